What follows belongs to an exercise in optimizing a design on an open flow for small area, a short achievable clock period and few clock cycles; a production flow would make more cautious choices.
At most, simulation tests tie the RTL to the original design; equivalence was not proved.
The runs stand in the order in which they began. Some may have run side by side, so a run need not build on the results above it, and the first need not be the original design.
Some runs may be left out. An edit can pass the tests and still lose a function that they never use.
The RTL of runs 3 to 7 and 9 was laid out without a check of its function.
The clock cells of runs 8 to 21 come from the design's own scripts or RTL, not from TritonCTS.
No driver is modelled on the clock port, so clock power and skew are understated where the tree is cut down; a real chip needs a root buffer or a tree.
No activity file was given, so power comes from the tool's default toggle rates.

==> run.sh <==
#!/bin/bash
# synth_recipe.tcl (not shown) runs the flow's synth.tcl, then flattens the netlist and writes it again
# the make line also repeats each setting of config.mk as NAME=value (left out here)
make -C /OpenROAD-flow-scripts/flow DESIGN_CONFIG=/design/flow/config.mk WORK_HOME=/design/flow/orfs CLKGATE_MAP_FILE= SYNTH_SCRIPT=/design/flow/synth_recipe.tcl finish
==> config.mk <==
export PLATFORM = sky130hd
export DESIGN_NAME = lz77_encoder
export DESIGN_NICKNAME = lz77_encoder
export VERILOG_FILES = /design/flow/design.v
export SDC_FILE = /design/flow/constraint.sdc
export NUM_CORES = 4
export LEC_CHECK = 0
export CAP_MARGIN = 20
export CORE_MARGIN = 2
export CORE_UTILIZATION = 40
export SLEW_MARGIN = 20
==> constraint.sdc <==
create_clock -name core_clock -period 17.0 [get_ports {clk}]
set_input_delay 3.4000 -clock core_clock [delete_from_list [all_inputs] [get_ports {clk}]]
set_output_delay 3.4000 -clock core_clock [all_outputs]
set_load 0.01 [all_outputs]
==> design.v <==
`default_nettype none
package lz77_code_pkg;
	localparam int CHAR_W = 8;
	typedef logic [CHAR_W-1:0] char_t;
	localparam char_t END_CHAR = 8'h24;
	localparam int SEARCH_LEN = 9;
	typedef logic [3:0] offset_t;
	localparam int MAX_MATCH = 7;
	typedef logic [2:0] len_t;
	typedef struct packed {
		offset_t offset;
		len_t    match_len;
		char_t   char_nxt;
	} code_t;
endpackage
`default_nettype wire
`default_nettype none
package lz77_window_pkg;
	localparam int LOOK_LEN = 8;
	localparam int STR_LEN = 32;
	typedef logic [5:0] pos_t;
	typedef logic [9*8-1:0] hist_t;
	typedef logic [LOOK_LEN*8-1:0] look_t;
	typedef logic [3:0] avail_t;
	typedef struct packed {
		hist_t  hist;
		look_t  look;
		avail_t avail;
		avail_t remain;
	} window_t;
	typedef logic [3:0] step_t;
endpackage
`default_nettype wire
`timescale 1ns/1ns
`default_nettype none
module lz77_encoder (
	input  logic                 clk,
	input  logic                 reset,
	input  logic                 char_req,
	input  lz77_code_pkg::char_t chardata,
	output logic                 char_ack,
	output logic                 valid,
	output lz77_code_pkg::code_t code,
	output logic                 finish
);
	localparam int SL = lz77_code_pkg::SEARCH_LEN;
	localparam lz77_code_pkg::char_t END_CHAR = lz77_code_pkg::END_CHAR;
	lz77_code_pkg::char_t           cin;       
	logic                           take;      
	logic                           virt;      
	logic                           loaded;    
	logic                           fin_pend;  
	logic [SL-1:0][7:0]             hist;      
	logic [SL-1:0]                  alive;     
	lz77_code_pkg::len_t            len;       
	logic [4:0]                     cnt;       
	lz77_code_pkg::offset_t         off_q;
	lz77_code_pkg::len_t            len_q;
	logic                           proc;
	logic                           is_end;
	lz77_code_pkg::char_t           x;
	logic [SL-1:0]                  eq;
	logic [SL-1:0]                  avail;
	logic [SL-1:0]                  alive_new;
	logic                           ends;
	lz77_code_pkg::offset_t         off_d;
	always_ff @(posedge clk)
		cin <= chardata;
	always_ff @(posedge clk or posedge reset) begin
		if (reset) begin
			char_ack <= 1'b0;
			take <= 1'b0;
		end else begin
			char_ack <= char_req && (char_ack || !loaded);
			take <= char_req && !char_ack && !loaded;
		end
	end
	assign proc = take || virt;
	assign is_end = virt || (cin == END_CHAR);
	assign x = virt ? END_CHAR : cin;
	always_comb begin
		for (int j = 0; j < SL; j++) begin
			eq[j] = (cin == hist[j]);
			avail[j] = (cnt > 5'(j));
		end
		alive_new = ((len == '0) ? avail : alive) & eq;
		ends = is_end || (alive_new == '0) || (len == 3'd7);
		off_d = '0;
		if (len != '0)
			for (int j = 0; j < SL; j++)
				if (alive[j])
					off_d = lz77_code_pkg::offset_t'(j);
	end
	always_ff @(posedge clk) begin
		if (proc) begin
			hist <= {hist[SL-2:0], x};
			alive <= alive_new;
		end
		off_q <= off_d;
		len_q <= len;
	end
	always_ff @(posedge clk or posedge reset) begin
		if (reset) begin
			virt <= 1'b0;
			loaded <= 1'b0;
			fin_pend <= 1'b0;
			valid <= 1'b0;
			finish <= 1'b0;
			len <= '0;
			cnt <= '0;
		end else begin
			virt <= take && (cnt == 5'd31) && !is_end;
			valid <= proc && ends;
			fin_pend <= proc && is_end;
			finish <= finish || fin_pend;
			if (proc) begin
				if (is_end || (take && cnt == 5'd31))
					loaded <= 1'b1;
				cnt <= cnt + 1'b1;
				len <= ends ? '0 : len + 1'b1;
			end
		end
	end
	assign code = {off_q, len_q, hist[0]};
endmodule
`default_nettype wire
==> impl_metrics.tcl, run 1 <==
set metrics [dict create \
    status "finished clean" \
    cts_root_buf "clkbuf_16" \
    yosys_warnings 1 \
    cts_repair_resize_count 0 \
    coreArea_sq_mm 0.0114 \
    hold_path_startpoint "len[1]$_DFFE_PP0N_" \
    rows 39 \
    ios 29 \
    fmax_mhz 213 \
    drive_above_1_share 0.0741 \
    wl_mm 8.07 \
    skew_ns 0.00843 \
    fillers 1007 \
    end_kind "output port" \
    synth_top_area_share 0.524 \
    r2r_start "len[0]$_DFFE_PP0N_" \
    cts_max_level 3 \
    tns_ns 0 \
    crit_path_max_incr_delay_ns 0.56 \
    syn_inst 323 \
    dp_hpwl_mm 5.56 \
    insertion_delay_ns 0.35 \
    dieWidth_um 112 \
    rsz0062_at_grt "false" \
    cp_max_fo 3 \
    ant_nets 0 \
    worst_pin_slew_ns 1.08 \
    drtIter0Drc 118 \
    hold_viol_final 0 \
    drc 0 \
    vdd_drop_max_mv 0.0504 \
    power.leakage_uw 0.00188 \
    period_share 0.276 \
    cts_tree "done" \
    grt_pass1_vias 2480 \
    crit_chain "clkdlybuf4s50_1" \
    synthTopCellsByArea "edfxtp_1, dfrtp_1, xor2_1" \
    vias_per_cell 4.99 \
    synth_seq_cells 111 \
    vias 2464 \
    yosysSeqAreaShare 0.670 \
    io_buffer_count 28 \
    syn_nets 342 \
    cts_made_buffers 9 \
    critPathBufInv 1 \
    routedWlPerCell_um 16.3 \
    grt_pass1_wl_mm 12.9 \
    critPathKind "register to output port" \
    slew_headroom 0.281 \
    slowest_stage "clkdlybuf4s50_1" \
    antenna_found_initial 0 \
    path_delay_family "buffers and inverters" \
    report.final.slew_viol_count 0 \
    antenna_cells 0 \
    min_path_type "register to register" \
    synth-edff-count 81 \
    area_delta_synth_final_pct 14.4 \
    grt_start_max_net_pins 86 \
    synth_cell_types 44 \
    worstPathArrival_ns 1.30 \
    ys.flop_type "edfxtp_1" \
    maxCapViolations 0 \
    synthArstFlopShare 0.135 \
    dr.pass1.iters 4 \
    fin_crit_ns 4.70 \
    start_kind "register" \
    p_per_area_mw_per_mm2 122 \
    crit_required_ns 13.60 \
    setup_viol 0 \
    fin_total_pwr_uw 647 \
    fp.dieArea_sq_mm 0.0125 \
    clk_path_buf_depth 2 \
    holdBufCountCts 0 \
    clk_pin_slew_ns 0.07 \
    post-cts-setup-buffers 0 \
    initial_core_util 0.408 \
    grt_usage 0.136 \
    critPathLaunch "hist[1]$_SDFFCE_PP0N_" \
    synth_area_sq_mm 0.00464 \
    overflow 0 \
    synth_area_per_cell_sq_um 14.4 \
    cts_sinks 111 \
    synth_top_area_cell "edfxtp_1" \
    fp.dieH_um 112 \
    gp_congestion 0.767 \
    layout.nets 365 \
]
cell usage after synthesis, types with 2 or more instances:
cell and count:
o211ai_1 2, o2111ai_1 4, a21oi_1 4, or2_2 3, nor2_1 10, o22ai_1 2, o21ai_0 6, nand3_1 6
edfxtp_1 81, and3_1 2, buf_2 8, dfxtp_1 15, nand2b_1 2, or3_1 2, nor4_1 14, xnor2_1 37
and2_1 2, a211o_1 2, o21a_1 3, inv_1 9, xor2_1 38, nor4b_1 2, buf_4 8, nor2b_1 8
nor3_1 7, ha_1 8, nand4_1 4, nand2_1 4, dfrtp_1 15
per-stage QoR:
stage	util	instances	setup WS (ns)	hold slack (ns)	instance area, sq um
5_1_grt	0.467	494	12.24	0.423	5310
4_1_cts	0.467	494	12.30	0.404	5310
2_1_floorplan	-	323	13.05	0.371	4640
3_3_place_gp	0.440	478	12.69	0.384	5000
6_report	0.467	494	12.30	0.399	5310
3_5_place_dp	0.440	478	12.67	0.388	5000
layout make-up:
type | instances | area, sq um | area share
clock buffer | 10 | 239 | 0.0450
sequential | 111 | 3110 | 0.585
inverter | 10 | 38.8 | 0.00731
clock inverter | 6 | 67.6 | 0.0127
tap | 143 | 179 | 0.0337
multi-input combinational | 184 | 1380 | 0.260
timing repair buffer | 30 | 295 | 0.0556
routing by layer:
metal | global-route usage | wire (um) | up-vias | share of wire
met3 | 0.0299 | 250 | 7 | 0.031
met2 | 0.217 | 3950 | 42 | 0.49
met4 | 0.0494 | 115 | 0 | 0.014
met5 | 0 | 0 | - | 0
li1 | - | - | 1206 | -
met1 | 0.186 | 3750 | 1209 | 0.46
power breakdown:
group / internal, uW / switching (uW)
Clock: 119 / 94.4
Sequential: 322 / 27.2
Combinational: 38.9 / 45.9
flip-flops by register name, summed over array words and instances, names as in the netlist, 3 cells and up:
register and cells:
hist 72, cnt 5, cin 8, len_q 3, alive 9, off_q 4
len 3
cell usage in the layout, fill, tap and decap left out, types with 2 or more instances in the layout:
cell and instances:
o21a_1 3, and2_1 2, or3_1 2, o22ai_1 2, nor3_1 7, xnor2_1 37, nand2_1 4, and3_1 2
clkinv_2 2, edfxtp_1 81, dfxtp_1 15, nor2b_1 8, dfrtp_1 15, nor4b_1 2, o21ai_0 6, nor4_1 14
nor2_1 10, o211ai_1 2, clkdlybuf4s50_1 28, a21oi_1 4, inv_1 9, clkbuf_16 9, or2_2 3, xor2_1 38
nand3_1 6, inv_6 2, o2111ai_1 4, buf_4 2, ha_1 8, clkinvlp_4 2, a211o_1 2, nand4_1 4
nand2b_1 2
kinds of logic after synthesis:
logic type,Yosys count,share of synthesized area
fa+ha+maj,8,0.0216
compound gates,29,0.0431
mux,1,0.00243
xor+xnor,75,0.142
buf+inv,28,0.0329
flops,111,0.670
simple gates,71,0.0889
path summary, 6_finish.rpt:
| check | to | slack [ns] | depth (start not counted) |
|---|---|---|---|
| max | code[1] | 12.30 | 1 |
| min | len_q[1]$_DFF_P_ | 0.40 | 0 |
| max reg2reg | len[1]$_DFFE_PP0N_ | 14.41 | 9 |
| min reg2reg | len_q[1]$_DFF_P_ | 0.40 | 0 |
| max in group asynchronous | len[2]$_DFFE_PP0N_ | 13.22 | 2 |
| min in group asynchronous | finish$_DFF_PP0_ | 3.41 | 2 |
Testbench counts, summed over its fixed seeds: cycles 14,502.
==> run 2: changes to the inputs <==
==> flow/run.sh (new file) <==
#!/bin/bash
# Standard ORFS layout, with fast port buffers and timing repair aimed past the
# 17 ns clock so that the achieved period (17 ns less setup slack) is pushed down.
set -euo pipefail
export BUFFER_PORTS_ARGS="-buffer_cell sky130_fd_sc_hd__buf_4"
export SETUP_SLACK_MARGIN=13
bash standard.sh > standard_flow.log 2>&1
==> standard.sh (new file) <==
#!/bin/bash
# synth_recipe.tcl (not shown) runs the flow's synth.tcl, then flattens the netlist and writes it again
# the make line also repeats each setting of config.mk as NAME=value (left out here)
make -C /OpenROAD-flow-scripts/flow DESIGN_CONFIG=/design/flow/config.mk WORK_HOME=/design/flow/orfs CLKGATE_MAP_FILE= SYNTH_SCRIPT=/design/flow/synth_recipe.tcl "${@:-finish}"
removed: run.sh
==> run 2 against run 1 <==
Maximum frequency is 9.0% higher. Global-route usage decreased by 0.48 points. Worst hold slack better by 0.0038 ns. Synthesized cell count did not move. Flip-flop and latch count is the same. Count of clock-buffer cells in the layout up 1. Wire length fell by 0.89%.
==> impl_metrics.tcl, run 2 <==
set metrics [dict create \
    insertion_delay_ns 0.34 \
    cp_max_fo 2 \
    synth_area_per_cell_sq_um 14.4 \
    clockPowerShare 0.308 \
    cts_root_buf "clkbuf_16" \
    ant_nets 0 \
    p_int_uw 466 \
    final_common_cell "edfxtp_1" \
    period_share 0.253 \
    r2r_start "len[0]$_DFFE_PP0N_" \
    grt_pass1_wl_mm 12.7 \
    synth_top_area_share 0.524 \
    worstPathArrival_ns 0.91 \
    crit_required_ns 13.60 \
    end_kind "output port" \
    setup_viol 0 \
    p_per_area_mw_per_mm2 118 \
    multi_input_area_sq_mm 0.00138 \
    netlist_top_cells_count "edfxtp_1, xor2_1, xnor2_1" \
    drc 0 \
    synth_compound_area_frac 0.0431 \
    vias_per_cell 4.97 \
    largest_reg_flops 72 \
    rsz0062_at_grt "true" \
    cts_made_buffers 9 \
    tns_ns 0 \
    place_ws_ns 13.02 \
    start_kind "register" \
    dp_hpwl_mm 5.43 \
    synth.most_common_cell "edfxtp_1" \
    yosys_warnings 1 \
    crit_chain "buf_6" \
    setup_slack_ns 12.69 \
    critPathLaunch "hist[6]$_SDFFCE_PP0N_" \
    synth_xor_area_frac 0.142 \
    antenna_found_initial 0 \
    vdd_drop_max_mv 0.0539 \
    synth_area_sq_mm 0.00464 \
    cts_max_level 3 \
    path_delay_family "flip-flops" \
    grt_start_max_net_pins 86 \
    synth_cell_types 44 \
    path_depth 1 \
    hold_viol_final 0 \
    final_cell_mix "edfxtp_1, xor2_1, xnor2_1, buf_4, buf_6" \
    coreArea_sq_mm 0.0114 \
    vias 2510 \
    antenna_cells 0 \
    p_sw_frac 0.261 \
    grt_usage 0.132 \
    synth-edff-count 81 \
    report.final.slew_viol_count 0 \
    grt_pass1_vias 2554 \
    critPathKind "register to output port" \
    syn_nets 342 \
    pwr-share-comb 0.139 \
    worst_pin_slew_ns 1.09 \
    ys.flop_type "edfxtp_1" \
    clk_path_buf_depth 2 \
    initial_core_util 0.408 \
    synthSimpleGateAreaFrac 0.0889 \
    fin_crit_ns 4.31 \
    skew_ns 0.00875 \
    synth_comb_area_leader "XOR/XNOR gates" \
    synth_seq_cells 111 \
    slowest_stage "edfxtp_1" \
    area_delta_synth_final_pct 15.6 \
    setup.worst_path.end "code[6]" \
    layout.nets 376 \
    seqPwrFrac 0.553 \
    synth_top_area_cell "edfxtp_1" \
    reg2reg_setup_slack_ns 14.40 \
    dieWidth_um 112 \
    status "finished clean" \
    dr.pass1.iters 4 \
    slew_headroom 0.276 \
    gp_congestion 0.767 \
    holdWs_ns 0.402 \
    cts_tree "done" \
    design_area_sq_mm 0.00536 \
    overflow 0 \
    wl_mm 8.00 \
    synth_mux_area_frac 0.00243 \
    synth_fa_ha_area_frac 0.0216 \
    power.leakage_uw 0.00197 \
    worstReg2RegEnd "len[1]$_DFFE_PP0N_" \
    switching_power_uw 165 \
    yosysSeqAreaShare 0.670 \
    maxCapViolations 0 \
    min_path_type "register to register" \
    fp.dieH_um 112 \
    fillers 975 \
    r2r_cells 9 \
    syn_inst 323 \
    cts_sinks 111 \
    clk_pin_slew_ns 0.07 \
    routedWlPerCell_um 15.8 \
    drtIter0Drc 140 \
    ios 29 \
    io_buffer_count 28 \
    synthArstFlopShare 0.135 \
    area.sequential_sq_mm 0.00312 \
    crit_path_max_incr_delay_ns 0.42 \
    placed_area_sq_mm 0.00493 \
    synthTopCellsByArea "edfxtp_1, dfrtp_1, xor2_1" \
    regMostFlops "hist" \
    reg_top3 "hist (72), alive (9), cin (8)" \
    critPathBufInv 1 \
    rows 39 \
    finish.utilization 0.472 \
    fmax_mhz 232 \
    drive_above_1_share 0.193 \
    fp.dieArea_sq_mm 0.0125 \
]
run 2: worst register-to-register path: stages, from the launching register on:
cell and delay [ns]:
dfrtp_1 0.40, inv_1 0.11, ha_1 0.20, nand2b_1 0.17, or4_4 0.47, o2111ai_1 0.21, nor4_1 0.10, or3_1 0.36
and4b_1 0.34, o22ai_1 0.11
run 2: per-layer routing:
metal  track usage  up-vias  wire length [um]
li1              -     1226                 -
met1         0.180     1237              3770
met2         0.211       38              3900
met3        0.0201        9               208
met4        0.0543        0               119
met5             0        -                 0
run 2: repair_timing:
| item | CTS | global route |
|---|---|---|
| setup buffers | 8 | 3 |
| hold buffers | 0 | 0 |
| cloned | 0 | 0 |
| endpoints found under the setup margin | 18 | 18 |
| pin swaps | 0 | 0 |
| gates resized for setup | 18 | 6 |
run 2: layout make-up:
cell class | count | share of cell area
inverters | 10 | 0.00723
clock inverters | 5 | 0.00630
well taps | 143 | 0.0334
repair buffers | 41 | 0.0693
clock buffers | 11 | 0.0453
flip-flops and latches | 111 | 0.581
multi-input cells | 184 | 0.258
run 2: stage by stage:
step	total power, uW	instances
after floorplan	413	323
after global placement	436	478
after detailed placement	438	478
after CTS	636	502
after global routing	660	505
final	631	505
run 2: worst min path at each step:
stage | startpoint | to | slack [ns] | depth (start not counted)
after floorplan | len[1]$_DFFE_PP0N_ | len_q[1]$_DFF_P_ | 0.37 | 0
after global routing | len[1]$_DFFE_PP0N_ | len_q[1]$_DFF_P_ | 0.43 | 0
after global placement | len[1]$_DFFE_PP0N_ | len_q[1]$_DFF_P_ | 0.38 | 0
after detailed placement | len[1]$_DFFE_PP0N_ | len_q[1]$_DFF_P_ | 0.39 | 0
final | len[1]$_DFFE_PP0N_ | len_q[1]$_DFF_P_ | 0.40 | 0
after CTS | len[1]$_DFFE_PP0N_ | len_q[1]$_DFF_P_ | 0.40 | 0
run 2: logic make-up (layout without fill, tap and decap cells):
family	after synthesis	count (layout)
AO/OA/AOI/OAI	29	29
multiplexers	1	1
adder cells (fa/ha/maj)	8	8
AND/OR/NAND/NOR	71	71
XOR/XNOR	75	75
buffers and inverters	28	67
flip-flops	111	111
run 2: power groups by stage:
stage | Combinational, uW | Sequential [uW] | Clock [uW]
floorplan | 68.6 | 345 | 0
global placement | 82.1 | 354 | 0
detailed placement | 82.9 | 355 | 0
CTS | 87.6 | 349 | 199
global route | 97.1 | 353 | 210
finish | 87.5 | 349 | 195
==> run 3: changes to the inputs <==
--- a/design.v
+++ b/design.v
@@ -64,19 +64,23 @@
 	logic [SL-1:0]                  alive_new;
 	logic                           ends;
 	lz77_code_pkg::offset_t         off_d;
+	logic                           fresh;     
+	logic                           end_now;   
 	always_ff @(posedge clk)
 		cin <= chardata;
+	assign fresh = char_req && !char_ack && !loaded;
+	assign end_now = fresh && (chardata == END_CHAR);
 	always_ff @(posedge clk or posedge reset) begin
 		if (reset) begin
 			char_ack <= 1'b0;
 			take <= 1'b0;
 		end else begin
 			char_ack <= char_req && (char_ack || !loaded);
-			take <= char_req && !char_ack && !loaded;
+			take <= fresh && (chardata != END_CHAR);
 		end
 	end
 	assign proc = take || virt;
-	assign is_end = virt || (cin == END_CHAR);
+	assign is_end = virt;
 	assign x = virt ? END_CHAR : cin;
 	always_comb begin
 		for (int j = 0; j < SL; j++) begin
@@ -92,8 +96,8 @@
 					off_d = lz77_code_pkg::offset_t'(j);
 	end
 	always_ff @(posedge clk) begin
-		if (proc) begin
-			hist <= {hist[SL-2:0], x};
+		if (proc || end_now) begin
+			hist <= {hist[SL-2:0], end_now ? END_CHAR : x};
 			alive <= alive_new;
 		end
 		off_q <= off_d;
@@ -109,10 +113,12 @@
 			len <= '0;
 			cnt <= '0;
 		end else begin
-			virt <= take && (cnt == 5'd31) && !is_end;
-			valid <= proc && ends;
-			fin_pend <= proc && is_end;
+			virt <= take && (cnt == 5'd31);
+			valid <= (proc && ends) || end_now;
+			fin_pend <= (proc && is_end) || end_now;
 			finish <= finish || fin_pend;
+			if (end_now)
+				loaded <= 1'b1;
 			if (proc) begin
 				if (is_end || (take && cnt == 5'd31))
 					loaded <= 1'b1;
==> run 3 against run 2 <==
Sequential power is 9.7% higher. Flip-flop and latch count stayed put. Critical path depth is 5 higher. Utilization is 2.1 points higher. Critical path type is now primary input to register. Largest cell class unchanged.
==> impl_metrics.tcl, run 3 <==
set metrics [dict create \
    status "finished clean" \
    syn_inst 335 \
    r2r_start "len[0]$_DFFE_PP0N_" \
    hold_viol_final 0 \
    synth_cell_types 56 \
    vias_per_cell 5.12 \
    netlist_top_cells_count "edfxtp_1, xnor2_1, xor2_1" \
    synth_top_area_share 0.507 \
    final_common_cell "edfxtp_1" \
    fillers 1029 \
    worst_pin_slew_ns 0.886 \
    start_kind "primary input" \
    maxCapViolations 0 \
    drt-met1-wl_mm 4.37 \
    grt_start_max_net_pins 21 \
    clk_pin_slew_ns 0.07 \
    cts_root_buf "clkbuf_16" \
    skew_ns 0.00781 \
    yosys_warnings 1 \
    io_buffer_count 28 \
    grt_usage 0.163 \
    tns_ns 0 \
    final_cell_mix "edfxtp_1, xnor2_1, xor2_1, buf_4, buf_6" \
    initial_core_util 0.405 \
    p_per_area_mw_per_mm2 128 \
    largest_reg_flops 72 \
    wl_mm 9.76 \
    clk_path_buf_depth 2 \
    synth.most_common_cell "edfxtp_1" \
    area.sequential_sq_mm 0.00312 \
    synth_seq_cells 111 \
    cts_sinks 111 \
    ys.flop_type "edfxtp_1" \
    critPathKind "primary input to register" \
    synth-edff-count 81 \
    rsz0062_at_grt "true" \
    power.leakage_uw 0.00219 \
    reg_top3 "hist (72), alive (9), cin (8)" \
    report.final.slew_viol_count 0 \
    dieWidth_um 114 \
    fin_total_pwr_uw 751 \
    insertion_delay_ns 0.35 \
    finish.utilization 0.493 \
    antenna_found_initial 1 \
    period_share 0.268 \
    vdd_drop_max_mv 0.0991 \
    dp_hpwl_mm 6.18 \
    r2r_cells 8 \
    critPathLaunch "chardata[6]" \
    coreArea_sq_mm 0.0119 \
    yosysSeqAreaShare 0.648 \
    min_path_type "register to register" \
    setup_viol 0 \
    crit_required_ns 17.05 \
    reg2reg_setup_slack_ns 14.32 \
    regMostFlops "hist" \
    overflow 0 \
    synthTopCellsByArea "edfxtp_1, xnor2_1, dfrtp_1" \
    dr_wl_met2_mm 4.73 \
    slew_headroom 0.408 \
    grt_pass1_vias 2875 \
    grt_pass1_wl_mm 15.4 \
    rows 40 \
    fin_crit_ns 4.55 \
    fmax_mhz 220 \
    gp_congestion 0.779 \
    multi_input_area_sq_mm 0.00174 \
    drive_above_1_share 0.258 \
    holdBufCountCts 0 \
    cts_max_level 3 \
    drtIter0Drc 194 \
    syn_nets 354 \
    dr.pass1.iters 4 \
    worstReg2RegEnd "len[2]$_DFFE_PP0N_" \
    synth_top_area_cell "edfxtp_1" \
    ant_nets 0 \
    cts_made_buffers 9 \
    drc 0 \
    antenna_cells 0 \
    cp_max_fo 8 \
    synthArstFlopShare 0.135 \
    setup.worst_path.end "hist[64]$_DFFE_PP_" \
    area_delta_synth_final_pct 21.8 \
    synth_area_sq_mm 0.00480 \
    synth_area_per_cell_sq_um 14.3 \
    fp.dieH_um 114 \
    vias 2740 \
    worstPathArrival_ns 4.60 \
    cts_tree "done" \
    fp.dieArea_sq_mm 0.0129 \
    layout.nets 402 \
    end_kind "register" \
    ios 29 \
    top_layer "met5" \
    routedWlPerCell_um 18.2 \
    route.met3.wl_um 387 \
]
[run 3: cell types whose count changed after synthesis, sizes merged, moves of 3 or more]
cell	before	now
inv	9	13
a22oi	0	3
nand3	6	3
nor4	14	8
and2	2	7
nor2b	8	2
xor2	38	27
xnor2	37	48
[run 3: cell type report]
type                       count  area share
sequential                   111       0.533
clock inverter                 5     0.00599
multi-input combinational    201       0.297
inverter                      13     0.00835
tap                          147      0.0315
timing repair buffer          47      0.0773
clock buffer                  11      0.0471
[run 3: what timing repair did]
action,CTS,global route
setup endpoints to repair,110,110
cloned,8,2
pin swaps,5,0
setup buffers,13,6
resized for setup,33,6
[run 3: stage by stage]
| step | setup WS (ns) | cell area (sq um) | hold WS [ns] | cells |
|---|---|---|---|---|
| final | 12.45 | 5850 | 0.437 | 535 |
| after global routing | 12.41 | 5850 | 0.461 | 535 |
| after CTS | 12.46 | 5760 | 0.444 | 527 |
| after detailed placement | 11.73 | 5110 | 0.428 | 490 |
| after global placement | 11.77 | 5110 | 0.430 | 490 |
| after floorplan | 12.19 | 4840 | 0.392 | 335 |
[run 3: layer usage]
layer,global-route usage,vias up
li1,-,1312
met5,0,-
met4,0.0740,2
met1,0.206,1344
met3,0.0436,20
met2,0.265,62
[run 3: logic make-up (layout without fill, tap and decap cells)]
| logic type | count (synthesis) | after routing | synth area share |
|---|---|---|---|
| compound gates | 36 | 36 | 0.0628 |
| xor+xnor | 75 | 75 | 0.137 |
| fa+ha+maj | 8 | 8 | 0.0209 |
| buf+inv | 33 | 76 | 0.0360 |
| flops | 111 | 111 | 0.648 |
| mux | 2 | 2 | 0.00469 |
| simple gates | 70 | 80 | 0.0912 |
[run 3: how the worst min path moves through the flow]
stage / startpoint / endpoint / depth (start not counted) / slack (ns)
after floorplan: len[1]$_DFFE_PP0N_ / len_q[1]$_DFF_P_ / 0 / 0.39
after global placement: len[1]$_DFFE_PP0N_ / len_q[1]$_DFF_P_ / 0 / 0.43
after detailed placement: fin_pend$_DFF_PP0_ / finish$_DFF_PP0_ / 1 / 0.43
after CTS: fin_pend$_DFF_PP0_ / finish$_DFF_PP0_ / 1 / 0.44
after global routing: fin_pend$_DFF_PP0_ / finish$_DFF_PP0_ / 1 / 0.46
final: fin_pend$_DFF_PP0_ / finish$_DFF_PP0_ / 1 / 0.44
[run 3: power by group]
group | internal (uW) | switching [uW] | total (uW)
clock | 118 | 96.9 | 215
combinational | 67.7 | 85.2 | 153
sequential | 345 | 38.5 | 383
[run 3: worst max-delay path: stages]
cell and delay, ns:
buf_6 0.10, nor4b_4 0.28, and4b_2 0.30, a31oi_4 0.19, buf_12 0.22, nand2_8 0.11
==> run 4: changes to the inputs <==
--- a/design.v
+++ b/design.v
@@ -56,39 +56,36 @@
 	logic [4:0]                     cnt;       
 	lz77_code_pkg::offset_t         off_q;
 	lz77_code_pkg::len_t            len_q;
-	logic                           proc;
+	lz77_code_pkg::char_t           chr_q;
+	logic                           fresh;
 	logic                           is_end;
-	lz77_code_pkg::char_t           x;
+	logic                           end_now;
 	logic [SL-1:0]                  eq;
 	logic [SL-1:0]                  avail;
 	logic [SL-1:0]                  alive_new;
 	logic                           ends;
 	lz77_code_pkg::offset_t         off_d;
-	logic                           fresh;     
-	logic                           end_now;   
+	assign fresh = char_req && !char_ack && !loaded;
+	assign is_end = (chardata == END_CHAR);
+	assign end_now = fresh && is_end;
 	always_ff @(posedge clk)
 		cin <= chardata;
-	assign fresh = char_req && !char_ack && !loaded;
-	assign end_now = fresh && (chardata == END_CHAR);
 	always_ff @(posedge clk or posedge reset) begin
 		if (reset) begin
 			char_ack <= 1'b0;
 			take <= 1'b0;
 		end else begin
 			char_ack <= char_req && (char_ack || !loaded);
-			take <= fresh && (chardata != END_CHAR);
+			take <= fresh && !is_end;
 		end
 	end
-	assign proc = take || virt;
-	assign is_end = virt;
-	assign x = virt ? END_CHAR : cin;
 	always_comb begin
 		for (int j = 0; j < SL; j++) begin
 			eq[j] = (cin == hist[j]);
 			avail[j] = (cnt > 5'(j));
 		end
 		alive_new = ((len == '0) ? avail : alive) & eq;
-		ends = is_end || (alive_new == '0) || (len == 3'd7);
+		ends = (alive_new == '0) || (len == 3'd7);
 		off_d = '0;
 		if (len != '0)
 			for (int j = 0; j < SL; j++)
@@ -96,12 +93,13 @@
 					off_d = lz77_code_pkg::offset_t'(j);
 	end
 	always_ff @(posedge clk) begin
-		if (proc || end_now) begin
-			hist <= {hist[SL-2:0], end_now ? END_CHAR : x};
+		if (take) begin
+			hist <= {hist[SL-2:0], cin};
 			alive <= alive_new;
 		end
 		off_q <= off_d;
 		len_q <= len;
+		chr_q <= virt ? END_CHAR : (take ? cin : chardata);
 	end
 	always_ff @(posedge clk or posedge reset) begin
 		if (reset) begin
@@ -114,19 +112,17 @@
 			cnt <= '0;
 		end else begin
 			virt <= take && (cnt == 5'd31);
-			valid <= (proc && ends) || end_now;
-			fin_pend <= (proc && is_end) || end_now;
+			valid <= (take && ends) || virt || end_now;
+			fin_pend <= virt || end_now;
 			finish <= finish || fin_pend;
-			if (end_now)
+			if (end_now || (take && cnt == 5'd31))
 				loaded <= 1'b1;
-			if (proc) begin
-				if (is_end || (take && cnt == 5'd31))
-					loaded <= 1'b1;
+			if (take) begin
 				cnt <= cnt + 1'b1;
 				len <= ends ? '0 : len + 1'b1;
 			end
 		end
 	end
-	assign code = {off_q, len_q, hist[0]};
+	assign code = {off_q, len_q, chr_q};
 endmodule
 `default_nettype wire
==> run 4 against run 3 <==
Still clean. Total power is 7.1% higher. Register-to-register slack improved by 0.11 ns. Count of clock-buffer cells in the layout is 14 higher. Clock skew up 0.0070 ns. Critical path depth is 5 lower. Critical path type is now register to output port. Critical endpoint is now char_ack. Largest cell class unchanged. Highest routed layer is now met4.
==> impl_metrics.tcl, run 4 <==
set metrics [dict create \
    status "finished clean" \
    netlist_top_cells_count "edfxtp_1, xnor2_1, dfxtp_1" \
    drtIter0Drc 173 \
    clk_pin_slew_ns 0.05 \
    final_cell_mix "edfxtp_1, xnor2_1, buf_6, clkbuf_16" \
    end_kind "output port" \
    rsz0062_at_grt "true" \
    synth_top_area_cell "edfxtp_1" \
    start_kind "register" \
    synth_area_per_cell_sq_um 14.7 \
    cts_sinks 119 \
    maxCapViolations 0 \
    synthArstFlopShare 0.126 \
    dr.pass1.iters 4 \
    drc 0 \
    ios 29 \
    ys.flop_type "edfxtp_1" \
    cts_tree "done" \
    insertion_delay_ns 0.41 \
    period_share 0.255 \
    syn_inst 332 \
    synth_top_area_share 0.499 \
    gp_congestion 0.774 \
    cts_max_level 4 \
    synth_seq_cells 119 \
    vdd_drop_max_mv 0.104 \
    path_delay_family "flip-flops" \
    fp.dieArea_sq_mm 0.0131 \
    tns_ns 0 \
    cp_max_fo 2 \
    r2r_start "len[0]$_DFFE_PP0P_" \
    r2r_cells 8 \
    coreArea_sq_mm 0.0120 \
    dieWidth_um 114 \
    final_common_cell "edfxtp_1" \
    vias 2641 \
    overflow 0 \
    holdWs_ns 0.398 \
    slowest_stage "dfrtp_1" \
    skew_ns 0.0148 \
    placed_area_sq_mm 0.00524 \
    worst_pin_slew_ns 0.865 \
    critPathBufInv 1 \
    initial_core_util 0.408 \
    path_depth 1 \
    crit_chain "buf_6" \
    rows 40 \
    worstReg2RegEnd "len[1]$_DFFE_PP0P_" \
    vias_per_cell 4.98 \
    synth-edff-count 81 \
    routedWlPerCell_um 16.0 \
    ant_nets 0 \
    design_area_sq_mm 0.00594 \
    worstPathArrival_ns 0.93 \
    reg_top3 "hist (72), alive (9)" \
    fmax_mhz 231 \
    drive_above_1_share 0.240 \
    wl_mm 8.50 \
    hold_path_startpoint "len[1]$_DFFE_PP0P_" \
    fin_crit_ns 4.33 \
    final-instance-count-excl-fill 530 \
    cts_root_buf "clkbuf_16" \
    crit_required_ns 13.60 \
    critPathLaunch "char_ack$_DFF_PP0_" \
    fin_total_pwr_uw 804 \
    hold_viol_final 0 \
    synth_cell_types 48 \
    crit_path_max_incr_delay_ns 0.40 \
    clk_path_buf_depth 2 \
    io_buffer_count 28 \
    placedCellCount 494 \
    synthTopCellsByArea "edfxtp_1, xnor2_1, dfxtp_1" \
    antenna_found_initial 0 \
    power.leakage_uw 0.00213 \
    dp_hpwl_mm 5.83 \
    min_path_type "register to register" \
    p_per_area_mw_per_mm2 135 \
    synth_area_sq_mm 0.00487 \
    area_delta_synth_final_pct 21.8 \
    grt_usage 0.143 \
    grt_pass1_wl_mm 13.7 \
    synth.most_common_cell "edfxtp_1" \
    fp.dieH_um 114 \
    antenna_cells 0 \
    critPathKind "register to output port" \
    report.final.slew_viol_count 0 \
    cts_made_buffers 17 \
    grt_start_max_net_pins 91 \
    yosys_warnings 1 \
    layout.nets 389 \
    regMostFlops "hist" \
    setup.worst_path.end "char_ack" \
    grt_pass1_vias 2663 \
    yosysSeqAreaShare 0.670 \
    reg2reg_setup_slack_ns 14.43 \
    largest_reg_flops 72 \
    syn_nets 351 \
    slew_headroom 0.423 \
    setup_viol 0 \
]
==> run 4: cell types whose count changed in the layout (fill, tap and decap cells not counted), moves of 8 or more <==
| cell | previous run | this run |
|---|---|---|
| buf_4 | 23 | 13 |
| xnor2_1 | 48 | 72 |
| dfxtp_2 | 6 | 14 |
| nand2_8 | 8 | 0 |
| xor2_1 | 27 | 3 |
==> run 4: cell families after synthesis <==
group	after synthesis	share of synthesized area
AOI/OAI and AO/OA	34	0.0572
xor gates and xnor gates	75	0.135
adders and majority gates	8	0.0205
buffers and inverters	27	0.0234
DFF	119	0.670
muxes	8	0.0167
and+or+nand+nor	61	0.0770
==> run 4: worst min path at each step <==
stage                                  end  depth (start not counted)
after floorplan           len_q[1]$_DFF_P_                          0
after global placement    len_q[1]$_DFF_P_                          0
after detailed placement  len_q[1]$_DFF_P_                          0
after CTS                 len_q[1]$_DFF_P_                          0
after global routing      len_q[1]$_DFF_P_                          0
final                     len_q[1]$_DFF_P_                          0
==> run 4: timing repair <==
item / CTS / global route
setup buffers: 4 / 0
pin swaps: 1 / 1
hold buffers: 0 / 0
gates resized for setup: 32 / 3
cloned: 0 / 0
setup endpoints to repair: 22 / 22
==> run 4: cell type report <==
| class | count | area (sq um) |
|---|---|---|
| clock buffer | 25 | 527 |
| clock inverter | 7 | 40.0 |
| fill | 1023 | 6020 |
| inverter | 12 | 45.0 |
| multi-input combinational | 186 | 1520 |
| sequential | 119 | 3290 |
| tap | 147 | 184 |
| timing repair buffer | 34 | 334 |
==> run 4: report_power, final <==
part	switching, uW	total (uW)	leakage, uW	internal, uW
clock	120	333	0.000285	213
sequential	31.3	372	0.00115	341
combinational	51.1	98.7	0.000695	47.5
total	202	804	0.00213	602
==> run 4: layer usage <==
metal / vias up / track usage / share of wire
met5: - / 0 / 0
met4: 0 / 0.0602 / 0.015
met3: 12 / 0.0482 / 0.038
met2: 44 / 0.224 / 0.49
met1: 1303 / 0.181 / 0.46
li1: 1282 / - / -
==> run 4: through the flow <==
stage                     setup WS, ns  utilization
after floorplan                  12.45            -
after global placement           12.23        0.438
after detailed placement         12.19        0.438
after CTS                        12.66        0.496
after global routing             12.63        0.496
final                            12.67        0.496
==> run 5: changes to the inputs <==
--- a/config.mk
+++ b/config.mk
@@ -7,5 +7,7 @@
 export LEC_CHECK = 0
 export CAP_MARGIN = 20
 export CORE_MARGIN = 2
-export CORE_UTILIZATION = 40
+export CORE_UTILIZATION = 60
+export CTS_CLUSTER_DIAMETER = 150
+export CTS_CLUSTER_SIZE = 60
 export SLEW_MARGIN = 20
==> run 5 against run 4 <==
Still clean on timing, DRC and antenna. Maximum frequency down 2.0%. Synthesized area unchanged. Flip-flop and latch count unchanged. Combinational power hardly changed. Die area fell by 32%. Count of clock-buffer cells in the layout shrank 3. Total power up 2.6%. Wire length rose by 4.4%. Final cell count is 8.7% lower. Via count increased by 2.2%. Clock power increased by 5%.
==> impl_metrics.tcl, run 5 <==
set metrics [dict create \
    status "finished clean" \
    worst_pin_slew_ns 1.03 \
    cts_max_level 4 \
    ant_nets 0 \
    synth_area_per_cell_sq_um 14.7 \
    synth_seq_cells 119 \
    worstPathArrival_ns 1.02 \
    dr.pass1.iters 4 \
    grt_pass1_wl_mm 13.9 \
    vias 2699 \
    synth-edff-count 81 \
    area.sequential_sq_mm 0.00329 \
    antenna_found_initial 0 \
    clk_pin_slew_ns 0.06 \
    grt_pass1_vias 2787 \
    synth_top_area_share 0.499 \
    slew_headroom 0.310 \
    routedWlPerCell_um 18.3 \
    fmax_mhz 226 \
    final-instance-count-excl-fill 484 \
    r2r_start "len[0]$_DFFE_PP0P_" \
    reg2reg_setup_slack_ns 13.97 \
    place_ws_ns 12.21 \
    netlist_top_cells_count "edfxtp_1, xnor2_1, dfxtp_1" \
    cts_tree "done" \
    rows 32 \
    synth.most_common_cell "edfxtp_1" \
    worstReg2RegEnd "len[2]$_DFFE_PP0P_" \
    insertion_delay_ns 0.51 \
    rsz0062_at_grt "true" \
    wl_mm 8.88 \
    dp_hpwl_mm 5.72 \
    io_buffer_count 28 \
    setup_viol 0 \
    synthTopCellsByArea "edfxtp_1, xnor2_1, dfxtp_1" \
    synthArstFlopShare 0.126 \
    fp.dieH_um 94.1 \
    ios 29 \
    syn_nets 351 \
    antenna_cells 0 \
    r2r_cells 8 \
    path_depth 1 \
    path_delay_family "flip-flops" \
    whs_path_depth 0 \
    syn_inst 332 \
    regMostFlops "hist" \
    tns_ns 0 \
    overflow 0 \
    final_cell_mix "edfxtp_1, xnor2_1, buf_6, clkbuf_16" \
    start_kind "register" \
    vdd_drop_max_mv 0.0795 \
    cts_made_buffers 17 \
    power.leakage_uw 0.00214 \
    layout.nets 388 \
    coreArea_sq_mm 0.00781 \
    clk_path_buf_depth 2 \
    holdBufCountCts 0 \
    area_delta_synth_final_pct 21.3 \
    fillers 497 \
    min_path_type "register to register" \
    crit_path_max_incr_delay_ns 0.39 \
    critPathBufInv 1 \
    grt_usage 0.220 \
    cp_max_fo 2 \
    report.final.slew_viol_count 0 \
    final_common_cell "edfxtp_1" \
    drive_above_1_share 0.236 \
    yosys_warnings 1 \
    ys.flop_type "edfxtp_1" \
    hold_end "len_q[1]$_DFF_P_" \
    slowest_stage "dfrtp_1" \
    yosysSeqAreaShare 0.670 \
    finish.utilization 0.757 \
    placedCellCount 448 \
    drtIter0Drc 177 \
    vias_per_cell 5.58 \
    synth_area_sq_mm 0.00487 \
    cts_sinks 119 \
    hold_viol_final 0 \
    p_per_area_mw_per_mm2 140 \
    gp_congestion 0.787 \
    holdWs_ns 0.407 \
    hold_path_startpoint "len[1]$_DFFE_PP0P_" \
    cts_root_buf "clkbuf_8" \
    synth_cell_types 48 \
    dieWidth_um 94.1 \
    skew_ns 0.00408 \
    synth_top_area_cell "edfxtp_1" \
    crit_chain "buf_6" \
    fin_crit_ns 4.42 \
    period_share 0.260 \
    multi_input_area_sq_mm 0.00152 \
    reg_top3 "hist (72), alive (9)" \
    maxCapViolations 0 \
    crit_required_ns 13.60 \
    largest_reg_flops 72 \
    setup_slack_ns 12.58 \
    end_kind "output port" \
    critPathKind "register to output port" \
    grt_start_max_net_pins 87 \
    fp.dieArea_sq_mm 0.00886 \
    drc 0 \
    initial_core_util 0.624 \
]
[run 5: metrics by stage]
step	cell area (sq um)	power (uW)
floorplan	4890	442
global placement	5170	468
detailed placement	5170	473
CTS	5870	826
global route	5910	855
finish	5910	825
[run 5: cells by family after synthesis]
family,share of synthesized area
AO/OA/AOI/OAI,0.0572
flip-flops,0.670
buffers and inverters,0.0234
AND/OR/NAND/NOR,0.0770
multiplexers,0.0167
XOR/XNOR,0.135
adder cells (fa/ha/maj),0.0205
[run 5: worst max path at each step]
stage / slack (ns) / end / from
3_5_place_dp: 12.21 / valid$_DFF_PP0_ / chardata[3]
6_report: 12.58 / char_ack / char_ack$_DFF_PP0_
4_1_cts: 12.56 / char_ack / char_ack$_DFF_PP0_
2_1_floorplan: 12.45 / valid$_DFF_PP0_ / chardata[3]
3_3_place_gp: 12.23 / valid$_DFF_PP0_ / chardata[3]
5_1_grt: 12.55 / char_ack / char_ack$_DFF_PP0_
[run 5: worst register-to-register path, stage by stage (launching register included)]
cell	delay (ns)
dfrtp_1	0.42
inv_1	0.09
ha_1	0.21
nor2b_1	0.83
o2111ai_1	0.21
nor4_1	0.47
nor2_1	0.14
a31oi_1	0.40
a31o_1	0.21
[run 5: layout make-up]
class                           count  share of cell area
Clock buffer                       22              0.0804
Clock inverter                     10              0.0191
Inverter                           12             0.00762
Multi-Input combinational cell    186               0.257
Sequential cell                   119               0.557
Tap cell                          102              0.0216
Timing Repair Buffer               33              0.0580
[run 5: routing by layer]
| layer | share of wire | global-route usage |
|---|---|---|
| met1 | 0.43 | 0.270 |
| met2 | 0.51 | 0.357 |
| met3 | 0.039 | 0.0666 |
| met4 | 0.023 | 0.101 |
| met5 | 0 | 0 |
[run 5: power breakdown]
group / internal, uW / switching [uW]
Sequential: 341 / 33.9
Combinational: 48.0 / 52.6
Clock: 226 / 124
[run 5: repair_timing]
action | 4_1_cts | 5_1_grt
pin swaps | 1 | 0
resized for setup | 29 | 6
setup buffers | 3 | 0
endpoints found under the setup margin | 22 | 22
==> run 6: changes to the inputs <==
--- a/design.v
+++ b/design.v
@@ -49,14 +49,12 @@
 	logic                           take;      
 	logic                           virt;      
 	logic                           loaded;    
-	logic                           fin_pend;  
 	logic [SL-1:0][7:0]             hist;      
 	logic [SL-1:0]                  alive;     
 	lz77_code_pkg::len_t            len;       
 	logic [4:0]                     cnt;       
 	lz77_code_pkg::offset_t         off_q;
 	lz77_code_pkg::len_t            len_q;
-	lz77_code_pkg::char_t           chr_q;
 	logic                           fresh;
 	logic                           is_end;
 	logic                           end_now;
@@ -69,7 +67,8 @@
 	assign is_end = (chardata == END_CHAR);
 	assign end_now = fresh && is_end;
 	always_ff @(posedge clk)
-		cin <= chardata;
+		cin <= ({8{virt}} & END_CHAR) | ({8{!virt && take}} & cin) |
+			({8{!virt && !take}} & chardata);
 	always_ff @(posedge clk or posedge reset) begin
 		if (reset) begin
 			char_ack <= 1'b0;
@@ -99,13 +98,11 @@
 		end
 		off_q <= off_d;
 		len_q <= len;
-		chr_q <= virt ? END_CHAR : (take ? cin : chardata);
 	end
 	always_ff @(posedge clk or posedge reset) begin
 		if (reset) begin
 			virt <= 1'b0;
 			loaded <= 1'b0;
-			fin_pend <= 1'b0;
 			valid <= 1'b0;
 			finish <= 1'b0;
 			len <= '0;
@@ -113,8 +110,7 @@
 		end else begin
 			virt <= take && (cnt == 5'd31);
 			valid <= (take && ends) || virt || end_now;
-			fin_pend <= virt || end_now;
-			finish <= finish || fin_pend;
+			finish <= finish || (valid && loaded && !virt);
 			if (end_now || (take && cnt == 5'd31))
 				loaded <= 1'b1;
 			if (take) begin
@@ -123,6 +119,6 @@
 			end
 		end
 	end
-	assign code = {off_q, len_q, chr_q};
+	assign code = {off_q, len_q, cin};
 endmodule
 `default_nettype wire
==> flow/run.sh (replaced) <==
#!/bin/bash
# Standard ORFS layout with fast port buffers, a lean clock tree (no dummy
# loads, large sink clusters) and timing repair aimed past the 17 ns clock so
# that the achieved period (17 ns less setup slack) is pushed down.
set -euo pipefail
export BUFFER_PORTS_ARGS="-buffer_cell sky130_fd_sc_hd__buf_4"
export SETUP_SLACK_MARGIN=13
export CTS_ARGS="-sink_clustering_enable -repair_clock_nets -dont_use_dummy_load -sink_clustering_size 40 -sink_clustering_max_diameter 100"
bash standard.sh > standard_flow.log 2>&1
--- a/config.mk
+++ b/config.mk
@@ -7,7 +7,5 @@
 export LEC_CHECK = 0
 export CAP_MARGIN = 20
 export CORE_MARGIN = 2
-export CORE_UTILIZATION = 60
-export CTS_CLUSTER_DIAMETER = 150
-export CTS_CLUSTER_SIZE = 60
+export CORE_UTILIZATION = 40
 export SLEW_MARGIN = 20
==> run 6 against run 5 <==
Synthesized cell count is 0.90% lower. Setup slack better by 0.13 ns. Critical path depth stayed put. Flip-flop and latch count is 9 lower. Count of clock-buffer cells in the layout is 13 lower. First-iteration DRC count is 22% lower.
==> impl_metrics.tcl, run 6 <==
set metrics [dict create \
    reg_top3 "hist (72), alive (9), cin (8)" \
    period_share 0.252 \
    netlist_top_cells_count "edfxtp_1, xnor2_1, nor2_1" \
    grt_usage 0.145 \
    critPathBufInv 1 \
    synthTopCellsByArea "edfxtp_1, xnor2_1, dfrtp_1" \
    vias_per_cell 5.08 \
    slew_headroom 0.444 \
    grt_start_max_net_pins 90 \
    clk_path_buf_depth 2 \
    fp.dieH_um 112 \
    wl_mm 8.50 \
    synth.most_common_cell "edfxtp_1" \
    overflow 0 \
    synth_area_per_cell_sq_um 14.3 \
    cp_max_fo 3 \
    worstPathArrival_ns 0.89 \
    syn_inst 329 \
    yosys_warnings 1 \
    fin_crit_ns 4.29 \
    vias 2572 \
    synth_top_area_share 0.517 \
    final_common_cell "edfxtp_1" \
    cts_root_buf "clkbuf_16" \
    tns_ns 0 \
    routedWlPerCell_um 16.8 \
    area_delta_synth_final_pct 16.4 \
    rows 39 \
    synth-edff-count 81 \
    rsz0062_at_grt "true" \
    reg2reg_setup_slack_ns 14.33 \
    maxCapViolations 0 \
    vdd_drop_max_mv 0.0673 \
    dp_hpwl_mm 6.05 \
    final_cell_mix "edfxtp_1, xnor2_1, buf_6, nor2_1, buf_4" \
    grt_pass1_vias 2629 \
    min_path_type "register to register" \
    skew_ns 0.0206 \
    start_kind "register" \
    path_delay_family "flip-flops" \
    setup_viol 0 \
    antenna_cells 0 \
    drtIter0Drc 138 \
    cts_made_buffers 9 \
    cts_sinks 110 \
    critPathKind "register to output port" \
    cts_max_level 3 \
    worst_pin_slew_ns 0.834 \
    antenna_found_initial 0 \
    coreArea_sq_mm 0.0115 \
    regMostFlops "hist" \
    synth_top_area_cell "edfxtp_1" \
    dr.pass1.iters 4 \
    status "finished clean" \
    layout.nets 384 \
    io_buffer_count 28 \
    fp.dieArea_sq_mm 0.0126 \
    crit_path_max_incr_delay_ns 0.41 \
    synth_area_sq_mm 0.00470 \
    largest_reg_flops 72 \
    drc 0 \
    cts_tree "done" \
    end_kind "output port" \
    syn_nets 348 \
    ys.flop_type "edfxtp_1" \
    holdBufCountCts 0 \
    p_per_area_mw_per_mm2 123 \
    synth_cell_types 45 \
    yosysSeqAreaShare 0.656 \
    ant_nets 0 \
    fmax_mhz 233 \
    gp_congestion 0.735 \
    grt_pass1_wl_mm 14.1 \
    synth_seq_cells 110 \
    fillers 1023 \
    hold_viol_final 0 \
    drive_above_1_share 0.226 \
    initial_core_util 0.410 \
    power.leakage_uw 0.00193 \
    crit_required_ns 13.60 \
    insertion_delay_ns 0.34 \
    crit_chain "buf_6" \
    ios 29 \
    slowest_stage "dfrtp_1" \
    dieWidth_um 112 \
    clk_pin_slew_ns 0.07 \
    fin_total_pwr_uw 674 \
    synthArstFlopShare 0.127 \
    report.final.slew_viol_count 0 \
]
==> run 6: power breakdown <==
part | internal, uW | switching [uW]
clock network | 93.6 | 82.4
logic | 68.5 | 76.5
registers | 324 | 28.7
total | 486 | 188
==> run 6: cell type report <==
cell class	instances	area [sq um]	area share
timing repair buffer	39	375	0.0686
tap	143	179	0.0327
sequential	110	3130	0.571
inverter	10	37.5	0.00686
multi-input combinational	195	1530	0.280
clock buffer	9	225	0.0412
==> run 6: logic make-up after synthesis <==
group,after synthesis,synth area share
AO/OA/AOI/OAI,28,0.0413
XOR/XNOR,75,0.140
adder cells (fa/ha/maj),8,0.0213
buffers and inverters,24,0.0226
flip-flops,110,0.656
multiplexers,9,0.0194
AND/OR/NAND/NOR,75,0.0998
==> run 6: worst paths after layout <==
path                                     from               end  cells after the start
max reg2reg                len[0]$_DFFE_PP0P_   valid$_DFF_PP0_                      9
max in group asynchronous               reset    take$_DFF_PP0_                      2
min reg2reg                len[1]$_DFFE_PP0P_  len_q[1]$_DFF_P_                      0
min in group asynchronous               reset  finish$_DFF_PP0_                      2
min                        len[1]$_DFFE_PP0P_  len_q[1]$_DFF_P_                      0
max                        char_ack$_DFF_PP0_          char_ack                      1
==> run 6: timing repair <==
item                       CTS  global route
setup endpoints to repair   20            20
pin swaps                    3             2
resized for setup           42             4
setup buffers                8             1
==> run 6: per-layer routing <==
| metal | vias up | track usage | wire, um |
|---|---|---|---|
| met1 | 1273 | 0.191 | 3740 |
| met4 | 0 | 0.0317 | 75 |
| met2 | 52 | 0.240 | 4330 |
| li1 | 1240 | - | - |
| met5 | - | 0 | 0 |
| met3 | 7 | 0.0443 | 358 |
==> run 6: metrics by stage <==
step | setup slack [ns] | hold WS [ns] | cells | area (sq um) | utilization
finish | 12.71 | 0.441 | 506 | 5470 | 0.477
global route | 12.68 | 0.467 | 506 | 5470 | 0.477
CTS | 12.70 | 0.445 | 505 | 5450 | 0.475
detailed placement | 12.53 | 0.427 | 488 | 5050 | 0.440
global placement | 12.56 | 0.425 | 488 | 5050 | 0.440
floorplan | 12.73 | 0.391 | 329 | 4710 | -
==> run 7: changes to the inputs <==
==> flow/run.sh (replaced) <==
#!/bin/bash
# Standard ORFS layout with fast port buffers, a lean clock tree (no dummy
# loads, large sink clusters) and timing repair aimed past the 17 ns clock so
# that the achieved period (17 ns less setup slack) is pushed down.
set -euo pipefail
export BUFFER_PORTS_ARGS="-buffer_cell sky130_fd_sc_hd__buf_4"
export SETUP_SLACK_MARGIN=12.5
export CTS_ARGS="-sink_clustering_enable -repair_clock_nets -dont_use_dummy_load -sink_clustering_size 60 -sink_clustering_max_diameter 150"
bash standard.sh > standard_flow.log 2>&1
==> run 7 against run 6 <==
Worst hold slack better by 0.0031 ns. Critical path depth stayed put. Synthesized area stayed put. Maximum frequency is 2.0% lower. Clock power hardly changed. Critical path type unchanged. Setup slack worse by 0.087 ns. Clock skew is 0.014 ns lower.
==> impl_metrics.tcl, run 7 <==
set metrics [dict create \
    status "finished clean" \
    overflow 0 \
    cts_made_buffers 9 \
    syn_inst 329 \
    rsz0062_at_grt "false" \
    vias 2514 \
    largest_reg_flops 72 \
    worst_pin_slew_ns 0.999 \
    crit_path_max_incr_delay_ns 0.47 \
    antenna_cells 0 \
    grt_usage 0.142 \
    slowest_stage "dfxtp_4" \
    cts_root_buf "clkbuf_16" \
    critPathKind "register to output port" \
    holdBufCountCts 0 \
    clk_pin_slew_ns 0.06 \
    path_delay_family "flip-flops" \
    start_kind "register" \
    worstPathArrival_ns 0.98 \
    insertion_delay_ns 0.34 \
    setup_viol 0 \
    power.leakage_uw 0.00185 \
    fp.dieArea_sq_mm 0.0126 \
    fp.dieH_um 112 \
    yosys_warnings 1 \
    synth-edff-count 81 \
    report.final.slew_viol_count 0 \
    final_cell_mix "edfxtp_1, xnor2_1, buf_4, nor2_1, xor2_1" \
    min_path_type "register to register" \
    vdd_drop_max_mv 0.0647 \
    clk_path_buf_depth 2 \
    dr.pass1.iters 4 \
    netlist_top_cells_count "edfxtp_1, xnor2_1, nor2_1" \
    slew_headroom 0.334 \
    post-cts-setup-buffers 0 \
    initial_core_util 0.410 \
    grt_pass1_wl_mm 13.6 \
    end_kind "output port" \
    synth_area_per_cell_sq_um 14.3 \
    fillers 1016 \
    drc 0 \
    period_share 0.257 \
    synth_top_area_cell "edfxtp_1" \
    synth_cell_types 45 \
    cts_tree "done" \
    drive_above_1_share 0.178 \
    grt_pass1_vias 2492 \
    crit_required_ns 13.60 \
    hold_path_startpoint "len[1]$_DFFE_PP0P_" \
    synth_top_area_share 0.517 \
    synthArstFlopShare 0.127 \
    critPathBufInv 1 \
    cts_repair_resize_count 11 \
    io_buffer_count 28 \
    skew_ns 0.00673 \
    wl_mm 8.43 \
    reg_top3 "hist (72), alive (9), cin (8)" \
    synth_seq_cells 110 \
    synthTopCellsByArea "edfxtp_1, xnor2_1, dfrtp_1" \
    drtIter0Drc 93 \
    r2r_start "len[0]$_DFFE_PP0P_" \
    regMostFlops "hist" \
    layout.nets 375 \
    ios 29 \
    dieWidth_um 112 \
    dp_hpwl_mm 5.96 \
    synth_area_sq_mm 0.00470 \
    yosysSeqAreaShare 0.656 \
    cp_max_fo 12 \
    maxCapViolations 0 \
    vias_per_cell 5.06 \
    ant_nets 0 \
    fin_total_pwr_uw 661 \
    antenna_found_initial 0 \
    synth.most_common_cell "edfxtp_1" \
    fin_crit_ns 4.38 \
    fmax_mhz 228 \
    final_common_cell "edfxtp_1" \
    rows 39 \
    syn_nets 348 \
    setup_slack_ns 12.62 \
    hold_viol_final 0 \
    grt_start_max_net_pins 78 \
    place_ws_ns 12.42 \
    cts_max_level 3 \
    coreArea_sq_mm 0.0115 \
    gp_congestion 0.733 \
    critPathLaunch "cin[7]$_DFF_P_" \
    area_delta_synth_final_pct 12.6 \
    crit_chain "buf_4" \
    tns_ns 0 \
    cts_sinks 110 \
    p_per_area_mw_per_mm2 125 \
    routedWlPerCell_um 17.0 \
    ys.flop_type "edfxtp_1" \
]
## run 7: layer usage
metal / global-route usage / wire, um / vias up
li1: - / - / 1222
met1: 0.192 / 3860 / 1245
met2: 0.226 / 4200 / 40
met3: 0.0362 / 266 / 7
met4: 0.0447 / 107 / 0
met5: 0 / 0 / -
## run 7: report_power, final
| part | internal (uW) | total [uW] | switching, uW |
|---|---|---|---|
| logic | 59.2 | 122 | 62.4 |
| registers | 323 | 363 | 39.9 |
| clock network | 93.6 | 176 | 82.9 |
| total | 476 | 661 | 185 |
## run 7: cell type report
| cell class | instances | area (sq um) | area share |
|---|---|---|---|
| Tap cell | 143 | 179 | 0.0338 |
| Multi-Input combinational cell | 195 | 1510 | 0.285 |
| Inverter | 10 | 37.5 | 0.00709 |
| Timing Repair Buffer | 30 | 225 | 0.0425 |
| Clock buffer | 9 | 225 | 0.0425 |
| Sequential cell | 110 | 3120 | 0.589 |
## run 7: worst paths after layout
path / cells after the start / slack, ns / end
worst min-delay path: 0 / 0.44 / len_q[1]$_DFF_P_
worst max register to register: 9 / 14.32 / valid$_DFF_PP0_
worst min register to register: 0 / 0.44 / len_q[1]$_DFF_P_
worst max-delay path: 1 / 12.62 / code[7]
max in group asynchronous: 2 / 13.45 / take$_DFF_PP0_
min in group asynchronous: 2 / 3.12 / len[0]$_DFFE_PP0P_
## run 7: through the flow
step	hold slack [ns]	utilization	area [sq um]	cells
floorplan	0.391	-	4700	329
global placement	0.421	0.439	5040	488
detailed placement	0.433	0.439	5040	488
CTS	0.448	0.461	5280	497
global route	0.462	0.462	5300	497
finish	0.444	0.462	5300	497
## run 7: cell families (layout without fill, tap and decap cells)
logic type / after synthesis / count (layout) / synth area share
mux: 9 / 9 / 0.0194
fa+ha+maj: 8 / 8 / 0.0213
buf+inv: 24 / 49 / 0.0226
xor+xnor: 75 / 75 / 0.140
flops: 110 / 110 / 0.656
simple gates: 75 / 75 / 0.0998
compound gates: 28 / 28 / 0.0413
==> run 8: changes to the inputs <==
--- a/design.v
+++ b/design.v
@@ -58,6 +58,7 @@
 	logic                           fresh;
 	logic                           is_end;
 	logic                           end_now;
+	logic                           cin_end;
 	logic [SL-1:0]                  eq;
 	logic [SL-1:0]                  avail;
 	logic [SL-1:0]                  alive_new;
@@ -66,6 +67,7 @@
 	assign fresh = char_req && !char_ack && !loaded;
 	assign is_end = (chardata == END_CHAR);
 	assign end_now = fresh && is_end;
+	assign cin_end = (cin == END_CHAR);
 	always_ff @(posedge clk)
 		cin <= ({8{virt}} & END_CHAR) | ({8{!virt && take}} & cin) |
 			({8{!virt && !take}} & chardata);
@@ -75,7 +77,7 @@
 			take <= 1'b0;
 		end else begin
 			char_ack <= char_req && (char_ack || !loaded);
-			take <= fresh && !is_end;
+			take <= fresh;
 		end
 	end
 	always_comb begin
@@ -108,10 +110,10 @@
 			len <= '0;
 			cnt <= '0;
 		end else begin
-			virt <= take && (cnt == 5'd31);
-			valid <= (take && ends) || virt || end_now;
-			finish <= finish || (valid && loaded && !virt);
-			if (end_now || (take && cnt == 5'd31))
+			virt <= take && (cnt == 5'd31) && !cin_end;
+			valid <= (take && ends && !cin_end) || virt || end_now;
+			finish <= finish || (valid && cin_end);
+			if (take && (cin_end || cnt == 5'd31))
 				loaded <= 1'b1;
 			if (take) begin
 				cnt <= cnt + 1'b1;
==> flow/run.sh (replaced) <==
#!/bin/bash
# Standard ORFS layout with three changes:
#  - fast port buffers (buf_4) instead of the default delay cell,
#  - a one-level clock tree: the clock port drives 4 clkbuf_16, each driving
#    a quarter of the flip-flops (lean_cts.tcl, hooked in by pre_cts.tcl),
#  - timing repair aimed past the 17 ns clock (setup margin), so that the
#    achieved period (17 ns less setup slack) is pushed down.
set -euo pipefail
here=$(pwd)
export BUFFER_PORTS_ARGS="-buffer_cell sky130_fd_sc_hd__buf_4"
export SETUP_SLACK_MARGIN=${MARGIN:-13}
export PRE_CTS_TCL=$here/flow/pre_cts.tcl
export LEAN_CTS_BUFS=4
export LEAN_CTS_CELL=sky130_fd_sc_hd__clkbuf_16
bash standard.sh > standard_flow.log 2>&1
==> flow/lean_cts.tcl (new file) <==
# Lean clock tree: the clock port drives NBUF clock buffers in parallel, each
# driving one group of flip-flops (groups split by position), one level deep.
proc my_clock_tree {nbuf master_name} {
  set block [ord::get_db_block]
  set db [ord::get_db]
  set master [$db findMaster $master_name]
  set clknet [[$block findBTerm clk] getNet]
  set sinks {}
  foreach it [$clknet getITerms] {
    set inst [$it getInst]
    set loc [$inst getLocation]
    lappend sinks [list $it [lindex $loc 0] [lindex $loc 1]]
  }
  set n [llength $sinks]
  # split by x into columns of equal count, then each column by y if nbuf 4
  set byx [lsort -integer -index 1 $sinks]
  set groups {}
  if {$nbuf == 4} {
    set half [expr {($n + 1) / 2}]
    foreach col [list [lrange $byx 0 [expr {$half - 1}]] [lrange $byx $half end]] {
      set byy [lsort -integer -index 2 $col]
      set h2 [expr {([llength $byy] + 1) / 2}]
      lappend groups [lrange $byy 0 [expr {$h2 - 1}]] [lrange $byy $h2 end]
    }
  } else {
    for {set g 0} {$g < $nbuf} {incr g} {
      set lo [expr {$g * $n / $nbuf}]
      set hi [expr {($g + 1) * $n / $nbuf - 1}]
      lappend groups [lrange $byx $lo $hi]
    }
  }
  set g 0
  foreach grp $groups {
    set buf [odb::dbInst_create $block $master "clkbuf_lean_$g"]
    set net [odb::dbNet_create $block "clknet_lean_$g"]
    $net setSigType CLOCK
    set sx 0; set sy 0
    foreach s $grp {
      set it [lindex $s 0]
      $it disconnect
      $it connect $net
      set sx [expr {$sx + [lindex $s 1]}]
      set sy [expr {$sy + [lindex $s 2]}]
    }
    set cnt [llength $grp]
    $buf setLocation [expr {$sx / $cnt}] [expr {$sy / $cnt}]
    $buf setPlacementStatus PLACED
    [$buf findITerm A] connect $clknet
    [$buf findITerm X] connect $net
    incr g
  }
  $clknet setSigType CLOCK
}
==> flow/pre_cts.tcl (new file) <==
# Sourced by ORFS's cts.tcl just before clock_tree_synthesis: replace that
# command with the lean one-level clock tree of lean_cts.tcl.
source [file join [file dirname [info script]] lean_cts.tcl]
rename clock_tree_synthesis orfs_clock_tree_synthesis
proc clock_tree_synthesis {args} {
  my_clock_tree $::env(LEAN_CTS_BUFS) $::env(LEAN_CTS_CELL)
  set_propagated_clock [all_clocks]
  puts "lean clock tree: $::env(LEAN_CTS_BUFS) x $::env(LEAN_CTS_CELL)"
}
==> run 8 against run 7 <==
Still clean. Worst hold slack got worse by 0.030 ns. Via count is 1.0% higher. Maximum frequency up 6.6%. Combinational power up 5%. Total power decreased by 11%. Largest cell class unchanged.
==> impl_metrics.tcl, run 8 <==
set metrics [dict create \
    synth_top_area_share 0.522 \
    placedCellCount 482 \
    ys.flop_type "edfxtp_1" \
    slowest_stage "dfrtp_1" \
    largest_reg_flops 72 \
    grt_start_max_net_pins 70 \
    synth-edff-count 81 \
    fp.dieH_um 112 \
    critPathKind "register to output port" \
    yosys_warnings 1 \
    final_cell_mix "edfxtp_1, xnor2_1, buf_4, buf_6, dfrtp_1" \
    synth_top_area_cell "edfxtp_1" \
    initial_core_util 0.410 \
    maxCapViolations 0 \
    grt_usage 0.145 \
    coreArea_sq_mm 0.0114 \
    area_delta_synth_final_pct 14.2 \
    synthArstFlopShare 0.127 \
    antenna_found_initial 0 \
    crit_path_max_incr_delay_ns 0.42 \
    clk_pin_slew_ns 0.10 \
    overflow 0 \
    cp_max_fo 2 \
    drive_above_1_share 0.202 \
    fp.dieArea_sq_mm 0.0125 \
    insertion_delay_ns 0.17 \
    io_buffer_count 28 \
    syn_nets 343 \
    p_per_area_mw_per_mm2 110 \
    final_common_cell "edfxtp_1" \
    worstPathArrival_ns 0.71 \
    status "finished clean" \
    fmax_mhz 243 \
    rows 39 \
    critPathBufInv 1 \
    crit_required_ns 13.60 \
    drtIter0Drc 179 \
    start_kind "register" \
    dieWidth_um 112 \
    setup_viol 0 \
    hold_viol_final 0 \
    routedWlPerCell_um 18.4 \
    synthTopCellsByArea "edfxtp_1, xnor2_1, dfrtp_1" \
    final-instance-count-excl-fill 499 \
    gp_congestion 0.817 \
    dr.pass1.iters 4 \
    dr_wl_met2_mm 4.70 \
    fillers 997 \
    synth_seq_cells 110 \
    reg_top3 "hist (72), alive (9), cin (8)" \
    netlist_top_cells_count "edfxtp_1, xnor2_1, dfxtp_1" \
    min_path_type "register to register" \
    crit_chain "buf_6" \
    placed_area_sq_mm 0.00499 \
    wl_mm 9.16 \
    design_area_sq_mm 0.00532 \
    vias_per_cell 5.09 \
    syn_inst 324 \
    power.leakage_uw 0.00185 \
    yosysSeqAreaShare 0.662 \
    regMostFlops "hist" \
    end_kind "output port" \
    synth.most_common_cell "edfxtp_1" \
    dp_hpwl_mm 6.57 \
    top_layer "met4" \
    grt_pass1_vias 2657 \
    fin_crit_ns 4.11 \
    drt-met1-wl_mm 4.08 \
    period_share 0.242 \
    fin_total_pwr_uw 587 \
    rsz0062_at_grt "true" \
    layout.nets 377 \
    vdd_drop_max_mv 0.0765 \
    route.met3.wl_um 282 \
    synth_area_sq_mm 0.00466 \
    report.final.slew_viol_count 0 \
    skew_ns 0.0167 \
    tns_ns 0 \
    antenna_cells 0 \
    finish.utilization 0.468 \
    slew_headroom 0.424 \
    ant_nets 0 \
    synth_cell_types 46 \
    worst_pin_slew_ns 0.863 \
    drc 0 \
    ios 29 \
    grt_pass1_wl_mm 14.4 \
    vias 2540 \
    synth_area_per_cell_sq_um 14.4 \
    path_delay_family "flip-flops" \
]
## run 8: cell count changes in the layout (fill, tap and decap cells not counted), moves of 3 or more
cell       before  now
clkbuf_16       9    4
dfxtp_1         7    1
nand2_1        11    8
dfxtp_2         0    6
nor3_1          7   11
xnor2_1        60   74
nor4_2          5    1
nor4_1          5    8
xor2_1         15    1
buf_6           0   18
buf_4          30   24
nor2_1         19   11
a21oi_1         8    3
## run 8: path summary, 6_finish.rpt
path / start / to / slack (ns) / cells past startpoint
max: finish$_DFF_PP0_ / finish / 12.89 / 1
min: len[1]$_DFFE_PP0P_ / len_q[1]$_DFF_P_ / 0.41 / 0
max reg2reg: len[0]$_DFFE_PP0P_ / valid$_DFF_PP0_ / 14.06 / 8
min reg2reg: len[1]$_DFFE_PP0P_ / len_q[1]$_DFF_P_ / 0.41 / 0
max in group asynchronous: reset / take$_DFF_PP0_ / 13.30 / 2
min in group asynchronous: reset / cnt[1]$_DFFE_PP0P_ / 3.28 / 2
## run 8: final cells by class
| class | instances | area (sq um) | share of cell area |
|---|---|---|---|
| sequential | 110 | 3120 | 0.587 |
| timing repair buffer | 42 | 383 | 0.0720 |
| buffer | 4 | 100 | 0.0188 |
| tap | 143 | 179 | 0.0336 |
| multi-input combinational | 192 | 1500 | 0.283 |
| inverter | 8 | 30.0 | 0.00564 |
## run 8: layer usage
| metal | vias up | track usage |
|---|---|---|
| met3 | 5 | 0.00980 |
| li1 | 1237 | - |
| met4 | 0 | 0.0122 |
| met2 | 45 | 0.266 |
| met1 | 1253 | 0.199 |
| met5 | - | 0 |
## run 8: logic make-up after synthesis
kind of cell	synth area share
XOR/XNOR	0.141
adder cells (fa/ha/maj)	0.0215
AO/OA/AOI/OAI	0.0513
buffers and inverters	0.0207
flip-flops	0.662
AND/OR/NAND/NOR	0.0862
multiplexers	0.0177
## run 8: report_power, final
group          leakage (uW)  switching [uW]  internal (uW)
clock network     0.0000493            64.1           43.5
registers           0.00107            29.8            321
logic              0.000726            66.4           61.8
total               0.00185             160            426
## run 8: through the flow
stage / setup WS [ns] / hold WS (ns)
3_3_place_gp: 12.65 / 0.386
5_1_grt: 12.87 / 0.434
6_report: 12.89 / 0.414
3_5_place_dp: 12.64 / 0.396
2_1_floorplan: 13.04 / 0.371
4_1_cts: 12.88 / 0.413
## run 8: repair_timing
action / 4_1_cts / 5_1_grt
hold buffers: 0 / 0
resized for setup: 39 / 4
setup buffers: 9 / 4
pin swaps: 0 / 0
cloned: 0 / 0
endpoints found under the setup margin: 19 / 19
Testbench counts for the RTL of run 8, summed over its fixed seeds: cycles 14,226.
==> run 9: changes to the inputs <==
--- a/design.v
+++ b/design.v
@@ -58,7 +58,6 @@
 	logic                           fresh;
 	logic                           is_end;
 	logic                           end_now;
-	logic                           cin_end;
 	logic [SL-1:0]                  eq;
 	logic [SL-1:0]                  avail;
 	logic [SL-1:0]                  alive_new;
@@ -67,7 +66,6 @@
 	assign fresh = char_req && !char_ack && !loaded;
 	assign is_end = (chardata == END_CHAR);
 	assign end_now = fresh && is_end;
-	assign cin_end = (cin == END_CHAR);
 	always_ff @(posedge clk)
 		cin <= ({8{virt}} & END_CHAR) | ({8{!virt && take}} & cin) |
 			({8{!virt && !take}} & chardata);
@@ -77,7 +75,7 @@
 			take <= 1'b0;
 		end else begin
 			char_ack <= char_req && (char_ack || !loaded);
-			take <= fresh;
+			take <= fresh && !is_end;
 		end
 	end
 	always_comb begin
@@ -110,10 +108,10 @@
 			len <= '0;
 			cnt <= '0;
 		end else begin
-			virt <= take && (cnt == 5'd31) && !cin_end;
-			valid <= (take && ends && !cin_end) || virt || end_now;
-			finish <= finish || (valid && cin_end);
-			if (take && (cin_end || cnt == 5'd31))
+			virt <= take && (cnt == 5'd31);
+			valid <= (take && ends) || virt || end_now;
+			finish <= finish || (valid && loaded && !virt);
+			if (end_now || (take && cnt == 5'd31))
 				loaded <= 1'b1;
 			if (take) begin
 				cnt <= cnt + 1'b1;
==> run 9 against run 8 <==
Critical path depth is 3 higher. Final cell count rose by 0.40%. Largest cell class unchanged. Cell area increased by 0.52%. Still clean. Via count down 0.79%. Utilization fell by 0.16 points. Synthesized cell count increased by 1.5%. Highest routed layer unchanged. Setup slack worse by 0.12 ns.
==> impl_metrics.tcl, run 9 <==
set metrics [dict create \
    ant_nets 0 \
    routedWlPerCell_um 16.8 \
    drive_above_1_share 0.215 \
    final_common_cell "edfxtp_1" \
    synthTopCellsByArea "edfxtp_1, xnor2_1, dfrtp_1" \
    io_buffer_count 28 \
    antenna_cells 0 \
    slew_headroom 0.439 \
    wl_mm 8.43 \
    clk_pin_slew_ns 0.10 \
    regMostFlops "hist" \
    worst_pin_slew_ns 0.841 \
    grt_pass1_wl_mm 13.8 \
    fin_crit_ns 4.23 \
    slowest_stage "or4_4" \
    drtIter0Drc 155 \
    p_per_area_mw_per_mm2 113 \
    worstPathArrival_ns 4.34 \
    vias_per_cell 5.03 \
    drc 0 \
    dr.pass1.iters 4 \
    maxCapViolations 0 \
    final_cell_mix "edfxtp_1, xnor2_1, buf_6, nor2_1, buf_4" \
    fmax_mhz 236 \
    report.final.slew_viol_count 0 \
    placedCellCount 488 \
    area_delta_synth_final_pct 13.8 \
    grt_start_max_net_pins 90 \
    synth_area_sq_mm 0.00470 \
    min_path_type "register to register" \
    cp_max_fo 2 \
    critPathBufInv 1 \
    setup_viol 0 \
    period_share 0.249 \
    dp_hpwl_mm 6.05 \
    layout.nets 379 \
    vdd_drop_max_mv 0.0640 \
    grt_pass1_vias 2579 \
    synthArstFlopShare 0.127 \
    design_area_sq_mm 0.00535 \
    start_kind "primary input" \
    fp.dieArea_sq_mm 0.0126 \
    synth_area_per_cell_sq_um 14.3 \
    crit_chain "buf_6 > or4_4 > nor3_4 > or3_1" \
    synth_cell_types 45 \
    fp.dieH_um 112 \
    synth_top_area_share 0.517 \
    antenna_found_initial 0 \
    vias 2520 \
    reg_top3 "hist (72), alive (9), cin (8)" \
    coreArea_sq_mm 0.0115 \
    dieWidth_um 112 \
    rsz0062_at_grt "true" \
    yosys_warnings 1 \
    synth.most_common_cell "edfxtp_1" \
    crit_required_ns 17.11 \
    critPathKind "primary input to register" \
    power.leakage_uw 0.00187 \
    gp_congestion 0.735 \
    final-instance-count-excl-fill 501 \
    status "finished clean" \
    grt_usage 0.134 \
    netlist_top_cells_count "edfxtp_1, xnor2_1, nor2_1" \
    end_kind "register" \
    initial_core_util 0.410 \
    syn_nets 348 \
    insertion_delay_ns 0.17 \
    finish.utilization 0.466 \
    synth_top_area_cell "edfxtp_1" \
    holdWs_ns 0.450 \
    hold_viol_final 0 \
    rows 39 \
    synth_seq_cells 110 \
    tns_ns 0 \
    largest_reg_flops 72 \
    synth-edff-count 81 \
    path_delay_family "simple AND/OR/NAND/NOR gates" \
    skew_ns 0.0137 \
    syn_inst 329 \
    ys.flop_type "edfxtp_1" \
    placed_area_sq_mm 0.00505 \
    crit_path_max_incr_delay_ns 0.55 \
    ios 29 \
    yosysSeqAreaShare 0.656 \
    overflow 0 \
]
-- run 9: cell type report --
cell class | instances | area (sq um)
plain buffers | 4 | 100
flip-flops and latches | 110 | 3130
inverters | 10 | 37.5
repair buffers | 39 | 375
well taps | 143 | 179
multi-input cells | 195 | 1530
fillers | 1035 | 6120
-- run 9: timing repair --
| action | CTS | global route |
|---|---|---|
| resized for setup | 42 | 4 |
| hold buffers | 0 | 0 |
| setup buffers | 7 | 2 |
| pin swaps | 3 | 2 |
| setup endpoints to repair | 21 | 21 |
-- run 9: power breakdown --
part | leakage (uW) | total, uW | internal, uW | switching [uW]
Combinational | 0.000750 | 145 | 68.5 | 76.6
Sequential | 0.00107 | 352 | 323 | 28.7
Clock | 0.0000493 | 110 | 43.6 | 66.1
-- run 9: worst reg2reg max path: cells and delay by family (launching register included) --
kind / cells / cell delay [ns]
adders and majority gates: 1 / 0.20
buffers and inverters: 2 / 0.24
and+or+nand+nor: 5 / 1.39
AOI/OAI and AO/OA: 1 / 0.32
DFF: 1 / 0.43
-- run 9: worst paths after layout --
kind,slack (ns),cells past startpoint,from,to
setup / recovery,12.77,4,chardata[1],loaded$_DFFE_PP0P_
setup reg to reg,14.32,9,len[0]$_DFFE_PP0P_,valid$_DFF_PP0_
min in group asynchronous,3.27,2,reset,cnt[0]$_DFFE_PP0P_
max in group asynchronous,13.30,2,reset,take$_DFF_PP0_
hold / removal,0.45,0,len[1]$_DFFE_PP0P_,len_q[1]$_DFF_P_
hold reg to reg,0.45,0,len[1]$_DFFE_PP0P_,len_q[1]$_DFF_P_
-- run 9: stage by stage --
| stage | total power [uW] | worst slack, ns |
|---|---|---|
| 4_1_cts | 612 | 12.76 |
| 5_1_grt | 642 | 12.75 |
| 3_5_place_dp | 494 | 12.53 |
| 6_report | 607 | 12.77 |
| 3_3_place_gp | 491 | 12.56 |
| 2_1_floorplan | 450 | 12.73 |
-- run 9: per-layer routing --
metal,up-vias,global-route usage,part of all wire
met3,5,0.0124,0.032
met1,1247,0.194,0.46
met2,42,0.232,0.50
met5,-,0,0
met4,0,0.0122,0.011
li1,1226,-,-
-- run 9: kinds of logic (layout without fill, tap and decap cells) --
group	count (synthesis)	in the layout	synth area share
flip-flops	110	110	0.656
AO/OA/AOI/OAI	28	28	0.0413
AND/OR/NAND/NOR	75	75	0.0998
multiplexers	9	9	0.0194
buffers and inverters	24	53	0.0226
adder cells (fa/ha/maj)	8	8	0.0213
XOR/XNOR	75	75	0.140
==> run 10: changes to the inputs <==
--- a/design.v
+++ b/design.v
@@ -58,6 +58,7 @@
 	logic                           fresh;
 	logic                           is_end;
 	logic                           end_now;
+	logic                           cin_end;
 	logic [SL-1:0]                  eq;
 	logic [SL-1:0]                  avail;
 	logic [SL-1:0]                  alive_new;
@@ -66,6 +67,7 @@
 	assign fresh = char_req && !char_ack && !loaded;
 	assign is_end = (chardata == END_CHAR);
 	assign end_now = fresh && is_end;
+	assign cin_end = (cin == END_CHAR);
 	always_ff @(posedge clk)
 		cin <= ({8{virt}} & END_CHAR) | ({8{!virt && take}} & cin) |
 			({8{!virt && !take}} & chardata);
@@ -75,7 +77,7 @@
 			take <= 1'b0;
 		end else begin
 			char_ack <= char_req && (char_ack || !loaded);
-			take <= fresh && !is_end;
+			take <= fresh;
 		end
 	end
 	always_comb begin
@@ -108,10 +110,10 @@
 			len <= '0;
 			cnt <= '0;
 		end else begin
-			virt <= take && (cnt == 5'd31);
-			valid <= (take && ends) || virt || end_now;
-			finish <= finish || (valid && loaded && !virt);
-			if (end_now || (take && cnt == 5'd31))
+			virt <= take && (cnt == 5'd31) && !cin_end;
+			valid <= (take && ends && !cin_end) || virt || end_now;
+			finish <= finish || (valid && cin_end);
+			if (take && (cin_end || cnt == 5'd31))
 				loaded <= 1'b1;
 			if (take) begin
 				cnt <= cnt + 1'b1;
--- a/flow/run.sh
+++ b/flow/run.sh
@@ -8,7 +8,7 @@
 set -euo pipefail
 here=$(pwd)
 export BUFFER_PORTS_ARGS="-buffer_cell sky130_fd_sc_hd__buf_4"
-export SETUP_SLACK_MARGIN=${MARGIN:-13}
+export SETUP_SLACK_MARGIN=${MARGIN:-0}
 export PRE_CTS_TCL=$here/flow/pre_cts.tcl
 export LEAN_CTS_BUFS=4
 export LEAN_CTS_CELL=sky130_fd_sc_hd__clkbuf_16
==> run 10 against run 9 <==
Still clean on timing, DRC and antenna. Maximum frequency shrank 7.0%. Register-to-register slack lost 0.26 ns. Via count fell by 0.63%. Clock skew is 0.0014 ns lower. Highest routed layer unchanged.
==> impl_metrics.tcl, run 10 <==
set metrics [dict create \
    power.leakage_uw 0.00175 \
    ant_nets 0 \
    crit_required_ns 13.60 \
    skew_ns 0.0123 \
    routedWlPerCell_um 18.4 \
    worstPathArrival_ns 1.15 \
    maxCapViolations 0 \
    synth_seq_cells 110 \
    rsz0062_at_grt "false" \
    place_ws_ns 12.64 \
    dp_hpwl_mm 6.57 \
    layout.nets 364 \
    placedCellCount 482 \
    vias_per_cell 5.15 \
    period_share 0.268 \
    grt_pass1_wl_mm 14.1 \
    syn_nets 343 \
    fmax_mhz 220 \
    rows 39 \
    holdBufCountCts 0 \
    synthTopCellsByArea "edfxtp_1, xnor2_1, dfrtp_1" \
    start_kind "register" \
    fp.dieH_um 112 \
    grt_pass1_vias 2579 \
    area_delta_synth_final_pct 9.37 \
    report.final.slew_viol_count 0 \
    overflow 0 \
    initial_core_util 0.410 \
    drive_above_1_share 0.125 \
    drc 0 \
    p_per_area_mw_per_mm2 113 \
    post-cts-setup-buffers 0 \
    antenna_found_initial 0 \
    fin_crit_ns 4.55 \
    clk_pin_slew_ns 0.10 \
    synth_cell_types 46 \
    dieWidth_um 112 \
    fillers 1034 \
    gp_congestion 0.817 \
    placed_area_sq_mm 0.00499 \
    insertion_delay_ns 0.17 \
    path_delay_family "flip-flops" \
    design_area_sq_mm 0.00510 \
    largest_reg_flops 72 \
    vdd_drop_max_mv 0.0755 \
    slowest_stage "dfxtp_1" \
    worst_pin_slew_ns 0.867 \
    multi_input_area_sq_mm 0.00148 \
    reg_top3 "hist (72), alive (9), cin (8)" \
    crit_path_max_incr_delay_ns 0.75 \
    final-instance-count-excl-fill 486 \
    cp_max_fo 13 \
    area.sequential_sq_mm 0.00309 \
    critPathBufInv 1 \
    critPathKind "register to output port" \
    grt_start_max_net_pins 70 \
    final_cell_mix "edfxtp_1, xnor2_1, buf_4, dfxtp_1, dfrtp_1" \
    slew_headroom 0.422 \
    wl_mm 8.93 \
    vias 2504 \
    synth-edff-count 81 \
    synth_top_area_share 0.522 \
    tns_ns 0 \
    synthArstFlopShare 0.127 \
    final_common_cell "edfxtp_1" \
    synth.most_common_cell "edfxtp_1" \
    antenna_cells 0 \
    synth_area_sq_mm 0.00466 \
    crit_chain "buf_4" \
    dr.pass1.iters 6 \
    setup_slack_ns 12.45 \
    io_buffer_count 28 \
    end_kind "output port" \
    holdWs_ns 0.413 \
    status "finished clean" \
    syn_inst 324 \
    ys.flop_type "edfxtp_1" \
    netlist_top_cells_count "edfxtp_1, xnor2_1, dfxtp_1" \
    setup_viol 0 \
    ios 29 \
    cts_repair_resize_count 0 \
    yosys_warnings 1 \
    fp.dieArea_sq_mm 0.0125 \
    regMostFlops "hist" \
    hold_viol_final 0 \
    yosysSeqAreaShare 0.662 \
    min_path_type "register to register" \
    grt_usage 0.142 \
    synth_area_per_cell_sq_um 14.4 \
    coreArea_sq_mm 0.0114 \
    drtIter0Drc 173 \
    synth_top_area_cell "edfxtp_1" \
]
==> run 10: cell types whose count changed after synthesis, sizes merged, moves of 3 or more <==
cell     change
a21oi        -5
nand2        -3
nor2         -8
nor2b        +3
o2111ai      +3
xnor2       +14
xor2        -14
==> run 10: metrics by stage <==
stage | power, uW | util
CTS | 581 | 0.448
floorplan | 438 | -
global placement | 475 | 0.439
detailed placement | 476 | 0.439
finish | 576 | 0.448
global route | 605 | 0.448
==> run 10: area by class of cell <==
type | instances | area share
inverters | 8 | 0.00589
multi-input cells | 192 | 0.291
well taps | 143 | 0.0351
repair buffers | 29 | 0.0427
flip-flops and latches | 110 | 0.606
plain buffers | 4 | 0.0196
==> run 10: worst paths after layout <==
| kind | startpoint | end | slack, ns | cells after the start |
|---|---|---|---|---|
| setup reg to reg | len[0]$_DFFE_PP0P_ | valid$_DFF_PP0_ | 14.06 | 8 |
| hold / removal | len[1]$_DFFE_PP0P_ | len_q[1]$_DFF_P_ | 0.41 | 0 |
| min in group asynchronous | reset | cnt[1]$_DFFE_PP0P_ | 3.28 | 2 |
| hold reg to reg | len[1]$_DFFE_PP0P_ | len_q[1]$_DFF_P_ | 0.41 | 0 |
| setup / recovery | cin[1]$_DFF_P_ | code[1] | 12.45 | 1 |
| max in group asynchronous | reset | take$_DFF_PP0_ | 13.30 | 2 |
==> run 10: power by group <==
group	internal (uW)	total (uW)	leakage (uW)	switching, uW
combinational	54.3	107	0.000636	53.0
clock	43.5	108	0.0000493	64.2
sequential	320	361	0.00107	41.0
==> run 10: worst reg2reg max path, stage by stage (launching register included) <==
cell	delay [ns]
dfrtp_1	0.44
inv_1	0.08
ha_1	0.18
nor2b_2	0.56
o2111ai_1	0.17
nor4_1	0.66
nor4_2	0.16
a31oi_1	0.41
o21ai_0	0.16
==> run 10: layer usage <==
metal / vias up / global-route usage / part of all wire
met5: - / 0 / 0
met4: 0 / 0.0122 / 0.012
met3: 5 / 0.00925 / 0.028
met2: 47 / 0.257 / 0.50
met1: 1242 / 0.199 / 0.46
li1: 1210 / - / -
==> run 10: cell families (layout without fill, tap and decap cells) <==
kind of cell    Yosys count  after routing  synth area share
simple gates             70             70            0.0862
flops                   110            110             0.662
xor+xnor                 75             75             0.141
compound gates           31             31            0.0513
fa+ha+maj                 8              8            0.0215
mux                       8              8            0.0177
buf+inv                  22             41            0.0207
Testbench counts for the RTL of run 10, summed over its fixed seeds: cycles 14,226.
==> run 11: changes to the inputs <==
--- a/flow/run.sh
+++ b/flow/run.sh
@@ -8,7 +8,7 @@
 set -euo pipefail
 here=$(pwd)
 export BUFFER_PORTS_ARGS="-buffer_cell sky130_fd_sc_hd__buf_4"
-export SETUP_SLACK_MARGIN=${MARGIN:-0}
+export SETUP_SLACK_MARGIN=${MARGIN:-13}
 export PRE_CTS_TCL=$here/flow/pre_cts.tcl
 export LEAN_CTS_BUFS=4
 export LEAN_CTS_CELL=sky130_fd_sc_hd__clkbuf_16
--- a/config.mk
+++ b/config.mk
@@ -7,5 +7,5 @@
 export LEC_CHECK = 0
 export CAP_MARGIN = 20
 export CORE_MARGIN = 2
-export CORE_UTILIZATION = 40
+export CORE_UTILIZATION = 60
 export SLEW_MARGIN = 20
==> run 11 against run 10 <==
Still clean on timing, DRC and antenna. Highest routed layer unchanged. Worst hold slack improved by 0.0024 ns. Final cell count decreased by 6.4%. Total power increased by 1.4%. Setup slack improved by 0.45 ns. Via count increased by 2.6%. Global-route usage increased by 7.4 points. Maximum frequency increased by 11%. First-iteration DRC count increased by 2.3%. Synthesized cell count unchanged. Register-to-register slack improved by 0.17 ns.
==> impl_metrics.tcl, run 11 <==
set metrics [dict create \
    status "finished clean" \
    setup_slack_ns 12.90 \
    grt_usage 0.216 \
    tns_ns 0 \
    vdd_drop_max_mv 0.0815 \
    wl_mm 8.97 \
    synth_area_sq_mm 0.00466 \
    critPathBufInv 1 \
    rsz0062_at_grt "true" \
    holdBufCountCts 0 \
    skew_ns 0.00443 \
    antenna_found_initial 0 \
    drc 0 \
    io_buffer_count 28 \
    crit_chain "buf_6" \
    end_kind "output port" \
    overflow 0 \
    start_kind "register" \
    routedWlPerCell_um 19.7 \
    dp_hpwl_mm 6.24 \
    regMostFlops "hist" \
    worst_pin_slew_ns 0.775 \
    grt_pass1_vias 2591 \
    gp_congestion 0.856 \
    design_area_sq_mm 0.00524 \
    crit_required_ns 13.60 \
    grt_pass1_wl_mm 14.1 \
    synth_cell_types 46 \
    synth_area_per_cell_sq_um 14.4 \
    netlist_top_cells_count "edfxtp_1, xnor2_1, dfxtp_1" \
    dieWidth_um 92.1 \
    synthTopCellsByArea "edfxtp_1, xnor2_1, dfrtp_1" \
    critPathLaunch "valid$_DFF_PP0_" \
    drtIter0Drc 177 \
    critPathKind "register to output port" \
    setup.worst_path.end "valid" \
    cp_max_fo 2 \
    synth_seq_cells 110 \
    p_sw_frac 0.272 \
    fp.dieH_um 92.1 \
    path_delay_family "flip-flops" \
    power.leakage_uw 0.00183 \
    maxCapViolations 0 \
    p_per_area_mw_per_mm2 111 \
    place_ws_ns 12.61 \
    p_int_uw 425 \
    synth.most_common_cell "edfxtp_1" \
    clk_pin_slew_ns 0.10 \
    insertion_delay_ns 0.16 \
    ant_nets 0 \
    synth-edff-count 81 \
    yosysSeqAreaShare 0.662 \
    slowest_stage "dfrtp_1" \
    clockPowerShare 0.180 \
    hold_viol_final 0 \
    syn_nets 343 \
    antenna_cells 0 \
    worstPathArrival_ns 0.70 \
    ios 29 \
    fmax_mhz 244 \
    placed_area_sq_mm 0.00494 \
    ys.flop_type "edfxtp_1" \
    min_path_type "register to register" \
    report.final.slew_viol_count 0 \
    vias 2569 \
    reg_top3 "hist (72), alive (9), cin (8)" \
    switching_power_uw 159 \
    r2r_cells 9 \
    worstReg2RegEnd "valid$_DFF_PP0_" \
    area_delta_synth_final_pct 12.5 \
    path_depth 1 \
    setup_viol 0 \
    drive_above_1_share 0.190 \
    synthArstFlopShare 0.127 \
    final_cell_mix "edfxtp_1, xnor2_1, buf_4, buf_6, dfrtp_1" \
    synth_top_area_cell "edfxtp_1" \
    crit_path_max_incr_delay_ns 0.41 \
    dr.pass1.iters 4 \
    r2r_start "len[0]$_DFFE_PP0P_" \
    largest_reg_flops 72 \
    seqPwrFrac 0.603 \
    fp.dieArea_sq_mm 0.00849 \
    vias_per_cell 5.65 \
    final_common_cell "edfxtp_1" \
    grt_start_max_net_pins 63 \
    layout.nets 374 \
    initial_core_util 0.613 \
    reg2reg_setup_slack_ns 14.23 \
    rows 32 \
    finish.utilization 0.689 \
    coreArea_sq_mm 0.00761 \
    syn_inst 324 \
    synth_top_area_share 0.522 \
    yosys_warnings 1 \
    period_share 0.241 \
    fin_crit_ns 4.10 \
    slew_headroom 0.484 \
    pwr-share-comb 0.217 \
]
## run 11: cell types whose count changed in the layout (fill, tap and decap cells not counted), sizes merged
cell,before,now
buf,29,39
## run 11: final cells by class
| type | count | area (sq um) |
|---|---|---|
| buffer | 4 | 100 |
| multi-input combinational | 192 | 1500 |
| timing repair buffer | 39 | 360 |
| fill | 528 | 2360 |
| tap | 102 | 128 |
| sequential | 110 | 3120 |
| inverter | 8 | 30.0 |
## run 11: cells by family (layout without fill, tap and decap cells)
family | count (synthesis) | in the layout | synth area share
fa+ha+maj | 8 | 8 | 0.0215
xor+xnor | 75 | 75 | 0.141
mux | 8 | 8 | 0.0177
simple gates | 70 | 70 | 0.0862
flops | 110 | 110 | 0.662
compound gates | 31 | 31 | 0.0513
buf+inv | 22 | 51 | 0.0207
## run 11: power by group through the flow
stage          sequential, uW  clock (uW)  combinational, uW
5_1_grt                   357         117                139
3_3_place_gp              367           0                106
3_5_place_dp              368           0                107
2_1_floorplan             351           0               87.7
6_report                  352         105                127
4_1_cts                   352         108                127
## run 11: how the worst min path moves through the flow
| stage | startpoint | to | slack, ns | depth (start not counted) |
|---|---|---|---|---|
| after floorplan | len[1]$_DFFE_PP0P_ | len_q[1]$_DFF_P_ | 0.37 | 0 |
| after global placement | len[1]$_DFFE_PP0P_ | len_q[1]$_DFF_P_ | 0.38 | 0 |
| after CTS | len[1]$_DFFE_PP0P_ | len_q[1]$_DFF_P_ | 0.42 | 0 |
| after global routing | len[1]$_DFFE_PP0P_ | len_q[1]$_DFF_P_ | 0.42 | 0 |
| final | len[1]$_DFFE_PP0P_ | len_q[1]$_DFF_P_ | 0.42 | 0 |
| after detailed placement | len[1]$_DFFE_PP0P_ | len_q[1]$_DFF_P_ | 0.39 | 0 |
## run 11: what timing repair did
| item | CTS | global route |
|---|---|---|
| endpoints found under the hold margin | 0 | 0 |
| setup buffers | 9 | 0 |
| gates resized for setup | 34 | 8 |
| setup endpoints to repair | 17 | 19 |
## run 11: per-layer routing
| metal | track usage | part of all wire | up-vias |
|---|---|---|---|
| li1 | - | - | 1237 |
| met1 | 0.311 | 0.44 | 1272 |
| met2 | 0.377 | 0.50 | 50 |
| met3 | 0.0181 | 0.040 | 10 |
| met4 | 0.0249 | 0.014 | 0 |
| met5 | 0 | 0 | - |
## run 11: per-stage QoR
stage / power, uW / hold WS (ns) / cells
floorplan: 438 / 0.371 / 324
global placement: 473 / 0.381 / 441
detailed placement: 475 / 0.393 / 441
CTS: 586 / 0.416 / 454
global route: 613 / 0.422 / 455
finish: 584 / 0.415 / 455
==> run 12: changes to the inputs <==
--- a/flow/run.sh
+++ b/flow/run.sh
@@ -8,7 +8,7 @@
 set -euo pipefail
 here=$(pwd)
 export BUFFER_PORTS_ARGS="-buffer_cell sky130_fd_sc_hd__buf_4"
-export SETUP_SLACK_MARGIN=${MARGIN:-13}
+export SETUP_SLACK_MARGIN=${MARGIN:-12.9}
 export PRE_CTS_TCL=$here/flow/pre_cts.tcl
 export LEAN_CTS_BUFS=4
 export LEAN_CTS_CELL=sky130_fd_sc_hd__clkbuf_16
==> run 12 against run 11 <==
Synthesized area did not move. Via count fell by 0.58%. Sequential power barely moved. Sequential share of layout area rose by 0.69 points. Die area did not move. Register-to-register slack improved by 0.08 ns. Critical path depth did not move. Critical path type unchanged. Synthesized cell count did not move. Final cell count rose by 0.22%. Setup slack improved by 0.00090 ns. Flip-flop and latch count did not move.
==> impl_metrics.tcl, run 12 <==
set metrics [dict create \
    dp_hpwl_mm 6.24 \
    setup_viol 0 \
    coreArea_sq_mm 0.00761 \
    routedWlPerCell_um 19.3 \
    io_buffer_count 28 \
    crit_chain "buf_6" \
    fp.dieH_um 92.1 \
    switching_power_uw 158 \
    clockPowerShare 0.182 \
    synth_cell_types 46 \
    antenna_found_initial 0 \
    synth.most_common_cell "edfxtp_1" \
    fillers 534 \
    report.final.slew_viol_count 0 \
    clk_pin_slew_ns 0.10 \
    overflow 0 \
    pwr-share-comb 0.214 \
    yosysSeqAreaShare 0.662 \
    path_delay_family "flip-flops" \
    crit_path_max_incr_delay_ns 0.41 \
    fmax_mhz 244 \
    synthArstFlopShare 0.127 \
    drive_above_1_share 0.175 \
    final_cell_mix "edfxtp_1, xnor2_1, buf_4, dfrtp_1" \
    syn_nets 343 \
    netlist_top_cells_count "edfxtp_1, xnor2_1, dfxtp_1" \
    critPathKind "register to output port" \
    cp_max_fo 2 \
    drc 0 \
    place_ws_ns 12.61 \
    slowest_stage "dfrtp_1" \
    synth_seq_cells 110 \
    antenna_cells 0 \
    layout.nets 375 \
    status "finished clean" \
    slew_headroom 0.488 \
    start_kind "register" \
    synthTopCellsByArea "edfxtp_1, xnor2_1, dfrtp_1" \
    synth_top_area_share 0.522 \
    critPathBufInv 1 \
    synth_area_sq_mm 0.00466 \
    min_path_type "register to register" \
    insertion_delay_ns 0.16 \
    fin_crit_ns 4.10 \
    vdd_drop_max_mv 0.0815 \
    p_per_area_mw_per_mm2 112 \
    seqPwrFrac 0.605 \
    period_share 0.241 \
    worst_pin_slew_ns 0.767 \
    regMostFlops "hist" \
    ant_nets 0 \
    rsz0062_at_grt "true" \
    ios 29 \
    grt_usage 0.213 \
    end_kind "output port" \
    area_delta_synth_final_pct 11.0 \
    vias_per_cell 5.60 \
    drtIter0Drc 183 \
    grt_pass1_wl_mm 13.9 \
    synth_top_area_cell "edfxtp_1" \
    vias 2554 \
    grt_start_max_net_pins 63 \
    yosys_warnings 1 \
    p_int_uw 424 \
    fp.dieArea_sq_mm 0.00849 \
    skew_ns 0.00510 \
    largest_reg_flops 72 \
    crit_required_ns 13.60 \
    maxCapViolations 0 \
    grt_pass1_vias 2554 \
    power.leakage_uw 0.00181 \
    final_common_cell "edfxtp_1" \
    dieWidth_um 92.1 \
    initial_core_util 0.613 \
    dr.pass1.iters 4 \
    hold_viol_final 0 \
    holdBufCountCts 0 \
    syn_inst 324 \
    ys.flop_type "edfxtp_1" \
    reg_top3 "hist (72), alive (9), cin (8)" \
    synth-edff-count 81 \
    setup_slack_ns 12.90 \
    p_sw_frac 0.271 \
    wl_mm 8.79 \
    worstPathArrival_ns 0.70 \
    rows 32 \
    synth_area_per_cell_sq_um 14.4 \
    tns_ns 0 \
    gp_congestion 0.856 \
]
-- run 12: metal layers --
layer	global-route usage	wire length, um	share of wire	vias to the layer above
li1	-	-	-	1242
met1	0.308	3920	0.45	1254
met2	0.370	4350	0.49	48
met3	0.0173	393	0.045	10
met4	0.0249	126	0.014	0
met5	0	0	0	-
-- run 12: layout make-up --
type	count	area [sq um]	area share
Buffer	4	100	0.0194
Multi-Input combinational cell	192	1490	0.287
Sequential cell	110	3120	0.603
Inverter	8	30.0	0.00581
Timing Repair Buffer	40	312	0.0602
Tap cell	102	128	0.0247
-- run 12: final timing paths --
kind	startpoint	to	slack, ns	cells past startpoint
max in group asynchronous	reset	take$_DFF_PP0_	13.31	2
min	len[1]$_DFFE_PP0P_	len_q[1]$_DFF_P_	0.41	0
min in group asynchronous	reset	len[0]$_DFFE_PP0P_	3.28	2
max reg2reg	len[0]$_DFFE_PP0P_	valid$_DFF_PP0_	14.31	9
max	valid$_DFF_PP0_	valid	12.90	1
min reg2reg	len[1]$_DFFE_PP0P_	len_q[1]$_DFF_P_	0.41	0
-- run 12: power groups by stage --
| stage | clock [uW] | combinational, uW | sequential (uW) |
|---|---|---|---|
| after floorplan | 0 | 87.7 | 351 |
| after global placement | 0 | 106 | 367 |
| after detailed placement | 0 | 107 | 368 |
| after CTS | 108 | 122 | 353 |
| after global routing | 117 | 136 | 356 |
| final | 106 | 124 | 352 |
-- run 12: through the flow --
stage	instance area (sq um)	cells	total power [uW]	hold WS (ns)	util
5_1_grt	5170	456	609	0.422	0.680
3_5_place_dp	4940	441	475	0.393	0.650
3_3_place_gp	4940	441	473	0.381	0.650
2_1_floorplan	4660	324	438	0.371	-
6_report	5170	456	581	0.414	0.680
4_1_cts	5150	453	583	0.416	0.676
-- run 12: cell families (layout without fill, tap and decap cells) --
family | Yosys count | in the layout | share of synthesized area
compound gates | 31 | 31 | 0.0513
xor+xnor | 75 | 75 | 0.141
fa+ha+maj | 8 | 8 | 0.0215
buf+inv | 22 | 52 | 0.0207
flops | 110 | 110 | 0.662
mux | 8 | 8 | 0.0177
simple gates | 70 | 70 | 0.0862
-- run 12: what timing repair did --
| item | in CTS | in global routing |
|---|---|---|
| endpoints found under the setup margin | 12 | 4 |
| pin swaps | 0 | 0 |
| resized for setup | 19 | 1 |
| setup buffers | 8 | 2 |
==> run 13: changes to the inputs <==
--- a/config.mk
+++ b/config.mk
@@ -7,5 +7,5 @@
 export LEC_CHECK = 0
 export CAP_MARGIN = 20
 export CORE_MARGIN = 2
-export CORE_UTILIZATION = 60
+export CORE_UTILIZATION = 75
 export SLEW_MARGIN = 20
==> run 13 against run 12 <==
Still clean. Utilization is 18 points higher. Clock power hardly changed. Wire length is 9.2% higher. Cell area is 0.60% lower. Worst hold slack better by 0.035 ns. Via count is 8.5% higher. Die area is 19% lower. Critical path type unchanged. Largest cell class unchanged.
==> impl_metrics.tcl, run 13 <==
set metrics [dict create \
    hold_viol_final 0 \
    antenna_found_initial 0 \
    reg_top3 "hist (72), alive (9), cin (8)" \
    slowest_stage "dfrtp_1" \
    insertion_delay_ns 0.17 \
    ys.flop_type "edfxtp_1" \
    initial_core_util 0.782 \
    maxCapViolations 0 \
    crit_path_max_incr_delay_ns 0.41 \
    period_share 0.241 \
    dieWidth_um 82.8 \
    report.final.slew_viol_count 0 \
    min_path_type "register to register" \
    final_cell_mix "edfxtp_1, xnor2_1, buf_4, dfrtp_1" \
    grt_usage 0.281 \
    synth_cell_types 46 \
    dr.pass1.iters 5 \
    ant_nets 0 \
    ios 29 \
    area_delta_synth_final_pct 10.3 \
    worstReg2RegEnd "valid$_DFF_PP0_" \
    holdBufCountCts 0 \
    synth_top_area_cell "edfxtp_1" \
    crit_chain "buf_6" \
    yosysSeqAreaShare 0.662 \
    coreArea_sq_mm 0.00596 \
    hold_end "len_q[1]$_DFF_P_" \
    fmax_mhz 244 \
    finish.utilization 0.863 \
    layout.nets 375 \
    rsz0062_at_grt "true" \
    antenna_cells 0 \
    gp_congestion 0.902 \
    reg2reg_setup_slack_ns 13.71 \
    whs_path_depth 0 \
    use_met3 0.0258 \
    vias 2770 \
    synth_seq_cells 110 \
    path_delay_family "flip-flops" \
    vdd_drop_max_mv 0.101 \
    power.leakage_uw 0.00181 \
    overflow 0 \
    use_met1 0.391 \
    rows 28 \
    syn_inst 324 \
    drc 0 \
    synth_area_sq_mm 0.00466 \
    syn_nets 343 \
    busiest_layer "met2" \
    synth-edff-count 81 \
    fp.dieArea_sq_mm 0.00686 \
    fp.dieH_um 82.8 \
    r2r_start "len[0]$_DFFE_PP0P_" \
    slew_headroom 0.293 \
    regMostFlops "hist" \
    drive_above_1_share 0.178 \
    grt_pass1_vias 2784 \
    worstPathArrival_ns 0.70 \
    synth_top_area_share 0.522 \
    final_common_cell "edfxtp_1" \
    drtIter0Drc 336 \
    critPathKind "register to output port" \
    netlist_top_cells_count "edfxtp_1, xnor2_1, dfxtp_1" \
    io_buffer_count 28 \
    hold_path_startpoint "len[1]$_DFFE_PP0P_" \
    setup_viol 0 \
    grt_pass1_wl_mm 15.0 \
    routedWlPerCell_um 22.4 \
    cp_max_fo 2 \
    synthArstFlopShare 0.127 \
    grt_start_max_net_pins 88 \
    yosys_warnings 1 \
    wl_mm 9.60 \
    synth.most_common_cell "edfxtp_1" \
    status "finished clean" \
    synth_area_per_cell_sq_um 14.4 \
    tns_ns 0 \
    skew_ns 0.0160 \
    crit_required_ns 13.60 \
    dp_hpwl_mm 6.36 \
    fin_crit_ns 4.10 \
    grt_use_met2 0.497 \
    p_per_area_mw_per_mm2 114 \
    end_kind "output port" \
    critPathBufInv 1 \
    start_kind "register" \
    worst_pin_slew_ns 1.06 \
    vias_per_cell 6.46 \
    largest_reg_flops 72 \
    clk_pin_slew_ns 0.11 \
    synthTopCellsByArea "edfxtp_1, xnor2_1, dfrtp_1" \
    r2r_cells 8 \
]
[run 13: cells by family (layout without fill, tap and decap cells)]
kind of cell	Yosys count	after routing	share of synthesized area
flip-flops	110	110	0.662
multiplexers	8	8	0.0177
AO/OA/AOI/OAI	31	31	0.0513
adder cells (fa/ha/maj)	8	8	0.0215
AND/OR/NAND/NOR	70	70	0.0862
XOR/XNOR	75	75	0.141
buffers and inverters	22	52	0.0207
[run 13: repair_timing]
action | in CTS | in global routing
gates resized for setup | 18 | 2
setup buffers | 10 | 1
setup endpoints to repair | 11 | 3
[run 13: report_power, final]
part / total [uW] / switching, uW / internal (uW) / leakage, uW
logic: 132 / 72.3 / 59.4 / 0.000695
clock network: 106 / 62.5 / 43.5 / 0.0000493
registers: 350 / 29.1 / 321 / 0.00107
total: 588 / 164 / 424 / 0.00181
[run 13: how the worst max path moves through the flow]
stage	from	endpoint	depth (start not counted)
after floorplan	chardata[2]	cin[2]$_DFF_P_	2
after global placement	cin[7]$_DFF_P_	code[7]	1
after detailed placement	cin[0]$_DFF_P_	code[0]	1
after CTS	valid$_DFF_PP0_	valid	1
after global routing	finish$_DFF_PP0_	finish	1
final	finish$_DFF_PP0_	finish	1
[run 13: area by class of cell]
class	instances	area, sq um
plain buffers	4	100
fillers	268	815
inverters	8	30.0
multi-input cells	192	1490
flip-flops and latches	110	3120
well taps	75	93.8
repair buffers	40	312
[run 13: through the flow]
stage | power, uW | instances | worst slack [ns] | hold slack (ns) | cell area [sq um]
after global routing | 612 | 429 | 12.88 | 0.437 | 5140
after floorplan | 438 | 324 | 13.04 | 0.371 | 4660
after global placement | 471 | 414 | 12.67 | 0.378 | 4910
final | 588 | 429 | 12.90 | 0.448 | 5140
after CTS | 584 | 428 | 12.90 | 0.433 | 5120
after detailed placement | 476 | 414 | 12.62 | 0.409 | 4910
[run 13: worst register-to-register path, delay by kind of cell, from the launching register on]
family | cells | cell delay, ns
AO/OA/AOI/OAI | 3 | 0.87
adder cells (fa/ha/maj) | 1 | 0.19
buffers and inverters | 1 | 0.09
flip-flops | 1 | 0.45
AND/OR/NAND/NOR | 3 | 1.55
[run 13: layer usage]
| layer | share of wire | wire length [um] |
|---|---|---|
| met1 | 0.37 | 3590 |
| met2 | 0.53 | 5060 |
| met3 | 0.074 | 712 |
| met4 | 0.025 | 242 |
| met5 | 0 | 0 |
==> run 14: changes to the inputs <==
--- a/config.mk
+++ b/config.mk
@@ -5,7 +5,8 @@
 export SDC_FILE = /design/flow/constraint.sdc
 export NUM_CORES = 4
 export LEC_CHECK = 0
+export ABC_AREA = 1
 export CAP_MARGIN = 20
 export CORE_MARGIN = 2
-export CORE_UTILIZATION = 75
+export CORE_UTILIZATION = 60
 export SLEW_MARGIN = 20
==> run 14 against run 13 <==
Maximum frequency fell by 0.44%. Setup slack worse by 0.018 ns. Combinational power rose by about 40%. Synthesized cell count grew 49%. Register-to-register slack improved by 1.4 ns. First-iteration DRC count decreased by 47%. Final cell count up 46%. Critical path type unchanged.
==> impl_metrics.tcl, run 14 <==
set metrics [dict create \
    syn_inst 484 \
    worst_pin_slew_ns 0.812 \
    place_ws_ns 12.69 \
    holdBufCountCts 0 \
    gp_congestion 0.817 \
    rows 33 \
    synth_area_sq_mm 0.00507 \
    grt_pass1_vias 2934 \
    netlist_top_cells_count "nand2_1, edfxtp_1, inv_1" \
    hold_viol_final 0 \
    crit_chain "buf_6" \
    end_kind "output port" \
    dp_hpwl_mm 6.88 \
    period_share 0.242 \
    slew_headroom 0.459 \
    initial_core_util 0.617 \
    p_per_area_mw_per_mm2 117 \
    setup_slack_ns 12.88 \
    fp.dieArea_sq_mm 0.00920 \
    synth_cell_types 36 \
    reg_top3 "hist (72), alive (9), cin (8)" \
    ys.flop_type "edfxtp_1" \
    final_common_cell "nand2_1" \
    drc 0 \
    setup_viol 0 \
    crit_path_max_incr_delay_ns 0.42 \
    vdd_drop_max_mv 0.0907 \
    crit_required_ns 13.60 \
    worstPathArrival_ns 0.72 \
    power.leakage_uw 0.00243 \
    skew_ns 0.0118 \
    synth-edff-count 81 \
    fp.dieH_um 95.9 \
    critPathBufInv 1 \
    synthTopCellsByArea "edfxtp_1, nand2_1, xnor2_1" \
    critPathKind "register to output port" \
    design_area_sq_mm 0.00559 \
    multi_input_area_sq_mm 0.00166 \
    largest_reg_flops 72 \
    status "finished clean" \
    drive_above_1_share 0.165 \
    dieWidth_um 95.9 \
    syn_nets 503 \
    drtIter0Drc 179 \
    report.final.slew_viol_count 0 \
    fillers 622 \
    final_cell_mix "nand2_1, edfxtp_1, inv_1, xnor2_1, buf_4" \
    routedWlPerCell_um 15.9 \
    fin_crit_ns 4.12 \
    regMostFlops "hist" \
    placed_area_sq_mm 0.00533 \
    io_buffer_count 28 \
    finish.utilization 0.680 \
    layout.nets 541 \
    synth_top_area_share 0.480 \
    synth_area_per_cell_sq_um 10.5 \
    dr.pass1.iters 5 \
    vias_per_cell 5.14 \
    ios 29 \
    wl_mm 9.93 \
    yosysSeqAreaShare 0.608 \
    path_delay_family "flip-flops" \
    insertion_delay_ns 0.17 \
    tns_ns 0 \
    grt_pass1_wl_mm 15.3 \
    area_delta_synth_final_pct 10.2 \
    synth_seq_cells 110 \
    maxCapViolations 0 \
    antenna_cells 0 \
    synth.most_common_cell "nand2_1" \
    ant_nets 0 \
    synthArstFlopShare 0.127 \
    vias 3211 \
    rsz0062_at_grt "true" \
    synth_top_area_cell "edfxtp_1" \
    yosys_warnings 1 \
    grt_start_max_net_pins 93 \
    start_kind "register" \
    slowest_stage "dfrtp_1" \
    clk_pin_slew_ns 0.11 \
    overflow 0 \
    coreArea_sq_mm 0.00822 \
    grt_usage 0.219 \
    antenna_found_initial 0 \
    fmax_mhz 243 \
    cp_max_fo 2 \
    area.sequential_sq_mm 0.00312 \
    min_path_type "register to register" \
]
[run 14: path summary, 6_finish.rpt]
path	depth (start not counted)	endpoint	slack (ns)	from
worst max-delay path	1	char_ack	12.88	char_ack$_DFF_PP0_
worst max register to register	4	cin[6]$_DFF_P_	15.14	take$_DFF_PP0_
worst min-delay path	0	len_q[1]$_DFF_P_	0.44	len[1]$_DFFE_PP0P_
worst min register to register	0	len_q[1]$_DFF_P_	0.44	len[1]$_DFFE_PP0P_
min in group asynchronous	2	finish$_DFF_PP0_	3.27	reset
max in group asynchronous	2	take$_DFF_PP0_	13.33	reset
[run 14: power breakdown]
part           switching, uW  internal [uW]
sequential              27.5            330
clock                   65.6           43.6
combinational            114           70.8
[run 14: cell families (layout without fill, tap and decap cells)]
logic type | count (synthesis) | count (layout) | share of synthesized area
compound gates | 25 | 25 | 0.0284
simple gates | 213 | 213 | 0.186
fa+ha+maj | 8 | 8 | 0.0197
xor+xnor | 53 | 53 | 0.0915
flops | 110 | 110 | 0.608
buf+inv | 75 | 111 | 0.0664
[run 14: timing repair]
item                                    in CTS  in global routing
gates cloned                                 0                  0
endpoints found under the hold margin        0                  0
resized for setup                           18                  2
setup buffers                               11                  3
endpoints found under the setup margin      12                  4
[run 14: through the flow]
step	cells	power, uW	hold WS, ns
floorplan	484	491	0.391
CTS	622	651	0.450
detailed placement	607	537	0.426
finish	625	651	0.443
global placement	607	535	0.422
global route	625	687	0.472
[run 14: per-layer routing]
| layer | share of wire | global-route usage | vias up |
|---|---|---|---|
| met4 | 0.0094 | 0.0179 | 0 |
| met3 | 0.041 | 0.0164 | 5 |
| met1 | 0.46 | 0.333 | 1526 |
| met5 | 0 | 0 | - |
| li1 | - | - | 1614 |
| met2 | 0.49 | 0.365 | 66 |
[run 14: area by class of cell]
| cell class | instances | area share |
|---|---|---|
| Sequential cell | 110 | 0.558 |
| Tap cell | 105 | 0.0235 |
| Timing Repair Buffer | 43 | 0.0605 |
| Buffer | 4 | 0.0179 |
| Multi-Input combinational cell | 299 | 0.297 |
| Inverter | 64 | 0.0434 |
==> run 15: changes to the inputs <==
--- a/flow/run.sh
+++ b/flow/run.sh
@@ -7,7 +7,7 @@
 #    achieved period (17 ns less setup slack) is pushed down.
 set -euo pipefail
 here=$(pwd)
-export BUFFER_PORTS_ARGS="-buffer_cell sky130_fd_sc_hd__buf_4"
+export BUFFER_PORTS_ARGS="-buffer_cell sky130_fd_sc_hd__buf_2"
 export SETUP_SLACK_MARGIN=${MARGIN:-12.9}
 export PRE_CTS_TCL=$here/flow/pre_cts.tcl
 export LEAN_CTS_BUFS=4
--- a/config.mk
+++ b/config.mk
@@ -5,7 +5,6 @@
 export SDC_FILE = /design/flow/constraint.sdc
 export NUM_CORES = 4
 export LEC_CHECK = 0
-export ABC_AREA = 1
 export CAP_MARGIN = 20
 export CORE_MARGIN = 2
 export CORE_UTILIZATION = 60
==> run 15 against run 14 <==
Still clean. Clock skew is 0.0021 ns higher. Total power down 11%. Die area down 7.8%. Synthesized cell count decreased by 33%. Utilization is 1.3 points lower. Cell area down 9.1%. Critical path type unchanged. Largest power group unchanged.
==> impl_metrics.tcl, run 15 <==
set metrics [dict create \
    ant_nets 0 \
    largest_reg_flops 72 \
    final_common_cell "edfxtp_1" \
    worstPathArrival_ns 0.69 \
    yosys_warnings 1 \
    skew_ns 0.0139 \
    whs_path_depth 0 \
    dieWidth_um 92.1 \
    crit_path_max_incr_delay_ns 0.40 \
    slowest_stage "dfrtp_1" \
    worst_pin_slew_ns 1.03 \
    start_kind "register" \
    synth_seq_cells 110 \
    grt_usage 0.213 \
    holdBufCountCts 0 \
    synthArstFlopShare 0.127 \
    r2r_cells 8 \
    dp_hpwl_mm 6.34 \
    drc 0 \
    power.leakage_uw 0.00178 \
    slew_headroom 0.313 \
    syn_nets 343 \
    switching_power_uw 159 \
    vias 2591 \
    grt_pass1_vias 2525 \
    fin_crit_ns 4.09 \
    antenna_found_initial 0 \
    final_cell_mix "edfxtp_1, xnor2_1, buf_2, dfrtp_1" \
    cp_max_fo 2 \
    overflow 0 \
    clockPowerShare 0.182 \
    grt_start_max_net_pins 76 \
    initial_core_util 0.613 \
    antenna_cells 0 \
    multi_input_area_sq_mm 0.00149 \
    vias_per_cell 5.71 \
    p_per_area_mw_per_mm2 114 \
    fp.dieH_um 92.1 \
    fmax_mhz 244 \
    insertion_delay_ns 0.17 \
    synth-edff-count 81 \
    routedWlPerCell_um 19.6 \
    synth_cell_types 46 \
    drtIter0Drc 189 \
    maxCapViolations 0 \
    path_delay_family "flip-flops" \
    tns_ns 0 \
    fp.dieArea_sq_mm 0.00849 \
    area.sequential_sq_mm 0.00312 \
    rsz0062_at_grt "true" \
    hold_path_startpoint "len[1]$_DFFE_PP0P_" \
    grt_pass1_wl_mm 13.9 \
    dr.pass1.iters 4 \
    clk_pin_slew_ns 0.09 \
    reg_top3 "hist (72), alive (9), cin (8)" \
    critPathKind "register to output port" \
    p_sw_frac 0.275 \
    pwr-share-comb 0.213 \
    yosysSeqAreaShare 0.662 \
    report.final.slew_viol_count 0 \
    placed_area_sq_mm 0.00487 \
    setup_viol 0 \
    design_area_sq_mm 0.00508 \
    synthTopCellsByArea "edfxtp_1, xnor2_1, dfrtp_1" \
    fillers 585 \
    hold_viol_final 0 \
    p_int_uw 420 \
    finish.utilization 0.667 \
    min_path_type "register to register" \
    netlist_top_cells_count "edfxtp_1, xnor2_1, dfxtp_1" \
    seqPwrFrac 0.605 \
    crit_required_ns 13.60 \
    synth_top_area_share 0.522 \
    reg2reg_setup_slack_ns 13.98 \
    synth_top_area_cell "edfxtp_1" \
    vdd_drop_max_mv 0.0633 \
    crit_chain "buf_2" \
    coreArea_sq_mm 0.00761 \
    r2r_start "len[0]$_DFFE_PP0P_" \
    hold_end "len_q[1]$_DFF_P_" \
    status "finished clean" \
    critPathBufInv 1 \
    worstReg2RegEnd "valid$_DFF_PP0_" \
    ios 29 \
    area_delta_synth_final_pct 8.94 \
    ys.flop_type "edfxtp_1" \
    regMostFlops "hist" \
    end_kind "output port" \
    layout.nets 373 \
    synth_area_sq_mm 0.00466 \
    synth.most_common_cell "edfxtp_1" \
    path_depth 1 \
    synth_area_per_cell_sq_um 14.4 \
    rows 32 \
    gp_congestion 0.884 \
    drive_above_1_share 0.170 \
    syn_inst 324 \
    period_share 0.241 \
    io_buffer_count 28 \
    wl_mm 8.91 \
]
==> run 15: changes by cell type in the layout (fill, tap and decap cells not counted), moves of 6 or more <==
cell	previous run	this run
nor2_1	36	11
o21ai_0	10	4
buf_4	39	10
buf_2	0	28
nand2_1	135	8
nor4_1	1	8
nand3_2	7	0
xor2_1	8	1
xnor2_1	45	74
inv_2	10	0
nor3_1	2	11
inv_1	53	8
mux2i_1	0	6
nand3_1	13	4
==> run 15: power by group through the flow <==
stage          registers [uW]  logic, uW  clock network (uW)
6_report                  350        123                 106
5_1_grt                   355        134                 117
4_1_cts                   350        124                 109
3_5_place_dp              367        106                   0
3_3_place_gp              365        106                   0
2_1_floorplan             351       87.7                   0
==> run 15: layout make-up <==
cell class              count  area share
inverters                   8     0.00592
multi-input cells         192       0.293
well taps                 102      0.0251
plain buffers               4      0.0197
repair buffers             38      0.0424
flip-flops and latches    110       0.614
==> run 15: routing by layer <==
metal / global-route usage / vias up / routed length [um] / share of wire
li1: - / 1239 / - / -
met1: 0.320 / 1273 / 4010 / 0.45
met2: 0.346 / 64 / 4340 / 0.49
met3: 0.0156 / 15 / 330 / 0.037
met4: 0.0460 / 0 / 223 / 0.025
met5: 0 / - / 0 / 0
==> run 15: what timing repair did <==
| item | CTS | global route |
|---|---|---|
| setup buffers | 9 | 0 |
| hold endpoints to repair | 0 | 0 |
| gates resized for setup | 16 | 1 |
| endpoints found under the setup margin | 9 | 4 |
==> run 15: how the worst max path moves through the flow <==
stage / start / endpoint / slack (ns)
after floorplan: chardata[2] / cin[2]$_DFF_P_ / 13.04
after global routing: valid$_DFF_PP0_ / valid / 12.87
after detailed placement: cin[1]$_DFF_P_ / code[1] / 12.59
final: valid$_DFF_PP0_ / valid / 12.91
after CTS: valid$_DFF_PP0_ / valid / 12.90
after global placement: cin[4]$_DFF_P_ / code[4] / 12.62
==> run 15: through the flow <==
step	hold WS [ns]	power [uW]	instances	worst slack, ns
3_5_place_dp	0.386	473	441	12.59
4_1_cts	0.409	582	454	12.90
6_report	0.408	579	454	12.91
3_3_place_gp	0.379	471	441	12.62
5_1_grt	0.423	606	454	12.87
2_1_floorplan	0.371	438	324	13.04
==> run 15: kinds of logic (layout without fill, tap and decap cells) <==
logic type,after synthesis,count (layout),synth area share
AO/OA/AOI/OAI,31,31,0.0513
AND/OR/NAND/NOR,70,70,0.0862
buffers and inverters,22,50,0.0207
adder cells (fa/ha/maj),8,8,0.0215
multiplexers,8,8,0.0177
flip-flops,110,110,0.662
XOR/XNOR,75,75,0.141
==> run 16: changes to the inputs <==
--- a/flow/run.sh
+++ b/flow/run.sh
@@ -7,7 +7,7 @@
 #    achieved period (17 ns less setup slack) is pushed down.
 set -euo pipefail
 here=$(pwd)
-export BUFFER_PORTS_ARGS="-buffer_cell sky130_fd_sc_hd__buf_2"
+export BUFFER_PORTS_ARGS="-buffer_cell sky130_fd_sc_hd__buf_1"
 export SETUP_SLACK_MARGIN=${MARGIN:-12.9}
 export PRE_CTS_TCL=$here/flow/pre_cts.tcl
 export LEAN_CTS_BUFS=4
==> run 16 against run 15 <==
Still clean. Maximum frequency grew 0.15%. Final cell count shrank 0.22%. Worst hold slack gained 0.0043 ns. Global-route usage shrank 0.061 points. Register-to-register slack lost 0.14 ns. Synthesized cell count is the same. Clock skew shrank 0.0025 ns. Setup slack gained 0.0061 ns. Cell area shrank 0.74%. Die area is the same. Synthesized area is the same. Sequential share of layout area grew 0.46 points.
==> impl_metrics.tcl, run 16 <==
set metrics [dict create \
    grt_usage 0.212 \
    syn_inst 324 \
    rows 32 \
    hold_viol_final 0 \
    fp.dieArea_sq_mm 0.00849 \
    routedWlPerCell_um 19.2 \
    overflow 0 \
    critPathKind "register to output port" \
    worst_pin_slew_ns 1.11 \
    setup_viol 0 \
    syn_nets 343 \
    path_delay_family "flip-flops" \
    pwr-share-comb 0.207 \
    dr.pass1.iters 5 \
    synth_top_area_cell "edfxtp_1" \
    gp_congestion 0.861 \
    synth_area_sq_mm 0.00466 \
    slowest_stage "dfrtp_1" \
    vdd_drop_max_mv 0.0971 \
    report.final.slew_viol_count 0 \
    switching_power_uw 158 \
    ant_nets 0 \
    io_buffer_count 28 \
    grt_start_max_net_pins 62 \
    yosysSeqAreaShare 0.662 \
    seqPwrFrac 0.610 \
    period_share 0.240 \
    design_area_sq_mm 0.00504 \
    fin_crit_ns 4.09 \
    critPathLaunch "valid$_DFF_PP0_" \
    antenna_cells 0 \
    min_path_type "register to register" \
    synth_cell_types 46 \
    skew_ns 0.0114 \
    critPathBufInv 1 \
    holdBufCountCts 0 \
    synth.most_common_cell "edfxtp_1" \
    netlist_top_cells_count "edfxtp_1, xnor2_1, dfxtp_1" \
    p_per_area_mw_per_mm2 114 \
    dp_hpwl_mm 6.35 \
    rsz0062_at_grt "true" \
    p_int_uw 419 \
    tns_ns 0 \
    antenna_found_initial 0 \
    ys.flop_type "edfxtp_1" \
    coreArea_sq_mm 0.00761 \
    synth-edff-count 81 \
    maxCapViolations 0 \
    vias 2572 \
    p_sw_frac 0.274 \
    drc 0 \
    drtIter0Drc 177 \
    drive_above_1_share 0.0997 \
    initial_core_util 0.613 \
    vias_per_cell 5.68 \
    fin_total_pwr_uw 577 \
    fp.dieH_um 92.1 \
    synth_seq_cells 110 \
    insertion_delay_ns 0.17 \
    grt_pass1_wl_mm 13.7 \
    fillers 572 \
    clockPowerShare 0.184 \
    r2r_start "len[0]$_DFFE_PP0P_" \
    ios 29 \
    reg_top3 "hist (72), alive (9), cin (8)" \
    fmax_mhz 245 \
    synthArstFlopShare 0.127 \
    wl_mm 8.71 \
    area_delta_synth_final_pct 8.14 \
    placed_area_sq_mm 0.00484 \
    cp_max_fo 2 \
    slew_headroom 0.256 \
    synthTopCellsByArea "edfxtp_1, xnor2_1, dfrtp_1" \
    dieWidth_um 92.1 \
    start_kind "register" \
    regMostFlops "hist" \
    synth_top_area_share 0.522 \
    worstPathArrival_ns 0.69 \
    end_kind "output port" \
    crit_chain "clkbuf_2" \
    final_common_cell "edfxtp_1" \
    crit_required_ns 13.60 \
    clk_pin_slew_ns 0.10 \
    synth_area_per_cell_sq_um 14.4 \
    finish.utilization 0.662 \
    layout.nets 372 \
    largest_reg_flops 72 \
    status "finished clean" \
    final_cell_mix "edfxtp_1, xnor2_1, buf_1, dfrtp_1" \
    crit_path_max_incr_delay_ns 0.40 \
    yosys_warnings 1 \
    grt_pass1_vias 2475 \
    hold_path_startpoint "len[1]$_DFFE_PP0P_" \
    power.leakage_uw 0.00170 \
]
-- run 16: cell counts after synthesis --
Identical to the previous run, type by type.
-- run 16: repair_timing --
| action | in CTS | in global routing |
|---|---|---|
| endpoints found under the hold margin | 0 | 0 |
| setup buffers | 7 | 1 |
| setup endpoints to repair | 8 | 6 |
| resized for setup | 16 | 5 |
| pin swaps | 0 | 0 |
-- run 16: kinds of logic after synthesis --
kind of cell | count (synthesis) | share of synthesized area
adder cells (fa/ha/maj) | 8 | 0.0215
flip-flops | 110 | 0.662
AND/OR/NAND/NOR | 70 | 0.0862
buffers and inverters | 22 | 0.0207
multiplexers | 8 | 0.0177
AO/OA/AOI/OAI | 31 | 0.0513
XOR/XNOR | 75 | 0.141
-- run 16: power by group through the flow --
| stage | combinational, uW | sequential (uW) | clock, uW |
|---|---|---|---|
| 6_report | 119 | 352 | 106 |
| 3_5_place_dp | 104 | 368 | 0 |
| 4_1_cts | 118 | 353 | 108 |
| 2_1_floorplan | 87.7 | 351 | 0 |
| 5_1_grt | 130 | 356 | 116 |
| 3_3_place_gp | 103 | 367 | 0 |
-- run 16: layout make-up --
type	instances	area, sq um	area share
Sequential cell	110	3120	0.619
Multi-Input combinational cell	192	1490	0.295
Timing Repair Buffer	37	178	0.0353
Tap cell	102	128	0.0253
Buffer	4	100	0.0199
Inverter	8	30.0	0.00596
-- run 16: path summary, 6_finish.rpt --
check / end / slack [ns] / depth (start not counted)
min reg2reg: len_q[1]$_DFF_P_ / 0.41 / 0
min in group asynchronous: len[0]$_DFFE_PP0P_ / 3.24 / 2
min: len_q[1]$_DFF_P_ / 0.41 / 0
max: valid / 12.91 / 1
max in group asynchronous: take$_DFF_PP0_ / 13.34 / 2
max reg2reg: valid$_DFF_PP0_ / 13.84 / 8
-- run 16: through the flow --
| stage | cells | worst slack (ns) | hold WS (ns) |
|---|---|---|---|
| after global placement | 441 | 12.66 | 0.382 |
| after CTS | 452 | 12.77 | 0.416 |
| after detailed placement | 441 | 12.65 | 0.393 |
| final | 453 | 12.91 | 0.412 |
| after global routing | 453 | 12.89 | 0.432 |
| after floorplan | 324 | 13.04 | 0.371 |
-- run 16: layer usage --
metal  part of all wire  track usage  up-vias
li1                   -            -     1228
met1               0.45        0.318     1262
met2               0.49        0.353       71
met3              0.042       0.0131       11
met4              0.021       0.0373        0
met5                  0            0        -
==> run 17: changes to the inputs <==
--- a/flow/run.sh
+++ b/flow/run.sh
@@ -8,7 +8,7 @@
 set -euo pipefail
 here=$(pwd)
 export BUFFER_PORTS_ARGS="-buffer_cell sky130_fd_sc_hd__buf_1"
-export SETUP_SLACK_MARGIN=${MARGIN:-12.9}
+export SETUP_SLACK_MARGIN=${MARGIN:-12.8}
 export PRE_CTS_TCL=$here/flow/pre_cts.tcl
 export LEAN_CTS_BUFS=4
 export LEAN_CTS_CELL=sky130_fd_sc_hd__clkbuf_16
==> run 17 against run 16 <==
Still clean. Die area stayed put. Critical path depth stayed put. Clock skew is 0.0016 ns higher. Worst hold slack worse by 0.0030 ns. Clock power hardly changed. Utilization is 0.15 points lower. Sequential share of layout area is 0.14 points higher. Critical path type unchanged. Critical endpoint unchanged. Largest cell class unchanged.
==> impl_metrics.tcl, run 17 <==
set metrics [dict create \
    netlist_top_cells_count "edfxtp_1, xnor2_1, dfxtp_1" \
    status "finished clean" \
    crit_required_ns 13.60 \
    initial_core_util 0.613 \
    grt_start_max_net_pins 62 \
    period_share 0.241 \
    synth.most_common_cell "edfxtp_1" \
    insertion_delay_ns 0.17 \
    path_delay_family "flip-flops" \
    clk_pin_slew_ns 0.10 \
    grt_pass1_vias 2475 \
    critPathLaunch "valid$_DFF_PP0_" \
    synth_area_sq_mm 0.00466 \
    vias_per_cell 5.74 \
    route.met3.wl_um 404 \
    drive_above_1_share 0.0855 \
    grt_pass1_wl_mm 13.7 \
    synth_fa_ha_area_frac 0.0215 \
    synthSimpleGateAreaFrac 0.0862 \
    crit_path_max_incr_delay_ns 0.36 \
    tns_ns 0 \
    synth_compound_area_frac 0.0513 \
    setup_viol 0 \
    synth_top_area_share 0.522 \
    slew_headroom 0.263 \
    reg2reg_setup_slack_ns 13.82 \
    layout.nets 372 \
    syn_nets 343 \
    synthTopCellsByArea "edfxtp_1, xnor2_1, dfrtp_1" \
    synth_seq_cells 110 \
    drtIter0Drc 179 \
    vdd_drop_max_mv 0.0976 \
    dp_hpwl_mm 6.35 \
    holdWs_ns 0.409 \
    synth_cell_types 46 \
    min_path_type "register to register" \
    r2r_cells 8 \
    ys.flop_type "edfxtp_1" \
    vias 2599 \
    grt_usage 0.212 \
    placedCellCount 441 \
    skew_ns 0.0130 \
    fmax_mhz 244 \
    crit_chain "buf_1" \
    yosys_warnings 1 \
    holdBufCountCts 0 \
    p_per_area_mw_per_mm2 115 \
    drt-met1-wl_mm 4.00 \
    overflow 0 \
    ios 29 \
    power.leakage_uw 0.00169 \
    critPathBufInv 1 \
    path_depth 1 \
    synth_area_per_cell_sq_um 14.4 \
    drc 0 \
    setup.worst_path.end "valid" \
    worstPathArrival_ns 0.69 \
    syn_inst 324 \
    antenna_cells 0 \
    slowest_stage "dfrtp_1" \
    area_delta_synth_final_pct 7.89 \
    r2r_start "len[0]$_DFFE_PP0P_" \
    synth_mux_area_frac 0.0177 \
    synth_xor_area_frac 0.141 \
    critPathKind "register to output port" \
    dr.pass1.iters 5 \
    rsz0062_at_grt "false" \
    synth_comb_area_leader "XOR/XNOR gates" \
    wl_mm 8.80 \
    final_common_cell "edfxtp_1" \
    final_cell_mix "edfxtp_1, xnor2_1, buf_1, dfrtp_1" \
    worst_pin_slew_ns 1.10 \
    report.final.slew_viol_count 0 \
    antenna_found_initial 0 \
    largest_reg_flops 72 \
    synth-edff-count 81 \
    fp.dieArea_sq_mm 0.00849 \
    hold_viol_final 0 \
    rows 32 \
    reg_top3 "hist (72), alive (9), cin (8)" \
    synthArstFlopShare 0.127 \
    fin_crit_ns 4.09 \
    synth_top_area_cell "edfxtp_1" \
    top_layer "met4" \
    end_kind "output port" \
    routedWlPerCell_um 19.4 \
    yosysSeqAreaShare 0.662 \
    coreArea_sq_mm 0.00761 \
    worstReg2RegEnd "valid$_DFF_PP0_" \
    io_buffer_count 28 \
    dr_wl_met2_mm 4.22 \
    dieWidth_um 92.1 \
    regMostFlops "hist" \
    maxCapViolations 0 \
    final-instance-count-excl-fill 453 \
    ant_nets 0 \
    gp_congestion 0.861 \
    fp.dieH_um 92.1 \
    cp_max_fo 2 \
    start_kind "register" \
]
run 17: cell types whose count changed in the layout (fill, tap and decap cells not counted):
| cell | previous run | this run |
|---|---|---|
| clkbuf_2 | 4 | 0 |
| buf_1 | 24 | 28 |
| nor4b_2 | 1 | 0 |
| nor4b_1 | 1 | 2 |
run 17: final cells by class:
class	count	area [sq um]
fillers	578	2580
plain buffers	4	100
multi-input cells	192	1480
repair buffers	37	173
flip-flops and latches	110	3120
well taps	102	128
inverters	8	30.0
run 17: timing repair:
| action | 4_1_cts | 5_1_grt |
|---|---|---|
| resized for setup | 16 | 0 |
| cloned | 0 | 0 |
| endpoints found under the setup margin | 8 | 1 |
| setup buffers | 7 | 1 |
run 17: through the flow:
step | utilization | power (uW) | setup WS (ns) | area, sq um
2_1_floorplan | - | 438 | 13.04 | 4660
5_1_grt | 0.661 | 602 | 12.83 | 5030
3_5_place_dp | 0.636 | 472 | 12.65 | 4840
6_report | 0.661 | 577 | 12.91 | 5030
4_1_cts | 0.660 | 579 | 12.77 | 5020
3_3_place_gp | 0.636 | 470 | 12.66 | 4840
run 17: worst min-delay path by stage:
stage | from | end | cells after the start
4_1_cts | len[1]$_DFFE_PP0P_ | len_q[1]$_DFF_P_ | 0
6_report | len[1]$_DFFE_PP0P_ | len_q[1]$_DFF_P_ | 0
5_1_grt | len[1]$_DFFE_PP0P_ | len_q[1]$_DFF_P_ | 0
3_5_place_dp | len[1]$_DFFE_PP0P_ | len_q[1]$_DFF_P_ | 0
3_3_place_gp | len[1]$_DFFE_PP0P_ | len_q[1]$_DFF_P_ | 0
2_1_floorplan | len[1]$_DFFE_PP0P_ | len_q[1]$_DFF_P_ | 0
run 17: power by group:
group          leakage (uW)  internal (uW)  switching [uW]
Combinational      0.000565           53.9            64.9
Sequential          0.00107            321            30.6
Clock             0.0000493           43.5            63.4
Total               0.00169            418             159
run 17: logic make-up after synthesis:
logic type / after synthesis
compound gates: 31
simple gates: 70
buf+inv: 22
flops: 110
xor+xnor: 75
fa+ha+maj: 8
mux: 8
run 17: layer usage:
metal,vias up,track usage
li1,1233,-
met1,1287,0.318
met2,68,0.353
met3,11,0.0131
met4,0,0.0373
met5,-,0
==> run 18: changes to the inputs <==
--- a/flow/run.sh
+++ b/flow/run.sh
@@ -8,7 +8,7 @@
 set -euo pipefail
 here=$(pwd)
 export BUFFER_PORTS_ARGS="-buffer_cell sky130_fd_sc_hd__buf_1"
-export SETUP_SLACK_MARGIN=${MARGIN:-12.8}
+export SETUP_SLACK_MARGIN=${MARGIN:-13.0}
 export PRE_CTS_TCL=$here/flow/pre_cts.tcl
 export LEAN_CTS_BUFS=4
 export LEAN_CTS_CELL=sky130_fd_sc_hd__clkbuf_16
==> run 18 against run 17 <==
Combinational power is 5% higher. Worst hold slack better by 0.0030 ns. Cell area is 2.7% higher. Synthesized area stayed put. Total power is 1.1% higher. Die area stayed put.
==> impl_metrics.tcl, run 18 <==
set metrics [dict create \
    antenna_found_initial 0 \
    min_path_type "register to register" \
    gp_congestion 0.861 \
    grt_pass1_vias 2492 \
    area_delta_synth_final_pct 10.8 \
    switching_power_uw 160 \
    crit_chain "buf_2" \
    area.sequential_sq_mm 0.00312 \
    skew_ns 0.0129 \
    synth_area_sq_mm 0.00466 \
    maxCapViolations 0 \
    synth_area_per_cell_sq_um 14.4 \
    io_buffer_count 28 \
    dp_hpwl_mm 6.35 \
    p_sw_frac 0.274 \
    fillers 552 \
    coreArea_sq_mm 0.00761 \
    crit_path_max_incr_delay_ns 0.39 \
    grt_start_max_net_pins 62 \
    pwr-share-comb 0.214 \
    worstPathArrival_ns 0.69 \
    crit_required_ns 13.60 \
    rsz0062_at_grt "true" \
    syn_inst 324 \
    synth_top_area_share 0.522 \
    fin_total_pwr_uw 584 \
    multi_input_area_sq_mm 0.00151 \
    dr.pass1.iters 7 \
    routedWlPerCell_um 19.5 \
    ios 29 \
    synth.most_common_cell "edfxtp_1" \
    worst_pin_slew_ns 1.13 \
    reg_top3 "hist (72), alive (9), cin (8)" \
    synthTopCellsByArea "edfxtp_1, xnor2_1, dfrtp_1" \
    synth_top_area_cell "edfxtp_1" \
    start_kind "register" \
    synth-edff-count 81 \
    dieWidth_um 92.1 \
    power.leakage_uw 0.00179 \
    yosys_warnings 1 \
    wl_mm 8.88 \
    hold_viol_final 0 \
    critPathKind "register to output port" \
    synthArstFlopShare 0.127 \
    fmax_mhz 245 \
    holdWs_ns 0.412 \
    rows 32 \
    synth_cell_types 46 \
    ant_nets 0 \
    seqPwrFrac 0.604 \
    vias 2626 \
    period_share 0.241 \
    drive_above_1_share 0.159 \
    p_per_area_mw_per_mm2 113 \
    status "finished clean" \
    initial_core_util 0.613 \
    critPathBufInv 1 \
    ys.flop_type "edfxtp_1" \
    vdd_drop_max_mv 0.0966 \
    drc 0 \
    final_cell_mix "edfxtp_1, xnor2_1, dfrtp_1" \
    antenna_cells 0 \
    layout.nets 374 \
    insertion_delay_ns 0.17 \
    slowest_stage "dfrtp_1" \
    synth_seq_cells 110 \
    netlist_top_cells_count "edfxtp_1, xnor2_1, dfxtp_1" \
    clockPowerShare 0.182 \
    grt_usage 0.215 \
    end_kind "output port" \
    yosysSeqAreaShare 0.662 \
    largest_reg_flops 72 \
    slew_headroom 0.245 \
    final_common_cell "edfxtp_1" \
    clk_pin_slew_ns 0.10 \
    cp_max_fo 2 \
    report.final.slew_viol_count 0 \
    p_int_uw 423 \
    drtIter0Drc 191 \
    path_delay_family "flip-flops" \
    tns_ns 0 \
    fp.dieArea_sq_mm 0.00849 \
    vias_per_cell 5.77 \
    syn_nets 343 \
    fin_crit_ns 4.09 \
    fp.dieH_um 92.1 \
    setup_viol 0 \
    overflow 0 \
    regMostFlops "hist" \
    grt_pass1_wl_mm 13.9 \
]
[run 18: cell counts after synthesis]
No cell type changed its count.
[run 18: power groups by stage]
stage | registers [uW] | logic, uW | clock network (uW)
detailed placement | 368 | 104 | 0
global route | 357 | 136 | 116
CTS | 352 | 124 | 108
floorplan | 351 | 87.7 | 0
global placement | 367 | 103 | 0
finish | 352 | 125 | 106
[run 18: metrics by stage]
stage / instance area [sq um] / std cells / utilization / setup WS [ns]
2_1_floorplan: 4660 / 324 / - / 13.04
3_3_place_gp: 4840 / 441 / 0.636 / 12.66
3_5_place_dp: 4840 / 441 / 0.636 / 12.65
4_1_cts: 5110 / 455 / 0.672 / 12.91
5_1_grt: 5160 / 455 / 0.679 / 12.88
6_report: 5160 / 455 / 0.679 / 12.91
[run 18: timing repair]
item	CTS	global route
resized for setup	39	16
hold buffers	0	0
hold endpoints to repair	0	0
pin swaps	0	2
endpoints found under the setup margin	19	19
setup buffers	10	0
[run 18: worst paths after layout]
| kind | slack, ns | start | depth (start not counted) | end |
|---|---|---|---|---|
| setup / recovery | 12.91 | valid$_DFF_PP0_ | 1 | valid |
| hold / removal | 0.41 | len[1]$_DFFE_PP0P_ | 0 | len_q[1]$_DFF_P_ |
| setup reg to reg | 13.87 | len[0]$_DFFE_PP0P_ | 8 | len[1]$_DFFE_PP0P_ |
| hold reg to reg | 0.41 | len[1]$_DFFE_PP0P_ | 0 | len_q[1]$_DFF_P_ |
| max in group asynchronous | 13.33 | reset | 2 | take$_DFF_PP0_ |
| min in group asynchronous | 3.24 | reset | 2 | len[0]$_DFFE_PP0P_ |
[run 18: cells by family (layout without fill, tap and decap cells)]
family | count (synthesis) | after routing | share of synthesized area
adder cells (fa/ha/maj) | 8 | 8 | 0.0215
AO/OA/AOI/OAI | 31 | 31 | 0.0513
multiplexers | 8 | 8 | 0.0177
flip-flops | 110 | 110 | 0.662
AND/OR/NAND/NOR | 70 | 70 | 0.0862
XOR/XNOR | 75 | 75 | 0.141
buffers and inverters | 22 | 51 | 0.0207
[run 18: layout make-up]
class | count | area share
Sequential cell | 110 | 0.604
Timing Repair Buffer | 39 | 0.0543
Buffer | 4 | 0.0194
Inverter | 8 | 0.00582
Multi-Input combinational cell | 192 | 0.292
Tap cell | 102 | 0.0247
[run 18: worst reg2reg max path, stage by stage, from the launching register on]
cell       delay, ns
dfrtp_1         0.44
inv_1           0.07
ha_1            0.20
nor2b_1         0.90
o2111ai_1       0.18
nor4_1          0.61
nor4_2          0.13
a31oi_1         0.34
a31o_1          0.19
[run 18: routing by layer]
layer	routed length, um	GRT usage	vias to the layer above
met1	3960	0.320	1308
met4	169	0.0373	0
met3	458	0.0131	9
met2	4300	0.360	76
met5	0	0	-
li1	-	-	1233
==> run 19: changes to the inputs <==
==> flow/run.sh (replaced) <==
#!/bin/bash
# Standard ORFS layout (standard.sh, standard synthesis unchanged) with
# three changes:
#  - small port buffers (buf_1) instead of the default delay cell; timing
#    repair upsizes any that matter,
#  - a one-level clock tree: the clock port drives 4 clkbuf_16, each driving
#    a quarter of the flip-flops (lean_cts.tcl, hooked in by pre_cts.tcl in
#    place of clock_tree_synthesis),
#  - timing repair aimed past the 17 ns clock (setup margin 12.9 ns), so that
#    the achieved period (17 ns less setup slack) is pushed down.
# The make output goes to standard_flow.log; ORFS keeps each step's log under
# orfs/logs.
set -euo pipefail
here=$(pwd)
export BUFFER_PORTS_ARGS="-buffer_cell sky130_fd_sc_hd__buf_1"
export SETUP_SLACK_MARGIN=12.9
export PRE_CTS_TCL=$here/flow/pre_cts.tcl
export LEAN_CTS_BUFS=4
export LEAN_CTS_CELL=sky130_fd_sc_hd__clkbuf_16
bash standard.sh > standard_flow.log 2>&1
==> run 19 against run 18 <==
Maximum frequency barely moved. Critical endpoint unchanged. Worst hold slack barely moved. Critical path depth did not move. Clock skew fell by 0.0015 ns. Sequential share of layout area rose by 1.5 points. Global-route usage fell by 0.29 points. Critical path type unchanged. Register-to-register slack got worse by 0.03 ns. Setup slack improved by 0.0015 ns. Combinational power fell by 5%. Synthesized cell count did not move. Total power fell by 1.2%.
==> impl_metrics.tcl, run 19 <==
set metrics [dict create \
    critPathBufInv 1 \
    ys.flop_type "edfxtp_1" \
    setup_viol 0 \
    critPathLaunch "valid$_DFF_PP0_" \
    min_path_type "register to register" \
    io_buffer_count 28 \
    dr.pass1.iters 5 \
    tns_ns 0 \
    p_per_area_mw_per_mm2 114 \
    overflow 0 \
    drive_above_1_share 0.0997 \
    cp_max_fo 2 \
    holdBufCountCts 0 \
    slew_headroom 0.256 \
    fp.dieArea_sq_mm 0.00849 \
    wl_mm 8.71 \
    hold_path_startpoint "len[1]$_DFFE_PP0P_" \
    synth_area_per_cell_sq_um 14.4 \
    vias 2572 \
    vias_per_cell 5.68 \
    final_cell_mix "edfxtp_1, xnor2_1, buf_1, dfrtp_1" \
    antenna_found_initial 0 \
    synth_cell_types 46 \
    worst_pin_slew_ns 1.11 \
    grt_pass1_vias 2475 \
    regMostFlops "hist" \
    synth_fa_ha_area_frac 0.0215 \
    fmax_mhz 245 \
    coreArea_sq_mm 0.00761 \
    synth_seq_cells 110 \
    crit_path_max_incr_delay_ns 0.40 \
    synthTopCellsByArea "edfxtp_1, xnor2_1, dfrtp_1" \
    ant_nets 0 \
    gp_congestion 0.861 \
    area_delta_synth_final_pct 8.14 \
    hold_viol_final 0 \
    routedWlPerCell_um 19.2 \
    synth_top_area_cell "edfxtp_1" \
    clk_pin_slew_ns 0.10 \
    ios 29 \
    synth_comb_area_leader "XOR/XNOR gates" \
    fin_total_pwr_uw 577 \
    synth-edff-count 81 \
    largest_reg_flops 72 \
    skew_ns 0.0114 \
    power.leakage_uw 0.00170 \
    fp.dieH_um 92.1 \
    status "finished clean" \
    crit_chain "clkbuf_2" \
    grt_usage 0.212 \
    drc 0 \
    period_share 0.240 \
    yosysSeqAreaShare 0.662 \
    final_common_cell "edfxtp_1" \
    synth_xor_area_frac 0.141 \
    rows 32 \
    syn_nets 343 \
    synth_top_area_share 0.522 \
    critPathKind "register to output port" \
    start_kind "register" \
    insertion_delay_ns 0.17 \
    crit_required_ns 13.60 \
    synth_mux_area_frac 0.0177 \
    netlist_top_cells_count "edfxtp_1, xnor2_1, dfxtp_1" \
    reg_top3 "hist (72), alive (9), cin (8)" \
    fin_crit_ns 4.09 \
    antenna_cells 0 \
    vdd_drop_max_mv 0.0971 \
    fillers 572 \
    path_delay_family "flip-flops" \
    grt_start_max_net_pins 62 \
    synthArstFlopShare 0.127 \
    report.final.slew_viol_count 0 \
    rsz0062_at_grt "true" \
    synthSimpleGateAreaFrac 0.0862 \
    maxCapViolations 0 \
    slowest_stage "dfrtp_1" \
    dieWidth_um 92.1 \
    syn_inst 324 \
    drtIter0Drc 177 \
    worstPathArrival_ns 0.69 \
    dp_hpwl_mm 6.35 \
    initial_core_util 0.613 \
    grt_pass1_wl_mm 13.7 \
    synth_compound_area_frac 0.0513 \
    end_kind "output port" \
    synth_area_sq_mm 0.00466 \
    synth.most_common_cell "edfxtp_1" \
    layout.nets 372 \
    r2r_start "len[0]$_DFFE_PP0P_" \
    yosys_warnings 1 \
]
run 19: report_power, final:
group	switching, uW	internal, uW
Clock	62.5	43.5
Combinational	64.8	54.3
Sequential	30.7	321
run 19: routing by layer:
| metal | share of wire | wire, um | track usage | vias up |
|---|---|---|---|---|
| met4 | 0.021 | 180 | 0.0373 | 0 |
| met3 | 0.042 | 370 | 0.0131 | 11 |
| met2 | 0.49 | 4250 | 0.353 | 71 |
| li1 | - | - | - | 1228 |
| met5 | 0 | 0 | 0 | - |
| met1 | 0.45 | 3910 | 0.318 | 1262 |
run 19: stage by stage:
stage	instances	hold slack (ns)	cell area [sq um]	utilization	setup WS [ns]
3_5_place_dp	441	0.393	4840	0.636	12.65
3_3_place_gp	441	0.382	4840	0.636	12.66
5_1_grt	453	0.432	5040	0.662	12.89
4_1_cts	452	0.416	5020	0.660	12.77
2_1_floorplan	324	0.371	4660	-	13.04
6_report	453	0.412	5040	0.662	12.91
run 19: cell type report:
cell class	count	area, sq um	area share
Buffer	4	100	0.0199
Inverter	8	30.0	0.00596
Multi-Input combinational cell	192	1490	0.295
Sequential cell	110	3120	0.619
Tap cell	102	128	0.0253
Timing Repair Buffer	37	178	0.0353
run 19: cell families after synthesis:
kind of cell	after synthesis
adder cells (fa/ha/maj)	8
AO/OA/AOI/OAI	31
AND/OR/NAND/NOR	70
XOR/XNOR	75
multiplexers	8
buffers and inverters	22
flip-flops	110
run 19: path summary, 6_finish.rpt:
| path | end | slack (ns) | depth (start not counted) |
|---|---|---|---|
| hold reg to reg | len_q[1]$_DFF_P_ | 0.41 | 0 |
| setup reg to reg | valid$_DFF_PP0_ | 13.84 | 8 |
| max in group asynchronous | take$_DFF_PP0_ | 13.34 | 2 |
| setup / recovery | valid | 12.91 | 1 |
| min in group asynchronous | len[0]$_DFFE_PP0P_ | 3.24 | 2 |
| hold / removal | len_q[1]$_DFF_P_ | 0.41 | 0 |
run 19: repair_timing:
action                                  in CTS  in global routing
gates resized for setup                     16                  5
setup buffers                                7                  1
endpoints found under the setup margin       8                  6
==> run 20: changes to the inputs <==
--- a/config.mk
+++ b/config.mk
@@ -7,5 +7,5 @@
 export LEC_CHECK = 0
 export CAP_MARGIN = 20
 export CORE_MARGIN = 2
-export CORE_UTILIZATION = 60
+export CORE_UTILIZATION = 75
 export SLEW_MARGIN = 20
==> run 20 against run 19 <==
Register-to-register slack hardly changed. Maximum frequency barely moved. Total power grew 1.4%. First-iteration DRC count increased to 2.6 times the previous value. Still clean. Largest power group unchanged. Die area decreased by 19%. Utilization is 18 points higher. Clock skew grew 0.0030 ns. Worst hold slack lost 0.0019 ns. Combinational power up 6%. Wire length grew 12%. Flip-flop and latch count is the same.
==> impl_metrics.tcl, run 20 <==
set metrics [dict create \
    gp_congestion 0.875 \
    design_area_sq_mm 0.00501 \
    whs_path_depth 0 \
    rows 28 \
    p_int_uw 419 \
    setup_slack_ns 12.91 \
    fp.dieH_um 82.8 \
    drtIter0Drc 461 \
    synthTopCellsByArea "edfxtp_1, xnor2_1, dfrtp_1" \
    pwr-share-comb 0.215 \
    worst_pin_slew_ns 1.04 \
    clockPowerShare 0.182 \
    path_delay_family "flip-flops" \
    yosys_warnings 1 \
    hold_viol_final 0 \
    crit_path_max_incr_delay_ns 0.40 \
    status "finished clean" \
    critPathLaunch "valid$_DFF_PP0_" \
    coreArea_sq_mm 0.00596 \
    ys.flop_type "edfxtp_1" \
    grt_pass1_wl_mm 15.3 \
    grt_start_max_net_pins 61 \
    ant_nets 0 \
    syn_inst 324 \
    switching_power_uw 165 \
    syn_nets 343 \
    fp.dieArea_sq_mm 0.00686 \
    final_common_cell "edfxtp_1" \
    grt_usage 0.283 \
    synth.most_common_cell "edfxtp_1" \
    rsz0062_at_grt "true" \
    fmax_mhz 244 \
    synth_top_area_share 0.522 \
    start_kind "register" \
    antenna_found_initial 0 \
    drc 0 \
    vias 2806 \
    overflow 0 \
    crit_chain "clkbuf_2" \
    vias_per_cell 6.57 \
    worstPathArrival_ns 0.69 \
    critPathBufInv 1 \
    fillers 300 \
    setup_viol 0 \
    grt_pass1_vias 2789 \
    synth_seq_cells 110 \
    synth_area_per_cell_sq_um 14.4 \
    netlist_top_cells_count "edfxtp_1, xnor2_1, dfxtp_1" \
    hold_path_startpoint "len[1]$_DFFE_PP0P_" \
    synth_area_sq_mm 0.00466 \
    slowest_stage "dfrtp_1" \
    fin_total_pwr_uw 585 \
    maxCapViolations 0 \
    holdBufCountCts 0 \
    critPathKind "register to output port" \
    area_delta_synth_final_pct 7.44 \
    period_share 0.241 \
    report.final.slew_viol_count 0 \
    reg2reg_setup_slack_ns 13.85 \
    dr.pass1.iters 5 \
    tns_ns 0 \
    antenna_cells 0 \
    p_sw_frac 0.283 \
    routedWlPerCell_um 22.9 \
    min_path_type "register to register" \
    regMostFlops "hist" \
    io_buffer_count 28 \
    final_cell_mix "edfxtp_1, xnor2_1, buf_1, dfrtp_1" \
    insertion_delay_ns 0.17 \
    end_kind "output port" \
    dieWidth_um 82.8 \
    synthArstFlopShare 0.127 \
    clk_pin_slew_ns 0.11 \
    initial_core_util 0.782 \
    dp_hpwl_mm 6.60 \
    synth-edff-count 81 \
    crit_required_ns 13.60 \
    yosysSeqAreaShare 0.662 \
    skew_ns 0.0144 \
    r2r_cells 8 \
    synth_cell_types 46 \
    reg_top3 "hist (72), alive (9), cin (8)" \
    seqPwrFrac 0.602 \
    fin_crit_ns 4.09 \
    slew_headroom 0.308 \
    wl_mm 9.77 \
    worstReg2RegEnd "valid$_DFF_PP0_" \
    p_per_area_mw_per_mm2 117 \
    hold_end "len_q[1]$_DFF_P_" \
    drive_above_1_share 0.0994 \
    largest_reg_flops 72 \
    layout.nets 373 \
    power.leakage_uw 0.00170 \
    synth_top_area_cell "edfxtp_1" \
    place_ws_ns 12.62 \
    vdd_drop_max_mv 0.0937 \
    r2r_start "len[0]$_DFFE_PP0P_" \
    ios 29 \
    cp_max_fo 2 \
    placed_area_sq_mm 0.00480 \
]
-- run 20: how the worst max path moves through the flow --
stage / slack [ns] / endpoint / depth (start not counted)
floorplan: 13.04 / cin[2]$_DFF_P_ / 2
global placement: 12.69 / code[7] / 1
detailed placement: 12.62 / code[7] / 1
CTS: 12.90 / char_ack / 1
global route: 12.88 / valid / 1
finish: 12.91 / valid / 1
-- run 20: logic make-up after synthesis --
logic type,after synthesis,share of synthesized area
adders and majority gates,8,0.0215
xor gates and xnor gates,75,0.141
DFF,110,0.662
AOI/OAI and AO/OA,31,0.0513
buffers and inverters,22,0.0207
and+or+nand+nor,70,0.0862
muxes,8,0.0177
-- run 20: layer usage --
metal,share of wire,wire (um),up-vias,GRT usage
li1,-,-,1239,-
met1,0.40,3950,1389,0.406
met2,0.51,5000,160,0.493
met3,0.064,623,18,0.0199
met4,0.020,199,0,0.0522
met5,0,0,-,0
-- run 20: through the flow --
step           hold WS (ns)  utilization  cells
3_3_place_gp          0.379        0.807    414
2_1_floorplan         0.371            -    324
6_report              0.410        0.841    427
4_1_cts               0.408        0.838    426
3_5_place_dp          0.385        0.807    414
5_1_grt               0.428        0.841    427
-- run 20: worst reg2reg max path, stage by stage, from the launching register on --
cell and delay, ns:
dfrtp_1 0.44, inv_1 0.09, ha_1 0.19, nor2b_1 0.83, o2111ai_1 0.23, nor4_1 0.53
nor4_2 0.13, a31oi_1 0.39, o21ai_0 0.18
-- run 20: power groups by stage --
stage	combinational, uW	clock [uW]	sequential, uW
detailed placement	105	0	369
floorplan	87.7	0	351
CTS	123	106	352
global route	135	116	357
finish	126	107	352
global placement	100	0	367
-- run 20: what timing repair did --
item	4_1_cts	5_1_grt
setup buffers	8	1
resized for setup	16	4
cloned	0	0
hold endpoints to repair	0	0
setup endpoints to repair	8	4
-- run 20: final cells by class --
type,count,area [sq um],share of cell area
repair buffers,38,185,0.0370
plain buffers,4,100,0.0200
multi-input cells,192,1480,0.296
well taps,75,93.8,0.0187
inverters,8,30.0,0.00600
flip-flops and latches,110,3120,0.623
==> run 21: changes to the inputs <==
--- a/config.mk
+++ b/config.mk
@@ -7,5 +7,6 @@
 export LEC_CHECK = 0
 export CAP_MARGIN = 20
 export CORE_MARGIN = 2
-export CORE_UTILIZATION = 75
+export CORE_UTILIZATION = 60
+export GPL_TIMING_DRIVEN = 0
 export SLEW_MARGIN = 20
==> run 21 against run 20 <==
Sequential power shrank 2%. Clock power hardly changed. Maximum frequency about the same. Utilization decreased by 17 points. Critical path depth unchanged. Wire length decreased by 13%. Final cell count is 8.4% higher. Sequential share of layout area down 1.2 points. Critical path type unchanged. Largest power group unchanged.
==> impl_metrics.tcl, run 21 <==
set metrics [dict create \
    crit_chain "buf_2" \
    fin_total_pwr_uw 579 \
    area.sequential_sq_mm 0.00311 \
    multi_input_area_sq_mm 0.00149 \
    top_layer "met4" \
    grt_pass1_wl_mm 13.6 \
    drive_above_1_share 0.130 \
    synth_top_area_cell "edfxtp_1" \
    crit_required_ns 13.60 \
    final_common_cell "edfxtp_1" \
    skew_ns 0.00662 \
    ios 29 \
    yosysSeqAreaShare 0.662 \
    netlist_top_cells_count "edfxtp_1, xnor2_1, dfxtp_1" \
    fillers 575 \
    dieWidth_um 92.1 \
    reg_top3 "hist (72), alive (9), cin (8)" \
    grt_start_max_net_pins 52 \
    tns_ns 0 \
    synth.most_common_cell "edfxtp_1" \
    power.leakage_uw 0.00174 \
    crit_path_max_incr_delay_ns 0.39 \
    start_kind "register" \
    ys.flop_type "edfxtp_1" \
    ant_nets 0 \
    vias 2568 \
    finish.utilization 0.670 \
    fin_crit_ns 4.09 \
    routedWlPerCell_um 18.3 \
    synth-edff-count 81 \
    layout.nets 382 \
    drt-met1-wl_mm 3.64 \
    rows 32 \
    end_kind "output port" \
    placed_area_sq_mm 0.00492 \
    maxCapViolations 0 \
    slowest_stage "dfrtp_1" \
    wl_mm 8.48 \
    synth_cell_types 46 \
    report.final.slew_viol_count 0 \
    critPathBufInv 1 \
    syn_inst 324 \
    synth_area_per_cell_sq_um 14.4 \
    final_cell_mix "edfxtp_1, xnor2_1, buf_1, buf_2, dfrtp_1" \
    status "finished clean" \
    synthArstFlopShare 0.127 \
    fp.dieH_um 92.1 \
    grt_usage 0.206 \
    yosys_warnings 1 \
    hold_viol_final 0 \
    worstPathArrival_ns 0.69 \
    path_delay_family "flip-flops" \
    min_path_type "register to register" \
    initial_core_util 0.613 \
    critPathKind "register to output port" \
    dr.pass1.iters 4 \
    fp.dieArea_sq_mm 0.00849 \
    cp_max_fo 2 \
    regMostFlops "hist" \
    vias_per_cell 5.55 \
    synth_seq_cells 110 \
    overflow 0 \
    fmax_mhz 244 \
    route.met3.wl_um 303 \
    dr_wl_met2_mm 4.48 \
    rsz0062_at_grt "true" \
    coreArea_sq_mm 0.00761 \
    design_area_sq_mm 0.00509 \
    gp_congestion 0.769 \
    period_share 0.241 \
    insertion_delay_ns 0.16 \
    vdd_drop_max_mv 0.0845 \
    clk_pin_slew_ns 0.10 \
    holdBufCountCts 0 \
    drtIter0Drc 206 \
    synthTopCellsByArea "edfxtp_1, xnor2_1, dfrtp_1" \
    p_per_area_mw_per_mm2 114 \
    grt_pass1_vias 2590 \
    io_buffer_count 28 \
    antenna_cells 0 \
    setup_viol 0 \
    antenna_found_initial 0 \
    area_delta_synth_final_pct 9.32 \
    worst_pin_slew_ns 0.732 \
    holdWs_ns 0.420 \
    synth_area_sq_mm 0.00466 \
    dp_hpwl_mm 6.36 \
    drc 0 \
    largest_reg_flops 72 \
    syn_nets 343 \
    synth_top_area_share 0.522 \
    slew_headroom 0.512 \
]
run 21: cell counts after synthesis:
No cell type changed its count.
run 21: per-layer routing:
metal | vias to the layer above | GRT usage
li1 | 1257 | -
met1 | 1261 | 0.291
met2 | 45 | 0.374
met3 | 5 | 0.0115
met4 | 0 | 0.0124
met5 | - | 0
run 21: kinds of logic (layout without fill, tap and decap cells):
family / Yosys count / after routing / share of synthesized area
flops: 110 / 110 / 0.662
xor+xnor: 75 / 75 / 0.141
simple gates: 70 / 70 / 0.0862
compound gates: 31 / 31 / 0.0513
buf+inv: 22 / 59 / 0.0207
fa+ha+maj: 8 / 8 / 0.0215
mux: 8 / 8 / 0.0177
run 21: area by class of cell:
type	instances	area share
multi-input combinational	192	0.292
sequential	110	0.610
tap	102	0.0251
buffer	18	0.0327
inverter	8	0.00590
timing repair buffer	33	0.0341
run 21: final timing paths:
path	startpoint	end	slack, ns	cells after the start
setup / recovery	char_ack$_DFF_PP0_	char_ack	12.91	1
hold / removal	len[1]$_DFFE_PP0P_	len_q[1]$_DFF_P_	0.42	0
setup reg to reg	len[0]$_DFFE_PP0P_	valid$_DFF_PP0_	14.18	9
hold reg to reg	len[1]$_DFFE_PP0P_	len_q[1]$_DFF_P_	0.42	0
max in group asynchronous	reset	take$_DFF_PP0_	13.37	2
min in group asynchronous	reset	char_ack$_DFF_PP0_	3.23	2
run 21: repair_timing:
item | in CTS | in global routing
resized for setup | 14 | 9
setup endpoints to repair | 10 | 11
setup buffers | 1 | 3
run 21: per-stage QoR:
step	setup WS (ns)	std cells
2_1_floorplan	13.04	324
3_3_place_gp	12.71	454
3_5_place_dp	12.69	455
4_1_cts	12.88	460
5_1_grt	12.89	463
6_report	12.91	463
run 21: report_power, final:
part / total (uW) / switching (uW) / internal [uW]
Sequential: 344 / 23.7 / 321
Combinational: 128 / 70.9 / 57.5
Clock: 106 / 62.4 / 43.5

port drivers added, routing unchanged:
The flow's constraints put no driver on any port. The routed layouts listed below were extracted and timed again, unchanged, in two steps. Step 1 assumes that a clkbuf_16 drives the clock port and a buf_2 every other input. Step 2 times the ports against the registers' clock, not the clock port: input delays grow and output delays shrink by t, the midpoint of the rising clock arrivals with the driver on. Three values: ideal ports, drivers, drivers and shift; two values: the first two.
| run | shift t [ns] | slack for setup (ns) | clock arrival spread, ns | worst slew at a driven data input, ns |
|---|---|---|---|---|
| run 1 | 0.380 | 12.304 / 12.266 / 12.645 | 0.009 / 0.009 | 0.03 |
| run 2 | 0.374 | 12.693 / 12.655 / 13.030 | 0.008 / 0.009 | 0.03 |
| run 3 | 0.383 | 12.445 / 12.450 / 12.067 | 0.008 / 0.008 | 0.04 |
| run 4 | 0.441 | 12.667 / 12.629 / 12.235 | 0.015 / 0.014 | 0.04 |
| run 5 | 0.540 | 12.578 / 12.544 / 12.257 | 0.004 / 0.004 | 0.04 |
| run 6 | 0.368 | 12.710 / 12.674 / 12.579 | 0.020 / 0.020 | 0.04 |
| run 7 | 0.371 | 12.624 / 12.587 / 12.396 | 0.008 / 0.008 | 0.03 |
| run 8 | 0.241 | 12.893 / 12.817 / 12.870 | 0.017 / 0.017 | 0.03 |
| run 9 | 0.239 | 12.771 / 12.801 / 12.576 | 0.015 / 0.015 | 0.04 |
| run 10 | 0.238 | 12.451 / 12.376 / 12.614 | 0.013 / 0.013 | 0.03 |
| run 11 | 0.236 | 12.900 / 12.822 / 12.822 | 0.004 / 0.004 | 0.03 |
| run 12 | 0.236 | 12.901 / 12.824 / 12.828 | 0.005 / 0.006 | 0.04 |
| run 13 | 0.239 | 12.903 / 12.824 / 12.838 | 0.018 / 0.017 | 0.04 |
| run 14 | 0.247 | 12.885 / 12.802 / 12.798 | 0.013 / 0.014 | 0.04 |
| run 15 | 0.239 | 12.906 / 12.828 / 12.876 | 0.013 / 0.013 | 0.03 |
| run 16 | 0.237 | 12.912 / 12.835 / 12.874 | 0.011 / 0.011 | 0.03 |
| run 17 | 0.239 | 12.907 / 12.828 / 12.791 | 0.013 / 0.013 | 0.03 |
| run 18 | 0.239 | 12.911 / 12.833 / 12.914 | 0.013 / 0.012 | 0.04 |
| run 19 | 0.237 | 12.912 / 12.835 / 12.874 | 0.011 / 0.011 | 0.03 |
| run 20 | 0.237 | 12.908 / 12.831 / 12.749 | 0.014 / 0.014 | 0.03 |
| run 21 | 0.240 | 12.907 / 12.827 / 12.849 | 0.007 / 0.007 | 0.03 |
After both steps setup and hold are still met in every run listed. For run 4, which loses most, drivers alone change the setup slack by -0.038 ns; drivers and shift together by -0.432 ns.
